Background: an optimization exercise with open tools, aiming at small area. Do not read the settings as production practice.
RTL that was checked went through simulation tests only; none was proved equivalent to the original.
The runs stand in the order in which they began. Some may have run side by side, so a run need not build on the results above it, and the first need not be the original design.
The series may have gaps, and a smaller design here may also do less where the tests do not look.
Only the layout flow was run in runs 4 to 9 and 16 to 20; the RTL was not checked for function there.
No driver is modelled on the clock port, so clocking that relies on it looks cheaper here than on a real chip.
Power figures rest on the tool's default switching activity, not on a simulated workload.

[flow/config.mk]
export PLATFORM = sky130hd
export DESIGN_NAME = space_game_top
export DESIGN_NICKNAME = space_game_top
export VERILOG_FILES = /design/flow/design.v
export SDC_FILE = /design/flow/constraint.sdc
export NUM_CORES = 4
export LEC_CHECK = 0
export CAP_MARGIN = 20
export CORE_MARGIN = 2
export CORE_UTILIZATION = 40
export PLACE_DENSITY = 0.6
export SLEW_MARGIN = 20
[flow/constraint.sdc]
create_clock -name core_clock -period 6.0 [get_ports {clk25M}]
set_input_delay 1.2000 -clock core_clock [delete_from_list [all_inputs] [get_ports {clk25M}]]
set_output_delay 1.2000 -clock core_clock [all_outputs]
set_load 0.01 [all_outputs]
[flow/design.v]
`timescale 1ns/100ps
package invaders_pkg;
    typedef logic [11:0] coord_t;
    typedef logic [11:0] color_t;
    typedef logic [2:0]  slot_t;
    localparam int FIELD_WIDTH    = 640;
    localparam int NUM_INVADERS   = 8;
    localparam int NUM_LASERS     = 4;
    localparam int LASER_IDX_W    = $clog2(NUM_LASERS);
    localparam int INVADER_SIZE   = 32;
    localparam int CANNON_SIZE    = 32;
    localparam int CANNON_V       = 448;
    localparam int CANNON_STEP    = 2;
    localparam int CANNON_INIT_H  = 304;
    localparam int LASER_LEN      = 20;
    localparam int LASER_STEP     = 4;
    localparam int LASER_OFFSET_H = 16;
    localparam int DOWN_STEP      = 8;
    localparam color_t CANNON_COLOR = 12'hff0;
    localparam color_t LASER_COLOR  = 12'hfff;
    localparam bit [NUM_INVADERS-1:0] INVADER_INIT_ALIVE = 8'hff;
    localparam bit [NUM_INVADERS*12-1:0] INVADER_INIT_VPOS = {
        12'd64, 12'd64, 12'd64, 12'd64, 12'd0, 12'd0, 12'd0, 12'd0
    };
    localparam bit [NUM_INVADERS*12-1:0] INVADER_INIT_HPOS = {
        12'd320, 12'd256, 12'd192, 12'd128, 12'd320, 12'd256, 12'd192, 12'd128
    };
    localparam bit [NUM_INVADERS*12-1:0] INVADER_INIT_COLOR = {
        12'h88f, 12'h8f0, 12'hf80, 12'h0ff, 12'hf0f, 12'h00f, 12'h0f0, 12'hf00
    };
    typedef enum logic [1:0] {
        DIR_RIGHT,
        DIR_DOWN,
        DIR_LEFT
    } dir_t;
    typedef enum logic [2:0] {
        PH_IDLE,
        PH_SCAN,
        PH_MOVE,
        PH_CANNON,
        PH_LASERS
    } phase_t;
    localparam int UPDATE_CYCLES = 2 * NUM_INVADERS + 1 + NUM_LASERS;
endpackage
`timescale 1ns/100ps
module march_fsm (
    input  logic                 clk25M,
    input  logic                 reset,
    input  logic                 frame_tick,
    input  logic                 march_en,
    input  logic                 last_slot,
    input  logic                 edge_hit,
    output invaders_pkg::phase_t phase,
    output invaders_pkg::dir_t   dir,
    output logic                 move_en,
    output logic                 update_busy
);
    invaders_pkg::dir_t last_h;
    logic               march_q;
    logic               edge_q;
    always_ff @(posedge clk25M) begin
        if (reset) begin
            phase <= invaders_pkg::PH_IDLE;
        end else begin
            case (phase)
                invaders_pkg::PH_IDLE: begin
                    if (frame_tick) phase <= invaders_pkg::PH_SCAN;
                end
                invaders_pkg::PH_SCAN: begin
                    if (last_slot) phase <= invaders_pkg::PH_MOVE;
                end
                invaders_pkg::PH_MOVE: begin
                    if (last_slot) phase <= invaders_pkg::PH_CANNON;
                end
                invaders_pkg::PH_CANNON: begin
                    if (last_slot) phase <= invaders_pkg::PH_LASERS;
                end
                invaders_pkg::PH_LASERS: begin
                    if (last_slot) phase <= invaders_pkg::PH_IDLE;
                end
                default: phase <= invaders_pkg::PH_IDLE;
            endcase
        end
    end
    always_ff @(posedge clk25M) begin
        if (reset) begin
            march_q <= 1'b0;
            edge_q  <= 1'b0;
            dir     <= invaders_pkg::DIR_RIGHT;
            last_h  <= invaders_pkg::DIR_RIGHT;
        end else if (phase == invaders_pkg::PH_SCAN && last_slot) begin
            march_q <= march_en;
            edge_q  <= edge_hit;
        end else if (phase == invaders_pkg::PH_MOVE && last_slot && march_q) begin
            if (dir == invaders_pkg::DIR_DOWN) begin
                dir <= (last_h == invaders_pkg::DIR_RIGHT) ? invaders_pkg::DIR_LEFT
                                                           : invaders_pkg::DIR_RIGHT;
            end else if (edge_q) begin
                last_h <= dir;
                dir    <= invaders_pkg::DIR_DOWN;
            end
        end
    end
    assign move_en     = march_q & ~edge_q;
    assign update_busy = (phase != invaders_pkg::PH_IDLE);
endmodule
`timescale 1ns/100ps
module slot_counter (
    input  logic                 clk25M,
    input  logic                 reset,
    input  invaders_pkg::phase_t phase,
    output invaders_pkg::slot_t  slot,
    output logic                 last_slot
);
    always_ff @(posedge clk25M) begin
        if (reset || phase == invaders_pkg::PH_IDLE || last_slot) begin
            slot <= '0;
        end else begin
            slot <= slot + 1'b1;
        end
    end
    always_comb begin
        case (phase)
            invaders_pkg::PH_SCAN,
            invaders_pkg::PH_MOVE:
                last_slot = (slot == invaders_pkg::slot_t'(invaders_pkg::NUM_INVADERS - 1));
            invaders_pkg::PH_CANNON:
                last_slot = (slot == '0);
            invaders_pkg::PH_LASERS:
                last_slot = (slot == invaders_pkg::slot_t'(invaders_pkg::NUM_LASERS - 1));
            default:
                last_slot = 1'b0;
        endcase
    end
endmodule
`timescale 1ns/100ps
module invader_table (
    input  logic                                            clk25M,
    input  logic                                            reset,
    input  invaders_pkg::phase_t                            phase,
    input  invaders_pkg::dir_t                              dir,
    input  logic                                            move_en,
    input  invaders_pkg::slot_t                             slot,
    input  logic [3:0]                                      speed,
    output logic                                            edge_hit,
    output logic [invaders_pkg::NUM_INVADERS-1:0]           inv_alive,
    output logic [invaders_pkg::NUM_INVADERS-1:0][11:0]     inv_vpos,
    output logic [invaders_pkg::NUM_INVADERS-1:0][11:0]     inv_hpos,
    output logic [invaders_pkg::NUM_INVADERS-1:0][11:0]     inv_color
);
    logic                 cur_alive;
    invaders_pkg::coord_t cur_vpos;
    invaders_pkg::coord_t cur_hpos;
    logic [12:0]          right_end;
    logic                 edge_now;
    logic                 edge_acc;
    assign cur_alive = inv_alive[slot];
    assign cur_vpos  = inv_vpos[slot];
    assign cur_hpos  = inv_hpos[slot];
    assign right_end = {1'b0, cur_hpos} + 13'(invaders_pkg::INVADER_SIZE) + 13'(speed);
    always_comb begin
        edge_now = 1'b0;
        if (phase == invaders_pkg::PH_SCAN && cur_alive) begin
            case (dir)
                invaders_pkg::DIR_RIGHT:
                    edge_now = (right_end > 13'(invaders_pkg::FIELD_WIDTH));
                invaders_pkg::DIR_LEFT:
                    edge_now = (cur_hpos < invaders_pkg::coord_t'(speed));
                default:
                    edge_now = 1'b0;
            endcase
        end
    end
    always_ff @(posedge clk25M) begin
        if (reset || phase == invaders_pkg::PH_IDLE) begin
            edge_acc <= 1'b0;
        end else if (edge_now) begin
            edge_acc <= 1'b1;
        end
    end
    assign edge_hit = edge_acc | edge_now;
    always_ff @(posedge clk25M) begin
        if (reset) begin
            inv_alive <= invaders_pkg::INVADER_INIT_ALIVE;
            inv_vpos  <= invaders_pkg::INVADER_INIT_VPOS;
            inv_hpos  <= invaders_pkg::INVADER_INIT_HPOS;
            inv_color <= invaders_pkg::INVADER_INIT_COLOR;
        end else if (phase == invaders_pkg::PH_MOVE && move_en && cur_alive) begin
            for (int i = 0; i < invaders_pkg::NUM_INVADERS; i++) begin
                if (slot == invaders_pkg::slot_t'(i)) begin
                    case (dir)
                        invaders_pkg::DIR_RIGHT:
                            inv_hpos[i] <= cur_hpos + invaders_pkg::coord_t'(speed);
                        invaders_pkg::DIR_LEFT:
                            inv_hpos[i] <= cur_hpos - invaders_pkg::coord_t'(speed);
                        default:
                            inv_vpos[i] <= cur_vpos +
                                invaders_pkg::coord_t'(invaders_pkg::DOWN_STEP);
                    endcase
                end
            end
        end
    end
endmodule
`timescale 1ns/100ps
module cannon_lasers (
    input  logic                                        clk25M,
    input  logic                                        reset,
    input  invaders_pkg::phase_t                        phase,
    input  invaders_pkg::slot_t                         slot,
    input  logic                                        btn_left,
    input  logic                                        btn_right,
    input  logic                                        btn_fire,
    output invaders_pkg::coord_t                        cannon_h,
    output logic [invaders_pkg::NUM_LASERS-1:0]         las_active,
    output logic [invaders_pkg::NUM_LASERS-1:0][11:0]   las_vpos,
    output logic [invaders_pkg::NUM_LASERS-1:0][11:0]   las_hpos,
    output logic [invaders_pkg::NUM_LASERS-1:0][11:0]   las_color
);
    logic [invaders_pkg::LASER_IDX_W-1:0] lidx;
    logic                                 cur_active;
    invaders_pkg::coord_t                 cur_vpos;
    logic [12:0]                          right_end;
    logic                                 fire_q;
    logic                                 spawned;
    assign lidx       = slot[invaders_pkg::LASER_IDX_W-1:0];
    assign cur_active = las_active[lidx];
    assign cur_vpos   = las_vpos[lidx];
    assign right_end  = {1'b0, cannon_h} +
                        13'(invaders_pkg::CANNON_SIZE + invaders_pkg::CANNON_STEP);
    always_ff @(posedge clk25M) begin
        if (reset) begin
            cannon_h   <= invaders_pkg::coord_t'(invaders_pkg::CANNON_INIT_H);
            fire_q     <= 1'b0;
            spawned    <= 1'b0;
            las_active <= '0;
        end else if (phase == invaders_pkg::PH_CANNON) begin
            fire_q  <= btn_fire;
            spawned <= 1'b0;
            if (btn_left && cannon_h >= invaders_pkg::coord_t'(invaders_pkg::CANNON_STEP)) begin
                cannon_h <= cannon_h - invaders_pkg::coord_t'(invaders_pkg::CANNON_STEP);
            end else if (btn_right && right_end <= 13'(invaders_pkg::FIELD_WIDTH)) begin
                cannon_h <= cannon_h + invaders_pkg::coord_t'(invaders_pkg::CANNON_STEP);
            end
        end else if (phase == invaders_pkg::PH_LASERS) begin
            for (int i = 0; i < invaders_pkg::NUM_LASERS; i++) begin
                if (lidx == (invaders_pkg::LASER_IDX_W)'(i)) begin
                    if (cur_active) begin
                        if (cur_vpos >= invaders_pkg::coord_t'(invaders_pkg::LASER_STEP)) begin
                            las_vpos[i] <= cur_vpos -
                                invaders_pkg::coord_t'(invaders_pkg::LASER_STEP);
                        end else begin
                            las_active[i] <= 1'b0;
                        end
                    end else if (fire_q && !spawned) begin
                        las_active[i] <= 1'b1;
                        las_vpos[i]   <= invaders_pkg::coord_t'(invaders_pkg::CANNON_V -
                                                                invaders_pkg::LASER_LEN);
                        las_hpos[i]   <= cannon_h +
                                         invaders_pkg::coord_t'(invaders_pkg::LASER_OFFSET_H);
                        las_color[i]  <= invaders_pkg::LASER_COLOR;
                    end
                end
            end
            if (!cur_active && fire_q && !spawned) begin
                spawned <= 1'b1;
            end
        end
    end
endmodule
`timescale 1ns/100ps
module first_hit_select #(
    parameter int ENTRY_W     = 1,
    parameter int NUM_ENTRIES = 1
) (
    input  logic [NUM_ENTRIES-1:0]              hit,
    input  logic [NUM_ENTRIES-1:0][ENTRY_W-1:0] entries,
    output logic                                any_hit,
    output logic [ENTRY_W-1:0]                  chosen
);
    assign any_hit = |hit;
    always_comb begin
        chosen = '0;
        for (int i = NUM_ENTRIES - 1; i >= 0; i--) begin
            if (hit[i]) chosen = entries[i];
        end
    end
endmodule
`timescale 1ns/100ps
module pixel_renderer (
    input  logic                                        clk25M,
    input  logic                                        reset,
    input  invaders_pkg::coord_t                        whpos,
    input  invaders_pkg::coord_t                        wvpos,
    input  logic                                        write_en,
    input  logic [invaders_pkg::NUM_INVADERS-1:0]       inv_alive,
    input  logic [invaders_pkg::NUM_INVADERS-1:0][11:0] inv_vpos,
    input  logic [invaders_pkg::NUM_INVADERS-1:0][11:0] inv_hpos,
    input  logic [invaders_pkg::NUM_INVADERS-1:0][11:0] inv_color,
    input  invaders_pkg::coord_t                        cannon_h,
    input  logic [invaders_pkg::NUM_LASERS-1:0]         las_active,
    input  logic [invaders_pkg::NUM_LASERS-1:0][11:0]   las_vpos,
    input  logic [invaders_pkg::NUM_LASERS-1:0][11:0]   las_hpos,
    input  logic [invaders_pkg::NUM_LASERS-1:0][11:0]   las_color,
    output invaders_pkg::color_t                        vdin
);
    logic [invaders_pkg::NUM_INVADERS-1:0] inv_hit;
    logic [invaders_pkg::NUM_LASERS-1:0]   las_hit;
    logic                                  cannon_hit;
    logic                                  inv_any;
    logic                                  las_any;
    invaders_pkg::color_t                  inv_pick;
    invaders_pkg::color_t                  las_pick;
    logic [12:0]                           wh;
    logic [12:0]                           wv;
    assign wh = {1'b0, whpos};
    assign wv = {1'b0, wvpos};
    for (genvar i = 0; i < invaders_pkg::NUM_INVADERS; i++) begin : g_inv
        assign inv_hit[i] = inv_alive[i]
            && whpos >= inv_hpos[i]
            && wh < {1'b0, inv_hpos[i]} + 13'(invaders_pkg::INVADER_SIZE)
            && wvpos >= inv_vpos[i]
            && wv < {1'b0, inv_vpos[i]} + 13'(invaders_pkg::INVADER_SIZE);
    end
    for (genvar i = 0; i < invaders_pkg::NUM_LASERS; i++) begin : g_las
        assign las_hit[i] = las_active[i]
            && wh + 13'd1 >= {1'b0, las_hpos[i]}
            && wh <= {1'b0, las_hpos[i]} + 13'd1
            && wvpos >= las_vpos[i]
            && wv < {1'b0, las_vpos[i]} + 13'(invaders_pkg::LASER_LEN);
    end
    assign cannon_hit = whpos >= cannon_h
        && wh < {1'b0, cannon_h} + 13'(invaders_pkg::CANNON_SIZE)
        && wv >= 13'(invaders_pkg::CANNON_V)
        && wv < 13'(invaders_pkg::CANNON_V + invaders_pkg::CANNON_SIZE);
    first_hit_select #(
        .ENTRY_W     (12),
        .NUM_ENTRIES (invaders_pkg::NUM_INVADERS)
    ) i_inv_pick (
        .hit     (inv_hit),
        .entries (inv_color),
        .any_hit (inv_any),
        .chosen  (inv_pick)
    );
    first_hit_select #(
        .ENTRY_W     (12),
        .NUM_ENTRIES (invaders_pkg::NUM_LASERS)
    ) i_las_pick (
        .hit     (las_hit),
        .entries (las_color),
        .any_hit (las_any),
        .chosen  (las_pick)
    );
    always_ff @(posedge clk25M) begin
        if (reset || !write_en) begin
            vdin <= '0;
        end else if (inv_any) begin
            vdin <= inv_pick;
        end else if (cannon_hit) begin
            vdin <= invaders_pkg::CANNON_COLOR;
        end else if (las_any) begin
            vdin <= las_pick;
        end else begin
            vdin <= '0;
        end
    end
endmodule
`timescale 1ns/100ps
module space_game_top (
    input  logic                 clk25M,
    input  logic                 reset,
    input  logic                 frame_tick,
    input  logic                 march_en,
    input  logic [3:0]           speed,
    input  logic                 btn_left,
    input  logic                 btn_right,
    input  logic                 btn_fire,
    input  invaders_pkg::coord_t whpos,
    input  invaders_pkg::coord_t wvpos,
    input  logic [18:0]          write_addr_in,
    input  logic                 write_en,
    output logic [18:0]          write_addr_out,
    output logic                 write_en_out,
    output invaders_pkg::color_t vdin,
    output logic                 update_busy
);
    invaders_pkg::phase_t   phase;
    invaders_pkg::dir_t     dir;
    logic                   move_en;
    invaders_pkg::slot_t    slot;
    logic                   last_slot;
    logic                   edge_hit;
    logic [invaders_pkg::NUM_INVADERS-1:0]       inv_alive;
    logic [invaders_pkg::NUM_INVADERS-1:0][11:0] inv_vpos;
    logic [invaders_pkg::NUM_INVADERS-1:0][11:0] inv_hpos;
    logic [invaders_pkg::NUM_INVADERS-1:0][11:0] inv_color;
    invaders_pkg::coord_t   cannon_h;
    logic [invaders_pkg::NUM_LASERS-1:0]         las_active;
    logic [invaders_pkg::NUM_LASERS-1:0][11:0]   las_vpos;
    logic [invaders_pkg::NUM_LASERS-1:0][11:0]   las_hpos;
    logic [invaders_pkg::NUM_LASERS-1:0][11:0]   las_color;
    march_fsm i_march (
        .clk25M      (clk25M),
        .reset       (reset),
        .frame_tick  (frame_tick),
        .march_en    (march_en),
        .last_slot   (last_slot),
        .edge_hit    (edge_hit),
        .phase       (phase),
        .dir         (dir),
        .move_en     (move_en),
        .update_busy (update_busy)
    );
    slot_counter i_slots (
        .clk25M    (clk25M),
        .reset     (reset),
        .phase     (phase),
        .slot      (slot),
        .last_slot (last_slot)
    );
    invader_table i_invaders (
        .clk25M   (clk25M),
        .reset    (reset),
        .phase    (phase),
        .dir      (dir),
        .move_en  (move_en),
        .slot     (slot),
        .speed    (speed),
        .edge_hit (edge_hit),
        .inv_alive (inv_alive),
        .inv_vpos  (inv_vpos),
        .inv_hpos  (inv_hpos),
        .inv_color (inv_color)
    );
    cannon_lasers i_cannon (
        .clk25M    (clk25M),
        .reset     (reset),
        .phase     (phase),
        .slot      (slot),
        .btn_left  (btn_left),
        .btn_right (btn_right),
        .btn_fire  (btn_fire),
        .cannon_h  (cannon_h),
        .las_active (las_active),
        .las_vpos   (las_vpos),
        .las_hpos   (las_hpos),
        .las_color  (las_color)
    );
    pixel_renderer i_render (
        .clk25M   (clk25M),
        .reset    (reset),
        .whpos    (whpos),
        .wvpos    (wvpos),
        .write_en (write_en),
        .inv_alive  (inv_alive),
        .inv_vpos   (inv_vpos),
        .inv_hpos   (inv_hpos),
        .inv_color  (inv_color),
        .cannon_h   (cannon_h),
        .las_active (las_active),
        .las_vpos   (las_vpos),
        .las_hpos   (las_hpos),
        .las_color  (las_color),
        .vdin     (vdin)
    );
    always_ff @(posedge clk25M) begin
        write_addr_out <= write_addr_in;
        if (reset) begin
            write_en_out <= 1'b0;
        end else begin
            write_en_out <= write_en;
        end
    end
endmodule
[flow/run.sh]
#!/bin/bash
# synth_recipe.tcl (not shown) runs the flow's synth.tcl, then flattens the netlist and writes it again
# the make line also repeats each setting of config.mk as NAME=value (left out here)
make -C /OpenROAD-flow-scripts/flow DESIGN_CONFIG=/design/flow/config.mk WORK_HOME=/design/flow/orfs CLKGATE_MAP_FILE= SYNTH_SCRIPT=/design/flow/synth_recipe.tcl finish
==> key figures, run 1 <==
Drt
  • DRT iter0 DRCs: 1,887
  • Drt wl/cell: 20.5 microns
  • Detailed-route DRC error count: 0
  • Antenna viol nets, final: 0
  • DR pass1 iterations: 8
  • Wirelength, routed: 91,100 microns
  • DR vias/cell: 5.63
  • Via count: 25,000

Setup path
  • Critical Path RT: 6.45 ns
  • CP max stage delay: 0.76 ns
  • Crit-path cells: clkdlybuf4s50_1 > ha_1 > nand3_1 > xnor2_1 > ha_1 > nand3_1 > a21oi_1 > a211o_1 > a221o_1 > a2111oi_0 > nor4_1 > or4b_2 > nor4_1 > a311oi_1
  • Crit path max-delay cell type: or4b_2
  • Crit Path Max Fanout: 7
  • Class of the most critical setup path: in -> reg
  • Crit path launch type: input port
  • CP endpoint kind: flop
  • WP data arrival: 5.71 ns

Logic synthesis
  • Post-synth EDFFs: 92
  • Register bit total from synthesis: 339
  • Mean Syn Cell Area: 8.71 sq um
  • Most used DFF post-synth: dfxtp_1
  • Mapped Area: 29,300 sq um
  • Yosys cell types: 79
  • Async set or reset register ratio after synthesis: 0%
  • Register area share after synthesis: 26.3%
  • Synth warn: 8
  • Synth top area share: 23.4%
  • Syn Nets: 3,963
  • Post-Syn Instances: 3,360
  • Largest area contributor in the synthesized netlist: ha_1
  • Area contributors post-synth: ha_1, dfxtp_1, edfxtp_1, inv_1, a21oi_1

Clock tree
  • CTS Hold Bufs: 0
  • H-tree levels: 2
  • Num CTS Buffers: 43
  • Sinks on the clock net: 339
  • Maximum clock path buffer count: 3
  • Cts repair resizes: 0
  • Clock latency (worst-skew pair): 0.59 ns
  • Reg clk slew, reported paths: 0.06 ns
  • Root Buffer: clkbuf_16
  • CTS tree: done
  • Setup Fix Bufs, Post-CTS: 0

STA
  • Worst Tran Pin Value: 1.05 ns
  • Final period util: 87.7%
  • Max_slew headroom: 29.3%
  • Highest clock rate: 190 MHz
  • Max-slew violation count: 0
  • RSZ-0062 raised after global routing: false
  • Final min period: 5.26 ns
  • Final setup fails: 0
  • Setup TNS: 0 ns
  • Clock Skews: 0.0260 ns
  • Hold Vio Cnt, Final: 0

Run status
  • Status: no timing/DRC/antenna violations

Floorplanning
  • Core Rows: 99
  • Initial Utilization: 40.2%
  • DIE AREA: 75,300 sq um
  • Die height: 274 microns
  • Io pins: 88
  • Core region area: 72,700 sq um
  • Die Span X: 274 microns

Placement
  • Port buffer count: 87
  • Detailed placement HPWL: 70,800 microns
  • RePlAce Congestion: 0.922

GRT
  • Vias in the first global route: 24,000
  • Largest net degree at the start of global routing: 74
  • Initial antenna violation count: 2
  • Overall global routing resource usage: 24.1%
  • Grt total ovfl: 0
  • First-pass GRT wire length: 142,000 microns

Power
  • Leakage: 13.0 nW
  • Pwr/cell area: 174 nW/um^2
  • Max VDD drop: 0.181 mV

Worst hold path
  • Hold Crit Class: reg -> reg

Final layout
  • Layout Nets: 4,046
  • Area grow syn2layout: 12.1%
  • Commonest non-fill, non-tap cell in the layout: ha_1
  • Filler cells: 7,154
  • Most frequent cells in the layout: ha_1, inv_1, nand2_1, a21oi_1, dfxtp_1
  • Share of layout cells above drive strength 1: 5.96%
  • Util after Layout: 45.1%

Job
  • Max-cap violations: 0
## sequential cells by signal (all words and copies together) (netlist names)
name / cells
i_march.dir: 2
write_addr_out: 19
i_cannon.cannon_h: 11
i_march.march_q: 1
write_en_out: 1
i_cannon.las_vpos: 48
i_render.vdin: 5
i_cannon.las_active: 4
i_invaders.inv_vpos: 96
i_march.edge_q: 1
i_march.phase: 3
i_cannon.spawned: 1
i_slots.slot: 3
i_march.last_h: 2
i_cannon.las_hpos: 44
i_invaders.edge_acc: 1
i_cannon.fire_q: 1
i_invaders.inv_hpos: 96
## kinds of logic (layout without fill, tap and decap cells)
logic type	after synthesis	in the layout	synth area share (%)
other	0	2	0
XOR/XNOR	168	168	5.08
adder cells (fa/ha/maj)	548	548	23.5
AO/OA/AOI/OAI	801	801	17.8
AND/OR/NAND/NOR	959	959	15.5
multiplexers	85	85	5.61
buffers and inverters	460	575	6.08
flip-flops	339	339	26.3
## final timing paths
check                          start  cells past startpoint  slack (ns)                      end
max                         whpos[0]                     14        0.74        i_render.vdin[10]
min          i_invaders.inv_hpos[27]                      2        0.46  i_invaders.inv_hpos[27]
max reg2reg          i_slots.slot[2]                     12        1.64  i_invaders.inv_hpos[66]
min reg2reg  i_invaders.inv_hpos[27]                      2        0.46  i_invaders.inv_hpos[27]
## metal layers
metal	vias to the layer above	share of wire (%)	global-route usage [%]	wire, microns
met2	623	45	39.0	41200
met4	0	2.6	6.85	2390
met5	-	0	0	0
met1	11900	47	34.0	43200
met3	114	4.7	2.40	4270
li1	12400	-	-	-
## report_power, final
part	switching (mW)	internal [mW]	total [mW]
Combinational	0.439	0.317	0.755
Clock	1.09	1.52	2.61
Sequential	0.0124	2.35	2.36
Total	1.54	4.18	5.72
## cells in the mapped netlist, types with 7 or more instances
master,number
xnor2_1,143
a21o_1,54
a2111oi_0,23
o21ai_0,121
inv_1,348
xor2_1,23
nor2b_1,34
edfxtp_1,92
nor4_1,24
mux2i_1,20
a31oi_1,17
and4_1,9
o32ai_1,10
nor2_1,201
nand2b_1,41
o31ai_1,8
nand2_1,336
buf_1,7
clkbuf_1,84
nor3b_1,7
or3_1,14
a21oi_1,254
o21a_1,36
buf_4,9
buf_2,9
nand4_1,43
o221ai_1,8
and2_1,24
a211o_1,19
o211ai_1,39
ha_1,546
o2111ai_1,9
nor3_1,48
nand3_1,104
dfxtp_1,247
mux4_2,56
o22ai_1,12
and3_1,45
a211oi_1,116
a22oi_1,9
## layout make-up
class | instances | area, sq um | share of cell area [%]
flip-flops and latches | 339 | 7710 | 23.5
clock buffers | 60 | 1260 | 3.85
repair buffers | 148 | 1380 | 4.21
diodes | 2 | 5.00 | 0.0153
clock inverters | 17 | 158 | 0.481
well taps | 959 | 1200 | 3.66
multi-input cells | 2561 | 19800 | 60.3
inverters | 350 | 1310 | 4.00
## per-stage QoR
stage          instances  power, mW  hold slack [ns]  cell area, sq um  setup WS, ns
3_5_place_dp        4357       3.15            0.446             31400         0.230
6_report            4436       5.72            0.458             32800         0.738
2_1_floorplan       3360       2.83            0.432             29300          1.04
5_1_grt             4435       5.95            0.485             32800         0.312
3_3_place_gp        4357       3.14            0.441             31400         0.316
4_1_cts             4434       5.77            0.454             32800         0.795
## critical path: cells and delay by family
kind            cells  cell delay [ns]
simple gates        5             1.54
compound gates      5             1.44
xor+xnor            1             0.34
fa+ha+maj           2             0.61
buf+inv             1             0.60
==> inputs of run 2 (changes only) <==
==> flow/design.v (replaced) <==
`timescale 1ns/100ps
package invaders_pkg;
    typedef logic [11:0] coord_t;
    typedef logic [11:0] color_t;
    typedef logic [2:0]  slot_t;
    localparam int FIELD_WIDTH    = 640;
    localparam int NUM_INVADERS   = 8;
    localparam int NUM_LASERS     = 4;
    localparam int LASER_IDX_W    = $clog2(NUM_LASERS);
    localparam int INVADER_SIZE   = 32;
    localparam int CANNON_SIZE    = 32;
    localparam int CANNON_V       = 448;
    localparam int CANNON_STEP    = 2;
    localparam int CANNON_INIT_H  = 304;
    localparam int LASER_LEN      = 20;
    localparam int LASER_STEP     = 4;
    localparam int LASER_OFFSET_H = 16;
    localparam int DOWN_STEP      = 8;
    localparam color_t CANNON_COLOR = 12'hff0;
    localparam color_t LASER_COLOR  = 12'hfff;
    localparam bit [NUM_INVADERS-1:0] INVADER_INIT_ALIVE = 8'hff;
    localparam bit [NUM_INVADERS*12-1:0] INVADER_INIT_VPOS = {
        12'd64, 12'd64, 12'd64, 12'd64, 12'd0, 12'd0, 12'd0, 12'd0
    };
    localparam bit [NUM_INVADERS*12-1:0] INVADER_INIT_HPOS = {
        12'd320, 12'd256, 12'd192, 12'd128, 12'd320, 12'd256, 12'd192, 12'd128
    };
    localparam bit [NUM_INVADERS*12-1:0] INVADER_INIT_COLOR = {
        12'h88f, 12'h8f0, 12'hf80, 12'h0ff, 12'hf0f, 12'h00f, 12'h0f0, 12'hf00
    };
    typedef enum logic [1:0] {
        DIR_RIGHT,
        DIR_DOWN,
        DIR_LEFT
    } dir_t;
    typedef enum logic [2:0] {
        PH_IDLE,
        PH_SCAN,
        PH_MOVE,
        PH_CANNON,
        PH_LASERS
    } phase_t;
    localparam int UPDATE_CYCLES = 2 * NUM_INVADERS + 1 + NUM_LASERS;
endpackage
`timescale 1ns/100ps
`timescale 1ns/100ps
`timescale 1ns/100ps
`timescale 1ns/100ps
`timescale 1ns/100ps
`timescale 1ns/100ps
`timescale 1ns/100ps
module space_game_top (
    input  logic        clk25M,
    input  logic        reset,
    input  logic        frame_tick,
    input  logic        march_en,
    input  logic [3:0]  speed,
    input  logic        btn_left,
    input  logic        btn_right,
    input  logic        btn_fire,
    input  logic [11:0] whpos,
    input  logic [11:0] wvpos,
    input  logic [18:0] write_addr_in,
    input  logic        write_en,
    output logic [18:0] write_addr_out,
    output logic        write_en_out,
    output logic [11:0] vdin,
    output logic        update_busy
);
    logic [4:0] cnt;
    wire idle = (cnt == 5'd0);
    wire upd  = (cnt == 5'd1);
    always_ff @(posedge clk25M) begin
        if (reset)     cnt <= 5'd0;
        else if (idle) cnt <= frame_tick ? 5'd21 : 5'd0;
        else           cnt <= cnt - 5'd1;
    end
    assign update_busy = !idle;
    logic [8:0] H;
    logic [8:0] Y;
    logic [1:0] dir;     
    wire        dl   = dir[0];
    wire        down = dir[1];
    wire [9:0]  hs   = dl ? ({1'b0, H} - {6'b0, speed}) : ({1'b0, H} + {6'b0, speed});
    wire        edge_seen = dl ? hs[9] : (hs > 10'd416);
    always_ff @(posedge clk25M) begin
        if (reset) begin
            H   <= 9'd128;
            Y   <= 9'd0;
            dir <= 2'b00;
        end else if (upd && march_en) begin
            if (down) begin
                Y   <= Y + 9'd1;
                dir <= {1'b0, ~dl};
            end else if (edge_seen) begin
                dir <= {1'b1, dl};
            end else begin
                H   <= hs[8:0];
            end
        end
    end
    logic [8:0] C;
    logic [8:0] Cn;
    always_comb begin
        if (btn_left && C != 9'd0)         Cn = C - 9'd1;
        else if (btn_right && C < 9'd304)  Cn = C + 9'd1;
        else                               Cn = C;
    end
    always_ff @(posedge clk25M) begin
        if (reset)    C <= 9'd152;
        else if (upd) C <= Cn;
    end
    logic [3:0][6:0] E;
    logic [3:0][8:0] X;
    logic [3:0]      free;
    logic [3:0]      take;
    for (genvar i = 0; i < 4; i++) begin : g_free
        assign free[i] = &E[i];
    end
    assign take[0] = free[0];
    assign take[1] = free[1] & ~free[0];
    assign take[2] = free[2] & ~|free[1:0];
    assign take[3] = free[3] & ~|free[2:0];
    wire [8:0] Xn = Cn + 9'd8;
    for (genvar i = 0; i < 4; i++) begin : g_las
        always_ff @(posedge clk25M) begin
            if (reset) begin
                E[i] <= 7'd127;
            end else if (upd) begin
                if (!free[i])                  E[i] <= E[i] - 7'd1;
                else if (btn_fire && take[i])  E[i] <= 7'd107;
            end
        end
        always_ff @(posedge clk25M) begin
            if (upd && btn_fire && take[i]) X[i] <= Xn;
        end
    end
    wire [9:0]  tv   = {1'b0, wvpos[11:3]} - {1'b0, Y};
    wire        row0 = (tv[9:2] == 8'd0);
    wire        row1 = (&Y[8:3]) ? (tv[9:2] == 8'd130) : (tv[9:2] == 8'd2);
    wire [12:0] dh   = {1'b0, whpos} - {4'b0, H};
    wire        inv_hit = (row0 | row1) && (dh[12:8] == 5'd0) && !dh[5];
    wire [2:0]  idx  = {row1, dh[7:6]};
    wire [11:0] dc   = {1'b0, whpos[11:1]} - {3'b0, C};
    wire        can_hit = (dc[11:4] == 8'd0) && (wvpos[11:5] == 7'd14);
    wire [9:0]  w    = wvpos[11:2];
    wire        w_ok = (w[9:7] == 3'd0) && (w[6:4] != 3'b111);
    wire [10:0] p    = whpos[11:1];
    wire [11:0] q    = {1'b0, p} + {11'b0, whpos[0]};
    logic [3:0] las_h;
    for (genvar i = 0; i < 4; i++) begin : g_lhit
        wire [7:0] d = {1'b0, w[6:0]} - {1'b0, E[i]};
        assign las_h[i] = !d[7] && (d[6:0] <= 7'd4) &&
                          ((p == {2'b0, X[i]}) || (q == {3'b0, X[i]}));
    end
    wire las_hit = w_ok && (|las_h);
    logic [4:0] inv_code;
    always_comb begin
        case (idx)
            3'd0: inv_code = 5'b11000;    
            3'd1: inv_code = 5'b00110;    
            3'd2: inv_code = 5'b00001;    
            3'd3: inv_code = 5'b11001;    
            3'd4: inv_code = 5'b00111;    
            3'd5: inv_code = 5'b11100;    
            3'd6: inv_code = 5'b10110;    
            default: inv_code = 5'b10101;  
        endcase
    end
    logic [4:0] code;
    always_comb begin
        if (inv_hit)      code = inv_code;
        else if (can_hit) code = 5'b11110;    
        else if (las_hit) code = 5'b11111;    
        else              code = 5'b00000;
    end
    logic [4:0] col;
    always_ff @(posedge clk25M) begin
        if (reset || !write_en) col <= 5'd0;
        else                    col <= code;
    end
    assign vdin = {col[4], {3{col[3]}}, col[2], {3{col[1]}}, {4{col[0]}}};
    always_ff @(posedge clk25M) begin
        write_addr_out <= write_addr_in;
        write_en_out   <= write_en & ~reset;
    end
endmodule
==> key figures, run 2 <==
Run status
  • Status: no timing/DRC/antenna violations

Logic synthesis
  • Synth warn: 1 (-7)
  • Async set or reset register ratio after synthesis: 0% (unchanged)
  • Most used DFF post-synth: dfxtp_1
  • Register bit total from synthesis: 123 (-64%)
  • Post-synth EDFFs: 36 (-61%)
  • Synth top area share: 19.5% (-3.9 points)
  • Synth cell count leaders: xnor2_1, dfxtp_1, inv_1
  • Yosys cell types: 84 (+6.3%)
  • Register area share after synthesis: 31.6% (+5.2 points)
  • Mapped Area: 8930 sq um (-69%)
  • Largest area contributor in the synthesized netlist: dfxtp_1
  • Area contributors post-synth: dfxtp_1, edfxtp_1, ha_1, xnor2_1, inv_1
  • Mean Syn Cell Area: 8.99 sq um (+3.2%)
  • Most common cell in the netlist: xnor2_1
  • Syn Nets: 1,133 (-71%)
  • Post-Syn Instances: 994 (-70%)

STA
  • Final period util: 75.1% (-13 points)
  • Final setup fails: 0 (unchanged)
  • Worst Tran Pin Value: 1.04 ns (-0.0132 ns)
  • Clock Skews: 0.00823 ns (-0.0177 ns)
  • Setup TNS: 0 ns (unchanged)
  • Highest clock rate: 222 MHz (+17%)
  • Max-slew violation count: 0 (unchanged)
  • Max_slew headroom: 30.1% (+0.87 points)
  • RSZ-0062 raised after global routing: false
  • Hold Vio Cnt, Final: 0 (unchanged)
  • Final min period: 4.51 ns (-0.753 ns)

Final layout
  • Max reg flops: 36
  • Most frequent cells in the layout: xnor2_1, dfxtp_1, inv_1, clkdlybuf4s50_1, ha_1
  • Fin cells: 1,360 (-69%)
  • Final Instance Area: 10,600 sq um (-68%)
  • Most flop-heavy register: X
  • Area grow syn2layout: 19.0%
  • Regs by FF count: X (36), E (28), write_addr_out (19)
  • Diode count: 0 (-2)
  • Share of layout cells above drive strength 1: 6.94% (+0.99 points)
  • Util after Layout: 48.5% (+3.4 points)
  • Layout Nets: 1,206 (-70%)
  • Commonest non-fill, non-tap cell in the layout: xnor2_1

Placement
  • Port buffer count: 85 (-2.3%)
  • # placed instances: 1,327 (-70%)
  • RePlAce Congestion: 0.851 (-7.7%)
  • Detailed placement HPWL: 16,600 microns (-77%)
  • Placed Area: 10000 sq um (-68%)

GRT
  • Largest net degree at the start of global routing: 55 (-26%)
  • Layer with the highest usage: met2
  • First-pass GRT wire length: 36,000 microns (-75%)
  • Overall global routing resource usage: 19.2% (-4.9 points)
  • Grt total ovfl: 0 (unchanged)
  • Met1 GRT Util: 25.7% (-8.2 points)
  • Met2 GRT Util: 30.6% (-8.4 points)
  • Vias in the first global route: 6,992 (-71%)
  • Grt met3 use: 3.97% (+1.6 points)
  • Initial antenna violation count: 0 (-2)

Power
  • Power Total: 3.00 mW (-48%)
  • Max VDD drop: 0.238 mV (+32%)
  • Pwr/cell area: 282 nW/um^2 (+62%)
  • Leakage: 4.22 nW (-68%)

Clock tree
  • H-tree levels: 4 (+2)
  • CTS tree: done
  • Clock latency (worst-skew pair): 0.43 ns (-0.16 ns)
  • CTS Hold Bufs: 0 (unchanged)
  • Maximum clock path buffer count: 2 (-1)
  • Sinks on the clock net: 123 (-64%)
  • Root Buffer: clkbuf_16
  • Num CTS Buffers: 17 (-60%)
  • Cts repair resizes: 0 (unchanged)
  • Setup Fix Bufs, Post-CTS: 0 (unchanged)
  • Reg clk slew, reported paths: 0.06 ns (about the same)

Setup path
  • CP max stage delay: 0.86 ns (+0.10 ns)
  • Class of the most critical setup path: in -> reg
  • Crit-path cells: clkdlybuf4s50_1 > inv_1 > ha_1 > mux2i_1 > fa_1 > a21oi_2 > o22ai_1 > o41ai_2 > xor2_1 > nor4_2 > a2111oi_4 > mux2_2
  • CP endpoint kind: flop
  • Critical Path RT: 6.31 ns (-0.14 ns)
  • Crit path launch type: input port
  • Crit path max-delay cell type: a2111oi_4
  • WP data arrival: 4.82 ns (-0.89 ns)
  • Crit Path Max Fanout: 12 (+5)

Drt
  • DRT iter0 DRCs: 373 (-80%)
  • DR pass1 iterations: 5 (-3)
  • Antenna viol nets, final: 0 (unchanged)
  • Detailed-route DRC error count: 0 (unchanged)
  • Via count: 7,337 (-71%)
  • Drt wl/cell: 16.2 microns (-21%)
  • Wirelength, routed: 22,100 microns (-76%)
  • DR vias/cell: 5.39 (-4.2%)

Floorplanning
  • Io pins: 88 (unchanged)
  • Die Span X: 153 microns (-44%)
  • Die height: 153 microns (-44%)
  • Core region area: 21,900 sq um (-70%)
  • Core Rows: 54 (-45%)
  • Initial Utilization: 40.8% (+0.58 points)
  • DIE AREA: 23,500 sq um (-69%)

Job
  • Max-cap violations: 0 (unchanged)

Worst hold path
  • Hold Crit Class: reg -> reg
==> run 2: cell count changes in the layout (fill, tap and decap cells not counted), moves of 136 or more <==
| cell | previous run | this run |
|---|---|---|
| nand2_1 | 336 | 67 |
| ha_1 | 546 | 79 |
| inv_1 | 348 | 86 |
| a21oi_1 | 254 | 42 |
| dfxtp_1 | 245 | 87 |
| nor2_1 | 201 | 65 |
==> run 2: cells by family (layout without fill, tap and decap cells) <==
group | count (synthesis) | after routing | synth area share [%]
AND/OR/NAND/NOR | 317 | 317 | 18.9
XOR/XNOR | 128 | 128 | 12.8
adder cells (fa/ha/maj) | 84 | 84 | 12.2
buffers and inverters | 127 | 213 | 6.15
flip-flops | 123 | 123 | 31.6
multiplexers | 16 | 16 | 1.82
AO/OA/AOI/OAI | 199 | 199 | 16.6
==> run 2: critical path: cells and delay by family <==
family / cells / cell delay, ns
xor+xnor: 1 / 0.25
simple gates: 1 / 0.11
mux: 2 / 0.52
compound gates: 4 / 1.44
fa+ha+maj: 2 / 0.74
buf+inv: 2 / 0.57
==> run 2: cell type report <==
type	count	area (sq um)
fill	2123	11300
multi-input combinational	744	5590
sequential	123	2820
timing repair buffer	95	925
clock buffer	18	433
tap	280	350
inverter	86	323
clock inverter	14	185
==> run 2: final timing paths <==
kind	startpoint	to	slack [ns]	cells after the start
setup reg to reg	dir[0]	H[7]	2.46	9
hold / removal	C[8]	C[8]	0.47	2
setup / recovery	speed[0]	H[7]	1.49	12
hold reg to reg	C[8]	C[8]	0.47	2
==> run 2: through the flow <==
step / hold WS [ns] / worst slack [ns]
after CTS: 0.473 / 1.48
after global routing: 0.498 / 1.22
after detailed placement: 0.464 / 1.04
final: 0.471 / 1.49
after floorplan: 0.449 / 2.18
after global placement: 0.462 / 1.06
==> run 2: routing by layer <==
| layer | routed length [microns] | share of wire, % |
|---|---|---|
| met3 | 1190 | 5.4 |
| met5 | 0 | 0 |
| met2 | 9810 | 44 |
| met1 | 10600 | 48 |
| met4 | 475 | 2.2 |
==> run 2: where the power goes <==
group / internal [mW] / switching, mW
registers: 0.963 / 0.0758
logic: 0.367 / 0.507
clock network: 0.668 / 0.420
==> inputs of run 3 (changes only) <==
--- a/flow/design.v
+++ b/flow/design.v
@@ -67,103 +67,170 @@
     output logic [11:0] vdin,
     output logic        update_busy
 );
-    logic [4:0] cnt;
-    wire idle = (cnt == 5'd0);
-    wire upd  = (cnt == 5'd1);
-    always_ff @(posedge clk25M) begin
-        if (reset)     cnt <= 5'd0;
-        else if (idle) cnt <= frame_tick ? 5'd21 : 5'd0;
-        else           cnt <= cnt - 5'd1;
+    logic [4:0] seq;
+    wire        idle = (seq == 5'd0);
+    wire        upd  = (seq == 5'd13);
+    always_ff @(posedge clk25M) begin
+        if (reset || upd) seq <= 5'd0;
+        else if (idle)    seq <= {4'd0, frame_tick};
+        else              seq <= {seq[3:0], seq[4] ^ seq[2]};
     end
     assign update_busy = !idle;
-    logic [8:0] H;
-    logic [8:0] Y;
+    logic [8:0] Hn;      
+    logic [8:0] Yn;      
     logic [1:0] dir;     
-    wire        dl   = dir[0];
-    wire        down = dir[1];
-    wire [9:0]  hs   = dl ? ({1'b0, H} - {6'b0, speed}) : ({1'b0, H} + {6'b0, speed});
-    wire        edge_seen = dl ? hs[9] : (hs > 10'd416);
+    wire dl   = dir[0];
+    wire down = dir[1];
+    wire [8:0] hop = {{5{~dl}}, speed ^ {4{~dl}}};
+    wire [9:0] hc;
+    wire [8:0] hsum;
+    assign hc[0] = ~dl;
+    for (genvar j = 0; j < 9; j++) begin : g_hadd
+        assign hsum[j]  = Hn[j] ^ hop[j] ^ hc[j];
+        assign hc[j+1]  = (Hn[j] & hop[j]) | (hc[j] & (Hn[j] ^ hop[j]));
+    end
+    wire edge_seen = dl ? hc[9] : (hsum < 9'd95);
+    wire [9:0] yb;
+    wire [8:0] ydec;
+    assign yb[0] = 1'b1;
+    for (genvar j = 0; j < 9; j++) begin : g_ydec
+        assign ydec[j] = Yn[j] ^ yb[j];
+        assign yb[j+1] = yb[j] & ~Yn[j];
+    end
     always_ff @(posedge clk25M) begin
         if (reset) begin
-            H   <= 9'd128;
-            Y   <= 9'd0;
+            Hn  <= ~9'd128;
+            Yn  <= ~9'd0;
             dir <= 2'b00;
         end else if (upd && march_en) begin
             if (down) begin
-                Y   <= Y + 9'd1;
+                Yn  <= ydec;
                 dir <= {1'b0, ~dl};
             end else if (edge_seen) begin
                 dir <= {1'b1, dl};
             end else begin
-                H   <= hs[8:0];
+                Hn  <= hsum;
             end
         end
     end
-    logic [8:0] C;
     logic [8:0] Cn;
-    always_comb begin
-        if (btn_left && C != 9'd0)         Cn = C - 9'd1;
-        else if (btn_right && C < 9'd304)  Cn = C + 9'd1;
-        else                               Cn = C;
-    end
-    always_ff @(posedge clk25M) begin
-        if (reset)    C <= 9'd152;
-        else if (upd) C <= Cn;
+    wire can_l  = btn_left && (Cn != ~9'd8);
+    wire can_r  = !can_l && btn_right && (Cn > ~9'd312);
+    wire [9:0] ct;
+    wire [8:0] Cnew;
+    assign ct[0] = can_l | can_r;
+    for (genvar j = 0; j < 9; j++) begin : g_can
+        assign Cnew[j]  = Cn[j] ^ ct[j];
+        assign ct[j+1]  = ct[j] & (Cn[j] ^ can_r);
+    end
+    always_ff @(posedge clk25M) begin
+        if (reset)    Cn <= ~9'd160;
+        else if (upd) Cn <= Cnew;
     end
     logic [3:0][6:0] E;
-    logic [3:0][8:0] X;
+    logic [3:0][8:0] Xn;
     logic [3:0]      free;
     logic [3:0]      take;
     for (genvar i = 0; i < 4; i++) begin : g_free
         assign free[i] = &E[i];
     end
-    assign take[0] = free[0];
-    assign take[1] = free[1] & ~free[0];
-    assign take[2] = free[2] & ~|free[1:0];
-    assign take[3] = free[3] & ~|free[2:0];
-    wire [8:0] Xn = Cn + 9'd8;
+    assign take[0] = btn_fire & free[0];
+    assign take[1] = btn_fire & free[1] & ~free[0];
+    assign take[2] = btn_fire & free[2] & ~|free[1:0];
+    assign take[3] = btn_fire & free[3] & ~|free[2:0];
     for (genvar i = 0; i < 4; i++) begin : g_las
+        wire [7:0] eb;
+        wire [6:0] edec;
+        assign eb[0] = 1'b1;
+        for (genvar j = 0; j < 7; j++) begin : g_edec
+            assign edec[j] = E[i][j] ^ eb[j];
+            assign eb[j+1] = eb[j] & ~E[i][j];
+        end
         always_ff @(posedge clk25M) begin
             if (reset) begin
                 E[i] <= 7'd127;
             end else if (upd) begin
-                if (!free[i])                  E[i] <= E[i] - 7'd1;
-                else if (btn_fire && take[i])  E[i] <= 7'd107;
+                if (!free[i])     E[i] <= edec;
+                else if (take[i]) E[i] <= 7'd107;
             end
         end
         always_ff @(posedge clk25M) begin
-            if (upd && btn_fire && take[i]) X[i] <= Xn;
-        end
-    end
-    wire [9:0]  tv   = {1'b0, wvpos[11:3]} - {1'b0, Y};
-    wire        row0 = (tv[9:2] == 8'd0);
-    wire        row1 = (&Y[8:3]) ? (tv[9:2] == 8'd130) : (tv[9:2] == 8'd2);
-    wire [12:0] dh   = {1'b0, whpos} - {4'b0, H};
-    wire        inv_hit = (row0 | row1) && (dh[12:8] == 5'd0) && !dh[5];
-    wire [2:0]  idx  = {row1, dh[7:6]};
-    wire [11:0] dc   = {1'b0, whpos[11:1]} - {3'b0, C};
-    wire        can_hit = (dc[11:4] == 8'd0) && (wvpos[11:5] == 7'd14);
-    wire [9:0]  w    = wvpos[11:2];
-    wire        w_ok = (w[9:7] == 3'd0) && (w[6:4] != 3'b111);
-    wire [10:0] p    = whpos[11:1];
-    wire [11:0] q    = {1'b0, p} + {11'b0, whpos[0]};
+            if (upd && take[i]) Xn[i] <= Cnew;
+        end
+    end
+    wire [9:0] vc;
+    wire [8:0] vr;
+    assign vc[0] = 1'b1;
+    for (genvar j = 0; j < 9; j++) begin : g_vsub
+        assign vr[j]   = wvpos[j+3] ^ Yn[j] ^ vc[j];
+        assign vc[j+1] = (wvpos[j+3] & Yn[j]) | (vc[j] & (wvpos[j+3] ^ Yn[j]));
+    end
+    wire wrapY = ~|Yn[8:3];                      
+    wire row0  = vc[9] && (vr[8:2] == 7'd0);
+    wire row1  = (vc[9] ^ wrapY) && (vr[8:2] == 7'd2);
+    wire [12:0] hcy;
+    wire [11:0] hr;
+    wire [11:0] hnx = {3'b111, Hn};
+    assign hcy[0] = 1'b1;
+    for (genvar j = 0; j < 12; j++) begin : g_hsub
+        assign hr[j]    = whpos[j] ^ hnx[j] ^ hcy[j];
+        assign hcy[j+1] = (whpos[j] & hnx[j]) | (hcy[j] & (whpos[j] ^ hnx[j]));
+    end
+    wire inv_hit = (row0 | row1) && hcy[12] && (hr[11:8] == 4'd0) && !hr[5];
+    wire [2:0] idx = {row1, hr[7:6]};
+    wire [11:0] ccy;
+    wire [10:0] cr;
+    wire [10:0] cnx = {2'b11, Cn};
+    assign ccy[0] = 1'b1;
+    for (genvar j = 0; j < 11; j++) begin : g_csub
+        assign cr[j]     = whpos[j+1] ^ cnx[j] ^ ccy[j];
+        assign ccy[j+1]  = (whpos[j+1] & cnx[j]) | (ccy[j] & (whpos[j+1] ^ cnx[j]));
+    end
+    wire can_h   = ccy[11] ? (cr[10:3] == 8'h00) : (cr[10:3] == 8'hff);
+    wire can_hit = can_h && (wvpos[11:5] == 7'd14);
+    wire       w_ok = (wvpos[11:9] == 3'd0) && (wvpos[8:6] != 3'b111);
+    wire [4:0] la   = wvpos[8:4];
+    wire [1:0] lb   = wvpos[3:2];
+    wire [5:0] lmb;
+    wire [4:0] lam1;
+    assign lmb[0] = 1'b1;
+    for (genvar j = 0; j < 5; j++) begin : g_lam1
+        assign lam1[j]  = la[j] ^ lmb[j];
+        assign lmb[j+1] = lmb[j] & ~la[j];
+    end
+    wire lam1_ok = (la != 5'd0);
+    wire [10:0] lp = whpos[11:1];
+    wire [11:0] lq;
+    wire [11:0] lqc;
+    assign lqc[0] = whpos[0];
+    for (genvar j = 0; j < 11; j++) begin : g_lq
+        assign lq[j]    = lp[j] ^ lqc[j];
+        assign lqc[j+1] = lp[j] & lqc[j];
+    end
+    assign lq[11] = lqc[11];
+    wire lp_ok = (lp[10:9] == 2'd0);
+    wire lq_ok = (lq[11:9] == 3'd0);
     logic [3:0] las_h;
     for (genvar i = 0; i < 4; i++) begin : g_lhit
-        wire [7:0] d = {1'b0, w[6:0]} - {1'b0, E[i]};
-        assign las_h[i] = !d[7] && (d[6:0] <= 7'd4) &&
-                          ((p == {2'b0, X[i]}) || (q == {3'b0, X[i]}));
+        wire [4:0] c  = E[i][6:2];
+        wire [1:0] f  = E[i][1:0];
+        wire       ge = (lb[1] & ~f[1]) | (~(lb[1] ^ f[1]) & (lb[0] | ~f[0]));
+        wire       le = (~lb[1] & f[1]) | (~(lb[1] ^ f[1]) & (~lb[0] | f[0]));
+        wire       vh = ((la == c) && ge) || (lam1_ok && (lam1 == c) && le);
+        wire       hh = (lp_ok && (lp[8:0] == ~Xn[i])) || (lq_ok && (lq[8:0] == ~Xn[i]));
+        assign las_h[i] = vh && hh;
     end
     wire las_hit = w_ok && (|las_h);
     logic [4:0] inv_code;
     always_comb begin
         case (idx)
-            3'd0: inv_code = 5'b11000;    
-            3'd1: inv_code = 5'b00110;    
-            3'd2: inv_code = 5'b00001;    
-            3'd3: inv_code = 5'b11001;    
-            3'd4: inv_code = 5'b00111;    
-            3'd5: inv_code = 5'b11100;    
-            3'd6: inv_code = 5'b10110;    
+            3'd0: inv_code = 5'b11000;     
+            3'd1: inv_code = 5'b00110;     
+            3'd2: inv_code = 5'b00001;     
+            3'd3: inv_code = 5'b11001;     
+            3'd4: inv_code = 5'b00111;     
+            3'd5: inv_code = 5'b11100;     
+            3'd6: inv_code = 5'b10110;     
             default: inv_code = 5'b10101;  
         endcase
     end
==> flow/flow/run.sh (new file) <==
#!/bin/bash
# Standard ORFS layout (standard synthesis unchanged), with small port buffers
# and a lighter clock tree.
set -euo pipefail
export BUFFER_PORTS_ARGS="-buffer_cell sky130_fd_sc_hd__buf_1"
export CTS_ARGS="-sink_clustering_enable -repair_clock_nets -dont_use_dummy_load -buf_list sky130_fd_sc_hd__clkbuf_8"
bash standard.sh > standard_flow.log 2>&1
==> flow/standard.sh (new file) <==
#!/bin/bash
# synth_recipe.tcl (not shown) runs the flow's synth.tcl, then flattens the netlist and writes it again
# the make line also repeats each setting of config.mk as NAME=value (left out here)
make -C /OpenROAD-flow-scripts/flow DESIGN_CONFIG=/design/flow/config.mk WORK_HOME=/design/flow/orfs CLKGATE_MAP_FILE= SYNTH_SCRIPT=/design/flow/synth_recipe.tcl "${@:-finish}"
removed: flow/run.sh
==> key figures, run 3 <==
Worst hold path
  • Hold Crit Class: reg -> reg
  • Endpoint, Worst Hold: seq[2]
  • Worst hold path depth: 1 (-1)
  • Hold path start: seq[1]

Floorplanning
  • Initial Utilization: 40.8% (about the same)
  • DIE AREA: 20,300 sq um (-14%)
  • Die height: 142 microns (-7.2%)
  • Io pins: 88 (unchanged)
  • Core region area: 18,800 sq um (-14%)
  • Die Span X: 142 microns (-7.2%)
  • Core Rows: 50 (-7.4%)

Logic synthesis
  • Register area share after synthesis: 36.8% (+5.2 points)
  • Synth cell count leaders: dfxtp_1, xor2_1, inv_1
  • Area contributors post-synth: dfxtp_1, edfxtp_1, ha_1, xor2_1, fa_1
  • Mapped Area: 7670 sq um (-14%)
  • Syn Nets: 927 (-18%)
  • Largest area contributor in the synthesized netlist: dfxtp_1
  • Compound-cell area share of the yosys netlist: 7.93% (-8.7 points)
  • Yosys cell types: 55 (-35%)
  • Synth warn: 1 (unchanged)
  • Adder-cell area share of the yosys netlist: 17.1% (+5.0 points)
  • Area share of xor/xnor cells in the synthesized design: 16.3% (+3.5 points)
  • Post-synth EDFFs: 36 (unchanged)
  • Register bit total from synthesis: 123 (unchanged)
  • Largest family of logic cells by synthesized area: adder cells
  • Post-synthesis mux area share: 1.06% (-0.76 points)
  • Async set or reset register ratio after synthesis: 0% (unchanged)
  • Mean Syn Cell Area: 9.80 sq um (+9.1%)
  • Simple-gate share of the synthesized area: 14.5% (-4.3 points)
  • Post-Syn Instances: 782 (-21%)
  • Most used DFF post-synth: dfxtp_1
  • Synth top area share: 22.7% (+3.2 points)

Clock tree
  • Reg clk slew, reported paths: 0.08 ns (+0.02 ns)
  • Clock latency (worst-skew pair): 0.44 ns (about the same)
  • Num CTS Buffers: 17 (unchanged)
  • CTS tree: done
  • CTS Hold Bufs: 0 (unchanged)
  • Setup Fix Bufs, Post-CTS: 0 (unchanged)
  • H-tree levels: 4 (unchanged)
  • Root Buffer: clkbuf_8
  • Maximum clock path buffer count: 2 (unchanged)
  • Cts repair resizes: 0 (unchanged)
  • Sinks on the clock net: 123 (unchanged)

Drt
  • Detailed-route DRC error count: 0 (unchanged)
  • Drt wl/cell: 16.1 microns (-0.77%)
  • Via count: 5,597 (-24%)
  • DRT iter0 DRCs: 289 (-23%)
  • Antenna viol nets, final: 0 (unchanged)
  • DR pass1 iterations: 4 (-1)
  • Wirelength, routed: 17,600 microns (-20%)
  • DR vias/cell: 5.11 (-5.3%)

GRT
  • Met2 GRT Util: 29.5% (-1.1 points)
  • Overall global routing resource usage: 17.8% (-1.4 points)
  • Largest net degree at the start of global routing: 38 (-31%)
  • Met1 GRT Util: 23.8% (-1.9 points)
  • Layer with the highest usage: met2
  • Grt total ovfl: 0 (unchanged)
  • Initial antenna violation count: 0 (unchanged)
  • First-pass GRT wire length: 27,800 microns (-23%)
  • Grt met3 use: 2.79% (-1.2 points)
  • Vias in the first global route: 5,446 (-22%)

Power
  • Seq pwr share: 54.8% (+20 points)
  • Psw: 0.395 mW (-61%)
  • Power share of the combinational group: 11.5% (-18 points)
  • Clock network fraction of design power: 33.6% (-2.7 points)
  • Internal power: 1.18 mW (-41%)
  • Sw frac: 25.1% (-8.4 points)
  • Max VDD drop: 0.140 mV (-41%)
  • Leakage: 3.75 nW (-11%)
  • Pwr/cell area: 187 nW/um^2 (-34%)
  • Power Total: 1.58 mW (-47%)

Setup path
  • Crit Path Max Fanout: 2 (-10)
  • R2r endpoint: col[2]
  • Reg2reg start: Cn[1]
  • Class of the most critical setup path: in -> reg
  • R2R depth: 17 (+8)
  • WP data arrival: 5.90 ns (+1.08 ns)
  • Crit path launch type: input port
  • R2R setup slack: 0.91 ns (-1.55 ns)
  • Critical Path RT: 6.34 ns (+0.03 ns)
  • CP endpoint kind: flop

Final layout
  • Most frequent cells in the layout: dfxtp_1, xor2_1, buf_1, inv_1, nand2_1
  • Regs by FF count: Xn (36), E (28), write_addr_out (19)
  • Diode count: 0 (unchanged)
  • Area grow syn2layout: 10.0%
  • Layout Nets: 1,008 (-16%)
  • Most flop-heavy register: Xn
  • Footprint of the multi-input gates: 4380 sq um (-22%)
  • Max reg flops: 36 (unchanged)
  • Share of layout cells above drive strength 1: 4.53% (-2.4 points)
  • Register area: 2820 sq um (unchanged)
  • Filler cells: 1,806 (-15%)

STA
  • Setup TNS: 0 ns (unchanged)
  • Worst Tran Pin Value: 0.884 ns (-0.157 ns)
  • Hold_ws: 0.438 ns (-0.0324 ns)
  • Final period util: 92.7% (+18 points)
  • Final min period: 5.56 ns (+1.05 ns)
  • Final setup fails: 0 (unchanged)
  • Max_slew headroom: 40.7% (+11 points)
  • RSZ-0062 raised after global routing: false
  • Clock Skews: 0.0349 ns (+0.0267 ns)
  • Max-slew violation count: 0 (unchanged)
  • Hold Vio Cnt, Final: 0 (unchanged)
  • Final worst slack: 0.438 ns (-1.05 ns)
  • Highest clock rate: 180 MHz (-19%)

Job
  • Max-cap violations: 0 (unchanged)

Placement
  • Port buffer count: 85 (unchanged)
  • Detailed placement HPWL: 13,500 microns (-18%)
  • Pre-CTS WS: 0.0759 ns (-0.965 ns)
  • RePlAce Congestion: 0.896 (+5.2%)

Run status
  • Status: no timing/DRC/antenna violations
[run 3: layer usage]
metal  vias up  share of wire [%]
li1       2807                  -
met1      2634                 47
met2       133                 47
met3        23                4.1
met4         0                1.9
met5         -                  0
[run 3: per-stage QoR]
stage / area [sq um] / utilization [%] / std cells
after floorplan: 7670 / - / 782
after global placement: 8200 / 43.7 / 1078
after detailed placement: 8200 / 43.7 / 1078
after CTS: 8440 / 44.9 / 1095
after global routing: 8440 / 44.9 / 1095
final: 8440 / 44.9 / 1095
[run 3: layout make-up]
type                       instances  share of cell area [%]
multi-input combinational        546                    51.9
sequential                       123                    33.5
timing repair buffer              99                    5.03
tap                              234                    3.47
inverter                          76                    3.38
clock buffer                      17                    2.77
[run 3: critical path: stages]
cell and delay [ns]:
buf_1 0.10, ha_1 0.27, o21ai_0 0.07, nand2b_1 0.08
a21oi_1 0.09, fa_1 0.39, fa_1 0.39, fa_1 0.39
fa_1 0.39, fa_1 0.39, fa_1 0.39, ha_1 0.19
ha_1 0.29, nor4b_1 0.26, a31oi_1 0.23, o41ai_1 0.39
a21oi_1 0.12, a311oi_1 0.26
[run 3: worst max-delay path by stage]
stage,from,slack [ns],cells after the start,endpoint
after global routing,whpos[2],0.30,18,col[2]
final,whpos[2],0.44,18,col[2]
after CTS,whpos[2],0.52,18,col[2]
after floorplan,speed[0],0.55,16,Hn[1]
after global placement,whpos[2],0.1,18,col[2]
after detailed placement,whpos[2],0.08,18,col[2]
[run 3: power groups by stage]
stage / registers, mW / logic, mW / clock network [mW]
CTS: 0.864 / 0.182 / 0.551
detailed placement: 0.882 / 0.181 / 0
finish: 0.864 / 0.182 / 0.530
global placement: 0.882 / 0.180 / 0
floorplan: 0.886 / 0.115 / 0
global route: 0.865 / 0.201 / 0.579
[run 3: cell families after synthesis]
group                      count (synthesis)
and+or+nand+nor                          214
xor gates and xnor gates                 143
DFF                                      123
buffers and inverters                    113
AOI/OAI and AO/OA                         91
adders and majority gates                 90
muxes                                      8
==> inputs of run 4 (changes only) <==
--- a/flow/design.v
+++ b/flow/design.v
@@ -129,34 +129,32 @@
     end
     logic [3:0][6:0] E;
     logic [3:0][8:0] Xn;
-    logic [3:0]      free;
-    logic [3:0]      take;
-    for (genvar i = 0; i < 4; i++) begin : g_free
-        assign free[i] = &E[i];
-    end
-    assign take[0] = btn_fire & free[0];
-    assign take[1] = btn_fire & free[1] & ~free[0];
-    assign take[2] = btn_fire & free[2] & ~|free[1:0];
-    assign take[3] = btn_fire & free[3] & ~|free[2:0];
-    for (genvar i = 0; i < 4; i++) begin : g_las
-        wire [7:0] eb;
-        wire [6:0] edec;
-        assign eb[0] = 1'b1;
-        for (genvar j = 0; j < 7; j++) begin : g_edec
-            assign edec[j] = E[i][j] ^ eb[j];
-            assign eb[j+1] = eb[j] & ~E[i][j];
-        end
-        always_ff @(posedge clk25M) begin
-            if (reset) begin
-                E[i] <= 7'd127;
-            end else if (upd) begin
-                if (!free[i])     E[i] <= edec;
-                else if (take[i]) E[i] <= 7'd107;
-            end
-        end
-        always_ff @(posedge clk25M) begin
-            if (upd && take[i]) Xn[i] <= Cnew;
-        end
+    logic            spawned;
+    wire win  = (seq == 5'd17) || (seq == 5'd3) || (seq == 5'd6) || (seq == 5'd13);
+    wire free0 = &E[0];
+    wire fire0 = win && free0 && btn_fire && !spawned;
+    wire [7:0] eb;
+    wire [6:0] edec;
+    assign eb[0] = 1'b1;
+    for (genvar j = 0; j < 7; j++) begin : g_edec
+        assign edec[j] = E[0][j] ^ eb[j];
+        assign eb[j+1] = eb[j] & ~E[0][j];
+    end
+    logic [6:0] e_in;
+    always_comb begin
+        if (win && !free0) e_in = edec;
+        else if (fire0)    e_in = 7'd107;
+        else               e_in = E[0];
+    end
+    always_ff @(posedge clk25M) begin
+        if (reset) E <= {4{7'd127}};
+        else       E <= {e_in, E[3:1]};
+    end
+    always_ff @(posedge clk25M) begin
+        Xn <= {free0 ? Cnew : Xn[0], Xn[3:1]};
+    end
+    always_ff @(posedge clk25M) begin
+        spawned <= win && (spawned || fire0);
     end
     wire [9:0] vc;
     wire [8:0] vr;
==> key figures, run 4 <==
Drt
  • Antenna viol nets, final: 0 (unchanged)
  • DR vias/cell: 4.95 (-3.2%)
  • Via count: 5,137 (-8.2%)
  • Detailed-route DRC error count: 0 (unchanged)
  • DRT iter0 DRCs: 321 (+11%)
  • DR pass1 iterations: 5 (+1)
  • Drt wl/cell: 15.2 microns (-5.5%)
  • Wirelength, routed: 15,800 microns (-10%)

Logic synthesis
  • Largest area contributor in the synthesized netlist: dfxtp_1
  • Register bit total from synthesis: 124 (+0.81%)
  • Post-Syn Instances: 733 (-6.3%)
  • Most common cell in the netlist: dfxtp_1
  • Most used DFF post-synth: dfxtp_1
  • Synth cell count leaders: dfxtp_1, xor2_1, inv_1
  • Post-synth EDFFs: 0 (-100%)
  • Async set or reset register ratio after synthesis: 0% (unchanged)
  • Area contributors post-synth: dfxtp_1, xor2_1, ha_1, fa_1, xnor2_1
  • Register area share after synthesis: 35.3% (-1.5 points)
  • Synth top area share: 35.3% (+13 points)
  • Mapped Area: 7030 sq um (-8.3%)
  • Synth warn: 1 (unchanged)
  • Mean Syn Cell Area: 9.59 sq um (-2.2%)
  • Yosys cell types: 57 (+3.6%)
  • Syn Nets: 860 (-7.2%)

Power
  • Leakage: 3.20 nW (-15%)
  • Max VDD drop: 0.0910 mV (-35%)
  • Pwr/cell area: 204 nW/um^2 (+9.1%)
  • Power Total: 1.59 mW (+0.78%)

Final layout
  • Regs by FF count: Xn (36), E (28), write_addr_out (19)
  • Util after Layout: 45.2% (+0.25 points)
  • Max reg flops: 36 (unchanged)
  • Most frequent cells in the layout: dfxtp_1, xor2_1, buf_1, inv_1, xnor2_1
  • Commonest non-fill, non-tap cell in the layout: dfxtp_1
  • Area grow syn2layout: 10.8%
  • Layout Nets: 942 (-6.5%)
  • Final Instance Area: 7790 sq um (-7.7%)
  • Diode count: 0 (unchanged)
  • Filler cells: 1,700 (-5.9%)
  • Share of layout cells above drive strength 1: 8.12% (+3.6 points)
  • Most flop-heavy register: Xn

STA
  • Max_slew headroom: 50.8% (+10 points)
  • Highest clock rate: 186 MHz (+3.3%)
  • Final min period: 5.38 ns (-0.178 ns)
  • Final setup fails: 0 (unchanged)
  • Worst Tran Pin Value: 0.733 ns (-0.151 ns)
  • Hold Vio Cnt, Final: 0 (unchanged)
  • Final period util: 89.7% (-3.0 points)
  • Max-slew violation count: 0 (unchanged)
  • Clock Skews: 0.0206 ns (-0.0142 ns)
  • RSZ-0062 raised after global routing: false
  • Hold_ws: 0.376 ns (-0.0619 ns)
  • Setup TNS: 0 ns (unchanged)

Placement
  • Placed Area: 7560 sq um (-7.9%)
  • Detailed placement HPWL: 12,500 microns (-7.8%)
  • Port buffer count: 85 (unchanged)
  • RePlAce Congestion: 0.870 (-2.8%)

Clock tree
  • CTS tree: done
  • Cts repair resizes: 0 (unchanged)
  • Num CTS Buffers: 17 (unchanged)
  • Clock latency (worst-skew pair): 0.45 ns (about the same)
  • CTS Hold Bufs: 0 (unchanged)
  • Maximum clock path buffer count: 2 (unchanged)
  • H-tree levels: 4 (unchanged)
  • Root Buffer: clkbuf_8
  • Sinks on the clock net: 124 (+0.81%)
  • Setup Fix Bufs, Post-CTS: 0 (unchanged)
  • Reg clk slew, reported paths: 0.06 ns (-0.02 ns)

Setup path
  • WP data arrival: 5.72 ns (-0.18 ns)
  • Class of the most critical setup path: in -> reg
  • CP max stage delay: 0.43 ns (+0.04 ns)
  • CP bufs+invs: 3 (+2)
  • Crit path max-delay cell type: fa_1
  • Reg2reg start: dir[0]
  • Crit-path cells: buf_1 > mux2_2 > fa_1 > fa_1 > fa_1 > fa_1 > fa_1 > fa_1 > inv_1 > fa_1 > fa_1 > nand2_1 > a211oi_1 > nor4_4 > buf_12 > nor2b_1 > a211o_1
  • CP dominant cell by count: fa_1
  • R2R depth: 17 (unchanged)
  • R2r endpoint: Hn[1]
  • Critical Path RT: 6.33 ns (about the same)
  • Crit Path Max Fanout: 17 (+15)
  • R2R setup slack: 0.75 ns (-0.16 ns)
  • Crit path launch type: input port
  • CP top delay family: adder cells
  • CP endpoint kind: flop

Worst hold path
  • Hold Crit Class: reg -> reg
  • Hold path start: Xn[32]
  • Worst hold path depth: 0 (-1)
  • Endpoint, Worst Hold: Xn[23]

Floorplanning
  • Io pins: 88 (unchanged)
  • Die Span X: 137 microns (-4.1%)
  • Die height: 137 microns (-4.1%)
  • DIE AREA: 18,700 sq um (-8.1%)
  • Core Rows: 48 (-4.0%)
  • Core region area: 17,200 sq um (-8.2%)
  • Initial Utilization: 40.8% (-0.058 points)

GRT
  • Grt total ovfl: 0 (unchanged)
  • Vias in the first global route: 5,024 (-7.7%)
  • Largest net degree at the start of global routing: 51 (+34%)
  • First-pass GRT wire length: 25,900 microns (-7.0%)
  • Initial antenna violation count: 0 (unchanged)
  • Overall global routing resource usage: 18.3% (+0.45 points)

Job
  • Max-cap violations: 0 (unchanged)

Run status
  • Status: no timing/DRC/antenna violations
run 4: changes by cell type in the layout (fill, tap and decap cells not counted), sizes merged, moves of 10 or more:
cell | before | now
a211o | 0 | 12
dfxtp | 87 | 124
edfxtp | 36 | 0
ha | 65 | 47
inv | 75 | 56
nand2 | 75 | 39
nor2 | 15 | 25
o211ai | 22 | 2
or2 | 1 | 23
run 4: stage by stage:
step           worst slack [ns]  cells
6_report                  0.616   1038
5_1_grt                   0.379   1038
4_1_cts                   0.630   1038
3_5_place_dp              0.157   1021
3_3_place_gp              0.189   1021
2_1_floorplan             0.325    733
run 4: cell families after synthesis:
family	Yosys count	synth area share, %
mux	4	0.623
xor+xnor	135	16.9
compound gates	97	9.36
simple gates	210	16.7
fa+ha+maj	72	15.5
buf+inv	91	5.59
flops	124	35.3
run 4: area by class of cell:
class	count	area, sq um	area share [%]
multi-input cells	518	4160	53.3
flip-flops and latches	124	2480	31.9
repair buffers	97	423	5.43
well taps	225	282	3.61
clock buffers	17	234	3.00
inverters	57	214	2.75
run 4: where the power goes:
group          switching, mW  internal [mW]
sequential            0.0153          0.843
clock                  0.283          0.248
combinational          0.116         0.0835
run 4: how the worst max path moves through the flow:
stage	slack, ns	to	startpoint	depth (start not counted)
2_1_floorplan	0.33	Hn[6]	speed[0]	16
3_3_place_gp	0.19	Hn[1]	speed[0]	17
3_5_place_dp	0.16	Hn[1]	speed[0]	17
4_1_cts	0.63	Hn[4]	speed[0]	17
5_1_grt	0.38	Hn[4]	speed[0]	17
6_report	0.62	Hn[1]	speed[0]	17
run 4: per-layer routing:
metal | global-route usage (%) | share of wire (%) | vias up
met1 | 24.1 | 48 | 2385
met3 | 4.19 | 3.3 | 28
li1 | - | - | 2634
met4 | 7.23 | 2.2 | 0
met5 | 0 | 0 | -
met2 | 28.9 | 46 | 90
==> inputs of run 5 (changes only) <==
--- a/flow/design.v
+++ b/flow/design.v
@@ -69,9 +69,10 @@
 );
     logic [4:0] seq;
     wire        idle = (seq == 5'd0);
-    wire        upd  = (seq == 5'd13);
-    always_ff @(posedge clk25M) begin
-        if (reset || upd) seq <= 5'd0;
+    wire        last = (seq == 5'd13);
+    wire        upd  = (seq == 5'd1);     
+    always_ff @(posedge clk25M) begin
+        if (reset || last) seq <= 5'd0;
         else if (idle)    seq <= {4'd0, frame_tick};
         else              seq <= {seq[3:0], seq[4] ^ seq[2]};
     end
@@ -81,22 +82,11 @@
     logic [1:0] dir;     
     wire dl   = dir[0];
     wire down = dir[1];
-    wire [8:0] hop = {{5{~dl}}, speed ^ {4{~dl}}};
-    wire [9:0] hc;
-    wire [8:0] hsum;
-    assign hc[0] = ~dl;
-    for (genvar j = 0; j < 9; j++) begin : g_hadd
-        assign hsum[j]  = Hn[j] ^ hop[j] ^ hc[j];
-        assign hc[j+1]  = (Hn[j] & hop[j]) | (hc[j] & (Hn[j] ^ hop[j]));
-    end
-    wire edge_seen = dl ? hc[9] : (hsum < 9'd95);
-    wire [9:0] yb;
-    wire [8:0] ydec;
-    assign yb[0] = 1'b1;
-    for (genvar j = 0; j < 9; j++) begin : g_ydec
-        assign ydec[j] = Yn[j] ^ yb[j];
-        assign yb[j+1] = yb[j] & ~Yn[j];
-    end
+    wire [8:0] hsum;     
+    wire       hcar;     
+    wire [8:0] ydec;     
+    wire [8:0] Cnew;     
+    wire edge_seen = dl ? hcar : (hsum < 9'd95);
     always_ff @(posedge clk25M) begin
         if (reset) begin
             Hn  <= ~9'd128;
@@ -114,15 +104,8 @@
         end
     end
     logic [8:0] Cn;
-    wire can_l  = btn_left && (Cn != ~9'd8);
-    wire can_r  = !can_l && btn_right && (Cn > ~9'd312);
-    wire [9:0] ct;
-    wire [8:0] Cnew;
-    assign ct[0] = can_l | can_r;
-    for (genvar j = 0; j < 9; j++) begin : g_can
-        assign Cnew[j]  = Cn[j] ^ ct[j];
-        assign ct[j+1]  = ct[j] & (Cn[j] ^ can_r);
-    end
+    wire can_l  = btn_left && (Cn != ~9'd8);                   
+    wire can_r  = !can_l && btn_right && (Cn > ~9'd312);       
     always_ff @(posedge clk25M) begin
         if (reset)    Cn <= ~9'd160;
         else if (upd) Cn <= Cnew;
@@ -151,39 +134,46 @@
         else       E <= {e_in, E[3:1]};
     end
     always_ff @(posedge clk25M) begin
-        Xn <= {free0 ? Cnew : Xn[0], Xn[3:1]};
+        Xn <= {free0 ? Cn : Xn[0], Xn[3:1]};
     end
     always_ff @(posedge clk25M) begin
         spawned <= win && (spawned || fire0);
     end
     wire [9:0] vc;
     wire [8:0] vr;
-    assign vc[0] = 1'b1;
+    wire [8:0] va = wvpos[11:3] | {9{upd}};
+    assign vc[0] = ~upd;
     for (genvar j = 0; j < 9; j++) begin : g_vsub
-        assign vr[j]   = wvpos[j+3] ^ Yn[j] ^ vc[j];
-        assign vc[j+1] = (wvpos[j+3] & Yn[j]) | (vc[j] & (wvpos[j+3] ^ Yn[j]));
-    end
+        assign vr[j]   = va[j] ^ Yn[j] ^ vc[j];
+        assign vc[j+1] = (va[j] & Yn[j]) | (vc[j] & (va[j] ^ Yn[j]));
+    end
+    assign ydec = vr;
     wire wrapY = ~|Yn[8:3];                      
     wire row0  = vc[9] && (vr[8:2] == 7'd0);
     wire row1  = (vc[9] ^ wrapY) && (vr[8:2] == 7'd2);
     wire [12:0] hcy;
     wire [11:0] hr;
     wire [11:0] hnx = {3'b111, Hn};
-    assign hcy[0] = 1'b1;
+    wire [11:0] hop = upd ? {{8{~dl}}, speed ^ {4{~dl}}} : whpos;
+    assign hcy[0] = upd ? ~dl : 1'b1;
     for (genvar j = 0; j < 12; j++) begin : g_hsub
-        assign hr[j]    = whpos[j] ^ hnx[j] ^ hcy[j];
-        assign hcy[j+1] = (whpos[j] & hnx[j]) | (hcy[j] & (whpos[j] ^ hnx[j]));
-    end
+        assign hr[j]    = hop[j] ^ hnx[j] ^ hcy[j];
+        assign hcy[j+1] = (hop[j] & hnx[j]) | (hcy[j] & (hop[j] ^ hnx[j]));
+    end
+    assign hsum = hr[8:0];
+    assign hcar = hcy[9];
     wire inv_hit = (row0 | row1) && hcy[12] && (hr[11:8] == 4'd0) && !hr[5];
     wire [2:0] idx = {row1, hr[7:6]};
     wire [11:0] ccy;
     wire [10:0] cr;
     wire [10:0] cnx = {2'b11, Cn};
-    assign ccy[0] = 1'b1;
+    wire [10:0] cp  = upd ? {11{can_r}} : whpos[11:1];
+    assign ccy[0] = upd ? can_l : 1'b1;
     for (genvar j = 0; j < 11; j++) begin : g_csub
-        assign cr[j]     = whpos[j+1] ^ cnx[j] ^ ccy[j];
-        assign ccy[j+1]  = (whpos[j+1] & cnx[j]) | (ccy[j] & (whpos[j+1] ^ cnx[j]));
-    end
+        assign cr[j]     = cp[j] ^ cnx[j] ^ ccy[j];
+        assign ccy[j+1]  = (cp[j] & cnx[j]) | (ccy[j] & (cp[j] ^ cnx[j]));
+    end
+    assign Cnew = cr[8:0];
     wire can_h   = ccy[11] ? (cr[10:3] == 8'h00) : (cr[10:3] == 8'hff);
     wire can_hit = can_h && (wvpos[11:5] == 7'd14);
     wire       w_ok = (wvpos[11:9] == 3'd0) && (wvpos[8:6] != 3'b111);
==> key figures, run 5 <==
GRT
  • Overall global routing resource usage: 19.5% (+1.2 points)
  • Initial antenna violation count: 0 (unchanged)
  • First-pass GRT wire length: 27,100 microns (+4.8%)
  • Grt total ovfl: 0 (unchanged)
  • Largest net degree at the start of global routing: 58 (+14%)
  • Grt met3 use: 4.11% (-0.076 points)
  • Layer with the highest usage: met2
  • Vias in the first global route: 5,310 (+5.7%)
  • Met2 GRT Util: 32.2% (+3.3 points)
  • Met1 GRT Util: 25.6% (+1.5 points)

Final layout
  • Most flop-heavy register: Xn
  • Register area: 2480 sq um (unchanged)
  • Share of layout cells above drive strength 1: 16.2% (+8.0 points)
  • Max reg flops: 36 (unchanged)
  • Filler cells: 1,624 (-4.5%)
  • Area grow syn2layout: 15.5%
  • Regs by FF count: Xn (36), E (28), write_addr_out (19)
  • Most frequent cells in the layout: dfxtp_1, xor2_1, buf_1, inv_1, nor2_1
  • Footprint of the multi-input gates: 3950 sq um (-5.0%)
  • Diode count: 0 (unchanged)
  • Layout Nets: 903 (-4.1%)
  • Commonest non-fill, non-tap cell in the layout: dfxtp_1

STA
  • Final period util: 96.9% (+7.2 points)
  • Final setup fails: 0 (unchanged)
  • Final min period: 5.82 ns (+0.432 ns)
  • Highest clock rate: 172 MHz (-7.4%)
  • Max_slew headroom: 30.8% (-20 points)
  • Max-slew violation count: 0 (unchanged)
  • Clock Skews: 0.0205 ns (-0.000157 ns)
  • Worst Tran Pin Value: 1.03 ns (+0.301 ns)
  • Hold Vio Cnt, Final: 0 (unchanged)
  • Final worst slack: 0.183 ns (-0.432 ns)

Worst hold path
  • Hold Crit Class: reg -> reg
  • Worst hold path depth: 0 (unchanged)
  • Endpoint, Worst Hold: Xn[24]
  • Hold path start: Xn[33]

Floorplanning
  • Initial Utilization: 40.6% (-0.20 points)
  • Core Rows: 47 (-2.1%)
  • Die Span X: 133 microns (-2.4%)
  • Io pins: 88 (unchanged)
  • Core region area: 16,500 sq um (-4.5%)
  • DIE AREA: 17,800 sq um (-4.8%)
  • Die height: 133 microns (-2.4%)

Setup path
  • R2R setup slack: 0.26 ns (-0.49 ns)
  • Crit path launch type: input port
  • CP max stage delay: 0.41 ns (-0.02 ns)
  • CP dominant cell by count: fa_2
  • R2R depth: 26 (+9)
  • CP endpoint kind: flop
  • Critical Path RT: 6.30 ns (-0.03 ns)
  • Crit Path Max Fanout: 4 (-13)
  • WP data arrival: 6.11 ns (+0.39 ns)
  • Reg2reg start: seq[4]
  • R2r endpoint: col[2]
  • Class of the most critical setup path: in -> reg
  • Crit path max-delay cell type: fa_2

Clock tree
  • H-tree levels: 4 (unchanged)
  • Reg clk slew, reported paths: 0.07 ns (about the same)
  • Root Buffer: clkbuf_8
  • CTS tree: done
  • Maximum clock path buffer count: 2 (unchanged)
  • Clock latency (worst-skew pair): 0.43 ns (-0.02 ns)
  • Sinks on the clock net: 124 (unchanged)
  • Num CTS Buffers: 17 (unchanged)

Power
  • Power share of the combinational group: 22.4% (+9.8 points)
  • Leakage: 3.21 nW (+0.43%)
  • Internal power: 1.31 mW (+11%)
  • Psw: 0.551 mW (+33%)
  • Max VDD drop: 0.124 mV (+36%)
  • Power Total: 1.86 mW (+17%)
  • Seq pwr share: 49.2% (-4.8 points)
  • Pwr/cell area: 240 nW/um^2 (+18%)
  • Sw frac: 29.7% (+3.6 points)
  • Clock network fraction of design power: 28.4% (-5.0 points)

Logic synthesis
  • Syn Nets: 808 (-6.0%)
  • Async set or reset register ratio after synthesis: 0% (unchanged)
  • Most common cell in the netlist: dfxtp_1
  • Mean Syn Cell Area: 9.64 sq um (+0.54%)
  • Area contributors post-synth: dfxtp_1, xor2_1, fa_1, ha_1, xnor2_1
  • Post-synth EDFFs: 0 (unchanged)
  • Synth cell count leaders: dfxtp_1, xor2_1, inv_1
  • Register bit total from synthesis: 124 (unchanged)
  • Synth warn: 1 (unchanged)
  • Yosys cell types: 57 (unchanged)
  • Register area share after synthesis: 37.1% (+1.8 points)
  • Mapped Area: 6680 sq um (-4.9%)
  • Most used DFF post-synth: dfxtp_1
  • Largest area contributor in the synthesized netlist: dfxtp_1
  • Post-Syn Instances: 693 (-5.5%)
  • Synth top area share: 37.1% (+1.8 points)

Placement
  • RePlAce Congestion: 0.901 (+3.5%)
  • Detailed placement HPWL: 12,700 microns (+2.1%)
  • Pre-CTS WS: -0.465 ns (-0.622 ns)
  • Port buffer count: 85 (unchanged)

Run status
  • Status: no timing/DRC/antenna violations

Job
  • Max-cap violations: 0 (unchanged)

Drt
  • DRT iter0 DRCs: 305 (-5.0%)
  • Detailed-route DRC error count: 0 (unchanged)
  • DR vias/cell: 5.08 (+2.6%)
  • Antenna viol nets, final: 0 (unchanged)
  • DR pass1 iterations: 4 (-1)
  • Via count: 5,106 (-0.60%)
  • Wirelength, routed: 16,500 microns (+4.3%)
  • Drt wl/cell: 16.4 microns (+7.6%)
## run 5: routing by layer
metal / share of wire (%) / vias up / routed length (microns)
met3: 4.4 / 19 / 717
met4: 1.3 / 0 / 222
met1: 46 / 2468 / 7500
li1: - / 2503 / -
met5: 0 / - / 0
met2: 49 / 116 / 8020
## run 5: cells by family (layout without fill, tap and decap cells)
group	count (synthesis)	in the layout	share of synthesized area (%)
flip-flops	124	124	37.1
buffers and inverters	94	187	5.90
adder cells (fa/ha/maj)	60	60	14.3
XOR/XNOR	118	118	15.7
multiplexers	9	9	1.52
AO/OA/AOI/OAI	96	96	9.98
AND/OR/NAND/NOR	192	192	15.5
## run 5: critical path: cells and delay by family
family | cells | cell delay, ns
buffers and inverters | 5 | 0.41
adders and majority gates | 12 | 3.51
and+or+nand+nor | 4 | 0.42
xor gates and xnor gates | 1 | 0.18
AOI/OAI and AO/OA | 3 | 0.38
## run 5: final cells by class
type	count	share of cell area, %
multi-input combinational	475	51.2
timing repair buffer	116	7.44
tap	220	3.57
inverter	54	2.64
clock buffer	17	3.03
sequential	124	32.2
## run 5: worst max-delay path by stage
| stage | from | to | slack [ns] | cells after the start |
|---|---|---|---|---|
| after global placement | speed[0] | col[1] | -0.36 | 24 |
| after detailed placement | speed[0] | col[2] | -0.46 | 24 |
| final | speed[0] | col[2] | 0.18 | 25 |
| after CTS | speed[0] | col[1] | 0.02 | 24 |
| after floorplan | btn_left | col[4] | 0.0003 | 25 |
| after global routing | speed[0] | col[2] | -0.02 | 25 |
## run 5: power by group through the flow
stage	clock network, mW	registers (mW)	logic [mW]
after floorplan	0	0.923	0.279
after global placement	0	0.930	0.389
after detailed placement	0	0.931	0.398
after CTS	0.548	0.913	0.402
after global routing	0.581	0.919	0.468
final	0.527	0.913	0.416
## run 5: metrics by stage
stage	instance area (sq um)	instances	setup TNS (ns)	hold WS [ns]	util, %
after global placement	7360	988	-2.27	0.380	44.7
final	7720	1006	0	0.379	46.9
after floorplan	6730	693	0	0.373	-
after detailed placement	7360	988	-3.11	0.384	44.7
after global routing	7720	1006	-0.0422	0.393	46.9
after CTS	7610	1005	0	0.386	46.2
## run 5: what timing repair did
item / CTS / global route
setup buffers: 0 / 1
gates resized for setup: 5 / 25
pin swaps: 3 / 16
setup endpoints to repair: 2 / 5
hold buffers: 0 / 0
==> inputs of run 6 (changes only) <==
--- a/flow/design.v
+++ b/flow/design.v
@@ -154,7 +154,7 @@
     wire [12:0] hcy;
     wire [11:0] hr;
     wire [11:0] hnx = {3'b111, Hn};
-    wire [11:0] hop = upd ? {{8{~dl}}, speed ^ {4{~dl}}} : whpos;
+    wire [11:0] hop = {whpos[11:9], upd ? {{5{~dl}}, speed ^ {4{~dl}}} : whpos[8:0]};
     assign hcy[0] = upd ? ~dl : 1'b1;
     for (genvar j = 0; j < 12; j++) begin : g_hsub
         assign hr[j]    = hop[j] ^ hnx[j] ^ hcy[j];
@@ -167,7 +167,7 @@
     wire [11:0] ccy;
     wire [10:0] cr;
     wire [10:0] cnx = {2'b11, Cn};
-    wire [10:0] cp  = upd ? {11{can_r}} : whpos[11:1];
+    wire [10:0] cp  = {whpos[11:10], upd ? {9{can_r}} : whpos[9:1]};
     assign ccy[0] = upd ? can_l : 1'b1;
     for (genvar j = 0; j < 11; j++) begin : g_csub
         assign cr[j]     = cp[j] ^ cnx[j] ^ ccy[j];
--- a/flow/config.mk
+++ b/flow/config.mk
@@ -7,6 +7,6 @@
 export LEC_CHECK = 0
 export CAP_MARGIN = 20
 export CORE_MARGIN = 2
-export CORE_UTILIZATION = 40
-export PLACE_DENSITY = 0.6
+export CORE_UTILIZATION = 60
+export PLACE_DENSITY = 0.75
 export SLEW_MARGIN = 20
==> key figures, run 6 <==
Drt
  • DR pass1 iterations: 7 (+3)
  • Drt wl/cell: 16.7 microns (+2.2%)
  • Detailed-route DRC error count: 0 (unchanged)
  • DRT iter0 DRCs: 256 (-16%)
  • Metal3 WL: 706 microns (-1.5%)
  • Wirelength, routed: 15,300 microns (-6.9%)
  • Via count: 5,088 (-0.35%)
  • DR vias/cell: 5.55 (+9.4%)
  • Met2 wire length: 7390 microns (-7.9%)
  • Uppermost layer routed: met4
  • Antenna viol nets, final: 0 (unchanged)
  • M1 WL: 6860 microns (-8.5%)

Worst hold path
  • Hold Crit Class: reg -> reg
  • Worst hold path depth: 0 (unchanged)
  • Endpoint, Worst Hold: Xn[0]
  • Hold path start: Xn[9]

Floorplanning
  • Io pins: 88 (unchanged)
  • DIE AREA: 11,900 sq um (-33%)
  • Core Rows: 38 (-19%)
  • Core region area: 10,800 sq um (-34%)
  • Die Span X: 109 microns (-18%)
  • Initial Utilization: 61.4% (+21 points)
  • Die height: 109 microns (-18%)

Logic synthesis
  • Largest area contributor in the synthesized netlist: dfxtp_1
  • Mean Syn Cell Area: 9.65 sq um (+0.11%)
  • Synth warn: 1 (unchanged)
  • Mapped Area: 6650 sq um (-0.47%)
  • Post-Syn Instances: 689 (-0.58%)
  • Register area share after synthesis: 37.3% (+0.17 points)
  • Register bit total from synthesis: 124 (unchanged)
  • Most used DFF post-synth: dfxtp_1
  • Area contributors post-synth: dfxtp_1, xor2_1, fa_1, ha_1, xnor2_1
  • Synth top area share: 37.3% (+0.17 points)
  • Post-synth EDFFs: 0 (unchanged)
  • Most common cell in the netlist: dfxtp_1
  • Async set or reset register ratio after synthesis: 0% (unchanged)
  • Synth cell count leaders: dfxtp_1, xor2_1, inv_1
  • Syn Nets: 804 (-0.50%)
  • Yosys cell types: 58 (+1.8%)

GRT
  • Grt total ovfl: 0 (unchanged)
  • Overall global routing resource usage: 27.4% (+7.9 points)
  • First-pass GRT wire length: 24,700 microns (-9.0%)
  • Largest net degree at the start of global routing: 58 (unchanged)
  • Initial antenna violation count: 0 (unchanged)
  • Vias in the first global route: 5,111 (-3.7%)

Clock tree
  • Root Buffer: clkbuf_8
  • Reg clk slew, reported paths: 0.06 ns (about the same)
  • Maximum clock path buffer count: 2 (unchanged)
  • Sinks on the clock net: 124 (unchanged)
  • CTS Hold Bufs: 0 (unchanged)
  • Setup Fix Bufs, Post-CTS: 0 (unchanged)
  • CTS tree: done
  • Clock latency (worst-skew pair): 0.44 ns (about the same)
  • H-tree levels: 4 (unchanged)
  • Num CTS Buffers: 17 (unchanged)

STA
  • Clock Skews: 0.0167 ns (-0.00373 ns)
  • Hold Vio Cnt, Final: 0 (unchanged)
  • Final min period: 5.79 ns (-0.0253 ns)
  • Worst Tran Pin Value: 0.973 ns (-0.0602 ns)
  • Highest clock rate: 173 MHz (+0.44%)
  • Max_slew headroom: 34.9% (+4.0 points)
  • Max-slew violation count: 0 (unchanged)
  • Final period util: 96.5% (-0.42 points)
  • Final worst slack: 0.208 ns (+0.0253 ns)
  • Final setup fails: 0 (unchanged)
  • Hold_ws: 0.389 ns (+0.00983 ns)

Job
  • Max-cap violations: 0 (unchanged)

Setup path
  • R2R setup slack: 0.26 ns (about the same)
  • Class of the most critical setup path: in -> reg
  • CP endpoint kind: flop
  • Reg2reg start: seq[0]
  • Crit path launch type: input port
  • Setup crit start: btn_left
  • Crit Path Max Fanout: 4 (unchanged)
  • R2R depth: 24 (-7.7%)
  • Critical Path RT: 6.36 ns (+0.06 ns)
  • R2r endpoint: col[3]
  • WP data arrival: 6.15 ns (+0.04 ns)

Final layout
  • Layout Nets: 893 (-1.1%)
  • Share of layout cells above drive strength 1: 15.5% (-0.69 points)
  • Diode count: 0 (unchanged)
  • Most frequent cells in the layout: dfxtp_1, xor2_1, buf_1, inv_1, nor2_1
  • Most flop-heavy register: Xn
  • Regs by FF count: Xn (36), E (28), write_addr_out (19)
  • Filler cells: 838 (-48%)
  • Area grow syn2layout: 13.3%
  • Max reg flops: 36 (unchanged)
  • Commonest non-fill, non-tap cell in the layout: dfxtp_1

Power
  • Pwr/cell area: 245 nW/um^2 (+1.7%)
  • Leakage: 3.17 nW (-1.4%)
  • Power Total: 1.84 mW (-0.64%)
  • Max VDD drop: 0.196 mV (+58%)

Placement
  • Port buffer count: 85 (unchanged)
  • RePlAce Congestion: 0.945 (+4.9%)
  • Detailed placement HPWL: 11,800 microns (-7.0%)
  • Pre-CTS WS: -0.418 ns (+0.0465 ns)

Run status
  • Status: no timing/DRC/antenna violations
==> run 6: changes by cell type after synthesis, moves of 2 or more <==
cell,change
xor2_1,+2
inv_1,+3
a21oi_1,-3
xnor2_1,-2
and4b_1,-2
nor2_1,+2
==> run 6: what timing repair did <==
item                                    in CTS  in global routing
endpoints found under the hold margin        0                  0
pin swaps                                    0                 14
gates resized for setup                      2                 29
endpoints found under the setup margin       5                  5
gates cloned                                 0                  0
==> run 6: area by class of cell <==
cell class	count	area, sq um	area share (%)
Inverter	56	210	2.79
Clock buffer	17	234	3.10
Sequential cell	124	2490	33.0
Tap cell	140	175	2.32
Multi-Input combinational cell	470	3930	52.1
Timing Repair Buffer	109	500	6.64
==> run 6: how the worst max path moves through the flow <==
| stage | end | slack (ns) | cells after the start |
|---|---|---|---|
| after floorplan | col[4] | 0.01 | 22 |
| after global placement | col[3] | -0.27 | 23 |
| after detailed placement | col[1] | -0.42 | 23 |
| after CTS | col[1] | 0.007 | 23 |
| after global routing | col[3] | -0.01 | 24 |
| final | col[3] | 0.21 | 22 |
==> run 6: per-stage QoR <==
step	instances	cell area (sq um)	utilization, %	setup TNS (ns)
after global placement	899	7170	66.2	-1.28
after floorplan	689	6680	-	0
after global routing	916	7540	69.5	-0.0145
after CTS	916	7420	68.4	0
final	916	7540	69.5	0
after detailed placement	899	7170	66.2	-2.45
==> run 6: critical path, cell delays in order <==
cell and delay, ns:
buf_1 0.09, o41ai_2 0.06, o211ai_1 0.14, nand2_1 0.10
o21ai_1 0.08, fa_2 0.35, fa_1 0.40, inv_1 0.08
fa_1 0.16, inv_1 0.06, fa_2 0.37, fa_2 0.38
fa_2 0.37, fa_2 0.37, fa_2 0.37, fa_1 0.40
ha_1 0.30, nor4b_1 0.30, nand2_1 0.13, o21ai_2 0.21
nand3_4 0.13, o221ai_2 0.08
==> run 6: logic make-up (layout without fill, tap and decap cells) <==
kind of cell / count (synthesis) / after routing / synth area share [%]
AND/OR/NAND/NOR: 191 / 191 / 15.3
XOR/XNOR: 118 / 118 / 15.8
flip-flops: 124 / 124 / 37.3
AO/OA/AOI/OAI: 92 / 92 / 9.80
buffers and inverters: 95 / 182 / 5.98
multiplexers: 9 / 9 / 1.52
adder cells (fa/ha/maj): 60 / 60 / 14.3
==> run 6: layer usage <==
layer | GRT usage (%) | vias to the layer above
met5 | 0 | -
met4 | 10.8 | 0
met3 | 6.46 | 30
met2 | 45.2 | 146
met1 | 34.9 | 2444
li1 | - | 2468
==> run 6: power by group <==
group / internal, mW / total, mW / switching (mW)
sequential: 0.870 / 0.914 / 0.0443
combinational: 0.178 / 0.404 / 0.226
clock: 0.248 / 0.526 / 0.278
==> inputs of run 7 (changes only) <==
==> flow/flow/run.sh (replaced) <==
#!/bin/bash
# Standard ORFS layout (standard synthesis unchanged), with small port buffers
# and a lighter clock tree.
set -euo pipefail
export BUFFER_PORTS_ARGS="-buffer_cell sky130_fd_sc_hd__buf_1"
export CTS_ARGS="-sink_clustering_enable -repair_clock_nets -dont_use_dummy_load -buf_list sky130_fd_sc_hd__clkbuf_8 -sink_clustering_size 25 -sink_clustering_max_diameter 60"
bash standard.sh > standard_flow.log 2>&1
==> key figures, run 7 <==
Logic synthesis
  • Synth warn: 1 (unchanged)
  • Async set or reset register ratio after synthesis: 0% (unchanged)
  • Post-synth EDFFs: 0 (unchanged)
  • Mapped Area: 6650 sq um (unchanged)
  • Register bit total from synthesis: 124 (unchanged)
  • Synth top area share: 37.3% (unchanged)
  • Largest area contributor in the synthesized netlist: dfxtp_1
  • Post-Syn Instances: 689 (unchanged)
  • Yosys cell types: 58 (unchanged)
  • Most used DFF post-synth: dfxtp_1
  • Mean Syn Cell Area: 9.65 sq um (unchanged)
  • Area contributors post-synth: dfxtp_1, xor2_1, fa_1, ha_1, xnor2_1
  • Syn Nets: 804 (unchanged)
  • Synth cell count leaders: dfxtp_1, xor2_1, inv_1
  • Register area share after synthesis: 37.3% (unchanged)
  • Most common cell in the netlist: dfxtp_1

Drt
  • Wirelength, routed: 15,300 microns (unchanged)
  • Antenna viol nets, final: 0 (unchanged)
  • Metal3 WL: 706 microns (unchanged)
  • Drt wl/cell: 16.7 microns (unchanged)
  • DR pass1 iterations: 7 (unchanged)
  • DR vias/cell: 5.55 (unchanged)
  • M1 WL: 6860 microns (unchanged)
  • Met2 wire length: 7390 microns (unchanged)
  • DRT iter0 DRCs: 256 (unchanged)
  • Detailed-route DRC error count: 0 (unchanged)
  • Uppermost layer routed: met4
  • Via count: 5,088 (unchanged)

Final layout
  • Max reg flops: 36 (unchanged)
  • Util after Layout: 69.5% (unchanged)
  • Regs by FF count: Xn (36), E (28), write_addr_out (19)
  • Diode count: 0 (unchanged)
  • Final Instance Area: 7540 sq um (unchanged)
  • Most flop-heavy register: Xn
  • Share of layout cells above drive strength 1: 15.5% (unchanged)
  • Layout Nets: 893 (unchanged)
  • Area grow syn2layout: 13.3% (unchanged)
  • Fin cells: 916 (unchanged)
  • Commonest non-fill, non-tap cell in the layout: dfxtp_1
  • Most frequent cells in the layout: dfxtp_1, xor2_1, buf_1, inv_1, nor2_1

Power
  • Max VDD drop: 0.196 mV (unchanged)
  • Power Total: 1.84 mW (unchanged)
  • Leakage: 3.17 nW (unchanged)
  • Pwr/cell area: 245 nW/um^2 (unchanged)

STA
  • Highest clock rate: 173 MHz (unchanged)
  • Final period util: 96.5% (unchanged)
  • Max_slew headroom: 34.9% (unchanged)
  • Worst Tran Pin Value: 0.973 ns (unchanged)
  • Final min period: 5.79 ns (unchanged)
  • Setup TNS: 0 ns (unchanged)
  • Hold Vio Cnt, Final: 0 (unchanged)
  • Clock Skews: 0.0167 ns (unchanged)
  • Hold_ws: 0.389 ns (unchanged)
  • Max-slew violation count: 0 (unchanged)
  • Final worst slack: 0.208 ns (unchanged)
  • Final setup fails: 0 (unchanged)

Clock tree
  • Reg clk slew, reported paths: 0.06 ns (about the same)
  • Num CTS Buffers: 17 (unchanged)
  • Root Buffer: clkbuf_8
  • Sinks on the clock net: 124 (unchanged)
  • H-tree levels: 4 (unchanged)
  • Clock latency (worst-skew pair): 0.44 ns (about the same)
  • Setup Fix Bufs, Post-CTS: 0 (unchanged)
  • Maximum clock path buffer count: 2 (unchanged)
  • CTS tree: done

Placement
  • Port buffer count: 85 (unchanged)
  • RePlAce Congestion: 0.945 (unchanged)
  • Placed Area: 7170 sq um (unchanged)
  • Detailed placement HPWL: 11,800 microns (unchanged)
  • Pre-CTS WS: -0.418 ns (unchanged)
  • # placed instances: 899 (unchanged)

GRT
  • Largest net degree at the start of global routing: 58 (unchanged)
  • Overall global routing resource usage: 27.4% (unchanged)
  • First-pass GRT wire length: 24,700 microns (unchanged)
  • Initial antenna violation count: 0 (unchanged)
  • Grt total ovfl: 0 (unchanged)
  • Vias in the first global route: 5,111 (unchanged)

Setup path
  • Crit Path Max Fanout: 4 (unchanged)
  • WP data arrival: 6.15 ns (about the same)
  • Class of the most critical setup path: in -> reg
  • Crit path launch type: input port
  • Critical Path RT: 6.36 ns (about the same)
  • CP endpoint kind: flop

Job
  • Max-cap violations: 0 (unchanged)

Worst hold path
  • Hold Crit Class: reg -> reg

Floorplanning
  • Die height: 109 microns (unchanged)
  • Core Rows: 38 (unchanged)
  • Die Span X: 109 microns (unchanged)
  • Io pins: 88 (unchanged)
  • Core region area: 10,800 sq um (unchanged)
  • DIE AREA: 11,900 sq um (unchanged)
  • Initial Utilization: 61.4% (unchanged)

Run status
  • Status: no timing/DRC/antenna violations
run 7: final timing paths:
kind	start	cells past startpoint	slack, ns	end
setup / recovery	btn_left	22	0.21	col[3]
hold / removal	Xn[9]	0	0.39	Xn[0]
setup reg to reg	seq[0]	24	0.26	col[3]
hold reg to reg	Xn[9]	0	0.39	Xn[0]
run 7: routing by layer:
layer,track usage [%],vias to the layer above
met3,6.46,30
met4,10.8,0
met2,45.2,146
li1,-,2468
met1,34.9,2444
met5,0,-
run 7: logic make-up (layout without fill, tap and decap cells):
group,after synthesis,after routing,synth area share (%)
AO/OA/AOI/OAI,92,92,9.80
XOR/XNOR,118,118,15.8
adder cells (fa/ha/maj),60,60,14.3
buffers and inverters,95,182,5.98
flip-flops,124,124,37.3
multiplexers,9,9,1.52
AND/OR/NAND/NOR,191,191,15.3
run 7: worst max-delay path, cell delays in order:
cell,delay [ns]
buf_1,0.09
o41ai_2,0.06
o211ai_1,0.14
nand2_1,0.10
o21ai_1,0.08
fa_2,0.35
fa_1,0.40
inv_1,0.08
fa_1,0.16
inv_1,0.06
fa_2,0.37
fa_2,0.38
fa_2,0.37
fa_2,0.37
fa_2,0.37
fa_1,0.40
ha_1,0.30
nor4b_1,0.30
nand2_1,0.13
o21ai_2,0.21
nand3_4,0.13
o221ai_2,0.08
run 7: layout make-up:
type	instances	area (sq um)
clock buffers	17	234
fillers	838	3300
multi-input cells	470	3930
inverters	56	210
repair buffers	109	500
flip-flops and latches	124	2490
well taps	140	175
run 7: report_power, final:
group          total, mW  internal [mW]  switching [mW]
clock              0.526          0.248           0.278
combinational      0.404          0.178           0.226
sequential         0.914          0.870          0.0443
run 7: what timing repair did:
action | CTS | global route
hold buffers | 0 | 0
setup endpoints to repair | 5 | 5
cloned | 0 | 0
resized for setup | 2 | 29
pin swaps | 0 | 14
==> inputs of run 8 (changes only) <==
--- a/flow/design.v
+++ b/flow/design.v
@@ -151,30 +151,29 @@
     wire wrapY = ~|Yn[8:3];                      
     wire row0  = vc[9] && (vr[8:2] == 7'd0);
     wire row1  = (vc[9] ^ wrapY) && (vr[8:2] == 7'd2);
-    wire [12:0] hcy;
-    wire [11:0] hr;
-    wire [11:0] hnx = {3'b111, Hn};
-    wire [11:0] hop = {whpos[11:9], upd ? {{5{~dl}}, speed ^ {4{~dl}}} : whpos[8:0]};
+    wire [10:0] hcy;
+    wire [9:0]  hr;
+    wire [9:0]  hnx = {1'b1, Hn};
+    wire [9:0]  hop = {whpos[9], upd ? {{5{~dl}}, speed ^ {4{~dl}}} : whpos[8:0]};
     assign hcy[0] = upd ? ~dl : 1'b1;
-    for (genvar j = 0; j < 12; j++) begin : g_hsub
+    for (genvar j = 0; j < 10; j++) begin : g_hsub
         assign hr[j]    = hop[j] ^ hnx[j] ^ hcy[j];
         assign hcy[j+1] = (hop[j] & hnx[j]) | (hcy[j] & (hop[j] ^ hnx[j]));
     end
     assign hsum = hr[8:0];
     assign hcar = hcy[9];
-    wire inv_hit = (row0 | row1) && hcy[12] && (hr[11:8] == 4'd0) && !hr[5];
+    wire inv_hit = (row0 | row1) && (whpos[11:10] == 2'd0) && hcy[10] && (hr[9:8] == 2'd0) && !hr[5];
     wire [2:0] idx = {row1, hr[7:6]};
-    wire [11:0] ccy;
-    wire [10:0] cr;
-    wire [10:0] cnx = {2'b11, Cn};
-    wire [10:0] cp  = {whpos[11:10], upd ? {9{can_r}} : whpos[9:1]};
+    wire [9:0] ccy;
+    wire [8:0] cr;
+    wire [8:0] cp  = upd ? {9{can_r}} : whpos[9:1];
     assign ccy[0] = upd ? can_l : 1'b1;
-    for (genvar j = 0; j < 11; j++) begin : g_csub
-        assign cr[j]     = cp[j] ^ cnx[j] ^ ccy[j];
-        assign ccy[j+1]  = (cp[j] & cnx[j]) | (ccy[j] & (cp[j] ^ cnx[j]));
-    end
-    assign Cnew = cr[8:0];
-    wire can_h   = ccy[11] ? (cr[10:3] == 8'h00) : (cr[10:3] == 8'hff);
+    for (genvar j = 0; j < 9; j++) begin : g_csub
+        assign cr[j]     = cp[j] ^ Cn[j] ^ ccy[j];
+        assign ccy[j+1]  = (cp[j] & Cn[j]) | (ccy[j] & (cp[j] ^ Cn[j]));
+    end
+    assign Cnew = cr;
+    wire can_h   = (whpos[11:10] == 2'd0) && (ccy[9] ? (cr[8:3] == 6'h00) : (cr[8:3] == 6'h3f));
     wire can_hit = can_h && (wvpos[11:5] == 7'd14);
     wire       w_ok = (wvpos[11:9] == 3'd0) && (wvpos[8:6] != 3'b111);
     wire [4:0] la   = wvpos[8:4];
@@ -187,17 +186,15 @@
         assign lmb[j+1] = lmb[j] & ~la[j];
     end
     wire lam1_ok = (la != 5'd0);
-    wire [10:0] lp = whpos[11:1];
-    wire [11:0] lq;
-    wire [11:0] lqc;
+    wire [8:0] lp = whpos[9:1];
+    wire [8:0] lq;
+    wire [9:0] lqc;
     assign lqc[0] = whpos[0];
-    for (genvar j = 0; j < 11; j++) begin : g_lq
+    for (genvar j = 0; j < 9; j++) begin : g_lq
         assign lq[j]    = lp[j] ^ lqc[j];
         assign lqc[j+1] = lp[j] & lqc[j];
     end
-    assign lq[11] = lqc[11];
-    wire lp_ok = (lp[10:9] == 2'd0);
-    wire lq_ok = (lq[11:9] == 3'd0);
+    wire lh_ok = (whpos[11:10] == 2'd0);
     logic [3:0] las_h;
     for (genvar i = 0; i < 4; i++) begin : g_lhit
         wire [4:0] c  = E[i][6:2];
@@ -205,10 +202,10 @@
         wire       ge = (lb[1] & ~f[1]) | (~(lb[1] ^ f[1]) & (lb[0] | ~f[0]));
         wire       le = (~lb[1] & f[1]) | (~(lb[1] ^ f[1]) & (~lb[0] | f[0]));
         wire       vh = ((la == c) && ge) || (lam1_ok && (lam1 == c) && le);
-        wire       hh = (lp_ok && (lp[8:0] == ~Xn[i])) || (lq_ok && (lq[8:0] == ~Xn[i]));
+        wire       hh = (lp == ~Xn[i]) || (lq == ~Xn[i]);
         assign las_h[i] = vh && hh;
     end
-    wire las_hit = w_ok && (|las_h);
+    wire las_hit = w_ok && lh_ok && (|las_h);
     logic [4:0] inv_code;
     always_comb begin
         case (idx)
==> flow/flow/run.sh (replaced) <==
#!/bin/bash
# Standard ORFS layout (standard synthesis unchanged), with small port buffers
# and a lighter clock tree.
set -euo pipefail
export BUFFER_PORTS_ARGS="-buffer_cell sky130_fd_sc_hd__buf_1"
export CTS_ARGS="-sink_clustering_enable -repair_clock_nets -dont_use_dummy_load -buf_list sky130_fd_sc_hd__clkbuf_8"
bash standard.sh > standard_flow.log 2>&1
--- a/flow/config.mk
+++ b/flow/config.mk
@@ -7,6 +7,6 @@
 export LEC_CHECK = 0
 export CAP_MARGIN = 20
 export CORE_MARGIN = 2
-export CORE_UTILIZATION = 60
-export PLACE_DENSITY = 0.75
+export CORE_UTILIZATION = 70
+export PLACE_DENSITY = 0.8
 export SLEW_MARGIN = 20
==> key figures, run 8 <==
Run status
  • Status: complete, but fails checks
  • Failing Checks: setup timing

Final layout
  • Commonest non-fill, non-tap cell in the layout: dfxtp_1
  • Fin cells: 882 (-3.7%)
  • Diode count: 0 (unchanged)
  • Filler cells: 617 (-26%)
  • Layout Nets: 881 (-1.3%)
  • Regs by FF count: Xn (36), E (28), write_addr_out (19)
  • Share of layout cells above drive strength 1: 16.6% (+1.1 points)
  • Most flop-heavy register: Xn
  • Max reg flops: 36 (unchanged)
  • Most frequent cells in the layout: dfxtp_1, buf_1, xor2_1, inv_1, nor2_1
  • Final Instance Area: 7460 sq um (-1.1%)
  • Area grow syn2layout: 14.0%

Logic synthesis
  • Mapped Area: 6540 sq um (-1.7%)
  • Mean Syn Cell Area: 9.79 sq um (+1.4%)
  • Compound-cell area share of the yosys netlist: 10.4% (+0.61 points)
  • Synth cell count leaders: dfxtp_1, xor2_1, inv_1
  • Synth top area share: 38.0% (+0.64 points)
  • Simple-gate share of the synthesized area: 14.8% (-0.48 points)
  • Post-synth EDFFs: 0 (unchanged)
  • Largest family of logic cells by synthesized area: XOR/XNOR gates
  • Most used DFF post-synth: dfxtp_1
  • Async set or reset register ratio after synthesis: 0% (unchanged)
  • Adder-cell area share of the yosys netlist: 13.2% (-1.1 points)
  • Area share of xor/xnor cells in the synthesized design: 16.1% (+0.29 points)
  • Post-Syn Instances: 668 (-3.0%)
  • Register bit total from synthesis: 124 (unchanged)
  • Area contributors post-synth: dfxtp_1, xor2_1, fa_1, xnor2_1, ha_1
  • Post-synthesis mux area share: 1.70% (+0.18 points)
  • Syn Nets: 776 (-3.5%)
  • Synth warn: 1 (unchanged)
  • Largest area contributor in the synthesized netlist: dfxtp_1
  • Yosys cell types: 62 (+6.9%)
  • Register area share after synthesis: 38.0% (+0.64 points)
  • Most common cell in the netlist: dfxtp_1

STA
  • Final worst slack: -0.128 ns (-0.337 ns)
  • Hold_ws: 0.361 ns (-0.0278 ns)
  • Final period util: 102% (+5.6 points)
  • Max_slew headroom: 25.3% (-9.6 points)
  • Clock Skews: 0.0343 ns (+0.0175 ns)
  • Highest clock rate: 163 MHz (-5.5%)
  • Final min period: 6.13 ns (+0.337 ns)
  • Max-slew violation count: 0 (unchanged)
  • Setup TNS: -0.477 ns (-0.477 ns)
  • Final setup fails: 4 (+4)
  • Worst Tran Pin Value: 1.12 ns (+0.144 ns)
  • Hold Vio Cnt, Final: 0 (unchanged)
  • RSZ-0062 raised after global routing: true

Setup path
  • CP dominant cell by count: fa_2
  • CP max stage delay: 0.51 ns (+0.11 ns)
  • WP data arrival: 6.44 ns (+0.29 ns)
  • Crit-path cells: nand4_1 > or4_4 > a21o_1 > nand2_2 > o21ai_2 > fa_2 > fa_2 > inv_2 > fa_2 > inv_2 > fa_2 > fa_2 > fa_2 > fa_2 > fa_2 > fa_1 > or4b_4 > nor4_4 > a41oi_1 > or4_4 > o221ai_2
  • Crit path max-delay cell type: or4_4
  • CP top delay family: adder cells
  • Crit Path Max Fanout: 4 (unchanged)
  • Class of the most critical setup path: reg -> reg
  • Critical Path RT: 6.31 ns (-0.05 ns)
  • CP bufs+invs: 2 (-1)
  • CP endpoint kind: flop
  • Crit path launch type: flop

Drt
  • Detailed-route DRC error count: 0 (unchanged)
  • Antenna viol nets, final: 0 (unchanged)
  • DR pass1 iterations: 5 (-2)
  • DR vias/cell: 5.74 (+3.3%)
  • Wirelength, routed: 15,200 microns (-0.45%)
  • Via count: 5,060 (-0.55%)
  • Drt wl/cell: 17.3 microns (+3.4%)
  • DRT iter0 DRCs: 242 (-5.5%)

Clock tree
  • Reg clk slew, reported paths: 0.06 ns (about the same)
  • H-tree levels: 4 (unchanged)
  • CTS tree: done
  • Clock latency (worst-skew pair): 0.43 ns (about the same)
  • Root Buffer: clkbuf_8
  • Sinks on the clock net: 124 (unchanged)
  • Maximum clock path buffer count: 2 (unchanged)
  • CTS Hold Bufs: 0 (unchanged)
  • Num CTS Buffers: 17 (unchanged)

Placement
  • Port buffer count: 85 (unchanged)
  • Placed Area: 7140 sq um (-0.49%)
  • Detailed placement HPWL: 11,600 microns (-2.2%)
  • # placed instances: 862 (-4.1%)
  • RePlAce Congestion: 0.971 (+2.8%)

Floorplanning
  • Die height: 101 microns (-7.9%)
  • Core Rows: 35 (-7.9%)
  • Io pins: 88 (unchanged)
  • Initial Utilization: 71.4% (+10 points)
  • Die Span X: 101 microns (-7.9%)
  • DIE AREA: 10,100 sq um (-15%)
  • Core region area: 9150 sq um (-16%)

Worst hold path
  • Hold Crit Class: reg -> reg

GRT
  • Overall global routing resource usage: 30.7% (+3.3 points)
  • Initial antenna violation count: 0 (unchanged)
  • First-pass GRT wire length: 23,900 microns (-3.1%)
  • Largest net degree at the start of global routing: 58 (unchanged)
  • Grt total ovfl: 0 (unchanged)
  • Vias in the first global route: 5,082 (-0.57%)

Power
  • Max VDD drop: 0.234 mV (+20%)
  • Pwr/cell area: 249 nW/um^2 (+2.0%)
  • Leakage: 3.18 nW (+0.45%)
  • Power Total: 1.86 mW (+0.88%)

Job
  • Max-cap violations: 0 (unchanged)
-- run 8: path summary, 6_finish.rpt --
check	endpoint	slack, ns	startpoint	depth (start not counted)
setup / recovery	col[3]	-0.13	Cn[7]	21
hold / removal	Xn[26]	0.36	Xn[35]	0
setup reg to reg	col[3]	-0.13	Cn[7]	21
hold reg to reg	Xn[26]	0.36	Xn[35]	0
-- run 8: metrics by stage --
step           setup WS (ns)  util, %
6_report              -0.128     81.5
5_1_grt               -0.245     81.5
3_5_place_dp          -0.511     78.0
4_1_cts              -0.0988     80.8
3_3_place_gp          -0.417     78.0
2_1_floorplan         -0.224        -
-- run 8: final cells by class --
cell class	count	area [sq um]	share of cell area, %
Clock buffer	17	234	3.14
Inverter	54	206	2.77
Multi-Input combinational cell	451	3770	50.5
Sequential cell	124	2490	33.4
Tap cell	111	139	1.86
Timing Repair Buffer	125	624	8.37
-- run 8: routing by layer --
layer	up-vias	GRT usage, %	part of all wire (%)
met5	-	0	0
met4	0	11.7	2.7
met3	45	7.63	6.2
met2	185	52.8	50
met1	2402	37.0	41
li1	2428	-	-
-- run 8: cells by family after synthesis --
group | after synthesis
simple gates | 177
compound gates | 92
buf+inv | 93
flops | 124
xor+xnor | 119
mux | 10
fa+ha+maj | 53
-- run 8: timing repair --
item                       in CTS  in global routing
resized for setup               4                 14
pin swaps                       1                  0
setup buffers                   2                  1
setup endpoints to repair       4                 14
hold endpoints to repair        0                  0
-- run 8: worst register-to-register path, delay by kind of cell, from the launching register on --
kind | cells | cell delay [ns]
compound gates | 4 | 0.44
fa+ha+maj | 9 | 3.30
buf+inv | 2 | 0.11
flops | 1 | 0.33
simple gates | 6 | 1.85
-- run 8: report_power, final --
part           total, mW  switching (mW)  internal, mW
Combinational      0.430           0.234         0.196
Clock              0.523           0.275         0.249
Sequential         0.908          0.0386         0.869
==> inputs of run 9 (changes only) <==
--- a/flow/config.mk
+++ b/flow/config.mk
@@ -7,6 +7,6 @@
 export LEC_CHECK = 0
 export CAP_MARGIN = 20
 export CORE_MARGIN = 2
-export CORE_UTILIZATION = 70
-export PLACE_DENSITY = 0.8
+export CORE_UTILIZATION = 40
+export PLACE_DENSITY = 0.6
 export SLEW_MARGIN = 20
==> key figures, run 9 <==
Setup path
  • Critical Path RT: 6.34 ns (+0.03 ns)
  • CP dominant cell by count: fa_2
  • CP endpoint kind: flop
  • Class of the most critical setup path: reg -> reg
  • WP data arrival: 6.60 ns (+0.16 ns)
  • Crit Path Max Fanout: 4 (unchanged)
  • Crit path max-delay cell type: or4_4
  • Crit path launch type: flop
  • CP max stage delay: 0.51 ns (about the same)
  • Crit-path cells: nand4_1 > or4_4 > a21o_1 > nand2_2 > o21ai_2 > fa_2 > fa_2 > inv_2 > fa_2 > inv_2 > fa_2 > fa_2 > fa_2 > fa_2 > fa_2 > fa_1 > or4b_1 > nor4_2 > a41oi_2 > or4_4 > o221ai_1

Final layout
  • Diode count: 0 (unchanged)
  • Fin cells: 994 (+13%)
  • Most frequent cells in the layout: dfxtp_1, buf_1, xor2_1, inv_1, buf_4
  • Commonest non-fill, non-tap cell in the layout: dfxtp_1
  • Share of layout cells above drive strength 1: 16.6% (-0.021 points)
  • Area grow syn2layout: 16.5%
  • Regs by FF count: Xn (36), E (28), write_addr_out (19)
  • Layout Nets: 888 (+0.79%)
  • Filler cells: 1,561 (+150%)
  • Most flop-heavy register: Xn
  • Max reg flops: 36 (unchanged)

Clock tree
  • Reg clk slew, reported paths: 0.06 ns (about the same)
  • H-tree levels: 4 (unchanged)
  • Root Buffer: clkbuf_8
  • CTS Hold Bufs: 0 (unchanged)
  • Sinks on the clock net: 124 (unchanged)
  • Clock latency (worst-skew pair): 0.44 ns (about the same)
  • CTS tree: done
  • Maximum clock path buffer count: 2 (unchanged)
  • Num CTS Buffers: 17 (unchanged)

STA
  • Highest clock rate: 160 MHz (-2.1%)
  • Final min period: 6.26 ns (+0.134 ns)
  • Worst Tran Pin Value: 0.743 ns (-0.374 ns)
  • Setup TNS: -0.977 ns (-0.501 ns)
  • Max_slew headroom: 50.3% (+25 points)
  • Final worst slack: -0.262 ns (-0.134 ns)
  • Final setup fails: 4 (unchanged)
  • Clock Skews: 0.0255 ns (-0.00882 ns)
  • Hold Vio Cnt, Final: 0 (unchanged)
  • Final period util: 104% (+2.2 points)
  • Max-slew violation count: 0 (unchanged)
  • RSZ-0062 raised after global routing: true

Drt
  • M1 WL: 7320 microns (+17%)
  • Met2 wire length: 7480 microns (-2.0%)
  • Via count: 4,948 (-2.2%)
  • Uppermost layer routed: met4
  • DR pass1 iterations: 4 (-1)
  • Detailed-route DRC error count: 0 (unchanged)
  • Metal3 WL: 810 microns (-15%)
  • DRT iter0 DRCs: 290 (+20%)
  • Drt wl/cell: 16.0 microns (-7.7%)
  • Wirelength, routed: 15,900 microns (+4.0%)
  • DR vias/cell: 4.98 (-13%)
  • Antenna viol nets, final: 0 (unchanged)

Floorplanning
  • Core Rows: 46 (+31%)
  • Io pins: 88 (unchanged)
  • Initial Utilization: 41.0% (-30 points)
  • Core region area: 15,900 sq um (+74%)
  • DIE AREA: 17,400 sq um (+72%)
  • Die Span X: 132 microns (+31%)
  • Die height: 132 microns (+31%)

Logic synthesis
  • Post-synth EDFFs: 0 (unchanged)
  • Mapped Area: 6540 sq um (unchanged)
  • Async set or reset register ratio after synthesis: 0% (unchanged)
  • Syn Nets: 776 (unchanged)
  • Most common cell in the netlist: dfxtp_1
  • Synth cell count leaders: dfxtp_1, xor2_1, inv_1
  • Area contributors post-synth: dfxtp_1, xor2_1, fa_1, xnor2_1, ha_1
  • Yosys cell types: 62 (unchanged)
  • Mean Syn Cell Area: 9.79 sq um (unchanged)
  • Largest area contributor in the synthesized netlist: dfxtp_1
  • Post-Syn Instances: 668 (unchanged)
  • Register area share after synthesis: 38.0% (unchanged)
  • Synth warn: 1 (unchanged)
  • Synth top area share: 38.0% (unchanged)
  • Register bit total from synthesis: 124 (unchanged)
  • Most used DFF post-synth: dfxtp_1

Placement
  • RePlAce Congestion: 0.935 (-3.7%)
  • # placed instances: 976 (+13%)
  • Port buffer count: 85 (unchanged)
  • Detailed placement HPWL: 12,400 microns (+6.7%)

Power
  • Leakage: 3.21 nW (+0.94%)
  • Pwr/cell area: 244 nW/um^2 (-2.3%)
  • Power Total: 1.86 mW (-0.20%)
  • Max VDD drop: 0.165 mV (-29%)

Run status
  • Status: complete, but fails checks
  • Failing Checks: setup timing

GRT
  • Overall global routing resource usage: 19.1% (-12 points)
  • First-pass GRT wire length: 25,900 microns (+8.6%)
  • Grt total ovfl: 0 (unchanged)
  • Vias in the first global route: 5,170 (+1.7%)
  • Largest net degree at the start of global routing: 58 (unchanged)
  • Initial antenna violation count: 0 (unchanged)

Worst hold path
  • Hold Crit Class: reg -> reg

Job
  • Max-cap violations: 0 (unchanged)
==> run 9: changes by cell type in the layout (fill, tap and decap cells not counted), sizes merged <==
| cell | before | now |
|---|---|---|
| clkinvlp | 1 | 0 |
| clkinv | 0 | 1 |
| buf | 124 | 131 |
==> run 9: cell families after synthesis <==
kind of cell    count (synthesis)  synth area share, %
simple gates                  177                 14.8
flops                         124                 38.0
xor+xnor                      119                 16.1
buf+inv                        93                 5.84
compound gates                 92                 10.4
fa+ha+maj                      53                 13.2
mux                            10                 1.70
==> run 9: cell type report <==
type | count | area, sq um | share of cell area, %
clock buffers | 17 | 234 | 3.07
inverters | 54 | 203 | 2.66
multi-input cells | 451 | 3750 | 49.2
flip-flops and latches | 124 | 2490 | 32.7
well taps | 216 | 270 | 3.55
repair buffers | 132 | 673 | 8.84
==> run 9: final timing paths <==
| kind | start | to | slack, ns | cells past startpoint |
|---|---|---|---|---|
| setup / recovery | Cn[4] | col[1] | -0.26 | 21 |
| hold / removal | Xn[26] | Xn[17] | 0.35 | 0 |
| setup reg to reg | Cn[4] | col[1] | -0.26 | 21 |
| hold reg to reg | Xn[26] | Xn[17] | 0.35 | 0 |
==> run 9: where the power goes <==
part	switching (mW)	internal (mW)
Clock	0.284	0.249
Combinational	0.225	0.193
Sequential	0.0372	0.869
==> run 9: per-layer routing <==
metal	GRT usage, %	up-vias
met4	6.76	0
li1	-	2445
met1	24.1	2338
met3	5.00	19
met2	31.7	146
met5	0	-
==> run 9: repair_timing <==
action	CTS	global route
pin swaps	2	5
gates resized for setup	4	7
endpoints found under the setup margin	4	14
setup buffers	0	1
==> run 9: metrics by stage <==
| step | setup slack [ns] | utilization, % | instance area [sq um] | hold slack (ns) |
|---|---|---|---|---|
| 3_3_place_gp | -0.488 | 46.0 | 7340 | 0.356 |
| 6_report | -0.262 | 47.8 | 7620 | 0.353 |
| 4_1_cts | -0.230 | 47.6 | 7590 | 0.356 |
| 5_1_grt | -0.389 | 47.8 | 7620 | 0.363 |
| 3_5_place_dp | -0.484 | 46.0 | 7340 | 0.357 |
| 2_1_floorplan | -0.224 | - | 6580 | 0.349 |
==> run 9: worst max-delay path, delay by kind of cell, from the launching register on <==
family                     cells  cell delay (ns)
DFF                            1             0.36
AOI/OAI and AO/OA              4             0.46
and+or+nand+nor                6             2.01
adders and majority gates      9             3.24
buffers and inverters          2             0.11
==> inputs of run 10 (changes only) <==
--- a/flow/design.v
+++ b/flow/design.v
@@ -107,8 +107,8 @@
     wire can_l  = btn_left && (Cn != ~9'd8);                   
     wire can_r  = !can_l && btn_right && (Cn > ~9'd312);       
     always_ff @(posedge clk25M) begin
-        if (reset)    Cn <= ~9'd160;
-        else if (upd) Cn <= Cnew;
+        if (reset)                        Cn <= ~9'd160;
+        else if (upd && (can_l || can_r)) Cn <= Cnew;
     end
     logic [3:0][6:0] E;
     logic [3:0][8:0] Xn;
@@ -166,8 +166,8 @@
     wire [2:0] idx = {row1, hr[7:6]};
     wire [9:0] ccy;
     wire [8:0] cr;
-    wire [8:0] cp  = upd ? {9{can_r}} : whpos[9:1];
-    assign ccy[0] = upd ? can_l : 1'b1;
+    wire [8:0] cp  = upd ? {{8{~can_l}}, 1'b0} : whpos[9:1];
+    assign ccy[0] = 1'b1;
     for (genvar j = 0; j < 9; j++) begin : g_csub
         assign cr[j]     = cp[j] ^ Cn[j] ^ ccy[j];
         assign ccy[j+1]  = (cp[j] & Cn[j]) | (ccy[j] & (cp[j] ^ Cn[j]));
--- a/flow/config.mk
+++ b/flow/config.mk
@@ -7,6 +7,6 @@
 export LEC_CHECK = 0
 export CAP_MARGIN = 20
 export CORE_MARGIN = 2
-export CORE_UTILIZATION = 40
-export PLACE_DENSITY = 0.6
+export CORE_UTILIZATION = 55
+export PLACE_DENSITY = 0.7
 export SLEW_MARGIN = 20
==> key figures, run 10 <==
GRT
  • First-pass GRT wire length: 23,500 microns (-9.3%)
  • Overall global routing resource usage: 23.4% (+4.3 points)
  • Grt total ovfl: 0 (unchanged)
  • Initial antenna violation count: 0 (unchanged)
  • Vias in the first global route: 4,942 (-4.4%)
  • Largest net degree at the start of global routing: 58 (unchanged)

Logic synthesis
  • Register bit total from synthesis: 124 (unchanged)
  • Synth warn: 1 (unchanged)
  • Synth top area share: 37.6% (-0.35 points)
  • Yosys cell types: 61 (-1.6%)
  • Syn Nets: 783 (+0.90%)
  • Mapped Area: 6600 sq um (+0.94%)
  • Most used DFF post-synth: dfxtp_1
  • Most common cell in the netlist: dfxtp_1
  • Post-Syn Instances: 675 (+1.0%)
  • Area contributors post-synth: dfxtp_1, xor2_1, fa_1, xnor2_1, ha_1
  • Register area share after synthesis: 37.6% (-0.35 points)
  • Largest area contributor in the synthesized netlist: dfxtp_1
  • Post-synth EDFFs: 0 (unchanged)
  • Synth cell count leaders: dfxtp_1, xor2_1, xnor2_1
  • Mean Syn Cell Area: 9.78 sq um (-0.11%)
  • Async set or reset register ratio after synthesis: 0% (unchanged)

STA
  • Clock Skews: 0.0164 ns (-0.00908 ns)
  • Max-slew violation count: 0 (unchanged)
  • RSZ-0062 raised after global routing: false
  • Worst Tran Pin Value: 1.06 ns (+0.313 ns)
  • Max_slew headroom: 29.6% (-21 points)
  • Final setup fails: 0 (-4)
  • Highest clock rate: 172 MHz (+8.0%)
  • Final min period: 5.80 ns (-0.464 ns)
  • Hold_ws: 0.385 ns (+0.0322 ns)
  • Final period util: 96.6% (-7.7 points)
  • Hold Vio Cnt, Final: 0 (unchanged)

Clock tree
  • Sinks on the clock net: 124 (unchanged)
  • Setup Fix Bufs, Post-CTS: 0 (unchanged)
  • Num CTS Buffers: 17 (unchanged)
  • Root Buffer: clkbuf_8
  • CTS Hold Bufs: 0 (unchanged)
  • Maximum clock path buffer count: 2 (unchanged)
  • CTS tree: done
  • H-tree levels: 4 (unchanged)
  • Reg clk slew, reported paths: 0.07 ns (about the same)
  • Clock latency (worst-skew pair): 0.43 ns (about the same)

Final layout
  • Util after Layout: 61.9% (+14 points)
  • Max reg flops: 36 (unchanged)
  • Most frequent cells in the layout: dfxtp_1, buf_1, xor2_1, xnor2_1, inv_1
  • Regs by FF count: Xn (36), E (28), write_addr_out (19)
  • Share of layout cells above drive strength 1: 12.6% (-4.0 points)
  • Area grow syn2layout: 11.3%
  • Filler cells: 994 (-36%)
  • Layout Nets: 865 (-2.6%)
  • Diode count: 0 (unchanged)
  • Commonest non-fill, non-tap cell in the layout: dfxtp_1
  • Most flop-heavy register: Xn

Drt
  • Via count: 4,813 (-2.7%)
  • DR vias/cell: 5.34 (+7.2%)
  • Drt wl/cell: 16.0 microns (+0.16%)
  • Antenna viol nets, final: 0 (unchanged)
  • DR pass1 iterations: 4 (unchanged)
  • Wirelength, routed: 14,400 microns (-9.1%)
  • DRT iter0 DRCs: 223 (-23%)
  • Detailed-route DRC error count: 0 (unchanged)

Worst hold path
  • Worst hold path depth: 0 (unchanged)
  • Endpoint, Worst Hold: Xn[10]
  • Hold Crit Class: reg -> reg
  • Hold path start: Xn[19]

Placement
  • RePlAce Congestion: 0.888 (-5.1%)
  • Detailed placement HPWL: 11,200 microns (-9.4%)
  • Port buffer count: 85 (unchanged)

Setup path
  • R2R setup slack: 0.27 ns (+0.53 ns)
  • Crit-path cells: buf_1 > nand2_1 > ha_1 > fa_1 > inv_1 > fa_1 > inv_1 > fa_2 > fa_2 > fa_2 > fa_2 > fa_2 > fa_1 > or4b_2 > nor4_2 > a41oi_1 > nor3_2 > nand2_2 > o211ai_1
  • Critical Path RT: 6.34 ns (about the same)
  • Setup crit start: whpos[1]
  • Crit path launch type: input port
  • WP data arrival: 6.14 ns (-0.46 ns)
  • Crit path max-delay cell type: or4b_2
  • R2r endpoint: col[4]
  • R2R depth: 21 (unchanged)
  • CP dominant cell by count: fa_2
  • Reg2reg start: seq[1]
  • Crit Path Max Fanout: 4 (unchanged)
  • CP endpoint kind: flop
  • CP max stage delay: 0.65 ns (+0.14 ns)
  • Class of the most critical setup path: in -> reg

Floorplanning
  • Core region area: 11,900 sq um (-26%)
  • Core Rows: 40 (-13%)
  • DIE AREA: 12,900 sq um (-26%)
  • Initial Utilization: 55.6% (+15 points)
  • Io pins: 88 (unchanged)
  • Die Span X: 114 microns (-14%)
  • Die height: 114 microns (-14%)

Power
  • Pwr/cell area: 245 nW/um^2 (+0.57%)
  • Leakage: 3.07 nW (-4.5%)
  • Max VDD drop: 0.211 mV (+28%)

Job
  • Max-cap violations: 0 (unchanged)

Run status
  • Status: no timing/DRC/antenna violations
[run 10: cell types whose count changed after synthesis, sizes merged, moves of 8 or more]
cell,delta
xnor2,+15
xor2,-15
nor2,-9
or2,+8
[run 10: worst max-delay path, delay by kind of cell]
kind | cells | cell delay [ns]
AND/OR/NAND/NOR | 5 | 1.38
AO/OA/AOI/OAI | 2 | 0.20
adder cells (fa/ha/maj) | 9 | 3.10
buffers and inverters | 3 | 0.26
[run 10: cells by family after synthesis]
group / synth area share [%]
buffers and inverters: 5.99
multiplexers: 2.45
adder cells (fa/ha/maj): 13.0
AO/OA/AOI/OAI: 9.38
XOR/XNOR: 16.0
AND/OR/NAND/NOR: 15.5
flip-flops: 37.6
[run 10: layout make-up]
class	count	area, sq um	area share, %
tap	147	184	2.50
sequential	124	2480	33.8
timing repair buffer	104	475	6.47
multi-input combinational	456	3760	51.2
clock buffer	17	234	3.19
inverter	54	205	2.79
[run 10: per-stage QoR]
stage / instance area [sq um] / setup slack [ns] / std cells / TNS, ns / total power, mW
final: 7340 / 0.202 / 902 / 0 / 1.80
after global routing: 7340 / 0.00657 / 902 / 0 / 1.89
after CTS: 7310 / 0.0825 / 902 / 0 / 1.81
after detailed placement: 7070 / -0.384 / 885 / -1.44 / 1.29
after global placement: 7070 / -0.220 / 885 / -0.829 / 1.28
after floorplan: 6610 / 0.00205 / 675 / 0 / 1.18
[run 10: power breakdown]
| part | internal [mW] | switching (mW) | leakage (nW) |
|---|---|---|---|
| clock | 0.249 | 0.271 | 0.122 |
| sequential | 0.869 | 0.0432 | 1.02 |
| combinational | 0.170 | 0.198 | 1.93 |
| total | 1.29 | 0.513 | 3.07 |
[run 10: routing by layer]
metal	share of wire, %	wire length [microns]	global-route usage (%)
met1	46	6640	29.4
met4	1.5	210	7.97
met3	4.0	571	5.79
met5	0	0	0
met2	49	6990	39.6
[run 10: worst max-delay path by stage]
stage | slack (ns) | end | depth (start not counted)
after detailed placement | -0.38 | col[4] | 19
final | 0.20 | col[4] | 19
after floorplan | 0.002 | col[2] | 19
after global routing | 0.007 | col[4] | 19
after global placement | -0.22 | col[2] | 19
after CTS | 0.08 | col[4] | 19
[run 10: what timing repair did]
| action | 4_1_cts | 5_1_grt |
|---|---|---|
| gates resized for setup | 0 | 9 |
| setup endpoints to repair | 0 | 5 |
| endpoints found under the hold margin | 0 | 0 |
==> inputs of run 11 (changes only) <==
--- a/flow/config.mk
+++ b/flow/config.mk
@@ -5,8 +5,8 @@
 export SDC_FILE = /design/flow/constraint.sdc
 export NUM_CORES = 4
 export LEC_CHECK = 0
-export CAP_MARGIN = 20
+export CAP_MARGIN = 0
 export CORE_MARGIN = 2
 export CORE_UTILIZATION = 55
 export PLACE_DENSITY = 0.7
-export SLEW_MARGIN = 20
+export SLEW_MARGIN = 0
==> key figures, run 11 <==
Clock tree
  • Root Buffer: clkbuf_8
  • Clock latency (worst-skew pair): 0.43 ns (about the same)
  • Sinks on the clock net: 124 (unchanged)
  • H-tree levels: 4 (unchanged)
  • CTS tree: done
  • Maximum clock path buffer count: 2 (unchanged)
  • Reg clk slew, reported paths: 0.07 ns (about the same)
  • Num CTS Buffers: 17 (unchanged)

GRT
  • Overall global routing resource usage: 23.4% (unchanged)
  • Grt total ovfl: 0 (unchanged)
  • First-pass GRT wire length: 23,500 microns (unchanged)
  • Largest net degree at the start of global routing: 58 (unchanged)
  • Initial antenna violation count: 0 (unchanged)
  • Vias in the first global route: 4,942 (unchanged)

STA
  • Clock Skews: 0.0164 ns (unchanged)
  • Max-slew violation count: 0 (unchanged)
  • Hold Vio Cnt, Final: 0 (unchanged)
  • Highest clock rate: 172 MHz (unchanged)
  • Final min period: 5.80 ns (unchanged)
  • Final period util: 96.6% (unchanged)
  • RSZ-0062 raised after global routing: false
  • Final setup fails: 0 (unchanged)
  • Final worst slack: 0.202 ns (unchanged)
  • Max_slew headroom: 29.6% (unchanged)
  • Worst Tran Pin Value: 1.06 ns (unchanged)
  • Hold_ws: 0.385 ns (unchanged)

Setup path
  • CP max stage delay: 0.65 ns (about the same)
  • WP data arrival: 6.14 ns (about the same)
  • Crit-path cells: buf_1 > nand2_1 > ha_1 > fa_1 > inv_1 > fa_1 > inv_1 > fa_2 > fa_2 > fa_2 > fa_2 > fa_2 > fa_1 > or4b_2 > nor4_2 > a41oi_1 > nor3_2 > nand2_2 > o211ai_1
  • CP top delay family: adder cells
  • Crit path launch type: input port
  • Crit path max-delay cell type: or4b_2
  • CP bufs+invs: 3 (unchanged)
  • Class of the most critical setup path: in -> reg
  • CP endpoint kind: flop
  • Crit Path Max Fanout: 4 (unchanged)
  • Critical Path RT: 6.34 ns (about the same)
  • CP dominant cell by count: fa_2

Drt
  • Via count: 4,813 (unchanged)
  • Metal3 WL: 571 microns (unchanged)
  • M1 WL: 6640 microns (unchanged)
  • Wirelength, routed: 14,400 microns (unchanged)
  • Drt wl/cell: 16.0 microns (unchanged)
  • Detailed-route DRC error count: 0 (unchanged)
  • DR pass1 iterations: 4 (unchanged)
  • DRT iter0 DRCs: 223 (unchanged)
  • DR vias/cell: 5.34 (unchanged)
  • Uppermost layer routed: met4
  • Antenna viol nets, final: 0 (unchanged)
  • Met2 wire length: 6990 microns (unchanged)

Final layout
  • Fin cells: 902 (unchanged)
  • Filler cells: 994 (unchanged)
  • Area grow syn2layout: 11.3% (unchanged)
  • Max reg flops: 36 (unchanged)
  • Util after Layout: 61.9% (unchanged)
  • Diode count: 0 (unchanged)
  • Regs by FF count: Xn (36), E (28), write_addr_out (19)
  • Commonest non-fill, non-tap cell in the layout: dfxtp_1
  • Share of layout cells above drive strength 1: 12.6% (unchanged)
  • Most frequent cells in the layout: dfxtp_1, buf_1, xor2_1, xnor2_1, inv_1
  • Layout Nets: 865 (unchanged)
  • Most flop-heavy register: Xn
  • Final Instance Area: 7340 sq um (unchanged)

Power
  • Psw: 0.513 mW (unchanged)
  • Clock network fraction of design power: 28.9% (about the same)
  • Seq pwr share: 50.7% (about the same)
  • Pwr/cell area: 245 nW/um^2 (unchanged)
  • Internal power: 1.29 mW (unchanged)
  • Sw frac: 28.5% (unchanged)
  • Leakage: 3.07 nW (unchanged)
  • Power share of the combinational group: 20.4% (about the same)
  • Max VDD drop: 0.211 mV (unchanged)

Logic synthesis
  • Most used DFF post-synth: dfxtp_1
  • Area contributors post-synth: dfxtp_1, xor2_1, fa_1, xnor2_1, ha_1
  • Async set or reset register ratio after synthesis: 0% (unchanged)
  • Mean Syn Cell Area: 9.78 sq um (unchanged)
  • Yosys cell types: 61 (unchanged)
  • Largest area contributor in the synthesized netlist: dfxtp_1
  • Synth cell count leaders: dfxtp_1, xor2_1, xnor2_1
  • Register area share after synthesis: 37.6% (unchanged)
  • Syn Nets: 783 (unchanged)
  • Mapped Area: 6600 sq um (unchanged)
  • Register bit total from synthesis: 124 (unchanged)
  • Synth top area share: 37.6% (unchanged)
  • Most common cell in the netlist: dfxtp_1
  • Post-synth EDFFs: 0 (unchanged)
  • Synth warn: 1 (unchanged)
  • Post-Syn Instances: 675 (unchanged)

Placement
  • RePlAce Congestion: 0.888 (unchanged)
  • Pre-CTS WS: -0.384 ns (unchanged)
  • Detailed placement HPWL: 11,200 microns (unchanged)
  • # placed instances: 885 (unchanged)
  • Port buffer count: 85 (unchanged)
  • Placed Area: 7070 sq um (unchanged)

Floorplanning
  • DIE AREA: 12,900 sq um (unchanged)
  • Core region area: 11,900 sq um (unchanged)
  • Die Span X: 114 microns (unchanged)
  • Io pins: 88 (unchanged)
  • Core Rows: 40 (unchanged)
  • Die height: 114 microns (unchanged)
  • Initial Utilization: 55.6% (unchanged)

Job
  • Max-cap violations: 0 (unchanged)

Worst hold path
  • Hold Crit Class: reg -> reg

Run status
  • Status: no timing/DRC/antenna violations
-- run 11: cell counts in the layout (fill, tap and decap cells not counted) --
Identical to the previous run, type by type.
-- run 11: through the flow --
stage          total power [mW]  TNS, ns
2_1_floorplan              1.18        0
3_5_place_dp               1.29    -1.44
6_report                   1.80        0
3_3_place_gp               1.28   -0.829
4_1_cts                    1.81        0
5_1_grt                    1.89        0
-- run 11: final cells by class --
class	instances	area, sq um	area share [%]
tap	147	184	2.50
sequential	124	2480	33.8
multi-input combinational	456	3760	51.2
inverter	54	205	2.79
timing repair buffer	104	475	6.47
clock buffer	17	234	3.19
-- run 11: what timing repair did --
| action | in CTS | in global routing |
|---|---|---|
| endpoints found under the hold margin | 0 | 0 |
| setup buffers | 0 | 0 |
| resized for setup | 0 | 9 |
| hold buffers | 0 | 0 |
| endpoints found under the setup margin | 0 | 5 |
-- run 11: final timing paths --
path	from	end	slack, ns	cells past startpoint
setup / recovery	whpos[1]	col[4]	0.20	19
hold / removal	Xn[19]	Xn[10]	0.38	0
setup reg to reg	seq[1]	col[4]	0.27	21
hold reg to reg	Xn[19]	Xn[10]	0.38	0
-- run 11: cell families (layout without fill, tap and decap cells) --
| kind of cell | count (synthesis) | after routing | synth area share (%) |
|---|---|---|---|
| DFF | 124 | 124 | 37.6 |
| buffers and inverters | 95 | 175 | 5.99 |
| and+or+nand+nor | 184 | 184 | 15.5 |
| muxes | 15 | 15 | 2.45 |
| AOI/OAI and AO/OA | 85 | 85 | 9.38 |
| xor gates and xnor gates | 119 | 119 | 16.0 |
| adders and majority gates | 53 | 53 | 13.0 |
-- run 11: power groups by stage --
stage | Clock (mW) | Sequential (mW) | Combinational, mW
2_1_floorplan | 0 | 0.922 | 0.261
5_1_grt | 0.564 | 0.918 | 0.409
6_report | 0.520 | 0.912 | 0.368
3_5_place_dp | 0 | 0.930 | 0.358
3_3_place_gp | 0 | 0.928 | 0.348
4_1_cts | 0.539 | 0.913 | 0.361
-- run 11: routing by layer --
metal / GRT usage [%] / up-vias
li1: - / 2406
met1: 29.4 / 2286
met2: 39.6 / 106
met3: 5.79 / 15
met4: 7.97 / 0
met5: 0 / -
==> inputs of run 12 (changes only) <==
--- a/flow/design.v
+++ b/flow/design.v
@@ -114,7 +114,7 @@
     logic [3:0][8:0] Xn;
     logic            spawned;
     wire win  = (seq == 5'd17) || (seq == 5'd3) || (seq == 5'd6) || (seq == 5'd13);
-    wire free0 = &E[0];
+    wire free0 = &E[0][6:4];               
     wire fire0 = win && free0 && btn_fire && !spawned;
     wire [7:0] eb;
     wire [6:0] edec;
@@ -130,8 +130,7 @@
         else               e_in = E[0];
     end
     always_ff @(posedge clk25M) begin
-        if (reset) E <= {4{7'd127}};
-        else       E <= {e_in, E[3:1]};
+        E <= {e_in, E[3:1]} | {4{reset, reset, reset, 4'b0000}};
     end
     always_ff @(posedge clk25M) begin
         Xn <= {free0 ? Cn : Xn[0], Xn[3:1]};
--- a/flow/config.mk
+++ b/flow/config.mk
@@ -5,8 +5,8 @@
 export SDC_FILE = /design/flow/constraint.sdc
 export NUM_CORES = 4
 export LEC_CHECK = 0
-export CAP_MARGIN = 0
+export CAP_MARGIN = 20
 export CORE_MARGIN = 2
 export CORE_UTILIZATION = 55
 export PLACE_DENSITY = 0.7
-export SLEW_MARGIN = 0
+export SLEW_MARGIN = 20
==> key figures, run 12 <==
GRT
  • Vias in the first global route: 4,706 (-4.8%)
  • Grt total ovfl: 0 (unchanged)
  • Initial antenna violation count: 0 (unchanged)
  • First-pass GRT wire length: 23,300 microns (-1.1%)
  • Largest net degree at the start of global routing: 28 (-52%)
  • Overall global routing resource usage: 23.8% (+0.37 points)

STA
  • Max-slew violation count: 0 (unchanged)
  • Highest clock rate: 176 MHz (+2.1%)
  • Final period util: 94.6% (-2.0 points)
  • Final worst slack: 0.321 ns (+0.119 ns)
  • Final min period: 5.68 ns (-0.119 ns)
  • Max_slew headroom: 44.2% (+15 points)
  • Worst Tran Pin Value: 0.832 ns (-0.223 ns)
  • Hold_ws: 0.356 ns (-0.0294 ns)
  • Clock Skews: 0.0236 ns (+0.00724 ns)
  • Hold Vio Cnt, Final: 0 (unchanged)
  • Final setup fails: 0 (unchanged)
  • RSZ-0062 raised after global routing: false

Final layout
  • Layout Nets: 857 (-0.92%)
  • Most flop-heavy register: Xn
  • Final Instance Area: 7080 sq um (-3.6%)
  • Share of layout cells above drive strength 1: 7.75% (-4.8 points)
  • Util after Layout: 62.2% (+0.33 points)
  • Regs by FF count: Xn (36), E (28), write_addr_out (19)
  • Max reg flops: 36 (unchanged)
  • Filler cells: 1,002 (+0.80%)
  • Fin cells: 891 (-1.2%)
  • Register area: 2480 sq um (about the same)
  • Most frequent cells in the layout: dfxtp_1, buf_1, xor2_1, nand2_1, inv_1
  • Commonest non-fill, non-tap cell in the layout: dfxtp_1
  • Footprint of the multi-input gates: 3540 sq um (-6.0%)
  • Diode count: 0 (unchanged)
  • Area grow syn2layout: 11.0%

Logic synthesis
  • Yosys cell types: 60 (-1.6%)
  • Simple-gate share of the synthesized area: 14.6% (-0.91 points)
  • Mapped Area: 6380 sq um (-3.4%)
  • Post-synth EDFFs: 0 (unchanged)
  • Mean Syn Cell Area: 9.58 sq um (-2.1%)
  • Area share of xor/xnor cells in the synthesized design: 16.3% (+0.30 points)
  • Register area share after synthesis: 38.9% (+1.3 points)
  • Compound-cell area share of the yosys netlist: 9.65% (+0.27 points)
  • Most used DFF post-synth: dfxtp_1
  • Async set or reset register ratio after synthesis: 0% (unchanged)
  • Largest area contributor in the synthesized netlist: dfxtp_1
  • Largest family of logic cells by synthesized area: XOR/XNOR gates
  • Synth warn: 1 (unchanged)
  • Most common cell in the netlist: dfxtp_1
  • Synth cell count leaders: dfxtp_1, xor2_1, nand2_1
  • Post-Syn Instances: 666 (-1.3%)
  • Post-synthesis mux area share: 1.43% (-1.0 points)
  • Area contributors post-synth: dfxtp_1, xor2_1, fa_1, xnor2_1, ha_1
  • Register bit total from synthesis: 124 (unchanged)
  • Adder-cell area share of the yosys netlist: 13.3% (+0.26 points)
  • Synth top area share: 38.9% (+1.3 points)
  • Syn Nets: 773 (-1.3%)

Setup path
  • Reg2reg start: seq[0]
  • Critical path depth in cells: 20 (+1)
  • CP top delay family: adder cells
  • CP endpoint kind: flop
  • R2R setup slack: 0.42 ns (+0.15 ns)
  • CP dominant cell by count: fa_1
  • Class of the most critical setup path: in -> reg
  • R2R depth: 21 (unchanged)
  • WP data arrival: 5.97 ns (-0.17 ns)
  • Crit-path cells: buf_1 > nor2_1 > fa_1 > fa_1 > fa_1 > fa_1 > fa_1 > inv_1 > fa_1 > inv_1 > fa_1 > fa_1 > inv_1 > fa_1 > nor2_1 > nand4_1 > a21oi_1 > nor2_1 > nand2_1 > o221ai_1
  • CP bufs+invs: 4 (+1)
  • Crit path max-delay cell type: fa_1
  • R2r endpoint: col[2]
  • CP max stage delay: 0.43 ns (-0.22 ns)
  • Crit path launch type: input port
  • Crit Path Max Fanout: 5 (+1)
  • Critical Path RT: 6.29 ns (-0.05 ns)
  • Critical Path Sink: col[1]
  • Setup crit start: wvpos[3]

Placement
  • Pre-CTS WS: -0.157 ns (+0.226 ns)
  • Port buffer count: 85 (unchanged)
  • Placed Area: 6810 sq um (-3.7%)
  • Detailed placement HPWL: 11,000 microns (-1.7%)
  • # placed instances: 871 (-1.6%)
  • RePlAce Congestion: 0.915 (+3.1%)

Clock tree
  • Num CTS Buffers: 17 (unchanged)
  • Reg clk slew, reported paths: 0.06 ns (about the same)
  • Sinks on the clock net: 124 (unchanged)
  • Clock latency (worst-skew pair): 0.44 ns (about the same)
  • CTS Hold Bufs: 0 (unchanged)
  • Maximum clock path buffer count: 2 (unchanged)
  • H-tree levels: 4 (unchanged)
  • Root Buffer: clkbuf_8
  • CTS tree: done

Worst hold path
  • Hold Crit Class: reg -> reg

Floorplanning
  • Initial Utilization: 56.1% (+0.45 points)
  • Io pins: 88 (unchanged)
  • Core region area: 11,400 sq um (-4.1%)
  • DIE AREA: 12,500 sq um (-3.3%)
  • Die Span X: 112 microns (-1.6%)
  • Die height: 112 microns (-1.6%)
  • Core Rows: 39 (-2.5%)

Drt
  • Antenna viol nets, final: 0 (unchanged)
  • DR vias/cell: 5.34 (about the same)
  • DR pass1 iterations: 4 (unchanged)
  • Detailed-route DRC error count: 0 (unchanged)
  • Drt wl/cell: 15.8 microns (-0.92%)
  • Via count: 4,755 (-1.2%)
  • DRT iter0 DRCs: 340 (+52%)
  • Wirelength, routed: 14,100 microns (-2.1%)

Power
  • Seq pwr share: 51.0% (+0.3 points)
  • Power share of the combinational group: 20.3% (about the same)
  • Sw frac: 28.9% (+0.40 points)
  • Psw: 0.520 mW (+1.5%)
  • Internal power: 1.28 mW (-0.45%)
  • Max VDD drop: 0.239 mV (+14%)
  • Clock network fraction of design power: 28.7% (-0.2 points)
  • Leakage: 2.98 nW (-2.9%)
  • Pwr/cell area: 255 nW/um^2 (+3.9%)

Run status
  • Status: no timing/DRC/antenna violations

Job
  • Max-cap violations: 0 (unchanged)
==> run 12: cell count changes in the layout (fill, tap and decap cells not counted), moves of 14 or more <==
cell,delta
a211o_1,-18
nand2_1,+37
nor2_1,-16
o21ai_0,+14
xnor2_1,-15
xor2_1,+15
==> run 12: how the worst min path moves through the flow <==
stage	depth (start not counted)	startpoint	slack, ns	to
2_1_floorplan	0	E[7]	0.34	E[0]
3_3_place_gp	0	E[7]	0.35	E[0]
3_5_place_dp	0	E[16]	0.35	E[9]
4_1_cts	0	E[21]	0.35	E[14]
5_1_grt	0	E[23]	0.36	E[16]
6_report	0	E[21]	0.36	E[14]
==> run 12: power groups by stage <==
| stage | Combinational [mW] | Clock, mW | Sequential [mW] |
|---|---|---|---|
| 5_1_grt | 0.409 | 0.563 | 0.927 |
| 3_3_place_gp | 0.345 | 0 | 0.936 |
| 2_1_floorplan | 0.256 | 0 | 0.929 |
| 6_report | 0.365 | 0.517 | 0.920 |
| 3_5_place_dp | 0.355 | 0 | 0.937 |
| 4_1_cts | 0.359 | 0.530 | 0.920 |
==> run 12: metal layers <==
metal	vias to the layer above	track usage [%]	share of wire (%)
li1	2371	-	-
met1	2250	31.7	46
met2	117	38.8	48
met3	17	6.10	4.9
met4	0	6.34	1.1
met5	-	0	0
==> run 12: cell families (layout without fill, tap and decap cells) <==
family	Yosys count	count (layout)
DFF	124	124
and+or+nand+nor	182	182
buffers and inverters	89	171
muxes	9	9
adders and majority gates	52	52
xor gates and xnor gates	118	118
AOI/OAI and AO/OA	92	92
==> run 12: through the flow <==
stage	power (mW)	TNS (ns)
after global placement	1.28	-0.129
after detailed placement	1.29	-0.677
after floorplan	1.19	0
after CTS	1.81	0
after global routing	1.90	0
final	1.80	0
==> run 12: cell type report <==
cell class / count / area share (%)
Inverter: 51 / 2.71
Clock buffer: 17 / 3.31
Sequential cell: 124 / 35.1
Timing Repair Buffer: 103 / 6.42
Tap cell: 143 / 2.53
Multi-Input combinational cell: 453 / 50.0
==> run 12: what timing repair did <==
action,4_1_cts,5_1_grt
setup buffers,0,2
gates resized for setup,0,2
setup endpoints to repair,0,5
==> inputs of run 13 (changes only) <==
--- a/flow/config.mk
+++ b/flow/config.mk
@@ -7,6 +7,6 @@
 export LEC_CHECK = 0
 export CAP_MARGIN = 20
 export CORE_MARGIN = 2
-export CORE_UTILIZATION = 55
-export PLACE_DENSITY = 0.7
+export CORE_UTILIZATION = 65
+export PLACE_DENSITY = 0.8
 export SLEW_MARGIN = 20
==> key figures, run 13 <==
Final layout
  • Layout Nets: 854 (-0.35%)
  • Util after Layout: 73.1% (+11 points)
  • Share of layout cells above drive strength 1: 7.38% (-0.37 points)
  • Most flop-heavy register: Xn
  • Diode count: 0 (unchanged)
  • Most frequent cells in the layout: dfxtp_1, buf_1, xor2_1, nand2_1, inv_1
  • Max reg flops: 36 (unchanged)
  • Commonest non-fill, non-tap cell in the layout: dfxtp_1
  • Filler cells: 731 (-27%)
  • Regs by FF count: Xn (36), E (28), write_addr_out (19)
  • Final Instance Area: 7040 sq um (-0.48%)
  • Area grow syn2layout: 10.4%

Logic synthesis
  • Synth warn: 1 (unchanged)
  • Register bit total from synthesis: 124 (unchanged)
  • Post-Syn Instances: 666 (unchanged)
  • Mapped Area: 6380 sq um (unchanged)
  • Largest area contributor in the synthesized netlist: dfxtp_1
  • Post-synth EDFFs: 0 (unchanged)
  • Syn Nets: 773 (unchanged)
  • Mean Syn Cell Area: 9.58 sq um (unchanged)
  • Most used DFF post-synth: dfxtp_1
  • Most common cell in the netlist: dfxtp_1
  • Yosys cell types: 60 (unchanged)
  • Register area share after synthesis: 38.9% (unchanged)
  • Async set or reset register ratio after synthesis: 0% (unchanged)
  • Synth cell count leaders: dfxtp_1, xor2_1, nand2_1
  • Area contributors post-synth: dfxtp_1, xor2_1, fa_1, xnor2_1, ha_1
  • Synth top area share: 38.9% (unchanged)

Job
  • Max-cap violations: 0 (unchanged)

Setup path
  • CP endpoint kind: flop
  • Crit Path Max Fanout: 5 (unchanged)
  • Critical Path RT: 6.29 ns (about the same)
  • Crit path max-delay cell type: fa_1
  • CP max stage delay: 0.45 ns (+0.02 ns)
  • R2R depth: 20 (-4.8%)
  • WP data arrival: 5.98 ns (about the same)
  • Class of the most critical setup path: in -> reg
  • R2R setup slack: 0.35 ns (-0.07 ns)
  • Crit path launch type: input port
  • Reg2reg start: Cn[6]
  • R2r endpoint: col[1]
  • Crit-path cells: buf_1 > xor2_1 > nor2_1 > a21oi_1 > fa_1 > inv_1 > fa_1 > fa_1 > fa_1 > fa_1 > fa_1 > inv_1 > fa_1 > fa_1 > fa_1 > ha_1 > nor4bb_2 > nand4_1 > a21oi_1 > nor2_1 > nand2_1 > o221ai_1
  • CP dominant cell by count: fa_1

Clock tree
  • CTS tree: done
  • H-tree levels: 4 (unchanged)
  • Reg clk slew, reported paths: 0.06 ns (about the same)
  • CTS Hold Bufs: 0 (unchanged)
  • Maximum clock path buffer count: 2 (unchanged)
  • Sinks on the clock net: 124 (unchanged)
  • Clock latency (worst-skew pair): 0.44 ns (about the same)
  • Num CTS Buffers: 17 (unchanged)
  • Root Buffer: clkbuf_8

Drt
  • DR pass1 iterations: 4 (unchanged)
  • DR vias/cell: 5.60 (+4.9%)
  • Antenna viol nets, final: 0 (unchanged)
  • Wirelength, routed: 14,500 microns (+2.7%)
  • Via count: 4,916 (+3.4%)
  • DRT iter0 DRCs: 216 (-36%)
  • Drt wl/cell: 16.5 microns (+4.2%)
  • Detailed-route DRC error count: 0 (unchanged)

STA
  • Max-slew violation count: 0 (unchanged)
  • Max_slew headroom: 43.2% (-0.93 points)
  • Final min period: 5.69 ns (+0.00971 ns)
  • Hold_ws: 0.361 ns (+0.00505 ns)
  • Final period util: 94.8% (+0.16 points)
  • Highest clock rate: 176 MHz (-0.17%)
  • RSZ-0062 raised after global routing: false
  • Hold Vio Cnt, Final: 0 (unchanged)
  • Worst Tran Pin Value: 0.846 ns (+0.0139 ns)
  • Clock Skews: 0.0177 ns (-0.00591 ns)
  • Final setup fails: 0 (unchanged)

Power
  • Pwr/cell area: 256 nW/um^2 (+0.42%)
  • Max VDD drop: 0.234 mV (-2.5%)
  • Leakage: 2.96 nW (-0.43%)

Floorplanning
  • DIE AREA: 10,600 sq um (-15%)
  • Initial Utilization: 66.2% (+10 points)
  • Io pins: 88 (unchanged)
  • Core Rows: 36 (-7.7%)
  • Core region area: 9640 sq um (-15%)
  • Die Span X: 103 microns (-7.7%)
  • Die height: 103 microns (-7.7%)

Placement
  • Port buffer count: 85 (unchanged)
  • RePlAce Congestion: 0.975 (+6.6%)
  • Placed Area: 6800 sq um (-0.18%)
  • Detailed placement HPWL: 11,000 microns (-0.15%)

GRT
  • Grt total ovfl: 0 (unchanged)
  • Largest net degree at the start of global routing: 28 (unchanged)
  • Vias in the first global route: 4,847 (+3.0%)
  • Met1 GRT Util: 34.2% (+2.5 points)
  • First-pass GRT wire length: 22,600 microns (-2.6%)
  • Met2 GRT Util: 48.7% (+9.9 points)
  • Grt met3 use: 7.66% (+1.6 points)
  • Layer with the highest usage: met2
  • Overall global routing resource usage: 28.6% (+4.8 points)
  • Initial antenna violation count: 0 (unchanged)

Worst hold path
  • Hold Crit Class: reg -> reg
  • Hold path start: E[9]
  • Worst hold path depth: 0 (unchanged)
  • Endpoint, Worst Hold: E[2]

Run status
  • Status: no timing/DRC/antenna violations
==> run 13: cell types whose count changed in the layout (fill, tap and decap cells not counted) <==
cell and delta:
buf_4 -3, nand2_1 +1, nand2_2 -1, o21ai_1 -1, o21ai_2 +1
==> run 13: routing by layer <==
metal / up-vias / wire length (microns)
met5: - / 0
met1: 2335 / 6070
met2: 178 / 7210
li1: 2374 / -
met4: 0 / 334
met3: 29 / 863
==> run 13: logic make-up (layout without fill, tap and decap cells) <==
group	count (synthesis)	after routing	share of synthesized area [%]
AND/OR/NAND/NOR	182	182	14.6
flip-flops	124	124	38.9
XOR/XNOR	118	118	16.3
AO/OA/AOI/OAI	92	92	9.65
buffers and inverters	89	168	5.77
adder cells (fa/ha/maj)	52	52	13.3
multiplexers	9	9	1.43
==> run 13: worst max path at each step <==
| stage | cells past startpoint | end | start |
|---|---|---|---|
| finish | 22 | col[1] | speed[0] |
| global route | 22 | col[1] | speed[0] |
| CTS | 22 | col[1] | speed[0] |
| detailed placement | 22 | col[1] | speed[0] |
| global placement | 22 | col[1] | speed[0] |
| floorplan | 22 | col[4] | seq[0] |
==> run 13: where the power goes <==
group	internal, mW	switching (mW)	total [mW]
Clock	0.248	0.269	0.517
Combinational	0.156	0.205	0.361
Sequential	0.875	0.0481	0.923
==> run 13: stage by stage <==
step           setup TNS [ns]  instances  setup slack [ns]  total power [mW]
2_1_floorplan               0        666             0.300              1.19
3_3_place_gp          -0.0104        861           -0.0104              1.27
3_5_place_dp           -0.491        861            -0.147              1.29
4_1_cts                     0        878             0.302              1.81
5_1_grt                     0        878           0.00149              1.89
6_report                    0        878             0.312              1.80
==> run 13: critical path: cells and delay by family <==
family                   cells  cell delay, ns
AO/OA/AOI/OAI                3            0.52
XOR/XNOR                     1            0.16
adder cells (fa/ha/maj)     10            3.04
buffers and inverters        3            0.27
AND/OR/NAND/NOR              5            0.77
==> run 13: what timing repair did <==
action / CTS / global route
gates resized for setup: 0 / 1
endpoints found under the setup margin: 0 / 5
setup buffers: 0 / 0
==> run 13: layout make-up <==
cell class                      instances  area (sq um)  area share, %
Sequential cell                       124          2480           35.2
Tap cell                              133           166           2.36
Inverter                               51           191           2.72
Timing Repair Buffer                  100           432           6.13
Clock buffer                           17           234           3.32
Multi-Input combinational cell        453          3540           50.2
==> inputs of run 14 (changes only) <==
--- a/flow/config.mk
+++ b/flow/config.mk
@@ -8,5 +8,6 @@
 export CAP_MARGIN = 20
 export CORE_MARGIN = 2
 export CORE_UTILIZATION = 65
+export GPL_TIMING_DRIVEN = 0
 export PLACE_DENSITY = 0.8
 export SLEW_MARGIN = 20
==> key figures, run 14 <==
STA
  • Final worst slack: 0.176 ns (-0.135 ns)
  • Worst Tran Pin Value: 0.653 ns (-0.193 ns)
  • Final setup fails: 0 (unchanged)
  • Highest clock rate: 172 MHz (-2.3%)
  • Hold Vio Cnt, Final: 0 (unchanged)
  • Max-slew violation count: 0 (unchanged)
  • Max_slew headroom: 56.1% (+13 points)
  • Clock Skews: 0.0183 ns (+0.000618 ns)
  • Final period util: 97.1% (+2.3 points)
  • Final min period: 5.82 ns (+0.135 ns)

Drt
  • DR pass1 iterations: 4 (unchanged)
  • Wirelength, routed: 14,800 microns (+2.3%)
  • Drt wl/cell: 16.6 microns (+0.38%)
  • DRT iter0 DRCs: 221 (+2.3%)
  • DR vias/cell: 5.60 (about the same)
  • Antenna viol nets, final: 0 (unchanged)
  • Detailed-route DRC error count: 0 (unchanged)
  • Via count: 5,008 (+1.9%)

GRT
  • Largest net degree at the start of global routing: 18 (-36%)
  • Overall global routing resource usage: 30.0% (+1.4 points)
  • Grt total ovfl: 0 (unchanged)
  • First-pass GRT wire length: 23,600 microns (+4.4%)
  • Met1 GRT Util: 35.9% (+1.6 points)
  • Layer with the highest usage: met2
  • Vias in the first global route: 5,007 (+3.3%)
  • Initial antenna violation count: 0 (unchanged)
  • Met2 GRT Util: 49.7% (+1.0 points)
  • Grt met3 use: 8.95% (+1.3 points)

Logic synthesis
  • Adder-cell area share of the yosys netlist: 13.3% (unchanged)
  • Synth top area share: 38.9% (unchanged)
  • Post-Syn Instances: 666 (unchanged)
  • Largest family of logic cells by synthesized area: XOR/XNOR gates
  • Synth warn: 1 (unchanged)
  • Mapped Area: 6380 sq um (unchanged)
  • Simple-gate share of the synthesized area: 14.6% (unchanged)
  • Register area share after synthesis: 38.9% (unchanged)
  • Largest area contributor in the synthesized netlist: dfxtp_1
  • Most used DFF post-synth: dfxtp_1
  • Mean Syn Cell Area: 9.58 sq um (unchanged)
  • Synth cell count leaders: dfxtp_1, xor2_1, nand2_1
  • Most common cell in the netlist: dfxtp_1
  • Post-synthesis mux area share: 1.43% (unchanged)
  • Async set or reset register ratio after synthesis: 0% (unchanged)
  • Area contributors post-synth: dfxtp_1, xor2_1, fa_1, xnor2_1, ha_1
  • Post-synth EDFFs: 0 (unchanged)
  • Area share of xor/xnor cells in the synthesized design: 16.3% (unchanged)
  • Syn Nets: 773 (unchanged)
  • Yosys cell types: 60 (unchanged)
  • Register bit total from synthesis: 124 (unchanged)
  • Compound-cell area share of the yosys netlist: 9.65% (unchanged)

Setup path
  • Reg2reg start: seq[3]
  • CP dominant cell by count: fa_1
  • CP endpoint kind: flop
  • WP data arrival: 6.13 ns (+0.15 ns)
  • Crit path launch type: input port
  • CP top delay family: adder cells
  • R2R depth: 22 (+10%)
  • Crit-path cells: buf_1 > clkbuf_1 > o21ai_0 > fa_1 > inv_1 > fa_1 > inv_1 > fa_1 > fa_1 > fa_1 > fa_1 > fa_1 > fa_1 > nand4_1 > nor3_1 > a31oi_1 > nor3_1 > nand2_1 > o221ai_1
  • Crit Path Max Fanout: 6 (+1)
  • Critical path depth in cells: 19 (-14%)
  • Crit path max-delay cell type: fa_1
  • CP bufs+invs: 4 (+1)
  • Critical Path RT: 6.30 ns (about the same)
  • Setup crit start: whpos[2]
  • Class of the most critical setup path: in -> reg
  • CP max stage delay: 0.51 ns (+0.06 ns)

Worst hold path
  • Hold path start: E[16]
  • Worst hold path depth: 0 (unchanged)
  • Hold Crit Class: reg -> reg

Placement
  • Pre-CTS WS: -0.580 ns (-0.433 ns)
  • RePlAce Congestion: 0.939 (-3.7%)
  • Port buffer count: 79 (-7.1%)
  • Placed Area: 6840 sq um (+0.61%)
  • Detailed placement HPWL: 11,100 microns (+1.3%)

Final layout
  • Max reg flops: 36 (unchanged)
  • Most frequent cells in the layout: dfxtp_1, xor2_1, buf_1, nand2_1, inv_1
  • Commonest non-fill, non-tap cell in the layout: dfxtp_1
  • Most flop-heavy register: Xn
  • Share of layout cells above drive strength 1: 8.14% (+0.75 points)
  • Area grow syn2layout: 11.8%
  • Final Instance Area: 7130 sq um (+1.2%)
  • Diode count: 0 (unchanged)
  • Regs by FF count: Xn (36), E (28), write_addr_out (19)
  • Layout Nets: 871 (+2.0%)

Power
  • Max VDD drop: 0.199 mV (-15%)
  • Leakage: 3.00 nW (+1.1%)
  • Pwr/cell area: 254 nW/um^2 (-0.66%)

Floorplanning
  • Die height: 103 microns (unchanged)
  • Core Rows: 36 (unchanged)
  • DIE AREA: 10,600 sq um (unchanged)
  • Initial Utilization: 66.2% (unchanged)
  • Io pins: 88 (unchanged)
  • Die Span X: 103 microns (unchanged)
  • Core region area: 9640 sq um (unchanged)

Clock tree
  • CTS tree: done
  • Clock latency (worst-skew pair): 0.45 ns (about the same)
  • Sinks on the clock net: 124 (unchanged)
  • Maximum clock path buffer count: 2 (unchanged)
  • Num CTS Buffers: 17 (unchanged)
  • Root Buffer: clkbuf_8
  • H-tree levels: 4 (unchanged)
  • Reg clk slew, reported paths: 0.06 ns (about the same)
  • CTS Hold Bufs: 0 (unchanged)

Run status
  • Status: no timing/DRC/antenna violations

Job
  • Max-cap violations: 0 (unchanged)
run 14: cell count changes in the layout (fill, tap and decap cells not counted), moves of 3 or more:
cell	before	now
buf_1	85	78
buf_2	0	7
clkbuf_1	0	20
clkbuf_2	0	3
buf_4	15	9
run 14: repair_timing:
| action | CTS | global route |
|---|---|---|
| pin swaps | 0 | 1 |
| setup endpoints to repair | 12 | 14 |
| resized for setup | 6 | 11 |
| setup buffers | 0 | 2 |
run 14: path summary, 6_finish.rpt:
check	endpoint	slack (ns)
setup / recovery	col[1]	0.18
hold / removal	E[9]	0.36
setup reg to reg	col[1]	0.28
hold reg to reg	E[9]	0.36
run 14: logic make-up after synthesis:
logic type                 after synthesis
adders and majority gates               52
DFF                                    124
and+or+nand+nor                        182
xor gates and xnor gates               118
muxes                                    9
AOI/OAI and AO/OA                       92
buffers and inverters                   89
run 14: metal layers:
metal / vias to the layer above / share of wire (%)
li1: 2403 / -
met5: - / 0
met2: 198 / 50
met3: 40 / 6.3
met4: 0 / 2.9
met1: 2367 / 41
run 14: final cells by class:
| class | instances | area [sq um] |
|---|---|---|
| plain buffers | 36 | 173 |
| clock buffers | 17 | 234 |
| fillers | 722 | 2510 |
| inverters | 51 | 196 |
| multi-input cells | 453 | 3560 |
| flip-flops and latches | 124 | 2480 |
| well taps | 133 | 166 |
| repair buffers | 81 | 313 |
run 14: worst reg2reg max path: cells and delay by family (launching register included):
kind            cells  cell delay (ns)
compound gates      3             0.56
fa+ha+maj          10             3.10
buf+inv             3             0.37
flops               1             0.38
simple gates        6             1.18
run 14: where the power goes:
group / switching [mW] / leakage [nW] / total [mW] / internal [mW]
combinational: 0.208 / 1.86 / 0.361 / 0.154
sequential: 0.0487 / 1.02 / 0.923 / 0.875
clock: 0.278 / 0.122 / 0.526 / 0.248
total: 0.534 / 3.00 / 1.81 / 1.28
run 14: through the flow:
stage	util (%)	TNS, ns	std cells	hold WS [ns]	power (mW)
2_1_floorplan	-	0	666	0.344	1.19
3_3_place_gp	71.0	-2.85	878	0.351	1.27
3_5_place_dp	71.0	-3.98	878	0.354	1.29
4_1_cts	73.6	0	894	0.358	1.81
5_1_grt	73.9	-0.0312	895	0.370	1.90
6_report	73.9	0	895	0.359	1.81
==> inputs of run 15 (changes only) <==
==> flow/flow/run.sh (replaced) <==
#!/bin/bash
# Standard ORFS layout (standard synthesis unchanged) with small port buffers
# and a light clock tree: clkbuf_4 leaves under a clkbuf_8 root; leaves whose
# estimated output slew is high are then swapped for clkbuf_8 before routing.
set -euo pipefail
export BUFFER_PORTS_ARGS="-buffer_cell sky130_fd_sc_hd__buf_1"
export CTS_ARGS="-sink_clustering_enable -repair_clock_nets -dont_use_dummy_load -buf_list sky130_fd_sc_hd__clkbuf_4 -root_buf sky130_fd_sc_hd__clkbuf_8"
bash standard.sh cts > standard_cts.log 2>&1
export RES=orfs/results/${FLOW_PLATFORM}/space_game_top/base
export PLAT=${FLOW_HOME}/platforms/${FLOW_PLATFORM}
export FIX_SLEW_PS=90
openroad -no_init -exit flow/fix_cts.tcl > fix_cts.log 2>&1
bash standard.sh finish > standard_finish.log 2>&1
==> flow/flow/fix_cts.tcl (new file) <==
# Swap clkbuf_4 clock buffers whose output slew (placement estimate) is over
# FIX_SLEW_PS for clkbuf_8, legalize, and put the result back as the CTS result.
read_liberty $::env(PLAT)/lib/sky130_fd_sc_hd__tt_025C_1v80.lib
read_db $::env(RES)/4_cts.odb
read_sdc $::env(RES)/4_cts.sdc
source $::env(PLAT)/setRC.tcl
set_propagated_clock [all_clocks]
estimate_parasitics -placement
set lim $::env(FIX_SLEW_PS)
set big [[ord::get_db] findMaster sky130_fd_sc_hd__clkbuf_8]
set n 0
foreach inst [[ord::get_db_block] getInsts] {
  if {[[$inst getMaster] getName] == "sky130_fd_sc_hd__clkbuf_4"} {
    set pin [get_pins [$inst getName]/X]
    set s 0
    foreach e {rise fall} {
      set v [sta::time_ui_sta [get_property $pin slew_max_$e]]
      if {$v > $s} { set s $v }
    }
    if {$s * 1e12 > $lim} {
      $inst swapMaster $big
      incr n
      puts "upsized [$inst getName] (slew [format %.1f [expr {$s * 1e12}]] ps)"
    }
  }
}
puts "upsized $n clock buffers"
detailed_placement
check_placement
write_db $::env(RES)/4_1_cts.odb
after 1100
write_db $::env(RES)/4_cts.odb
--- a/flow/config.mk
+++ b/flow/config.mk
@@ -8,6 +8,5 @@
 export CAP_MARGIN = 20
 export CORE_MARGIN = 2
 export CORE_UTILIZATION = 65
-export GPL_TIMING_DRIVEN = 0
 export PLACE_DENSITY = 0.8
 export SLEW_MARGIN = 20
==> key figures, run 15 <==
Run status
  • Status: no timing/DRC/antenna violations

Logic synthesis
  • Yosys cell types: 60 (unchanged)
  • Largest area contributor in the synthesized netlist: dfxtp_1
  • Synth cell count leaders: dfxtp_1, xor2_1, nand2_1
  • Synth warn: 1 (unchanged)
  • Mapped Area: 6380 sq um (unchanged)
  • Register area share after synthesis: 38.9% (unchanged)
  • Synth top area share: 38.9% (unchanged)
  • Post-synth EDFFs: 0 (unchanged)
  • Register bit total from synthesis: 124 (unchanged)
  • Post-Syn Instances: 666 (unchanged)
  • Most common cell in the netlist: dfxtp_1
  • Syn Nets: 773 (unchanged)
  • Async set or reset register ratio after synthesis: 0% (unchanged)
  • Mean Syn Cell Area: 9.58 sq um (unchanged)
  • Most used DFF post-synth: dfxtp_1
  • Area contributors post-synth: dfxtp_1, xor2_1, fa_1, xnor2_1, ha_1

Power
  • Power share of the combinational group: 21.0% (+1.0 points)
  • Sw frac: 29.8% (+0.24 points)
  • Clock network fraction of design power: 25.2% (-3.9 points)
  • Seq pwr share: 53.8% (+2.8 points)
  • Internal power: 1.20 mW (-5.8%)
  • Max VDD drop: 0.197 mV (-0.63%)
  • Psw: 0.509 mW (-4.7%)
  • Pwr/cell area: 246 nW/um^2 (-3.3%)
  • Leakage: 2.93 nW (-2.1%)

Final layout
  • Filler cells: 748 (+3.6%)
  • Diode count: 0 (unchanged)
  • Layout Nets: 854 (-2.0%)
  • Regs by FF count: Xn (36), E (28), write_addr_out (19)
  • Max reg flops: 36 (unchanged)
  • Most flop-heavy register: Xn
  • Final Instance Area: 6970 sq um (-2.2%)
  • Area grow syn2layout: 9.30%
  • Share of layout cells above drive strength 1: 7.25% (-0.89 points)
  • Util after Layout: 72.3% (-1.6 points)
  • Register area: 2480 sq um (unchanged)
  • Most frequent cells in the layout: dfxtp_1, buf_1, xor2_1, nand2_1, inv_1
  • Footprint of the multi-input gates: 3530 sq um (-0.84%)
  • Commonest non-fill, non-tap cell in the layout: dfxtp_1

Drt
  • Drt wl/cell: 16.3 microns (-1.3%)
  • DR pass1 iterations: 4 (unchanged)
  • DR vias/cell: 5.56 (-0.67%)
  • Detailed-route DRC error count: 0 (unchanged)
  • Wirelength, routed: 14,400 microns (-3.1%)
  • Via count: 4,880 (-2.6%)
  • DRT iter0 DRCs: 190 (-14%)
  • Antenna viol nets, final: 0 (unchanged)

STA
  • Final worst slack: 0.309 ns (+0.133 ns)
  • Highest clock rate: 176 MHz (+2.3%)
  • Hold Vio Cnt, Final: 0 (unchanged)
  • Final min period: 5.69 ns (-0.133 ns)
  • Final setup fails: 0 (unchanged)
  • Max-slew violation count: 0 (unchanged)
  • Worst Tran Pin Value: 0.999 ns (+0.346 ns)
  • Setup TNS: 0 ns (unchanged)
  • Max_slew headroom: 33.0% (-23 points)
  • Final period util: 94.8% (-2.2 points)
  • Hold_ws: 0.351 ns (-0.00832 ns)
  • RSZ-0062 raised after global routing: false
  • Clock Skews: 0.0304 ns (+0.0121 ns)

Clock tree
  • CTS tree: done
  • Sinks on the clock net: 124 (unchanged)
  • Root Buffer: clkbuf_8
  • Clock latency (worst-skew pair): 0.43 ns (-0.02 ns)
  • H-tree levels: 4 (unchanged)
  • Maximum clock path buffer count: 2 (unchanged)
  • Setup Fix Bufs, Post-CTS: 0 (unchanged)
  • Num CTS Buffers: 17 (unchanged)
  • Reg clk slew, reported paths: 0.08 ns (+0.02 ns)

Placement
  • Placed Area: 6800 sq um (-0.60%)
  • Port buffer count: 85 (+7.6%)
  • RePlAce Congestion: 0.975 (+3.9%)
  • Pre-CTS WS: -0.147 ns (+0.433 ns)
  • Detailed placement HPWL: 11,000 microns (-1.3%)

GRT
  • Vias in the first global route: 4,778 (-4.6%)
  • Grt total ovfl: 0 (unchanged)
  • Initial antenna violation count: 0 (unchanged)
  • Overall global routing resource usage: 28.5% (-1.4 points)
  • First-pass GRT wire length: 22,600 microns (-4.5%)
  • Largest net degree at the start of global routing: 28 (+10)

Floorplanning
  • Initial Utilization: 66.2% (unchanged)
  • Core region area: 9640 sq um (unchanged)
  • Die Span X: 103 microns (unchanged)
  • DIE AREA: 10,600 sq um (unchanged)
  • Die height: 103 microns (unchanged)
  • Core Rows: 36 (unchanged)
  • Io pins: 88 (unchanged)

Setup path
  • CP bufs+invs: 3 (-1)
  • Critical Path RT: 6.29 ns (about the same)
  • WP data arrival: 5.98 ns (-0.15 ns)
  • CP dominant cell by count: fa_1
  • Crit path max-delay cell type: fa_1
  • CP endpoint kind: flop
  • CP max stage delay: 0.51 ns (about the same)
  • CP top delay family: adder cells
  • Crit path launch type: input port
  • Crit-path cells: buf_1 > nand2_1 > ha_1 > fa_1 > inv_1 > fa_1 > inv_1 > fa_1 > fa_1 > fa_1 > fa_1 > fa_1 > fa_1 > nand4_1 > nor3_1 > a31oi_1 > nor3_1 > nand2_1 > o221ai_1
  • Class of the most critical setup path: in -> reg
  • Crit Path Max Fanout: 4 (-2)

Job
  • Max-cap violations: 0 (unchanged)

Worst hold path
  • Hold Crit Class: reg -> reg
## run 15: cell types whose count changed in the layout (fill, tap and decap cells not counted), moves of 3 or more
cell / delta
clkbuf_8: -11
buf_4: +6
clkbuf_2: -3
clkbuf_4: +11
buf_2: -7
clkbuf_1: -20
buf_1: +7
## run 15: path summary, 6_finish.rpt
check | start | endpoint | slack (ns) | cells past startpoint
hold reg to reg | Xn[17] | Xn[8] | 0.35 | 0
setup / recovery | whpos[1] | col[1] | 0.31 | 19
setup reg to reg | seq[2] | col[1] | 0.35 | 21
hold / removal | Xn[17] | Xn[8] | 0.35 | 0
## run 15: logic make-up (layout without fill, tap and decap cells)
kind of cell / Yosys count / after routing / share of synthesized area (%)
fa+ha+maj: 52 / 52 / 13.3
buf+inv: 89 / 168 / 5.77
compound gates: 92 / 92 / 9.65
mux: 9 / 9 / 1.43
flops: 124 / 124 / 38.9
simple gates: 182 / 182 / 14.6
xor+xnor: 118 / 118 / 16.3
## run 15: power groups by stage
| stage | sequential (mW) | clock (mW) | combinational, mW |
|---|---|---|---|
| detailed placement | 0.940 | 0 | 0.351 |
| CTS | 0.921 | 0.402 | 0.354 |
| global route | 0.928 | 0.480 | 0.398 |
| floorplan | 0.929 | 0 | 0.256 |
| finish | 0.922 | 0.431 | 0.359 |
| global placement | 0.937 | 0 | 0.338 |
## run 15: through the flow
stage,instances,power (mW)
after floorplan,666,1.19
after global placement,861,1.27
after detailed placement,861,1.29
after CTS,878,1.68
after global routing,878,1.81
final,878,1.71
## run 15: final cells by class
| type | instances | area share [%] |
|---|---|---|
| multi-input cells | 453 | 50.7 |
| clock buffers | 17 | 2.37 |
| inverters | 51 | 2.75 |
| flip-flops and latches | 124 | 35.6 |
| repair buffers | 100 | 6.19 |
| well taps | 133 | 2.39 |
## run 15: timing repair
action | in CTS | in global routing
hold buffers | 0 | 0
setup endpoints to repair | 0 | 5
resized for setup | 0 | 1
endpoints found under the hold margin | 0 | 0
## run 15: worst register-to-register path, delay by kind of cell (launching register included)
family | cells | cell delay, ns
buffers and inverters | 3 | 0.37
and+or+nand+nor | 7 | 0.74
AOI/OAI and AO/OA | 2 | 0.46
adders and majority gates | 9 | 3.50
DFF | 1 | 0.45
## run 15: per-layer routing
metal	vias to the layer above	GRT usage (%)	share of wire, %
li1	2371	-	-
met1	2317	33.9	42
met2	165	48.7	50
met3	27	7.46	6.3
met4	0	12.7	2.1
met5	-	0	0
==> inputs of run 16 (changes only) <==
--- a/flow/design.v
+++ b/flow/design.v
@@ -68,13 +68,13 @@
     output logic        update_busy
 );
     logic [4:0] seq;
-    wire        idle = (seq == 5'd0);
-    wire        last = (seq == 5'd13);
-    wire        upd  = (seq == 5'd1);     
+    wire        idle = ~|seq[3:0];                           
+    wire        last = seq[3] & seq[2] & ~seq[1] & seq[0];   
+    wire        upd  = seq[3] & ~seq[2] & seq[1];            
     always_ff @(posedge clk25M) begin
         if (reset || last) seq <= 5'd0;
-        else if (idle)    seq <= {4'd0, frame_tick};
-        else              seq <= {seq[3:0], seq[4] ^ seq[2]};
+        else if (idle)     seq <= {4'd0, frame_tick};
+        else               seq <= {seq[3:0], seq[4] ^ seq[2]};
     end
     assign update_busy = !idle;
     logic [8:0] Hn;      
@@ -113,7 +113,7 @@
     logic [3:0][6:0] E;
     logic [3:0][8:0] Xn;
     logic            spawned;
-    wire win  = (seq == 5'd17) || (seq == 5'd3) || (seq == 5'd6) || (seq == 5'd13);
+    wire win  = seq[4] & ((seq[3] & ~seq[0]) | (seq[2] & seq[0]));
     wire free0 = &E[0][6:4];               
     wire fire0 = win && free0 && btn_fire && !spawned;
     wire [7:0] eb;
==> key figures, run 16 <==
Logic synthesis
  • Post-Syn Instances: 672 (+0.90%)
  • Mapped Area: 6400 sq um (+0.39%)
  • Synth warn: 1 (unchanged)
  • Synth cell count leaders: dfxtp_1, xor2_1, inv_1
  • Largest area contributor in the synthesized netlist: dfxtp_1
  • Syn Nets: 779 (+0.78%)
  • Register bit total from synthesis: 124 (unchanged)
  • Area contributors post-synth: dfxtp_1, xor2_1, fa_1, ha_1, xnor2_1
  • Post-synth EDFFs: 0 (unchanged)
  • Async set or reset register ratio after synthesis: 0% (unchanged)
  • Register area share after synthesis: 38.8% (-0.15 points)
  • Yosys cell types: 56 (-6.7%)
  • Mean Syn Cell Area: 9.53 sq um (-0.50%)
  • Most used DFF post-synth: dfxtp_1
  • Synth top area share: 38.8% (-0.15 points)
  • Most common cell in the netlist: dfxtp_1

Power
  • Leakage: 2.86 nW (-2.6%)
  • Seq pwr share: 58.4% (+4.6 points)
  • Power share of the combinational group: 11.4% (-9.6 points)
  • Max VDD drop: 0.170 mV (-14%)
  • Internal power: 1.07 mW (-11%)
  • Pwr/cell area: 205 nW/um^2 (-17%)
  • Sw frac: 25.1% (-4.7 points)
  • Psw: 0.359 mW (-29%)
  • Clock network fraction of design power: 30.2% (+5.0 points)

Floorplanning
  • Die height: 103 microns (+0.19%)
  • Io pins: 88 (unchanged)
  • Core Rows: 36 (unchanged)
  • DIE AREA: 10,700 sq um (+0.38%)
  • Die Span X: 103 microns (+0.19%)
  • Core region area: 9680 sq um (+0.47%)
  • Initial Utilization: 66.1% (about the same)

Drt
  • DR vias/cell: 5.44 (-2.1%)
  • Via count: 4,799 (-1.7%)
  • DR pass1 iterations: 8 (+4)
  • Drt wl/cell: 15.6 microns (-4.7%)
  • Wirelength, routed: 13,700 microns (-4.3%)
  • Detailed-route DRC error count: 0 (unchanged)
  • Antenna viol nets, final: 0 (unchanged)
  • DRT iter0 DRCs: 211 (+11%)

STA
  • Final setup fails: 0 (unchanged)
  • Setup TNS: 0 ns (unchanged)
  • Max_slew headroom: 55.6% (+23 points)
  • Clock Skews: 0.0286 ns (-0.00180 ns)
  • Highest clock rate: 177 MHz (+1.0%)
  • Final min period: 5.63 ns (-0.0564 ns)
  • Final period util: 93.9% (-0.94 points)
  • RSZ-0062 raised after global routing: false
  • Final worst slack: 0.366 ns (+0.0564 ns)
  • Max-slew violation count: 0 (unchanged)
  • Worst Tran Pin Value: 0.665 ns (-0.334 ns)
  • Hold Vio Cnt, Final: 0 (unchanged)

Worst hold path
  • Endpoint, Worst Hold: Xn[17]
  • Hold path start: Xn[26]
  • Worst hold path depth: 0 (unchanged)
  • Hold Crit Class: reg -> reg

Setup path
  • R2R depth: 21 (unchanged)
  • Reg2reg start: seq[3]
  • Crit Path Max Fanout: 5 (+1)
  • Crit path launch type: input port
  • Critical Path RT: 6.27 ns (-0.02 ns)
  • R2R setup slack: 0.57 ns (+0.22 ns)
  • WP data arrival: 5.91 ns (-0.07 ns)
  • Class of the most critical setup path: in -> reg
  • R2r endpoint: col[1]
  • CP endpoint kind: flop

Clock tree
  • H-tree levels: 4 (unchanged)
  • Clock latency (worst-skew pair): 0.43 ns (about the same)
  • Root Buffer: clkbuf_8
  • Setup Fix Bufs, Post-CTS: 0 (unchanged)
  • CTS tree: done
  • CTS Hold Bufs: 0 (unchanged)
  • Num CTS Buffers: 17 (unchanged)
  • Sinks on the clock net: 124 (unchanged)
  • Cts repair resizes: 0 (unchanged)
  • Maximum clock path buffer count: 2 (unchanged)
  • Reg clk slew, reported paths: 0.07 ns (about the same)

Final layout
  • Most frequent cells in the layout: dfxtp_1, buf_1, xor2_1, inv_1
  • Regs by FF count: Xn (36), E (28), write_addr_out (19)
  • Max reg flops: 36 (unchanged)
  • Commonest non-fill, non-tap cell in the layout: dfxtp_1
  • Share of layout cells above drive strength 1: 6.68% (-0.57 points)
  • Diode count: 0 (unchanged)
  • Most flop-heavy register: Xn
  • Layout Nets: 858 (+0.47%)
  • Area grow syn2layout: 9.11%

Job
  • Max-cap violations: 0 (unchanged)

Placement
  • RePlAce Congestion: 0.886 (-9.2%)
  • Pre-CTS WS: -0.0354 ns (+0.111 ns)
  • Detailed placement HPWL: 10,700 microns (-2.2%)
  • Port buffer count: 85 (unchanged)

GRT
  • Largest net degree at the start of global routing: 48 (+71%)
  • Overall global routing resource usage: 27.0% (-1.5 points)
  • Vias in the first global route: 4,666 (-2.3%)
  • First-pass GRT wire length: 21,500 microns (-4.6%)
  • Initial antenna violation count: 0 (unchanged)
  • Grt total ovfl: 0 (unchanged)

Run status
  • Status: no timing/DRC/antenna violations
[run 16: worst max path at each step]
stage,startpoint,endpoint,slack [ns],cells after the start
2_1_floorplan,speed[0],Hn[0],0.32,19
3_3_place_gp,wvpos[3],col[1],0.09,20
3_5_place_dp,wvpos[3],col[1],-0.04,20
4_1_cts,wvpos[3],col[1],0.44,20
5_1_grt,wvpos[3],col[2],0.11,20
6_report,wvpos[3],col[1],0.37,20
[run 16: layout make-up]
type | count | area, sq um
fill | 764 | 2700
sequential | 124 | 2480
tap | 133 | 166
inverter | 53 | 199
multi-input combinational | 457 | 3540
timing repair buffer | 98 | 429
clock buffer | 17 | 165
[run 16: routing by layer]
| metal | track usage [%] | vias to the layer above | part of all wire, % |
|---|---|---|---|
| li1 | - | 2383 | - |
| met1 | 33.5 | 2260 | 44 |
| met2 | 44.5 | 130 | 49 |
| met3 | 7.53 | 26 | 5.1 |
| met4 | 11.5 | 0 | 2.3 |
| met5 | 0 | - | 0 |
[run 16: power by group through the flow]
stage	clock (mW)	sequential (mW)	combinational, mW
2_1_floorplan	0	0.859	0.109
3_3_place_gp	0	0.855	0.155
4_1_cts	0.402	0.836	0.162
5_1_grt	0.472	0.837	0.179
6_report	0.433	0.836	0.163
3_5_place_dp	0	0.855	0.161
[run 16: kinds of logic after synthesis]
kind of cell,share of synthesized area (%)
AND/OR/NAND/NOR,14.9
AO/OA/AOI/OAI,10.8
XOR/XNOR,16.1
flip-flops,38.8
multiplexers,0.332
adder cells (fa/ha/maj),13.2
buffers and inverters,5.88
[run 16: metrics by stage]
| step | hold WS [ns] | cell area, sq um | util (%) | total power, mW | std cells |
|---|---|---|---|---|---|
| 2_1_floorplan | 0.344 | 6400 | - | 0.967 | 672 |
| 3_3_place_gp | 0.348 | 6820 | 70.4 | 1.01 | 865 |
| 3_5_place_dp | 0.354 | 6820 | 70.4 | 1.02 | 865 |
| 4_1_cts | 0.367 | 6950 | 71.8 | 1.40 | 882 |
| 5_1_grt | 0.376 | 6990 | 72.1 | 1.49 | 882 |
| 6_report | 0.363 | 6990 | 72.1 | 1.43 | 882 |
[run 16: worst max-delay path, cell delays in order]
cell	delay [ns]
buf_1	0.18
nor2_1	0.10
fa_1	0.41
fa_1	0.39
fa_1	0.39
fa_1	0.39
fa_1	0.36
inv_1	0.09
fa_1	0.18
inv_1	0.05
fa_1	0.38
fa_1	0.37
inv_1	0.09
fa_1	0.43
nor2_1	0.23
nand4_1	0.11
a21oi_1	0.17
nor2_1	0.09
nand2_1	0.17
o221ai_1	0.13
==> inputs of run 17 (changes only) <==
--- a/flow/design.v
+++ b/flow/design.v
@@ -205,32 +205,34 @@
         assign las_h[i] = vh && hh;
     end
     wire las_hit = w_ok && lh_ok && (|las_h);
-    logic [4:0] inv_code;
+    logic [3:0] inv_code;
     always_comb begin
         case (idx)
-            3'd0: inv_code = 5'b11000;     
-            3'd1: inv_code = 5'b00110;     
-            3'd2: inv_code = 5'b00001;     
-            3'd3: inv_code = 5'b11001;     
-            3'd4: inv_code = 5'b00111;     
-            3'd5: inv_code = 5'b11100;     
-            3'd6: inv_code = 5'b10110;     
-            default: inv_code = 5'b10101;  
+            3'd0: inv_code = 4'b0100;     
+            3'd1: inv_code = 4'b0010;     
+            3'd2: inv_code = 4'b0001;     
+            3'd3: inv_code = 4'b0101;     
+            3'd4: inv_code = 4'b0011;     
+            3'd5: inv_code = 4'b1100;     
+            3'd6: inv_code = 4'b1010;     
+            default: inv_code = 4'b1001;  
         endcase
     end
-    logic [4:0] code;
+    logic [3:0] code;
     always_comb begin
         if (inv_hit)      code = inv_code;
-        else if (can_hit) code = 5'b11110;    
-        else if (las_hit) code = 5'b11111;    
-        else              code = 5'b00000;
-    end
-    logic [4:0] col;
-    always_ff @(posedge clk25M) begin
-        if (reset || !write_en) col <= 5'd0;
+        else if (can_hit) code = 4'b0110;    
+        else if (las_hit) code = 4'b0111;    
+        else              code = 4'b0000;
+    end
+    logic [3:0] col;
+    always_ff @(posedge clk25M) begin
+        if (reset || !write_en) col <= 4'd0;
         else                    col <= code;
     end
-    assign vdin = {col[4], {3{col[3]}}, col[2], {3{col[1]}}, {4{col[0]}}};
+    wire r3 = col[2] | col[3];
+    wire g3 = col[1] | col[3];
+    assign vdin = {r3, {3{col[2]}}, g3, {3{col[1]}}, {4{col[0]}}};
     always_ff @(posedge clk25M) begin
         write_addr_out <= write_addr_in;
         write_en_out   <= write_en & ~reset;
==> key figures, run 17 <==
Run status
  • Status: no timing/DRC/antenna violations

STA
  • Hold_ws: 0.341 ns (-0.0227 ns)
  • Worst Tran Pin Value: 0.996 ns (+0.331 ns)
  • RSZ-0062 raised after global routing: false
  • Highest clock rate: 171 MHz (-3.8%)
  • Max-slew violation count: 0 (unchanged)
  • Final min period: 5.86 ns (+0.222 ns)
  • Clock Skews: 0.0203 ns (-0.00835 ns)
  • Final setup fails: 0 (unchanged)
  • Max_slew headroom: 33.5% (-22 points)
  • Final period util: 97.6% (+3.7 points)
  • Hold Vio Cnt, Final: 0 (unchanged)

Setup path
  • R2R depth: 19 (-9.5%)
  • Class of the most critical setup path: in -> reg
  • R2r endpoint: col[1]
  • WP data arrival: 6.17 ns (+0.26 ns)
  • CP endpoint kind: flop
  • Critical Path Sink: col[1]
  • Crit Path Max Fanout: 4 (-1)
  • Crit path launch type: input port
  • R2R setup slack: 0.28 ns (-0.29 ns)
  • Setup crit start: wvpos[3]
  • Reg2reg start: seq[2]
  • Critical Path RT: 6.32 ns (+0.05 ns)

Drt
  • DR vias/cell: 5.52 (+1.4%)
  • Via count: 4,793 (-0.13%)
  • DR pass1 iterations: 5 (-3)
  • Detailed-route DRC error count: 0 (unchanged)
  • Antenna viol nets, final: 0 (unchanged)
  • DRT iter0 DRCs: 237 (+12%)
  • Drt wl/cell: 16.7 microns (+7.2%)
  • Wirelength, routed: 14,500 microns (+5.7%)

Logic synthesis
  • Post-synth EDFFs: 0 (unchanged)
  • Synth cell count leaders: dfxtp_1, xor2_1, nand2_1
  • Synth top area share: 39.2% (+0.38 points)
  • Most common cell in the netlist: dfxtp_1
  • Post-Syn Instances: 654 (-2.7%)
  • Register bit total from synthesis: 123 (-0.81%)
  • Area contributors post-synth: dfxtp_1, xor2_1, fa_1, xnor2_1, ha_1
  • Synth warn: 1 (unchanged)
  • Async set or reset register ratio after synthesis: 0% (unchanged)
  • Most used DFF post-synth: dfxtp_1
  • Largest area contributor in the synthesized netlist: dfxtp_1
  • Register area share after synthesis: 39.2% (+0.38 points)
  • Yosys cell types: 52 (-7.1%)
  • Mean Syn Cell Area: 9.62 sq um (+0.92%)
  • Mapped Area: 6290 sq um (-1.8%)
  • Syn Nets: 761 (-2.3%)

Placement
  • RePlAce Congestion: 0.908 (+2.5%)
  • Port buffer count: 85 (unchanged)
  • Detailed placement HPWL: 11,100 microns (+3.4%)
  • # placed instances: 851 (-1.6%)

Clock tree
  • Maximum clock path buffer count: 2 (unchanged)
  • CTS Hold Bufs: 0 (unchanged)
  • Sinks on the clock net: 123 (-0.81%)
  • Root Buffer: clkbuf_8
  • Clock latency (worst-skew pair): 0.42 ns (about the same)
  • CTS tree: done
  • Num CTS Buffers: 17 (unchanged)
  • Reg clk slew, reported paths: 0.09 ns (+0.02 ns)
  • H-tree levels: 4 (unchanged)

Power
  • Pwr/cell area: 203 nW/um^2 (-1.1%)
  • Max VDD drop: 0.188 mV (+10%)
  • Leakage: 3.00 nW (+5.0%)

Final layout
  • Layout Nets: 849 (-1.0%)
  • Filler cells: 718 (-6.0%)
  • Register area: 2460 sq um (-0.76%)
  • Most flop-heavy register: Xn
  • Footprint of the multi-input gates: 3540 sq um (about the same)
  • Diode count: 0 (unchanged)
  • Most frequent cells in the layout: dfxtp_1, buf_1, xor2_1, nand2_1, xnor2_1
  • Max reg flops: 36 (unchanged)
  • Commonest non-fill, non-tap cell in the layout: dfxtp_1
  • Regs by FF count: Xn (36), E (28), write_addr_out (19)
  • Share of layout cells above drive strength 1: 10.5% (+3.9 points)
  • Area grow syn2layout: 11.0%
  • Fin cells: 869 (-1.5%)

GRT
  • Largest net degree at the start of global routing: 32 (-33%)
  • Overall global routing resource usage: 29.8% (+2.8 points)
  • Vias in the first global route: 5,010 (+7.4%)
  • First-pass GRT wire length: 23,500 microns (+8.9%)
  • Initial antenna violation count: 0 (unchanged)
  • Grt total ovfl: 0 (unchanged)

Floorplanning
  • DIE AREA: 10,500 sq um (-1.7%)
  • Die height: 102 microns (-0.86%)
  • Die Span X: 102 microns (-0.86%)
  • Core Rows: 35 (-2.8%)
  • Core region area: 9330 sq um (-3.7%)
  • Io pins: 88 (unchanged)
  • Initial Utilization: 67.4% (+1.3 points)

Job
  • Max-cap violations: 0 (unchanged)

Worst hold path
  • Hold Crit Class: reg -> reg
## run 17: cell types whose count changed in the layout (fill, tap and decap cells not counted), moves of 8 or more
cell | before | now
a211o_1 | 18 | 1
buf_4 | 12 | 23
fa_1 | 26 | 14
fa_2 | 0 | 12
inv_1 | 52 | 42
mux2i_1 | 1 | 11
nand2_1 | 41 | 60
nand2b_1 | 19 | 11
nor2_1 | 41 | 23
xnor2_1 | 37 | 47
xor2_1 | 79 | 71
## run 17: critical path, cell delays in order
cell and delay [ns]:
clkbuf_2 0.13, nor2_1 0.08, fa_2 0.36, fa_2 0.37, fa_2 0.37, fa_2 0.37
fa_1 0.40, inv_1 0.08, fa_1 0.18, inv_1 0.06, fa_2 0.36, fa_1 0.39
inv_1 0.08, fa_1 0.45, or3_4 0.41, a211o_1 0.30, or2_4 0.27, a311oi_1 0.29
## run 17: kinds of logic after synthesis
family / count (synthesis) / share of synthesized area [%]
muxes: 12 / 1.93
DFF: 123 / 39.2
xor gates and xnor gates: 120 / 17.0
AOI/OAI and AO/OA: 82 / 8.08
adders and majority gates: 52 / 13.5
buffers and inverters: 82 / 5.63
and+or+nand+nor: 183 / 14.8
## run 17: power by group
| part | internal [mW] | switching [mW] | total (mW) | leakage (nW) |
|---|---|---|---|---|
| registers | 0.825 | 0.00459 | 0.830 | 1.01 |
| clock network | 0.160 | 0.256 | 0.415 | 0.0886 |
| logic | 0.0736 | 0.0976 | 0.171 | 1.91 |
| total | 1.06 | 0.358 | 1.42 | 3.00 |
## run 17: metrics by stage
| step | setup slack (ns) | area [sq um] | power, mW | utilization (%) | setup TNS (ns) |
|---|---|---|---|---|---|
| 3_5_place_dp | -0.412 | 6780 | 1.02 | 72.7 | -3.87 |
| 5_1_grt | 0.00961 | 6980 | 1.48 | 74.8 | 0 |
| 6_report | 0.143 | 6980 | 1.42 | 74.8 | 0 |
| 2_1_floorplan | 0.00851 | 6340 | 0.959 | - | 0 |
| 3_3_place_gp | -0.316 | 6780 | 1.01 | 72.7 | -3.12 |
| 4_1_cts | 0.00771 | 6920 | 1.40 | 74.1 | 0 |
## run 17: worst min path at each step
stage | start | endpoint | slack, ns | depth (start not counted)
2_1_floorplan | E[7] | E[0] | 0.34 | 0
3_3_place_gp | E[14] | E[7] | 0.35 | 0
3_5_place_dp | E[21] | E[14] | 0.36 | 0
4_1_cts | E[9] | E[2] | 0.34 | 0
5_1_grt | E[9] | E[2] | 0.35 | 0
6_report | E[9] | E[2] | 0.34 | 0
## run 17: per-layer routing
metal	part of all wire (%)	global-route usage, %
met5	0	0
met4	3.0	13.2
met3	5.4	8.14
met2	50	51.4
met1	41	34.7
## run 17: layout make-up
cell class | instances | area share, %
clock buffer | 17 | 2.19
inverter | 42 | 2.26
multi-input combinational | 449 | 50.7
sequential | 123 | 35.3
tap | 129 | 2.31
timing repair buffer | 109 | 7.22
## run 17: timing repair
item	CTS	global route
gates resized for setup	0	11
setup buffers	0	1
endpoints found under the setup margin	0	12
==> inputs of run 18 (changes only) <==
--- a/flow/config.mk
+++ b/flow/config.mk
@@ -7,6 +7,6 @@
 export LEC_CHECK = 0
 export CAP_MARGIN = 20
 export CORE_MARGIN = 2
-export CORE_UTILIZATION = 65
-export PLACE_DENSITY = 0.8
+export CORE_UTILIZATION = 75
+export PLACE_DENSITY = 0.85
 export SLEW_MARGIN = 20
==> key figures, run 18 <==
Run status
  • Status: no timing/DRC/antenna violations

Setup path
  • Critical Path RT: 6.31 ns (about the same)
  • WP data arrival: 6.13 ns (-0.04 ns)
  • R2R setup slack: 0.30 ns (+0.02 ns)
  • CP endpoint kind: flop
  • CP bufs+invs: 4 (unchanged)
  • CP top delay family: adder cells
  • Crit path launch type: input port
  • Class of the most critical setup path: in -> reg
  • Crit Path Max Fanout: 4 (unchanged)
  • CP max stage delay: 0.42 ns (-0.03 ns)
  • Crit path max-delay cell type: fa_1
  • CP dominant cell by count: fa_2
  • Crit-path cells: clkbuf_2 > nor2_1 > fa_2 > fa_2 > fa_2 > fa_2 > fa_1 > inv_1 > fa_1 > inv_1 > fa_2 > fa_1 > inv_2 > fa_1 > or3_1 > a211o_1 > or2_4 > xnor2_2 > nand3_1 > o21ai_1

STA
  • Setup TNS: 0 ns (unchanged)
  • Final worst slack: 0.183 ns (+0.0396 ns)
  • Highest clock rate: 172 MHz (+0.68%)
  • Worst Tran Pin Value: 1.03 ns (+0.0324 ns)
  • Clock Skews: 0.0301 ns (+0.00987 ns)
  • Final setup fails: 0 (unchanged)
  • Final period util: 97.0% (-0.66 points)
  • Max-slew violation count: 0 (unchanged)
  • Hold_ws: 0.356 ns (+0.0155 ns)
  • Final min period: 5.82 ns (-0.0396 ns)
  • Max_slew headroom: 31.4% (-2.2 points)
  • Hold Vio Cnt, Final: 0 (unchanged)

Placement
  • Pre-CTS WS: -0.417 ns (-0.00439 ns)
  • Detailed placement HPWL: 11,200 microns (+1.2%)
  • RePlAce Congestion: 0.907 (-0.14%)
  • Port buffer count: 85 (unchanged)

Drt
  • Via count: 4,906 (+2.4%)
  • Drt wl/cell: 17.4 microns (+4.3%)
  • Detailed-route DRC error count: 0 (unchanged)
  • Wirelength, routed: 14,700 microns (+1.6%)
  • DRT iter0 DRCs: 240 (+1.3%)
  • DR vias/cell: 5.80 (+5.1%)
  • DR pass1 iterations: 5 (unchanged)
  • Antenna viol nets, final: 0 (unchanged)

Logic synthesis
  • Register area share after synthesis: 39.2% (unchanged)
  • Async set or reset register ratio after synthesis: 0% (unchanged)
  • Syn Nets: 761 (unchanged)
  • Most common cell in the netlist: dfxtp_1
  • Post-synth EDFFs: 0 (unchanged)
  • Mapped Area: 6290 sq um (unchanged)
  • Synth top area share: 39.2% (unchanged)
  • Most used DFF post-synth: dfxtp_1
  • Post-Syn Instances: 654 (unchanged)
  • Yosys cell types: 52 (unchanged)
  • Area contributors post-synth: dfxtp_1, xor2_1, fa_1, xnor2_1, ha_1
  • Synth cell count leaders: dfxtp_1, xor2_1, nand2_1
  • Synth warn: 1 (unchanged)
  • Mean Syn Cell Area: 9.62 sq um (unchanged)
  • Largest area contributor in the synthesized netlist: dfxtp_1
  • Register bit total from synthesis: 123 (unchanged)

Clock tree
  • Reg clk slew, reported paths: 0.09 ns (about the same)
  • Num CTS Buffers: 17 (unchanged)
  • Clock latency (worst-skew pair): 0.41 ns (about the same)
  • Root Buffer: clkbuf_8
  • CTS tree: done
  • Maximum clock path buffer count: 2 (unchanged)
  • H-tree levels: 4 (unchanged)
  • Sinks on the clock net: 123 (unchanged)

Final layout
  • Layout Nets: 850 (+0.12%)
  • Most flop-heavy register: Xn
  • Most frequent cells in the layout: dfxtp_1, buf_1, xor2_1, nand2_1, xnor2_1
  • Filler cells: 469 (-35%)
  • Regs by FF count: Xn (36), E (28), write_addr_out (19)
  • Area grow syn2layout: 10.8%
  • Diode count: 0 (unchanged)
  • Share of layout cells above drive strength 1: 10.5% (-0.014 points)
  • Commonest non-fill, non-tap cell in the layout: dfxtp_1
  • Max reg flops: 36 (unchanged)

Floorplanning
  • Core Rows: 33 (-5.7%)
  • Die height: 95.6 microns (-6.6%)
  • Core region area: 8180 sq um (-12%)
  • Initial Utilization: 76.9% (+9.5 points)
  • DIE AREA: 9130 sq um (-13%)
  • Io pins: 88 (unchanged)
  • Die Span X: 95.6 microns (-6.6%)

GRT
  • Overall global routing resource usage: 33.6% (+3.8 points)
  • First-pass GRT wire length: 23,000 microns (-1.8%)
  • Vias in the first global route: 4,927 (-1.7%)
  • Grt total ovfl: 0 (unchanged)
  • Largest net degree at the start of global routing: 32 (unchanged)
  • Initial antenna violation count: 0 (unchanged)

Power
  • Clock network fraction of design power: 31.1% (+1.8 points)
  • Internal power: 1.08 mW (+2.1%)
  • Pwr/cell area: 209 nW/um^2 (+2.9%)
  • Sw frac: 25.7% (+0.42 points)
  • Psw: 0.373 mW (+4.3%)
  • Max VDD drop: 0.230 mV (+23%)
  • Leakage: 3.01 nW (+0.30%)
  • Power share of the combinational group: 11.8% (-0.3 points)
  • Seq pwr share: 57.1% (-1.5 points)

Job
  • Max-cap violations: 0 (unchanged)

Worst hold path
  • Hold Crit Class: reg -> reg
[run 18: cell counts after synthesis]
Identical to the previous run, type by type.
[run 18: cell type report]
class | instances | area [sq um] | share of cell area [%]
Multi-Input combinational cell | 449 | 3530 | 50.7
Sequential cell | 123 | 2460 | 35.4
Timing Repair Buffer | 110 | 512 | 7.35
Clock buffer | 17 | 171 | 2.46
Inverter | 42 | 158 | 2.26
Tap cell | 105 | 131 | 1.89
[run 18: path summary, 6_finish.rpt]
kind / cells after the start / to / startpoint
min: 0 / E[16] / E[23]
max: 20 / col[0] / wvpos[3]
min reg2reg: 0 / E[16] / E[23]
max reg2reg: 18 / col[1] / Cn[3]
[run 18: cells by family after synthesis]
group                    count (synthesis)  synth area share (%)
AO/OA/AOI/OAI                           82                  8.08
XOR/XNOR                               120                  17.0
adder cells (fa/ha/maj)                 52                  13.5
buffers and inverters                   82                  5.63
flip-flops                             123                  39.2
multiplexers                            12                  1.93
AND/OR/NAND/NOR                        183                  14.8
[run 18: stage by stage]
step / total power [mW] / instances / area [sq um] / utilization, %
finish: 1.45 / 846 / 6970 / 85.2
global route: 1.50 / 846 / 6970 / 85.2
CTS: 1.40 / 845 / 6890 / 84.3
detailed placement: 1.02 / 828 / 6760 / 82.7
global placement: 1.01 / 828 / 6760 / 82.7
floorplan: 0.959 / 654 / 6340 / -
[run 18: power by group through the flow]
stage / registers, mW / logic [mW] / clock network [mW]
2_1_floorplan: 0.852 / 0.107 / 0
3_3_place_gp: 0.848 / 0.160 / 0
3_5_place_dp: 0.849 / 0.167 / 0
4_1_cts: 0.830 / 0.168 / 0.401
5_1_grt: 0.831 / 0.186 / 0.483
6_report: 0.830 / 0.171 / 0.452
[run 18: what timing repair did]
action                                 CTS  global route
setup buffers                            0             1
hold buffers                             0             0
pin swaps                                1             3
setup endpoints to repair                1            12
endpoints found under the hold margin    0             0
resized for setup                        0            10
[run 18: metal layers]
metal,share of wire (%),routed length [microns],track usage (%)
met3,5.7,844,8.46
met5,0,0,0
met2,52,7700,60.0
met1,40,5830,38.8
met4,2.5,369,11.9
==> inputs of run 19 (changes only) <==
--- a/flow/flow/run.sh
+++ b/flow/flow/run.sh
@@ -4,6 +4,7 @@
 # estimated output slew is high are then swapped for clkbuf_8 before routing.
 set -euo pipefail
 export BUFFER_PORTS_ARGS="-buffer_cell sky130_fd_sc_hd__buf_1"
+export GPL_KEEP_OVERFLOW=0
 export CTS_ARGS="-sink_clustering_enable -repair_clock_nets -dont_use_dummy_load -buf_list sky130_fd_sc_hd__clkbuf_4 -root_buf sky130_fd_sc_hd__clkbuf_8"
 bash standard.sh cts > standard_cts.log 2>&1
 export RES=orfs/results/${FLOW_PLATFORM}/space_game_top/base
--- a/flow/config.mk
+++ b/flow/config.mk
@@ -7,6 +7,6 @@
 export LEC_CHECK = 0
 export CAP_MARGIN = 20
 export CORE_MARGIN = 2
-export CORE_UTILIZATION = 75
-export PLACE_DENSITY = 0.85
+export CORE_UTILIZATION = 65
+export PLACE_DENSITY = 0.8
 export SLEW_MARGIN = 20
==> key figures, run 19 <==
Run status
  • Status: no timing/DRC/antenna violations

Logic synthesis
  • Post-Syn Instances: 654 (unchanged)
  • Mean Syn Cell Area: 9.62 sq um (unchanged)
  • Most common cell in the netlist: dfxtp_1
  • Async set or reset register ratio after synthesis: 0% (unchanged)
  • Register area share after synthesis: 39.2% (unchanged)
  • Mapped Area: 6290 sq um (unchanged)
  • Area contributors post-synth: dfxtp_1, xor2_1, fa_1, xnor2_1, ha_1
  • Largest area contributor in the synthesized netlist: dfxtp_1
  • Syn Nets: 761 (unchanged)
  • Synth top area share: 39.2% (unchanged)
  • Synth warn: 1 (unchanged)
  • Register bit total from synthesis: 123 (unchanged)
  • Synth cell count leaders: dfxtp_1, xor2_1, nand2_1
  • Most used DFF post-synth: dfxtp_1
  • Yosys cell types: 52 (unchanged)
  • Post-synth EDFFs: 0 (unchanged)

Job
  • Max-cap violations: 0 (unchanged)

Drt
  • Wirelength, routed: 14,400 microns (-2.1%)
  • Via count: 4,878 (-0.57%)
  • Detailed-route DRC error count: 0 (unchanged)
  • Drt wl/cell: 16.9 microns (-3.1%)
  • DR pass1 iterations: 4 (-1)
  • DR vias/cell: 5.71 (-1.6%)
  • Antenna viol nets, final: 0 (unchanged)
  • DRT iter0 DRCs: 276 (+15%)

Setup path
  • Setup crit start: wvpos[3]
  • CP max stage delay: 0.44 ns (+0.02 ns)
  • Crit path launch type: input port
  • Crit Path Max Fanout: 6 (+2)
  • CP dominant cell by count: fa_2
  • CP bufs+invs: 4 (unchanged)
  • CP endpoint kind: flop
  • Crit path max-delay cell type: fa_1
  • Class of the most critical setup path: in -> reg
  • CP top delay family: adder cells
  • Reg2reg start: seq[2]
  • Crit-path cells: clkbuf_4 > nor2_1 > fa_2 > fa_2 > fa_2 > fa_2 > fa_2 > inv_2 > fa_1 > inv_1 > fa_2 > fa_2 > inv_1 > fa_1 > or3_4 > a211o_1 > or2_4 > xnor2_2 > nand3_1 > o21ai_1
  • WP data arrival: 6.19 ns (+0.06 ns)
  • Critical Path RT: 6.27 ns (-0.04 ns)

Clock tree
  • Root Buffer: clkbuf_8
  • Maximum clock path buffer count: 2 (unchanged)
  • H-tree levels: 4 (unchanged)
  • Num CTS Buffers: 17 (unchanged)
  • Reg clk slew, reported paths: 0.07 ns (-0.02 ns)
  • Clock latency (worst-skew pair): 0.42 ns (about the same)
  • CTS tree: done
  • CTS Hold Bufs: 0 (unchanged)
  • Sinks on the clock net: 123 (unchanged)

Floorplanning
  • Die Span X: 102 microns (+7.1%)
  • DIE AREA: 10,500 sq um (+15%)
  • Core region area: 9330 sq um (+14%)
  • Core Rows: 35 (+6.1%)
  • Io pins: 88 (unchanged)
  • Initial Utilization: 67.4% (-9.5 points)
  • Die height: 102 microns (+7.1%)

Power
  • Pwr/cell area: 208 nW/um^2 (-0.47%)
  • Power Total: 1.45 mW (-0.18%)
  • Leakage: 2.94 nW (-2.3%)
  • Max VDD drop: 0.173 mV (-25%)

Worst hold path
  • Hold path start: E[16]
  • Hold Crit Class: reg -> reg

STA
  • Highest clock rate: 169 MHz (-1.8%)
  • Final setup fails: 0 (unchanged)
  • Max-slew violation count: 0 (unchanged)
  • Hold Vio Cnt, Final: 0 (unchanged)
  • Clock Skews: 0.0263 ns (-0.00377 ns)
  • Setup TNS: 0 ns (unchanged)
  • Max_slew headroom: 31.7% (+0.33 points)
  • Final min period: 5.92 ns (+0.106 ns)
  • Final period util: 98.7% (+1.8 points)
  • Worst Tran Pin Value: 1.02 ns (-0.00494 ns)

Final layout
  • Filler cells: 683 (+46%)
  • Fin cells: 855 (+1.1%)
  • Max reg flops: 36 (unchanged)
  • Diode count: 0 (unchanged)
  • Regs by FF count: Xn (36), E (28), write_addr_out (19)
  • Area grow syn2layout: 11.1%
  • Commonest non-fill, non-tap cell in the layout: dfxtp_1
  • Share of layout cells above drive strength 1: 10.7% (+0.22 points)
  • Most frequent cells in the layout: dfxtp_1, buf_1, xor2_1, nand2_1, xnor2_1
  • Layout Nets: 835 (-1.8%)
  • Most flop-heavy register: Xn

Placement
  • Port buffer count: 85 (unchanged)
  • Detailed placement HPWL: 10,600 microns (-5.8%)
  • RePlAce Congestion: 0.918 (+1.2%)
  • # placed instances: 828 (unchanged)

GRT
  • Grt total ovfl: 0 (unchanged)
  • Vias in the first global route: 4,692 (-4.8%)
  • First-pass GRT wire length: 22,600 microns (-1.9%)
  • Overall global routing resource usage: 28.2% (-5.4 points)
  • Initial antenna violation count: 0 (unchanged)
  • Largest net degree at the start of global routing: 32 (unchanged)
run 19: worst paths after layout:
path / depth (start not counted) / slack [ns] / to
setup / recovery: 20 / 0.08 / col[0]
hold / removal: 0 / 0.37 / E[9]
setup reg to reg: 19 / 0.15 / col[2]
hold reg to reg: 0 / 0.37 / E[9]
run 19: kinds of logic (layout without fill, tap and decap cells):
logic type	Yosys count	in the layout	share of synthesized area (%)
buffers and inverters	82	153	5.63
muxes	12	12	1.93
and+or+nand+nor	183	184	14.8
xor gates and xnor gates	120	120	17.0
AOI/OAI and AO/OA	82	82	8.08
DFF	123	123	39.2
adders and majority gates	52	52	13.5
run 19: where the power goes:
| part | switching (mW) | total (mW) | internal [mW] | leakage (nW) |
|---|---|---|---|---|
| clock network | 0.267 | 0.455 | 0.187 | 0.0989 |
| logic | 0.0969 | 0.166 | 0.0694 | 1.84 |
| registers | 0.00434 | 0.829 | 0.825 | 1.01 |
run 19: cell type report:
type	count	area, sq um	share of cell area [%]
sequential	123	2470	35.3
timing repair buffer	93	400	5.73
tap	129	161	2.31
clock buffer	17	178	2.54
timing repair inverter	1	5.00	0.0716
inverter	42	161	2.31
multi-input combinational	450	3610	51.7
run 19: worst register-to-register path: stages (launching register included):
cell and delay [ns]:
dfxtp_4 0.38, nand3b_1 0.20, clkinvlp_4 0.17, buf_4 0.17, o311ai_4 0.11, o21ai_0 0.18, fa_1 0.39, inv_1 0.08
fa_1 0.18, inv_1 0.07, fa_1 0.43, fa_2 0.38, fa_1 0.43, fa_2 0.38, fa_2 0.39, fa_1 0.51
or4b_4 0.51, o41ai_4 0.38, a221oi_2 0.13, a211oi_1 0.26
run 19: repair_timing:
item / in CTS / in global routing
gates resized for setup: 8 / 22
cloned: 1 / 1
setup endpoints to repair: 14 / 12
pin swaps: 3 / 16
setup buffers: 4 / 4
run 19: metrics by stage:
stage / worst slack (ns) / hold slack, ns / util, % / instance area [sq um]
after global routing: -0.0196 / 0.375 / 74.9 / 6990
final: 0.0770 / 0.366 / 74.9 / 6990
after detailed placement: -0.842 / 0.357 / 70.9 / 6610
after floorplan: 0.00851 / 0.344 / - / 6340
after global placement: -0.723 / 0.352 / 70.9 / 6610
after CTS: 0.0165 / 0.371 / 73.2 / 6830
run 19: routing by layer:
metal | GRT usage [%] | routed length (microns) | part of all wire [%] | vias to the layer above
met2 | 46.9 | 7210 | 50 | 179
met1 | 36.3 | 6050 | 42 | 2361
met4 | 9.23 | 308 | 2.1 | 0
li1 | - | - | - | 2306
met5 | 0 | 0 | 0 | -
met3 | 6.70 | 869 | 6.0 | 32
==> inputs of run 20 (changes only) <==
--- a/flow/flow/run.sh
+++ b/flow/flow/run.sh
@@ -4,7 +4,6 @@
 # estimated output slew is high are then swapped for clkbuf_8 before routing.
 set -euo pipefail
 export BUFFER_PORTS_ARGS="-buffer_cell sky130_fd_sc_hd__buf_1"
-export GPL_KEEP_OVERFLOW=0
 export CTS_ARGS="-sink_clustering_enable -repair_clock_nets -dont_use_dummy_load -buf_list sky130_fd_sc_hd__clkbuf_4 -root_buf sky130_fd_sc_hd__clkbuf_8"
 bash standard.sh cts > standard_cts.log 2>&1
 export RES=orfs/results/${FLOW_PLATFORM}/space_game_top/base
--- a/flow/config.mk
+++ b/flow/config.mk
@@ -7,6 +7,6 @@
 export LEC_CHECK = 0
 export CAP_MARGIN = 20
 export CORE_MARGIN = 2
-export CORE_UTILIZATION = 65
-export PLACE_DENSITY = 0.8
+export CORE_UTILIZATION = 55
+export PLACE_DENSITY = 0.7
 export SLEW_MARGIN = 20
==> key figures, run 20 <==
GRT
  • Vias in the first global route: 4,864 (+3.7%)
  • Grt total ovfl: 0 (unchanged)
  • Overall global routing resource usage: 24.5% (-3.7 points)
  • Initial antenna violation count: 0 (unchanged)
  • First-pass GRT wire length: 23,600 microns (+4.4%)
  • Largest net degree at the start of global routing: 32 (unchanged)

Logic synthesis
  • Yosys cell types: 52 (unchanged)
  • Mean Syn Cell Area: 9.62 sq um (unchanged)
  • Post-Syn Instances: 654 (unchanged)
  • Synth cell count leaders: dfxtp_1, xor2_1, nand2_1
  • Most used DFF post-synth: dfxtp_1
  • Largest area contributor in the synthesized netlist: dfxtp_1
  • Most common cell in the netlist: dfxtp_1
  • Synth top area share: 39.2% (unchanged)
  • Syn Nets: 761 (unchanged)
  • Area contributors post-synth: dfxtp_1, xor2_1, fa_1, xnor2_1, ha_1
  • Async set or reset register ratio after synthesis: 0% (unchanged)
  • Register bit total from synthesis: 123 (unchanged)
  • Mapped Area: 6290 sq um (unchanged)
  • Register area share after synthesis: 39.2% (unchanged)
  • Post-synth EDFFs: 0 (unchanged)
  • Synth warn: 1 (unchanged)

Final layout
  • Layout Nets: 851 (+1.9%)
  • Most flop-heavy register: Xn
  • Util after Layout: 62.7% (-12 points)
  • Regs by FF count: Xn (36), E (28), write_addr_out (19)
  • Filler cells: 968 (+42%)
  • Share of layout cells above drive strength 1: 11.3% (+0.58 points)
  • Area grow syn2layout: 12.5%
  • Max reg flops: 36 (unchanged)
  • Commonest non-fill, non-tap cell in the layout: dfxtp_1
  • Most frequent cells in the layout: dfxtp_1, buf_1, xor2_1, nand2_1, xnor2_1
  • Diode count: 0 (unchanged)

STA
  • Final period util: 97.2% (-1.5 points)
  • Worst Tran Pin Value: 0.987 ns (-0.0362 ns)
  • Max-slew violation count: 0 (unchanged)
  • RSZ-0062 raised after global routing: true
  • Final min period: 5.83 ns (-0.0894 ns)
  • Highest clock rate: 171 MHz (+1.5%)
  • Final setup fails: 0 (unchanged)
  • Max_slew headroom: 34.1% (+2.4 points)
  • Clock Skews: 0.0276 ns (+0.00122 ns)
  • Hold Vio Cnt, Final: 0 (unchanged)

Placement
  • Port buffer count: 85 (unchanged)
  • Detailed placement HPWL: 11,100 microns (+4.7%)
  • RePlAce Congestion: 0.923 (+0.60%)

Clock tree
  • Num CTS Buffers: 17 (unchanged)
  • Reg clk slew, reported paths: 0.09 ns (+0.02 ns)
  • Setup Fix Bufs, Post-CTS: 0 (-4)
  • CTS tree: done
  • Maximum clock path buffer count: 2 (unchanged)
  • H-tree levels: 4 (unchanged)
  • CTS Hold Bufs: 0 (unchanged)
  • Clock latency (worst-skew pair): 0.42 ns (about the same)
  • Root Buffer: clkbuf_8
  • Sinks on the clock net: 123 (unchanged)

Setup path
  • Class of the most critical setup path: in -> reg
  • CP endpoint kind: flop
  • WP data arrival: 6.15 ns (-0.04 ns)
  • Crit path launch type: input port
  • Critical Path RT: 6.31 ns (+0.04 ns)
  • Crit Path Max Fanout: 4 (-2)

Power
  • Power Total: 1.46 mW (+0.33%)
  • Leakage: 3.03 nW (+2.8%)
  • Max VDD drop: 0.172 mV (-0.38%)
  • Pwr/cell area: 206 nW/um^2 (-0.90%)

Drt
  • Via count: 4,743 (-2.8%)
  • Detailed-route DRC error count: 0 (unchanged)
  • Wirelength, routed: 14,500 microns (+0.21%)
  • Drt wl/cell: 16.3 microns (-3.2%)
  • Antenna viol nets, final: 0 (unchanged)
  • DR pass1 iterations: 4 (unchanged)
  • DRT iter0 DRCs: 290 (+5.1%)
  • DR vias/cell: 5.36 (-6.1%)

Floorplanning
  • Initial Utilization: 55.8% (-12 points)
  • Die height: 111 microns (+8.4%)
  • Die Span X: 111 microns (+8.4%)
  • Io pins: 88 (unchanged)
  • Core Rows: 39 (+11%)
  • DIE AREA: 12,300 sq um (+17%)
  • Core region area: 11,300 sq um (+21%)

Job
  • Max-cap violations: 0 (unchanged)

Run status
  • Status: no timing/DRC/antenna violations

Worst hold path
  • Hold Crit Class: reg -> reg
[run 20: area by class of cell]
cell class | count | area (sq um) | area share [%]
well taps | 143 | 179 | 2.53
clock buffers | 17 | 184 | 2.60
multi-input cells | 449 | 3570 | 50.5
repair buffers | 111 | 515 | 7.29
inverters | 42 | 158 | 2.23
flip-flops and latches | 123 | 2460 | 34.8
[run 20: timing repair]
action / CTS / global route
resized for setup: 1 / 13
setup endpoints to repair: 2 / 12
pin swaps: 0 / 2
[run 20: per-layer routing]
| layer | global-route usage, % | share of wire (%) | vias up |
|---|---|---|---|
| met5 | 0 | 0 | - |
| met4 | 9.33 | 2.7 | 0 |
| met3 | 6.34 | 5.1 | 27 |
| met2 | 40.7 | 49 | 116 |
| met1 | 30.7 | 43 | 2255 |
| li1 | - | - | 2345 |
[run 20: logic make-up after synthesis]
kind of cell,share of synthesized area (%)
compound gates,8.08
xor+xnor,17.0
fa+ha+maj,13.5
buf+inv,5.63
flops,39.2
mux,1.93
simple gates,14.8
[run 20: worst max-delay path, stage by stage]
cell,delay [ns]
buf_2,0.12
nor2_1,0.07
fa_2,0.37
fa_2,0.37
fa_2,0.37
fa_2,0.38
fa_1,0.41
inv_1,0.08
fa_1,0.18
inv_1,0.06
fa_1,0.42
fa_2,0.38
inv_2,0.06
fa_1,0.44
or3_4,0.42
a211o_4,0.30
or2_4,0.25
xnor2_2,0.13
nand3_1,0.07
o21ai_1,0.06
[run 20: worst paths after layout]
kind	from	end	slack (ns)	cells past startpoint
worst max-delay path	wvpos[3]	col[0]	0.17	20
worst min-delay path	E[9]	E[2]	0.34	0
worst max register to register	Cn[3]	col[1]	0.27	18
worst min register to register	E[9]	E[2]	0.34	0
[run 20: through the flow]
step                hold WS, ns  cells  setup TNS, ns  cell area [sq um]  worst slack [ns]
global route              0.356    885              0               7070           0.00219
detailed placement        0.355    868          -3.96               6820            -0.448
global placement          0.353    868          -3.21               6820            -0.335
CTS                       0.344    885              0               6960            0.0433
floorplan                 0.344    654              0               6340           0.00851
finish                    0.343    885              0               7070             0.166
[run 20: power by group]
part	internal, mW	leakage, nW	total, mW	switching [mW]
clock network	0.194	0.102	0.455	0.261
logic	0.0743	1.92	0.171	0.0966
registers	0.825	1.01	0.830	0.00424
total	1.09	3.03	1.46	0.362
==> inputs of run 21 (changes only) <==
--- a/flow/design.v
+++ b/flow/design.v
@@ -110,27 +110,27 @@
         if (reset)                        Cn <= ~9'd160;
         else if (upd && (can_l || can_r)) Cn <= Cnew;
     end
-    logic [3:0][6:0] E;
+    logic [3:0][6:0] En;     
     logic [3:0][8:0] Xn;
     logic            spawned;
     wire win  = seq[4] & ((seq[3] & ~seq[0]) | (seq[2] & seq[0]));
-    wire free0 = &E[0][6:4];               
+    wire free0 = ~|En[0][6:4];             
     wire fire0 = win && free0 && btn_fire && !spawned;
     wire [7:0] eb;
-    wire [6:0] edec;
+    wire [6:0] einc;
     assign eb[0] = 1'b1;
-    for (genvar j = 0; j < 7; j++) begin : g_edec
-        assign edec[j] = E[0][j] ^ eb[j];
-        assign eb[j+1] = eb[j] & ~E[0][j];
+    for (genvar j = 0; j < 7; j++) begin : g_einc
+        assign einc[j] = En[0][j] ^ eb[j];
+        assign eb[j+1] = eb[j] & En[0][j];
     end
     logic [6:0] e_in;
     always_comb begin
-        if (win && !free0) e_in = edec;
-        else if (fire0)    e_in = 7'd107;
-        else               e_in = E[0];
-    end
-    always_ff @(posedge clk25M) begin
-        E <= {e_in, E[3:1]} | {4{reset, reset, reset, 4'b0000}};
+        if (win && !free0) e_in = einc;
+        else if (fire0)    e_in = ~7'd107;
+        else               e_in = En[0];
+    end
+    always_ff @(posedge clk25M) begin
+        En <= {e_in, En[3:1]} & {4{~reset, ~reset, ~reset, 4'b1111}};
     end
     always_ff @(posedge clk25M) begin
         Xn <= {free0 ? Cn : Xn[0], Xn[3:1]};
@@ -196,8 +196,8 @@
     wire lh_ok = (whpos[11:10] == 2'd0);
     logic [3:0] las_h;
     for (genvar i = 0; i < 4; i++) begin : g_lhit
-        wire [4:0] c  = E[i][6:2];
-        wire [1:0] f  = E[i][1:0];
+        wire [4:0] c  = ~En[i][6:2];
+        wire [1:0] f  = ~En[i][1:0];
         wire       ge = (lb[1] & ~f[1]) | (~(lb[1] ^ f[1]) & (lb[0] | ~f[0]));
         wire       le = (~lb[1] & f[1]) | (~(lb[1] ^ f[1]) & (~lb[0] | f[0]));
         wire       vh = ((la == c) && ge) || (lam1_ok && (lam1 == c) && le);
--- a/flow/config.mk
+++ b/flow/config.mk
@@ -7,6 +7,6 @@
 export LEC_CHECK = 0
 export CAP_MARGIN = 20
 export CORE_MARGIN = 2
-export CORE_UTILIZATION = 55
-export PLACE_DENSITY = 0.7
+export CORE_UTILIZATION = 65
+export PLACE_DENSITY = 0.8
 export SLEW_MARGIN = 20
==> key figures, run 21 <==
Setup path
  • R2R depth: 21 (+3)
  • Crit Path Max Fanout: 10 (+6)
  • CP dominant cell by count: fa_2
  • Crit path launch type: input port
  • WP data arrival: 6.16 ns (about the same)
  • CP max stage delay: 0.44 ns (about the same)
  • Critical Path RT: 6.33 ns (+0.02 ns)
  • R2R setup slack: 0.28 ns (about the same)
  • CP endpoint kind: flop
  • Crit-path cells: buf_1 > xor2_1 > nor2_1 > a21oi_2 > fa_1 > inv_1 > fa_1 > fa_2 > fa_2 > fa_2 > fa_2 > fa_2 > fa_1 > inv_1 > fa_1 > a311oi_2 > nand3_2 > buf_4 > buf_4 > nor2_1 > a211o_1
  • Class of the most critical setup path: in -> reg
  • Crit path max-delay cell type: fa_1
  • Reg2reg start: seq[2]
  • R2r endpoint: Hn[0]

STA
  • Final setup fails: 0 (unchanged)
  • Setup TNS: 0 ns (unchanged)
  • Hold Vio Cnt, Final: 0 (unchanged)
  • Worst Tran Pin Value: 0.890 ns (-0.0973 ns)
  • Max_slew headroom: 40.7% (+6.6 points)
  • Final worst slack: 0.179 ns (+0.0126 ns)
  • Clock Skews: 0.0291 ns (+0.00149 ns)
  • Highest clock rate: 172 MHz (+0.22%)
  • Max-slew violation count: 0 (unchanged)
  • Final min period: 5.82 ns (-0.0126 ns)
  • Final period util: 97.0% (-0.21 points)
  • Hold_ws: 0.367 ns (+0.0238 ns)

Final layout
  • Share of layout cells above drive strength 1: 8.34% (-3.0 points)
  • Area grow syn2layout: 10.2%
  • Layout Nets: 852 (+0.12%)
  • Max reg flops: 36 (unchanged)
  • Commonest non-fill, non-tap cell in the layout: dfxtp_1
  • Regs by FF count: Xn (36), En (28), write_addr_out (19)
  • Most frequent cells in the layout: dfxtp_1, buf_1, xor2_1, inv_1, nand2_1
  • Diode count: 0 (unchanged)
  • Final Instance Area: 6950 sq um (-1.8%)
  • Most flop-heavy register: Xn

Logic synthesis
  • Synth warn: 1 (unchanged)
  • Area contributors post-synth: dfxtp_1, xor2_1, fa_1, ha_1, xnor2_1
  • Post-Syn Instances: 663 (+1.4%)
  • Post-synth EDFFs: 0 (unchanged)
  • Most used DFF post-synth: dfxtp_1
  • Largest area contributor in the synthesized netlist: dfxtp_1
  • Register area share after synthesis: 39.0% (-0.11 points)
  • Register bit total from synthesis: 123 (unchanged)
  • Most common cell in the netlist: dfxtp_1
  • Async set or reset register ratio after synthesis: 0% (unchanged)
  • Syn Nets: 770 (+1.2%)
  • Synth top area share: 39.0% (-0.11 points)
  • Mean Syn Cell Area: 9.51 sq um (-1.1%)
  • Yosys cell types: 45 (-13%)
  • Synth cell count leaders: dfxtp_1, xor2_1, inv_1
  • Mapped Area: 6310 sq um (+0.28%)

Floorplanning
  • Initial Utilization: 67.6% (+12 points)
  • DIE AREA: 10,500 sq um (-15%)
  • Die Span X: 102 microns (-7.6%)
  • Io pins: 88 (unchanged)
  • Die height: 102 microns (-7.6%)
  • Core Rows: 35 (-10%)
  • Core region area: 9330 sq um (-17%)

Drt
  • Detailed-route DRC error count: 0 (unchanged)
  • DR vias/cell: 5.51 (+2.8%)
  • Antenna viol nets, final: 0 (unchanged)
  • Wirelength, routed: 14,100 microns (-2.2%)
  • DRT iter0 DRCs: 206 (-29%)
  • Via count: 4,804 (+1.3%)
  • Drt wl/cell: 16.2 microns (-0.73%)
  • DR pass1 iterations: 5 (+1)

Power
  • Max VDD drop: 0.227 mV (+32%)
  • Pwr/cell area: 207 nW/um^2 (+0.81%)
  • Leakage: 2.94 nW (-2.9%)
  • Power Total: 1.44 mW (-0.95%)

Placement
  • RePlAce Congestion: 0.913 (-1.1%)
  • Detailed placement HPWL: 11,000 microns (-1.1%)
  • Placed Area: 6770 sq um (-0.81%)
  • Pre-CTS WS: -0.381 ns (+0.0671 ns)
  • Port buffer count: 85 (unchanged)

GRT
  • Largest net degree at the start of global routing: 46 (+44%)
  • Vias in the first global route: 4,768 (-2.0%)
  • First-pass GRT wire length: 22,800 microns (-3.4%)
  • Grt total ovfl: 0 (unchanged)
  • Initial antenna violation count: 0 (unchanged)
  • Overall global routing resource usage: 28.5% (+4.0 points)

Job
  • Max-cap violations: 0 (unchanged)

Clock tree
  • Reg clk slew, reported paths: 0.09 ns (about the same)
  • Maximum clock path buffer count: 2 (unchanged)
  • Sinks on the clock net: 123 (unchanged)
  • CTS tree: done
  • Num CTS Buffers: 17 (unchanged)
  • Clock latency (worst-skew pair): 0.41 ns (about the same)
  • Root Buffer: clkbuf_8
  • H-tree levels: 4 (unchanged)

Worst hold path
  • Endpoint, Worst Hold: En[0]
  • Hold path start: En[7]
  • Hold Crit Class: reg -> reg
  • Worst hold path depth: 0 (unchanged)

Run status
  • Status: no timing/DRC/antenna violations
run 21: cell count changes after synthesis, moves of 8 or more:
cell      previous run  this run
nor2b_1              4        12
or2_2               11         2
xor2_1              71        82
nand2_1             60        42
mux2i_1             11         2
o211ai_1             9         0
xnor2_1             47        36
a211o_1              1        19
nor3_1               7        17
nor2_1              23        41
run 21: timing repair:
item | CTS | global route
gates resized for setup | 0 | 5
setup buffers | 0 | 1
hold buffers | 0 | 0
endpoints found under the setup margin | 0 | 13
run 21: stage by stage:
stage          util [%]  cells
2_1_floorplan         -    663
3_3_place_gp       72.5    854
3_5_place_dp       72.5    854
4_1_cts            74.0    871
5_1_grt            74.5    872
6_report           74.5    872
run 21: worst max path at each step:
stage,from,to,slack [ns],cells past startpoint
after CTS,wvpos[3],col[1],0.05,18
after floorplan,wvpos[3],col[0],0.02,19
after global routing,speed[0],Hn[0],-0.001,21
final,speed[0],Hn[0],0.18,21
after detailed placement,wvpos[3],col[2],-0.38,20
after global placement,wvpos[3],col[2],-0.29,20
run 21: power by group:
part | internal [mW] | total, mW | switching, mW
combinational | 0.0745 | 0.176 | 0.101
sequential | 0.827 | 0.833 | 0.00576
clock | 0.174 | 0.433 | 0.259
total | 1.08 | 1.44 | 0.366
run 21: cells by family (layout without fill, tap and decap cells):
group / after synthesis / in the layout / share of synthesized area [%]
and+or+nand+nor: 184 / 184 / 14.6
DFF: 123 / 123 / 39.0
xor gates and xnor gates: 119 / 119 / 16.6
buffers and inverters: 92 / 172 / 6.21
AOI/OAI and AO/OA: 91 / 91 / 9.78
adders and majority gates: 52 / 52 / 13.4
muxes: 2 / 2 / 0.317
run 21: metal layers:
metal	share of wire (%)	up-vias	wire (microns)	global-route usage (%)
met5	0	-	0	0
met2	49	152	6890	47.8
met4	1.4	0	196	9.23
met1	44	2285	6230	36.9
met3	5.9	21	834	6.24
li1	-	2346	-	-
run 21: layout make-up:
type / count / area (sq um)
clock buffer: 17 / 165
tap: 129 / 161
fill: 733 / 2380
timing repair buffer: 108 / 494
inverter: 47 / 176
sequential: 123 / 2460
multi-input combinational: 448 / 3490
run 21: critical path, delay by kind of cell:
family          cells  cell delay (ns)
compound gates      3             0.56
simple gates        3             0.34
buf+inv             5             0.56
xor+xnor            1             0.17
fa+ha+maj           9             3.32
==> inputs of run 22 (changes only) <==
--- a/flow/config.mk
+++ b/flow/config.mk
@@ -7,6 +7,6 @@
 export LEC_CHECK = 0
 export CAP_MARGIN = 20
 export CORE_MARGIN = 2
-export CORE_UTILIZATION = 65
-export PLACE_DENSITY = 0.8
+export CORE_UTILIZATION = 70
+export PLACE_DENSITY = 0.85
 export SLEW_MARGIN = 20
==> key figures, run 22 <==
STA
  • RSZ-0062 raised after global routing: true
  • Hold_ws: 0.343 ns (-0.0240 ns)
  • Clock Skews: 0.0316 ns (+0.00250 ns)
  • Final period util: 98.4% (+1.4 points)
  • Final min period: 5.90 ns (+0.0834 ns)
  • Worst Tran Pin Value: 0.913 ns (+0.0234 ns)
  • Highest clock rate: 169 MHz (-1.4%)
  • Final setup fails: 0 (unchanged)
  • Hold Vio Cnt, Final: 0 (unchanged)
  • Max_slew headroom: 39.1% (-1.6 points)
  • Max-slew violation count: 0 (unchanged)

Drt
  • Antenna viol nets, final: 0 (unchanged)
  • DR vias/cell: 5.82 (+5.6%)
  • Wirelength, routed: 14,700 microns (+3.8%)
  • Via count: 4,955 (+3.1%)
  • DRT iter0 DRCs: 229 (+11%)
  • Detailed-route DRC error count: 0 (unchanged)
  • DR pass1 iterations: 5 (unchanged)
  • Drt wl/cell: 17.2 microns (+6.3%)

Final layout
  • Most flop-heavy register: Xn
  • Layout Nets: 853 (+0.12%)
  • Final Instance Area: 6950 sq um (about the same)
  • Util after Layout: 79.7% (+5.2 points)
  • Max reg flops: 36 (unchanged)
  • Commonest non-fill, non-tap cell in the layout: dfxtp_1
  • Diode count: 0 (unchanged)
  • Regs by FF count: Xn (36), En (28), write_addr_out (19)
  • Filler cells: 582 (-21%)
  • Most frequent cells in the layout: dfxtp_1, buf_1, xor2_1, inv_1, nand2_1
  • Share of layout cells above drive strength 1: 8.47% (+0.12 points)
  • Fin cells: 852 (-2.3%)
  • Area grow syn2layout: 10.2% (about the same)

Clock tree
  • CTS Hold Bufs: 0 (unchanged)
  • Reg clk slew, reported paths: 0.09 ns (about the same)
  • Maximum clock path buffer count: 2 (unchanged)
  • Clock latency (worst-skew pair): 0.42 ns (about the same)
  • CTS tree: done
  • Num CTS Buffers: 17 (unchanged)
  • Root Buffer: clkbuf_8
  • Sinks on the clock net: 123 (unchanged)
  • H-tree levels: 4 (unchanged)

Setup path
  • Crit Path Max Fanout: 3 (-7)
  • R2R depth: 19 (-9.5%)
  • R2r endpoint: col[1]
  • R2R setup slack: 0.22 ns (-0.06 ns)
  • Crit path launch type: input port
  • Critical Path RT: 6.30 ns (-0.03 ns)
  • WP data arrival: 6.21 ns (+0.05 ns)
  • Reg2reg start: seq[2]
  • CP endpoint kind: flop
  • Class of the most critical setup path: in -> reg

Floorplanning
  • Die height: 98.9 microns (-3.5%)
  • Io pins: 88 (unchanged)
  • Die Span X: 98.9 microns (-3.5%)
  • DIE AREA: 9780 sq um (-6.9%)
  • Core region area: 8720 sq um (-6.5%)
  • Initial Utilization: 72.3% (+4.7 points)
  • Core Rows: 34 (-2.9%)

Logic synthesis
  • Most used DFF post-synth: dfxtp_1
  • Mapped Area: 6310 sq um (unchanged)
  • Async set or reset register ratio after synthesis: 0% (unchanged)
  • Most common cell in the netlist: dfxtp_1
  • Largest area contributor in the synthesized netlist: dfxtp_1
  • Register area share after synthesis: 39.0% (unchanged)
  • Post-Syn Instances: 663 (unchanged)
  • Synth warn: 1 (unchanged)
  • Synth cell count leaders: dfxtp_1, xor2_1, inv_1
  • Area contributors post-synth: dfxtp_1, xor2_1, fa_1, ha_1, xnor2_1
  • Yosys cell types: 45 (unchanged)
  • Synth top area share: 39.0% (unchanged)
  • Syn Nets: 770 (unchanged)
  • Mean Syn Cell Area: 9.51 sq um (unchanged)
  • Register bit total from synthesis: 123 (unchanged)
  • Post-synth EDFFs: 0 (unchanged)

Job
  • Max-cap violations: 0 (unchanged)

GRT
  • First-pass GRT wire length: 23,400 microns (+2.5%)
  • Grt total ovfl: 0 (unchanged)
  • Overall global routing resource usage: 30.8% (+2.3 points)
  • Initial antenna violation count: 0 (unchanged)
  • Vias in the first global route: 4,899 (+2.7%)
  • Largest net degree at the start of global routing: 46 (unchanged)

Placement
  • # placed instances: 834 (-2.3%)
  • Detailed placement HPWL: 11,100 microns (+1.1%)
  • RePlAce Congestion: 0.974 (+6.7%)
  • Placed Area: 6750 sq um (-0.28%)
  • Port buffer count: 85 (unchanged)

Run status
  • Status: no timing/DRC/antenna violations

Worst hold path
  • Hold path start: En[16]
  • Worst hold path depth: 0 (unchanged)
  • Hold Crit Class: reg -> reg
  • Endpoint, Worst Hold: En[9]

Power
  • Pwr/cell area: 211 nW/um^2 (+1.5%)
  • Power Total: 1.46 mW (+1.5%)
  • Leakage: 2.95 nW (+0.53%)
  • Max VDD drop: 0.201 mV (-11%)
[run 22: layout make-up]
cell class | count | area, sq um | area share (%)
clock buffer | 17 | 178 | 2.56
inverter | 47 | 176 | 2.54
multi-input combinational | 448 | 3500 | 50.3
sequential | 123 | 2460 | 35.4
tap | 108 | 135 | 1.94
timing repair buffer | 109 | 502 | 7.22
[run 22: cells by family (layout without fill, tap and decap cells)]
family          count (synthesis)  count (layout)  share of synthesized area, %
simple gates                  184             184                          14.6
compound gates                 91              91                          9.78
mux                             2               2                         0.317
flops                         123             123                          39.0
buf+inv                        92             173                          6.21
fa+ha+maj                      52              52                          13.4
xor+xnor                      119             119                          16.6
[run 22: routing by layer]
layer	wire length (microns)	share of wire (%)	track usage, %
met1	6200	42	40.9
met2	7270	50	51.4
met3	1010	6.9	6.60
met4	203	1.4	8.22
met5	0	0	0
[run 22: where the power goes]
| group | switching, mW | internal (mW) |
|---|---|---|
| clock network | 0.263 | 0.187 |
| registers | 0.00604 | 0.828 |
| logic | 0.104 | 0.0754 |
[run 22: critical path: stages]
cell and delay (ns):
buf_1 0.14, nand2_1 0.12, ha_1 0.22, fa_1 0.39, inv_1 0.09, fa_1 0.17, inv_1 0.06, fa_1 0.42
fa_1 0.45, fa_1 0.44, fa_1 0.45, fa_1 0.43, fa_1 0.53, nor4_1 0.28, a31oi_1 0.15, nor4_2 0.29
a211oi_1 0.11, a311oi_1 0.28
[run 22: through the flow]
step	setup TNS, ns	setup WS [ns]
finish	0	0.0956
global route	-0.0554	-0.0528
CTS	0	0.0398
detailed placement	-3.22	-0.410
global placement	-1.84	-0.269
floorplan	0	0.0166
[run 22: repair_timing]
| action | in CTS | in global routing |
|---|---|---|
| setup buffers | 0 | 1 |
| endpoints found under the setup margin | 0 | 13 |
| endpoints found under the hold margin | 0 | 0 |
| resized for setup | 0 | 5 |
[run 22: worst max-delay path by stage]
stage	depth (start not counted)	from	endpoint
2_1_floorplan	19	wvpos[3]	col[0]
3_3_place_gp	20	wvpos[3]	col[0]
6_report	18	whpos[1]	col[1]
3_5_place_dp	20	wvpos[3]	col[0]
5_1_grt	20	wvpos[3]	col[2]
4_1_cts	20	wvpos[3]	col[0]
==> inputs of run 23 (changes only) <==
--- a/flow/config.mk
+++ b/flow/config.mk
@@ -7,6 +7,6 @@
 export LEC_CHECK = 0
 export CAP_MARGIN = 20
 export CORE_MARGIN = 2
-export CORE_UTILIZATION = 70
-export PLACE_DENSITY = 0.85
+export CORE_UTILIZATION = 65
+export PLACE_DENSITY = 0.9
 export SLEW_MARGIN = 20
==> key figures, run 23 <==
GRT
  • Initial antenna violation count: 0 (unchanged)
  • Vias in the first global route: 4,926 (+0.55%)
  • Largest net degree at the start of global routing: 46 (unchanged)
  • Overall global routing resource usage: 29.0% (-1.8 points)
  • Grt total ovfl: 0 (unchanged)
  • First-pass GRT wire length: 22,900 microns (-1.9%)

Final layout
  • Regs by FF count: Xn (36), En (28), write_addr_out (19)
  • Register area: 2460 sq um (unchanged)
  • Commonest non-fill, non-tap cell in the layout: dfxtp_1
  • Footprint of the multi-input gates: 3490 sq um (-0.36%)
  • Layout Nets: 851 (-0.23%)
  • Most flop-heavy register: Xn
  • Share of layout cells above drive strength 1: 7.95% (-0.52 points)
  • Area grow syn2layout: 10.0%
  • Diode count: 0 (unchanged)
  • Filler cells: 694 (+19%)
  • Max reg flops: 36 (unchanged)
  • Most frequent cells in the layout: dfxtp_1, buf_1, xor2_1, inv_1, nand2_1

Placement
  • RePlAce Congestion: 0.993 (+2.0%)
  • Pre-CTS WS: -0.410 ns (+0.000644 ns)
  • Detailed placement HPWL: 11,200 microns (+1.2%)
  • Port buffer count: 85 (unchanged)

Setup path
  • Reg2reg start: seq[2]
  • Crit Path Max Fanout: 5 (+2)
  • Class of the most critical setup path: in -> reg
  • Critical Path RT: 6.32 ns (+0.02 ns)
  • R2R depth: 19 (unchanged)
  • CP endpoint kind: flop
  • Setup crit start: wvpos[3]
  • Crit path launch type: input port
  • WP data arrival: 6.09 ns (-0.12 ns)

Clock tree
  • Root Buffer: clkbuf_8
  • Clock latency (worst-skew pair): 0.43 ns (about the same)
  • H-tree levels: 4 (unchanged)
  • Reg clk slew, reported paths: 0.07 ns (-0.02 ns)
  • Num CTS Buffers: 17 (unchanged)
  • CTS Hold Bufs: 0 (unchanged)
  • Sinks on the clock net: 123 (unchanged)
  • CTS tree: done
  • Maximum clock path buffer count: 2 (unchanged)

Power
  • Leakage: 2.93 nW (-0.77%)
  • Max VDD drop: 0.208 mV (+3.4%)
  • Pwr/cell area: 208 nW/um^2 (-1.2%)
  • Power Total: 1.44 mW (-1.4%)

Floorplanning
  • Core region area: 9330 sq um (+7.0%)
  • DIE AREA: 10,500 sq um (+7.4%)
  • Initial Utilization: 67.6% (-4.7 points)
  • Io pins: 88 (unchanged)
  • Core Rows: 35 (+2.9%)
  • Die Span X: 102 microns (+3.6%)
  • Die height: 102 microns (+3.6%)

STA
  • Highest clock rate: 173 MHz (+2.3%)
  • Max-slew violation count: 0 (unchanged)
  • Final min period: 5.77 ns (-0.131 ns)
  • Hold_ws: 0.360 ns (+0.0170 ns)
  • Final worst slack: 0.227 ns (+0.131 ns)
  • Hold Vio Cnt, Final: 0 (unchanged)
  • Final period util: 96.2% (-2.2 points)
  • Clock Skews: 0.0300 ns (-0.00159 ns)
  • Max_slew headroom: 46.7% (+7.6 points)
  • Final setup fails: 0 (unchanged)
  • Worst Tran Pin Value: 0.798 ns (-0.116 ns)
  • RSZ-0062 raised after global routing: false

Logic synthesis
  • Async set or reset register ratio after synthesis: 0% (unchanged)
  • Mean Syn Cell Area: 9.51 sq um (unchanged)
  • Largest area contributor in the synthesized netlist: dfxtp_1
  • Synth top area share: 39.0% (unchanged)
  • Most used DFF post-synth: dfxtp_1
  • Mapped Area: 6310 sq um (unchanged)
  • Yosys cell types: 45 (unchanged)
  • Synth warn: 1 (unchanged)
  • Register bit total from synthesis: 123 (unchanged)
  • Most common cell in the netlist: dfxtp_1
  • Area contributors post-synth: dfxtp_1, xor2_1, fa_1, ha_1, xnor2_1
  • Post-synth EDFFs: 0 (unchanged)
  • Syn Nets: 770 (unchanged)
  • Post-Syn Instances: 663 (unchanged)
  • Register area share after synthesis: 39.0% (unchanged)
  • Synth cell count leaders: dfxtp_1, xor2_1, inv_1

Job
  • Max-cap violations: 0 (unchanged)

Worst hold path
  • Worst hold path depth: 0 (unchanged)
  • Hold Crit Class: reg -> reg
  • Hold path start: En[16]

Drt
  • Drt wl/cell: 16.4 microns (-5.2%)
  • DRT iter0 DRCs: 257 (+12%)
  • Detailed-route DRC error count: 0 (unchanged)
  • DR pass1 iterations: 5 (unchanged)
  • Wirelength, routed: 14,200 microns (-3.1%)
  • Via count: 4,835 (-2.4%)
  • DR vias/cell: 5.55 (-4.6%)
  • Antenna viol nets, final: 0 (unchanged)

Run status
  • Status: no timing/DRC/antenna violations
run 23: cell counts after synthesis:
Identical to the previous run, type by type.
run 23: per-stage QoR:
step / cells / instance area [sq um] / setup TNS [ns] / util, %
after floorplan: 663 / 6350 / 0 / -
after global placement: 853 / 6760 / -1.55 / 72.4
after detailed placement: 853 / 6760 / -3.60 / 72.4
after CTS: 870 / 6890 / 0 / 73.9
after global routing: 871 / 6940 / 0 / 74.4
final: 871 / 6940 / 0 / 74.4
run 23: final timing paths:
kind / to / slack, ns
setup / recovery: col[2] / 0.23
hold / removal: En[9] / 0.36
setup reg to reg: Hn[5] / 0.33
hold reg to reg: En[9] / 0.36
run 23: layer usage:
metal | up-vias | routed length [microns] | GRT usage [%]
li1 | 2342 | - | -
met3 | 40 | 884 | 6.51
met1 | 2283 | 5940 | 35.3
met4 | 0 | 399 | 12.9
met5 | - | 0 | 0
met2 | 170 | 7010 | 49.4
run 23: cells by family (layout without fill, tap and decap cells):
group / after synthesis / count (layout) / synth area share, %
simple gates: 184 / 184 / 14.6
buf+inv: 92 / 171 / 6.21
flops: 123 / 123 / 39.0
mux: 2 / 2 / 0.317
fa+ha+maj: 52 / 52 / 13.4
xor+xnor: 119 / 119 / 16.6
compound gates: 91 / 91 / 9.78
run 23: worst max-delay path: stages:
cell      delay (ns)
clkbuf_2        0.12
nor2_1          0.07
fa_2            0.37
fa_2            0.37
fa_2            0.37
fa_2            0.37
fa_1            0.40
inv_1           0.08
fa_1            0.17
inv_1           0.05
fa_1            0.41
fa_1            0.39
inv_1           0.08
fa_1            0.44
or3_1           0.39
a211o_1         0.31
xnor2_1         0.15
a21oi_1         0.15
nor2b_1         0.06
nor3_1          0.13
run 23: power by group:
| group | switching (mW) | internal, mW | total (mW) |
|---|---|---|---|
| clock | 0.261 | 0.173 | 0.434 |
| sequential | 0.00628 | 0.827 | 0.834 |
| combinational | 0.102 | 0.0740 | 0.176 |
| total | 0.369 | 1.07 | 1.44 |
run 23: timing repair:
item,CTS,global route
gates resized for setup,0,4
setup endpoints to repair,0,12
hold endpoints to repair,0,0
setup buffers,0,1
run 23: final cells by class:
| type | count | area share [%] |
|---|---|---|
| multi-input cells | 448 | 50.3 |
| flip-flops and latches | 123 | 35.5 |
| repair buffers | 107 | 7.00 |
| inverters | 47 | 2.54 |
| clock buffers | 17 | 2.38 |
| well taps | 129 | 2.33 |
==> inputs of run 24 (changes only) <==
--- a/flow/flow/run.sh
+++ b/flow/flow/run.sh
@@ -8,6 +8,6 @@
 bash standard.sh cts > standard_cts.log 2>&1
 export RES=orfs/results/${FLOW_PLATFORM}/space_game_top/base
 export PLAT=${FLOW_HOME}/platforms/${FLOW_PLATFORM}
-export FIX_SLEW_PS=90
+export FIX_SLEW_PS=105
 openroad -no_init -exit flow/fix_cts.tcl > fix_cts.log 2>&1
 bash standard.sh finish > standard_finish.log 2>&1
==> key figures, run 24 <==
Run status
  • Status: no timing/DRC/antenna violations

Logic synthesis
  • Yosys cell types: 45 (unchanged)
  • Syn Nets: 770 (unchanged)
  • Post-synth EDFFs: 0 (unchanged)
  • Register area share after synthesis: 39.0% (unchanged)
  • Post-Syn Instances: 663 (unchanged)
  • Mapped Area: 6310 sq um (unchanged)
  • Synth warn: 1 (unchanged)
  • Most common cell in the netlist: dfxtp_1
  • Area contributors post-synth: dfxtp_1, xor2_1, fa_1, ha_1, xnor2_1
  • Async set or reset register ratio after synthesis: 0% (unchanged)
  • Largest area contributor in the synthesized netlist: dfxtp_1
  • Synth cell count leaders: dfxtp_1, xor2_1, inv_1
  • Most used DFF post-synth: dfxtp_1
  • Register bit total from synthesis: 123 (unchanged)
  • Mean Syn Cell Area: 9.51 sq um (unchanged)
  • Synth top area share: 39.0% (unchanged)

Setup path
  • Critical Path RT: 6.34 ns (+0.02 ns)
  • Crit path launch type: input port
  • WP data arrival: 6.15 ns (+0.06 ns)
  • Setup crit start: wvpos[3]
  • CP endpoint kind: flop
  • Reg2reg start: seq[2]
  • Class of the most critical setup path: in -> reg
  • Crit Path Max Fanout: 5 (unchanged)

Floorplanning
  • Core Rows: 35 (unchanged)
  • Io pins: 88 (unchanged)
  • DIE AREA: 10,500 sq um (unchanged)
  • Die height: 102 microns (unchanged)
  • Initial Utilization: 67.6% (unchanged)
  • Die Span X: 102 microns (unchanged)
  • Core region area: 9330 sq um (unchanged)

Final layout
  • Diode count: 0 (unchanged)
  • Final Instance Area: 6920 sq um (-0.20%)
  • Share of layout cells above drive strength 1: 7.95% (unchanged)
  • Fin cells: 871 (unchanged)
  • Filler cells: 703 (+1.3%)
  • Area grow syn2layout: 9.78%
  • Most frequent cells in the layout: dfxtp_1, buf_1, xor2_1, inv_1, nand2_1
  • Max reg flops: 36 (unchanged)
  • Most flop-heavy register: Xn
  • Commonest non-fill, non-tap cell in the layout: dfxtp_1
  • Layout Nets: 851 (unchanged)
  • Regs by FF count: Xn (36), En (28), write_addr_out (19)

Clock tree
  • Root Buffer: clkbuf_8
  • Reg clk slew, reported paths: 0.09 ns (+0.02 ns)
  • CTS tree: done
  • Num CTS Buffers: 17 (unchanged)
  • Maximum clock path buffer count: 2 (unchanged)
  • CTS Hold Bufs: 0 (unchanged)
  • H-tree levels: 4 (unchanged)
  • Clock latency (worst-skew pair): 0.42 ns (about the same)
  • Sinks on the clock net: 123 (unchanged)

Drt
  • DRT iter0 DRCs: 263 (+2.3%)
  • M1 WL: 5990 microns (+0.76%)
  • DR vias/cell: 5.58 (+0.43%)
  • Detailed-route DRC error count: 0 (unchanged)
  • Antenna viol nets, final: 0 (unchanged)
  • DR pass1 iterations: 5 (unchanged)
  • Met2 wire length: 7050 microns (+0.47%)
  • Metal3 WL: 841 microns (-4.9%)
  • Uppermost layer routed: met4
  • Drt wl/cell: 16.4 microns (+0.19%)
  • Wirelength, routed: 14,300 microns (+0.19%)
  • Via count: 4,856 (+0.43%)

GRT
  • Largest net degree at the start of global routing: 46 (unchanged)
  • First-pass GRT wire length: 22,900 microns (-0.12%)
  • Vias in the first global route: 4,929 (+0.061%)
  • Overall global routing resource usage: 29.0% (-0.043 points)
  • Grt total ovfl: 0 (unchanged)
  • Initial antenna violation count: 0 (unchanged)

STA
  • Highest clock rate: 172 MHz (-0.56%)
  • RSZ-0062 raised after global routing: false
  • Final min period: 5.81 ns (+0.0325 ns)
  • Clock Skews: 0.0219 ns (-0.00807 ns)
  • Final period util: 96.8% (+0.54 points)
  • Worst Tran Pin Value: 0.809 ns (+0.0116 ns)
  • Max-slew violation count: 0 (unchanged)
  • Hold Vio Cnt, Final: 0 (unchanged)
  • Max_slew headroom: 45.9% (-0.78 points)
  • Final setup fails: 0 (unchanged)

Placement
  • Port buffer count: 85 (unchanged)
  • Placed Area: 6760 sq um (unchanged)
  • Detailed placement HPWL: 11,200 microns (unchanged)
  • # placed instances: 853 (unchanged)
  • RePlAce Congestion: 0.993 (unchanged)

Worst hold path
  • Hold path start: En[16]
  • Hold Crit Class: reg -> reg

Power
  • Pwr/cell area: 206 nW/um^2 (-0.92%)
  • Leakage: 2.93 nW (-0.10%)
  • Max VDD drop: 0.202 mV (-2.5%)

Job
  • Max-cap violations: 0 (unchanged)
[run 24: timing repair]
item,CTS,global route
resized for setup,0,4
setup buffers,0,1
endpoints found under the setup margin,0,12
[run 24: cell type report]
class | count | area [sq um] | share of cell area (%)
inverter | 47 | 176 | 2.55
sequential | 123 | 2460 | 35.6
tap | 129 | 161 | 2.33
clock buffer | 17 | 153 | 2.20
timing repair buffer | 107 | 485 | 7.01
multi-input combinational | 448 | 3480 | 50.3
[run 24: worst max-delay path, stage by stage]
cell      delay, ns
clkbuf_2       0.12
nor2_1         0.07
fa_1           0.43
fa_2           0.38
fa_2           0.37
fa_2           0.37
fa_1           0.40
inv_1          0.08
fa_1           0.17
inv_1          0.05
fa_1           0.41
fa_1           0.39
inv_1          0.08
fa_1           0.44
or3_1          0.38
a211o_1        0.31
xnor2_1        0.14
a21oi_1        0.15
nor2b_1        0.06
nor3_1         0.13
[run 24: metrics by stage]
stage | util, % | hold slack [ns] | total power, mW | setup slack [ns] | TNS, ns
2_1_floorplan | - | 0.349 | 0.969 | 0.0166 | 0
3_3_place_gp | 72.4 | 0.354 | 1.02 | -0.286 | -1.55
3_5_place_dp | 72.4 | 0.355 | 1.03 | -0.410 | -3.60
4_1_cts | 73.9 | 0.359 | 1.41 | 0.0212 | 0
5_1_grt | 74.2 | 0.371 | 1.48 | 0.0000160 | 0
6_report | 74.2 | 0.359 | 1.43 | 0.194 | 0
[run 24: path summary, 6_finish.rpt]
check / to / slack (ns) / cells past startpoint
max: col[2] / 0.19 / 20
min: En[9] / 0.36 / 0
max reg2reg: Hn[1] / 0.33 / 21
min reg2reg: En[9] / 0.36 / 0
[run 24: logic make-up after synthesis]
group           after synthesis  share of synthesized area (%)
compound gates               91                           9.78
xor+xnor                    119                           16.6
fa+ha+maj                    52                           13.4
buf+inv                      92                           6.21
flops                       123                           39.0
mux                           2                          0.317
simple gates                184                           14.6
[run 24: where the power goes]
part / internal (mW) / switching (mW) / total (mW)
clock: 0.160 / 0.258 / 0.418
combinational: 0.0739 / 0.102 / 0.176
sequential: 0.827 / 0.00643 / 0.834
total: 1.06 / 0.367 / 1.43
[run 24: metal layers]
metal	global-route usage, %	vias up
li1	-	2341
met4	12.9	0
met2	49.3	166
met1	35.2	2310
met5	0	-
met3	6.58	39

==> separate check: timing with driven ports <==
The flow's constraints put no driver on any port. The routed layouts listed below were extracted and timed again, unchanged, in two steps. Step 1 sets driving cells, clkbuf_16 on the clock port and buf_2 on the other inputs (assumed; they add their load-dependent delay and slew). Step 2 moves the port delays by t, midway between the first and last clock arrival at a register: inputs arrive t later, outputs are due t later. That takes back most of the time a late clock gives input paths. Slacks: no drivers / after step 1 / after step 2; pairs: no drivers / after step 1.
| run | t, ns | slack for setup (ns) | worst register clock-pin slew, ns |
|---|---|---|---|
| run 1 | 0.646 | 0.738 / 0.772 / 0.126 | 0.07 / 0.07 |
| run 2 | 0.471 | 1.492 / 1.518 / 1.047 | 0.06 / 0.06 |
| run 3 | 0.461 | 0.438 / 0.453 / -0.008 | 0.08 / 0.08 |
| run 4 | 0.480 | 0.616 / 0.636 / 0.156 | 0.08 / 0.08 |
| run 5 | 0.459 | 0.183 / 0.199 / -0.260 | 0.07 / 0.07 |
| run 6 | 0.470 | 0.208 / 0.214 / -0.256 | 0.07 / 0.07 |
| run 7 | 0.470 | 0.208 / 0.214 / -0.256 | 0.07 / 0.07 |
| run 8 | 0.445 | -0.128 / -0.128 / -0.529 | 0.08 / 0.08 |
| run 9 | 0.468 | -0.262 / -0.262 / -0.566 | 0.08 / 0.08 |
| run 10 | 0.455 | 0.202 / 0.213 / -0.242 | 0.07 / 0.07 |
| run 11 | 0.455 | 0.202 / 0.213 / -0.242 | 0.07 / 0.07 |
| run 12 | 0.460 | 0.321 / 0.332 / -0.128 | 0.07 / 0.07 |
| run 13 | 0.467 | 0.312 / 0.326 / -0.140 | 0.07 / 0.07 |
| run 14 | 0.472 | 0.176 / 0.184 / -0.288 | 0.07 / 0.07 |
| run 15 | 0.448 | 0.309 / 0.319 / -0.129 | 0.09 / 0.09 |
| run 16 | 0.446 | 0.366 / 0.379 / -0.067 | 0.09 / 0.09 |
| run 17 | 0.442 | 0.143 / 0.156 / -0.286 | 0.09 / 0.09 |
| run 18 | 0.433 | 0.183 / 0.194 / -0.239 | 0.09 / 0.09 |
| run 19 | 0.441 | 0.077 / 0.088 / -0.353 | 0.09 / 0.09 |
| run 20 | 0.446 | 0.166 / 0.178 / -0.268 | 0.09 / 0.09 |
| run 21 | 0.429 | 0.179 / 0.185 / -0.244 | 0.09 / 0.09 |
| run 22 | 0.442 | 0.096 / 0.104 / -0.338 | 0.09 / 0.09 |
| run 23 | 0.447 | 0.227 / 0.232 / -0.214 | 0.09 / 0.09 |
| run 24 | 0.442 | 0.194 / 0.200 / -0.242 | 0.09 / 0.09 |
With both steps, setup timing fails in 19 of these runs, where it was met with ideal ports. For run 1, which loses most, drivers alone change the setup slack by +0.034 ns; drivers and shift together by -0.612 ns.
